Source: an optimization exercise on an open RTL-to-GDS flow (aim: small area, a short achievable clock period and few clock cycles per item). Production flows keep margins and buffers that such runs may drop.
At most, simulation tests tie the RTL to the original design; equivalence was not proved.
Order is by start time. A run may have started before the one above it ended, and the first run may already hold edits.
Some runs may be left out. An edit can pass the tests and still lose a function that they never use.
Function not checked in run 4: the RTL went through the layout flow alone.

$ cat run.sh
#!/bin/bash
# synth_recipe.tcl (not shown) runs the flow's synth.tcl, then flattens the netlist and writes it again
# the make line also repeats each setting of config.mk as NAME=value (left out here)
make -C /OpenROAD-flow-scripts/flow DESIGN_CONFIG=/design/flow/config.mk WORK_HOME=/design/flow/orfs CLKGATE_MAP_FILE= SYNTH_SCRIPT=/design/flow/synth_recipe.tcl finish
$ cat config.mk
export PLATFORM = sky130hd
export DESIGN_NAME = prime_field_alu
export DESIGN_NICKNAME = prime_field_alu
export VERILOG_FILES = /design/flow/design.v
export SDC_FILE = /design/flow/constraint.sdc
export NUM_CORES = 4
export LEC_CHECK = 0
export CAP_MARGIN = 20
export CORE_MARGIN = 2
export CORE_UTILIZATION = 40
export SLEW_MARGIN = 20
$ cat design.v
package pfa_pkg;
    localparam int unsigned FIELD_W = 30;
    localparam logic [FIELD_W-1:0] FIELD_PRIME = 30'd998244353;
    localparam logic [FIELD_W-1:0] EXP_INV     = FIELD_PRIME - 30'd2;
    localparam logic [31:0]        PRIME_X2    = {1'b0, FIELD_PRIME, 1'b0};
    localparam logic [63:0] BARRETT_MU_64 = (64'd1 << 60) / 64'(FIELD_PRIME);
    localparam logic [30:0] BARRETT_MU    = BARRETT_MU_64[30:0];
    localparam int unsigned EXP_BITS = FIELD_W;
    localparam int unsigned BIT_W    = $clog2(EXP_BITS);
    typedef enum logic [1:0] {
        OP_ADD = 2'd0,
        OP_SUB = 2'd1,
        OP_MUL = 2'd2,
        OP_DIV = 2'd3
    } t_opcode;
    typedef struct packed {
        t_opcode            opcode;
        logic [FIELD_W-1:0] operand_a;
        logic [FIELD_W-1:0] operand_b;
    } t_in_word;
    typedef struct packed {
        logic [FIELD_W-1:0] result;
    } t_out_word;
    typedef logic [3:0] t_step;
    localparam t_step ST_IDLE      = 4'd0;
    localparam t_step ST_DISPATCH  = 4'd1;
    localparam t_step ST_ADD       = 4'd2;
    localparam t_step ST_SUB       = 4'd3;
    localparam t_step ST_MUL_GO    = 4'd4;
    localparam t_step ST_MUL_WAIT  = 4'd5;
    localparam t_step ST_DIV_INIT  = 4'd6;
    localparam t_step ST_BIT_TEST  = 4'd7;
    localparam t_step ST_ACC_GO    = 4'd8;
    localparam t_step ST_ACC_WAIT  = 4'd9;
    localparam t_step ST_LAST_TEST = 4'd10;
    localparam t_step ST_SQ_GO     = 4'd11;
    localparam t_step ST_SQ_WAIT   = 4'd12;
    localparam t_step ST_FIN_GO    = 4'd13;
    localparam t_step ST_FIN_WAIT  = 4'd14;
    localparam t_step ST_OUT       = 4'd15;
    typedef enum logic [2:0] {
        BR_NEXT     = 3'd0,
        BR_GOTO     = 3'd1,
        BR_WAIT_IN  = 3'd2,
        BR_DISPATCH = 3'd3,
        BR_WAIT_MUL = 3'd4,
        BR_BIT_CLR  = 3'd5,
        BR_LAST_BIT = 3'd6,
        BR_WAIT_OUT = 3'd7
    } t_branch;
    typedef enum logic [1:0] {
        XS_A   = 2'd0,
        XS_ACC = 2'd1,
        XS_SQ  = 2'd2
    } t_xsel;
    typedef enum logic [1:0] {
        YS_B   = 2'd0,
        YS_SQ  = 2'd1,
        YS_ACC = 2'd2
    } t_ysel;
    typedef enum logic [1:0] {
        DS_NONE = 2'd0,
        DS_ACC  = 2'd1,
        DS_SQ   = 2'd2,
        DS_RES  = 2'd3
    } t_dest;
    typedef struct packed {
        t_branch br;
        t_step   target;
        logic    mul_go;
        t_xsel   xsel;
        t_ysel   ysel;
        t_dest   mul_dest;
        logic    init_exp;
        logic    bit_inc;
        logic    wr_add;
        logic    wr_sub;
    } t_ucw;
    typedef struct packed {
        t_opcode opcode;
        logic    in_fire;
        logic    mul_done;
        logic    bit_clr;
        logic    last_bit;
        logic    out_free;
    } t_dp_status;
endpackage
module pfa_mulmod (
    input  logic                        i_clk,
    input  logic                        i_rst_n,
    input  logic                        i_go,
    input  logic [pfa_pkg::FIELD_W-1:0] i_x,
    input  logic [pfa_pkg::FIELD_W-1:0] i_y,
    output logic                        o_valid,
    output logic [pfa_pkg::FIELD_W-1:0] o_result
);
    logic [3:0]         r_v;
    logic [59:0]        r_prod;
    logic [30:0]        r_q;
    logic [31:0]        r_xlo1;
    logic [31:0]        r_qp;
    logic [31:0]        r_xlo2;
    logic [pfa_pkg::FIELD_W-1:0] r_res;
    logic [61:0]        w_q2;
    logic [31:0]        w_qp;
    logic [31:0]        w_rem;
    logic [31:0]        w_fix;
    assign w_q2  = 62'(r_prod[59:29]) * 62'(pfa_pkg::BARRETT_MU);
    assign w_qp  = 32'(r_q) * 32'(pfa_pkg::FIELD_PRIME);
    assign w_rem = r_xlo2 - r_qp;
    always_comb begin
        if (w_rem >= pfa_pkg::PRIME_X2) begin
            w_fix = w_rem - pfa_pkg::PRIME_X2;
        end else if (w_rem >= 32'(pfa_pkg::FIELD_PRIME)) begin
            w_fix = w_rem - 32'(pfa_pkg::FIELD_PRIME);
        end else begin
            w_fix = w_rem;
        end
    end
    always_ff @(posedge i_clk) begin
        if (!i_rst_n) begin
            r_v <= '0;
        end else begin
            r_v <= {r_v[2:0], i_go};
        end
    end
    always_ff @(posedge i_clk) begin
        r_prod <= 60'(i_x) * 60'(i_y);
        r_q    <= w_q2[61:31];
        r_xlo1 <= r_prod[31:0];
        r_qp   <= w_qp;
        r_xlo2 <= r_xlo1;
        r_res  <= w_fix[pfa_pkg::FIELD_W-1:0];
    end
    assign o_valid  = r_v[3];
    assign o_result = r_res;
endmodule
module pfa_useq (
    input  logic                i_clk,
    input  logic                i_rst_n,
    input  pfa_pkg::t_dp_status i_status,
    output pfa_pkg::t_ucw       o_ucw
);
    pfa_pkg::t_step r_step;
    pfa_pkg::t_step n_step;
    pfa_pkg::t_ucw  w_ucw;
    pfa_pkg::t_step w_inc;
    pfa_pkg::t_step w_disp;
    always_comb begin
        case (i_status.opcode)
            pfa_pkg::OP_ADD:  w_disp = pfa_pkg::ST_ADD;
            pfa_pkg::OP_SUB:  w_disp = pfa_pkg::ST_SUB;
            pfa_pkg::OP_MUL:  w_disp = pfa_pkg::ST_MUL_GO;
            pfa_pkg::OP_DIV:  w_disp = pfa_pkg::ST_DIV_INIT;
            default: w_disp = pfa_pkg::ST_IDLE;
        endcase
    end
    always_comb begin
        w_ucw = '0;
        case (r_step)
            pfa_pkg::ST_IDLE:      w_ucw.br = pfa_pkg::BR_WAIT_IN;
            pfa_pkg::ST_DISPATCH:  w_ucw.br = pfa_pkg::BR_DISPATCH;
            pfa_pkg::ST_ADD: begin
                w_ucw.wr_add = 1'b1;
                w_ucw.br     = pfa_pkg::BR_GOTO;
                w_ucw.target = pfa_pkg::ST_OUT;
            end
            pfa_pkg::ST_SUB: begin
                w_ucw.wr_sub = 1'b1;
                w_ucw.br     = pfa_pkg::BR_GOTO;
                w_ucw.target = pfa_pkg::ST_OUT;
            end
            pfa_pkg::ST_MUL_GO: begin
                w_ucw.mul_go = 1'b1;
                w_ucw.xsel   = pfa_pkg::XS_A;
                w_ucw.ysel   = pfa_pkg::YS_B;
            end
            pfa_pkg::ST_MUL_WAIT: begin
                w_ucw.br       = pfa_pkg::BR_WAIT_MUL;
                w_ucw.mul_dest = pfa_pkg::DS_RES;
                w_ucw.target   = pfa_pkg::ST_OUT;
            end
            pfa_pkg::ST_DIV_INIT:  w_ucw.init_exp = 1'b1;
            pfa_pkg::ST_BIT_TEST: begin
                w_ucw.br     = pfa_pkg::BR_BIT_CLR;
                w_ucw.target = pfa_pkg::ST_LAST_TEST;
            end
            pfa_pkg::ST_ACC_GO: begin
                w_ucw.mul_go = 1'b1;
                w_ucw.xsel   = pfa_pkg::XS_ACC;
                w_ucw.ysel   = pfa_pkg::YS_SQ;
            end
            pfa_pkg::ST_ACC_WAIT: begin
                w_ucw.br       = pfa_pkg::BR_WAIT_MUL;
                w_ucw.mul_dest = pfa_pkg::DS_ACC;
                w_ucw.target   = pfa_pkg::ST_LAST_TEST;
            end
            pfa_pkg::ST_LAST_TEST: begin
                w_ucw.br     = pfa_pkg::BR_LAST_BIT;
                w_ucw.target = pfa_pkg::ST_FIN_GO;
            end
            pfa_pkg::ST_SQ_GO: begin
                w_ucw.mul_go  = 1'b1;
                w_ucw.xsel    = pfa_pkg::XS_SQ;
                w_ucw.ysel    = pfa_pkg::YS_SQ;
                w_ucw.bit_inc = 1'b1;
            end
            pfa_pkg::ST_SQ_WAIT: begin
                w_ucw.br       = pfa_pkg::BR_WAIT_MUL;
                w_ucw.mul_dest = pfa_pkg::DS_SQ;
                w_ucw.target   = pfa_pkg::ST_BIT_TEST;
            end
            pfa_pkg::ST_FIN_GO: begin
                w_ucw.mul_go = 1'b1;
                w_ucw.xsel   = pfa_pkg::XS_A;
                w_ucw.ysel   = pfa_pkg::YS_ACC;
            end
            pfa_pkg::ST_FIN_WAIT: begin
                w_ucw.br       = pfa_pkg::BR_WAIT_MUL;
                w_ucw.mul_dest = pfa_pkg::DS_RES;
                w_ucw.target   = pfa_pkg::ST_OUT;
            end
            pfa_pkg::ST_OUT: begin
                w_ucw.br     = pfa_pkg::BR_WAIT_OUT;
                w_ucw.target = pfa_pkg::ST_IDLE;
            end
            default: begin
                w_ucw.br     = pfa_pkg::BR_GOTO;
                w_ucw.target = pfa_pkg::ST_IDLE;
            end
        endcase
    end
    assign w_inc = r_step + 4'd1;
    always_comb begin
        case (w_ucw.br)
            pfa_pkg::BR_NEXT:     n_step = w_inc;
            pfa_pkg::BR_GOTO:     n_step = w_ucw.target;
            pfa_pkg::BR_WAIT_IN:  n_step = i_status.in_fire ? w_inc : r_step;
            pfa_pkg::BR_DISPATCH: n_step = w_disp;
            pfa_pkg::BR_WAIT_MUL: n_step = i_status.mul_done ? w_ucw.target : r_step;
            pfa_pkg::BR_BIT_CLR:  n_step = i_status.bit_clr ? w_ucw.target : w_inc;
            pfa_pkg::BR_LAST_BIT: n_step = i_status.last_bit ? w_ucw.target : w_inc;
            pfa_pkg::BR_WAIT_OUT: n_step = i_status.out_free ? w_ucw.target : r_step;
            default:     n_step = pfa_pkg::ST_IDLE;
        endcase
    end
    always_ff @(posedge i_clk) begin
        if (!i_rst_n) begin
            r_step <= pfa_pkg::ST_IDLE;
        end else begin
            r_step <= n_step;
        end
    end
    assign o_ucw = w_ucw;
endmodule
module pfa_dpath (
    input  logic                i_clk,
    input  logic                i_rst_n,
    input  pfa_pkg::t_ucw       i_ucw,
    output pfa_pkg::t_dp_status o_status,
    input  logic                        i_in_valid,
    output logic                        o_in_ready,
    input  pfa_pkg::t_in_word           i_in_data,
    output logic                        o_out_valid,
    input  logic                        i_out_ready,
    output pfa_pkg::t_out_word          o_out_data
);
    pfa_pkg::t_opcode            r_op;
    logic [pfa_pkg::FIELD_W-1:0] r_a;
    logic [pfa_pkg::FIELD_W-1:0] r_b;
    logic [pfa_pkg::FIELD_W-1:0] r_acc;
    logic [pfa_pkg::FIELD_W-1:0] r_sq;
    logic [pfa_pkg::FIELD_W-1:0] r_res;
    logic [pfa_pkg::BIT_W-1:0]   r_bit;
    logic               r_out_valid;
    pfa_pkg::t_out_word          r_out_data;
    logic               w_in_ready;
    logic               w_in_fire;
    logic               w_out_free;
    logic               w_out_load;
    logic [pfa_pkg::FIELD_W:0]   w_sum;
    logic [pfa_pkg::FIELD_W-1:0] w_add;
    logic [pfa_pkg::FIELD_W-1:0] w_sub;
    logic [pfa_pkg::FIELD_W-1:0] w_mx;
    logic [pfa_pkg::FIELD_W-1:0] w_my;
    logic               w_mul_valid;
    logic [pfa_pkg::FIELD_W-1:0] w_mul_res;
    logic               w_mul_wr;
    function automatic logic [pfa_pkg::FIELD_W-1:0] reduce(input logic [pfa_pkg::FIELD_W-1:0] v);
        reduce = (v >= pfa_pkg::FIELD_PRIME) ? v - pfa_pkg::FIELD_PRIME : v;
    endfunction
    assign w_in_ready = (i_ucw.br == pfa_pkg::BR_WAIT_IN);
    assign w_in_fire  = i_in_valid && w_in_ready;
    assign w_out_free = !r_out_valid || i_out_ready;
    assign w_out_load = (i_ucw.br == pfa_pkg::BR_WAIT_OUT) && w_out_free;
    assign w_sum = {1'b0, r_a} + {1'b0, r_b};
    assign w_add = (w_sum >= {1'b0, pfa_pkg::FIELD_PRIME}) ?
                   pfa_pkg::FIELD_W'(w_sum - {1'b0, pfa_pkg::FIELD_PRIME}) : w_sum[pfa_pkg::FIELD_W-1:0];
    assign w_sub = (r_a >= r_b) ? r_a - r_b :
                   pfa_pkg::FIELD_W'({1'b0, r_a} + {1'b0, pfa_pkg::FIELD_PRIME} - {1'b0, r_b});
    always_comb begin
        case (i_ucw.xsel)
            pfa_pkg::XS_A:    w_mx = r_a;
            pfa_pkg::XS_ACC:  w_mx = r_acc;
            pfa_pkg::XS_SQ:   w_mx = r_sq;
            default: w_mx = r_a;
        endcase
        case (i_ucw.ysel)
            pfa_pkg::YS_B:    w_my = r_b;
            pfa_pkg::YS_SQ:   w_my = r_sq;
            pfa_pkg::YS_ACC:  w_my = r_acc;
            default: w_my = r_b;
        endcase
    end
    pfa_mulmod u_mulmod (
        .i_clk    (i_clk),
        .i_rst_n  (i_rst_n),
        .i_go     (i_ucw.mul_go),
        .i_x      (w_mx),
        .i_y      (w_my),
        .o_valid  (w_mul_valid),
        .o_result (w_mul_res)
    );
    assign w_mul_wr = (i_ucw.br == pfa_pkg::BR_WAIT_MUL) && w_mul_valid;
    always_ff @(posedge i_clk) begin
        if (w_in_fire) begin
            r_op <= i_in_data.opcode;
            r_a  <= reduce(i_in_data.operand_a);
            r_b  <= reduce(i_in_data.operand_b);
        end
        if (i_ucw.init_exp) begin
            r_acc <= pfa_pkg::FIELD_W'(1);
            r_sq  <= r_b;
            r_bit <= '0;
        end else if (i_ucw.bit_inc) begin
            r_bit <= r_bit + pfa_pkg::BIT_W'(1);
        end
        if (i_ucw.wr_add) begin
            r_res <= w_add;
        end else if (i_ucw.wr_sub) begin
            r_res <= w_sub;
        end
        if (w_mul_wr) begin
            case (i_ucw.mul_dest)
                pfa_pkg::DS_ACC:  r_acc <= w_mul_res;
                pfa_pkg::DS_SQ:   r_sq  <= w_mul_res;
                pfa_pkg::DS_RES:  r_res <= w_mul_res;
                default: ;
            endcase
        end
        if (w_out_load) begin
            r_out_data.result <= r_res;
        end
    end
    always_ff @(posedge i_clk) begin
        if (!i_rst_n) begin
            r_out_valid <= 1'b0;
        end else if (w_out_load) begin
            r_out_valid <= 1'b1;
        end else if (i_out_ready) begin
            r_out_valid <= 1'b0;
        end
    end
    assign o_in_ready  = w_in_ready;
    assign o_out_valid = r_out_valid;
    assign o_out_data  = r_out_data;
    assign o_status.opcode   = r_op;
    assign o_status.in_fire  = w_in_fire;
    assign o_status.mul_done = w_mul_valid;
    assign o_status.bit_clr  = !pfa_pkg::EXP_INV[r_bit];
    assign o_status.last_bit = (r_bit == pfa_pkg::BIT_W'(pfa_pkg::EXP_BITS - 1));
    assign o_status.out_free = w_out_free;
endmodule
module prime_field_alu (
    input  logic        i_clk,
    input  logic        i_rst_n,
    input  logic        i_in_valid,
    output logic        o_in_ready,
    input  logic [1:0]  i_in_opcode,
    input  logic [29:0] i_in_operand_a,
    input  logic [29:0] i_in_operand_b,
    output logic        o_out_valid,
    input  logic        i_out_ready,
    output logic [29:0] o_out_result
);
    pfa_pkg::t_in_word   w_in_data;
    pfa_pkg::t_out_word  w_out_data;
    assign w_in_data.opcode    = pfa_pkg::t_opcode'(i_in_opcode);
    assign w_in_data.operand_a = i_in_operand_a;
    assign w_in_data.operand_b = i_in_operand_b;
    assign o_out_result        = w_out_data.result;
    pfa_pkg::t_ucw       w_ucw;
    pfa_pkg::t_dp_status w_status;
    pfa_useq u_useq (
        .i_clk    (i_clk),
        .i_rst_n  (i_rst_n),
        .i_status (w_status),
        .o_ucw    (w_ucw)
    );
    pfa_dpath u_dpath (
        .i_clk    (i_clk),
        .i_rst_n  (i_rst_n),
        .i_ucw    (w_ucw),
        .o_status (w_status),
        .i_in_valid  (i_in_valid),
        .o_in_ready  (o_in_ready),
        .i_in_data   (w_in_data),
        .o_out_valid (o_out_valid),
        .i_out_ready (i_out_ready),
        .o_out_data  (w_out_data)
    );
endmodule
$ cat constraint.sdc
create_clock -name core_clock -period 10.0 [get_ports {i_clk}]
set_input_delay 2.0000 -clock core_clock [delete_from_list [all_inputs] [get_ports {i_clk}]]
set_output_delay 2.0000 -clock core_clock [all_outputs]
set_load 0.01 [all_outputs]
==> flow_metrics.env, run 1 <==
export IMPL_outcome="no timing/DRC/antenna violations"
export IMPL_netlist_instances=7334
export IMPL_vias_per_cell=5.38
export IMPL_setup_viol=0
export IMPL_cts_made_buffers=51
export IMPL_grt_pass1_vias=53501
export IMPL_finalInstanceArea_um2=72900
export IMPL_tns_ns=0
export IMPL_hold_class="flop to flop"
export IMPL_first_pass_iters=6
export IMPL_start_util=0.403
export IMPL_path_class="flop to flop"
export IMPL_end_kind="flop"
export IMPL_syn_num_nets=9304
export IMPL_grt_start_max_net_pins=61
export IMPL_crit_path_top_delay_cell="fa_1"
export IMPL_postCtsSetupBuffers=0
export IMPL_layout_min_cycle_time_ns=9.46
export IMPL_cts_tree="done"
export IMPL_yosysSeqAreaShare=0.143
export IMPL_final_cell_mix="inv_1, fa_1, ha_1"
export IMPL_clock_fmax_ghz=0.106
export IMPL_cts_clk_slew_worst_paths_ns=0.07
export IMPL_ioPinCount=98
export IMPL_ys_types=99
export IMPL_critPathRequiredTime_ns=10.56
export IMPL_antenna_found_initial=13
export IMPL_yosysWarnings=3
export IMPL_synth_area_per_cell_um2=9.05
export IMPL_cts_resized=0
export IMPL_vias=52073
export IMPL_synth_area_top_cells="fa_1, ha_1, dfxtp_1"
export IMPL_die_x_um=411
export IMPL_coreArea_um2=165000
export IMPL_clock_skew_ns=0.0557
export IMPL_drc=0
export IMPL_slowest_delay_ns=0.57
export IMPL_final_hold_viol_count=0
export IMPL_maxCapViolations=0
export IMPL_wl_per_cell_um=23.8
export IMPL_io_buffers=97
export IMPL_synth_edf_count=92
export IMPL_final_common_cell="inv_1"
export IMPL_dieArea_um2=169000
export IMPL_synth_area_um2=66400
export IMPL_fin_util=0.442
export IMPL_crit_top_cell="fa_1"
export IMPL_ant_nets=0
export IMPL_slew_headroom=0.256
export IMPL_dieHeight_um=411
export IMPL_cts_sinks=429
export IMPL_fin_crit_sh=0.946
export IMPL_worstSkewPairLatency_ns=0.67
export IMPL_layout_nets=9415
export IMPL_startpoint_type="flop"
export IMPL_cts_max_level=2
export IMPL_layout_drive_gt1_share=0.0544
export IMPL_hold_buffers=0
export IMPL_slew_viol_final=0
export IMPL_layout_area_overhead_vs_synth_pct=9.77
export IMPL_crit_fanout=12
export IMPL_dp_hpwl_mm=196
export IMPL_std_cell_rows=149
export IMPL_worst_slew_pin_slew_ns=1.11
export IMPL_yosysTopAreaCell="fa_1"
export IMPL_synth_main_ff_cell="dfxtp_1"
export IMPL_ys_ff_latch=429
export IMPL_drt_iter0_drc=4322
export IMPL_place_congestion=1.02
export IMPL_grt_use_total=0.275
export IMPL_arrival_ns=10.02
export IMPL_whs_ns=0.299
export IMPL_post_dp_cell_area_um2=71000
export IMPL_cts_buffer_depth=3
export IMPL_drt_total_wl_mm=231
export IMPL_synth_top_area_frac=0.324
export IMPL_grt_pass1_wl_mm=346
export IMPL_clockRootBuffer="clkbuf_16"
export IMPL_grt_overflow=0
export IMPL_fillCellCount=16189
export IMPL_async_reset_ff_frac=0
export IMPL_rsz0062_at_grt="no"
## path summary, 6_finish.rpt
check | depth (start not counted) | slack, ns | end | from
min | 0 | 0.30 | u_dpath.u_mulmod.r_xlo2[19] | u_dpath.u_mulmod.r_xlo1[19]
min reg2reg | 0 | 0.30 | u_dpath.u_mulmod.r_xlo2[19] | u_dpath.u_mulmod.r_xlo1[19]
max | 32 | 0.54 | u_dpath.u_mulmod.r_prod[59] | u_dpath.i_ucw[7]
max reg2reg | 32 | 0.54 | u_dpath.u_mulmod.r_prod[59] | u_dpath.i_ucw[7]
## final cells by class
| cell class | instances | area, µm² | share of cell area |
|---|---|---|---|
| repair buffers | 333 | 2830 | 0.0388 |
| flip-flops and latches | 429 | 9510 | 0.131 |
| inverters | 1418 | 5320 | 0.0731 |
| diodes | 4 | 10.0 | 0.000137 |
| multi-input cells | 5212 | 50600 | 0.694 |
| well taps | 2189 | 2740 | 0.0376 |
| clock inverters | 34 | 445 | 0.00611 |
| clock buffers | 62 | 1410 | 0.0193 |
## per-layer routing
metal | track usage | wire length [µm]
met4 | 0.112 | 11100
met3 | 0.0418 | 15900
met1 | 0.372 | 98600
met2 | 0.439 | 105000
met5 | 0 | 39
## cell families (layout without fill, tap and decap cells)
logic type,count (synthesis),after routing,synth area share
DFF,429,429,0.143
other,0,4,0
AOI/OAI and AO/OA,994,994,0.0998
adders and majority gates,1905,1905,0.480
muxes,63,63,0.00984
buffers and inverters,1693,1847,0.0963
and+or+nand+nor,1954,1954,0.131
xor gates and xnor gates,296,296,0.0391
## registers in the layout, summed over array words and instances (netlist names), 3 cells and up
signal,count
u_dpath.i_ucw,13
u_dpath.r_sq,30
u_dpath.u_mulmod.r_xlo2,32
u_dpath.r_a,30
u_dpath.u_mulmod.r_prod,60
u_dpath.u_mulmod.r_qp,32
u_dpath.u_mulmod.r_res,30
u_dpath.u_mulmod.r_xlo1,32
u_dpath.r_acc,30
u_dpath.r_b,30
u_dpath.r_out_data,30
u_dpath.r_res,30
u_dpath.u_mulmod.r_v,4
u_dpath.r_bit,5
u_useq.w_ucw,3
u_useq.r_step,4
u_dpath.u_mulmod.r_q,31
## synth_stat cells (all sizes together), types with 40 or more instances
| cell | instances |
|---|---|
| inv | 1416 |
| dfxtp | 337 |
| nand2b | 46 |
| nor3 | 66 |
| xnor2 | 202 |
| nand3b | 40 |
| xor2 | 94 |
| nand3 | 78 |
| edfxtp | 92 |
| ha | 831 |
| nand4 | 52 |
| o21a | 93 |
| fa | 1073 |
| mux2i | 54 |
| a22oi | 62 |
| nor4 | 41 |
| o21bai | 42 |
| o21ai | 180 |
| nor2 | 743 |
| a21o | 87 |
| clkbuf | 252 |
| nand2 | 686 |
| a21oi | 270 |
## metrics by stage
stage	cells	worst slack [ns]
after detailed placement	9581	0.326
after CTS	9677	0.298
after global placement	9581	0.370
final	9681	0.544
after global routing	9677	0.126
after floorplan	7334	0.891
## critical path: cells and delay by family (launching register included)
family | cells | cell delay (ns)
AOI/OAI and AO/OA | 11 | 2.68
xor gates and xnor gates | 1 | 0.13
adders and majority gates | 10 | 4.83
buffers and inverters | 7 | 0.65
DFF | 1 | 0.34
and+or+nand+nor | 3 | 0.73
Testbench counts, summed over its fixed seeds: cycles 121,270, items 3,200.
Power of run 1 is not shown: default switching activity piles up to over one toggle a cycle in this logic, so the estimate is an artifact.
==> run 2, diff against run 1 <==
==> design.v (replaced) <==
package pfa_pkg;
    localparam int unsigned FIELD_W = 30;
    localparam logic [FIELD_W-1:0] FIELD_PRIME = 30'd998244353;
    localparam logic [1:0] OP_ADD = 2'd0;
    localparam logic [1:0] OP_SUB = 2'd1;
    localparam logic [1:0] OP_MUL = 2'd2;
    localparam logic [1:0] OP_DIV = 2'd3;
endpackage
module pfa_mulmod (
    input  logic [29:0] i_acc,
    input  logic [29:0] i_x,
    input  logic [3:0]  i_d,
    output logic [29:0] o_r
);
    logic [34:0] w_w;
    logic [9:0]  w_t;
    logic [18:0] w_tm;
    logic [5:0]  w_q;
    logic [6:0]  w_q119;
    assign w_w    = {1'b0, i_acc, 4'b0} + 35'(i_x) * 35'(i_d);
    assign w_t    = w_w[34:25];
    assign w_tm   = 19'(w_t) * 19'd275;
    assign w_q    = w_tm[18:13];
    assign w_q119 = 7'(w_q * 7'd119);
    assign o_r    = w_w[29:0] - 30'(w_q) - {w_q119, 23'b0};
endmodule
module pfa_dpath (
    input  logic [29:0] i_u,
    input  logic [29:0] i_v,
    input  logic [29:0] i_r,
    input  logic [29:0] i_s,
    output logic        o_sel_u,
    output logic [29:0] o_t,
    output logic [29:0] o_z
);
    localparam logic [29:0] P = pfa_pkg::FIELD_PRIME;
    logic        w_ge;
    logic [30:0] w_duv;
    logic [30:0] w_dvu;
    logic [30:0] w_drs;
    logic [30:0] w_dsr;
    logic [29:0] w_mrs;
    logic [29:0] w_msr;
    logic [29:0] w_t;
    logic [29:0] w_z;
    logic [2:0]  w_k;
    logic [29:0] w_zs;
    logic [3:0]  w_lo;
    logic [3:0]  w_m;
    logic [10:0] w_m119;
    logic [29:0] w_add;
    assign w_duv = {1'b0, i_u} - {1'b0, i_v};
    assign w_dvu = {1'b0, i_v} - {1'b0, i_u};
    assign w_ge  = !w_duv[30];
    assign w_drs = {1'b0, i_r} - {1'b0, i_s};
    assign w_dsr = {1'b0, i_s} - {1'b0, i_r};
    assign w_mrs = w_drs[30] ? w_drs[29:0] + P : w_drs[29:0];
    assign w_msr = w_dsr[30] ? w_dsr[29:0] + P : w_dsr[29:0];
    always_comb begin
        if (!i_u[0]) begin
            o_sel_u = 1'b1;
            w_t     = i_u;
            w_z     = i_r;
        end else if (!i_v[0]) begin
            o_sel_u = 1'b0;
            w_t     = i_v;
            w_z     = i_s;
        end else if (w_ge) begin
            o_sel_u = 1'b1;
            w_t     = w_duv[29:0];
            w_z     = w_mrs;
        end else begin
            o_sel_u = 1'b0;
            w_t     = w_dvu[29:0];
            w_z     = w_msr;
        end
    end
    always_comb begin
        if (w_t[1])      w_k = 3'd1;
        else if (w_t[2]) w_k = 3'd2;
        else if (w_t[3]) w_k = 3'd3;
        else             w_k = 3'd4;
    end
    always_comb begin
        case (w_k)
            3'd1:    begin w_zs = {1'b0, w_z[29:1]};    w_lo = {3'b0, w_z[0]};   end
            3'd2:    begin w_zs = {2'b0, w_z[29:2]};    w_lo = {2'b0, w_z[1:0]}; end
            3'd3:    begin w_zs = {3'b0, w_z[29:3]};    w_lo = {1'b0, w_z[2:0]}; end
            default: begin w_zs = {4'b0, w_z[29:4]};    w_lo = w_z[3:0];         end
        endcase
        case (w_k)
            3'd1:    o_t = {1'b0, w_t[29:1]};
            3'd2:    o_t = {2'b0, w_t[29:2]};
            3'd3:    o_t = {3'b0, w_t[29:3]};
            default: o_t = {4'b0, w_t[29:4]};
        endcase
    end
    assign w_m    = 4'(-w_lo) & ((4'd1 << w_k) - 4'd1);
    assign w_m119 = 11'(w_m) * 11'd119;
    always_comb begin
        case (w_k)
            3'd1:    w_add = 30'({w_m119, 22'b0});
            3'd2:    w_add = 30'({w_m119, 21'b0});
            3'd3:    w_add = 30'({w_m119, 20'b0});
            default: w_add = 30'({w_m119, 19'b0});
        endcase
    end
    assign o_z = w_zs + w_add + 30'(w_lo != 4'd0);
endmodule
module prime_field_alu (
    input  logic        i_clk,
    input  logic        i_rst_n,
    input  logic        i_in_valid,
    output logic        o_in_ready,
    input  logic [1:0]  i_in_opcode,
    input  logic [29:0] i_in_operand_a,
    input  logic [29:0] i_in_operand_b,
    output logic        o_out_valid,
    input  logic        i_out_ready,
    output logic [29:0] o_out_result
);
    localparam logic [29:0] P = pfa_pkg::FIELD_PRIME;
    logic [29:0] r_a;
    logic [31:0] r_b;
    logic [29:0] r_s;
    logic [29:0] r_v;
    logic [1:0]  r_op;
    logic [2:0]  r_cnt;
    logic        r_busy;
    logic [29:0] r_out;
    logic        r_out_v;
    logic        w_is_as;
    logic        w_is_mul;
    logic        w_is_div;
    logic        w_u_one;
    logic        w_div_done;
    logic        w_complete;
    logic        w_out_free;
    logic        w_wr_out;
    logic        w_ready;
    logic        w_accept;
    logic        w_mul_step;
    logic        w_div_step;
    logic [30:0] w_sum;
    logic [30:0] w_dif;
    logic [29:0] w_add;
    logic [29:0] w_sub;
    logic [29:0] w_mul;
    logic [29:0] w_res;
    logic        w_sel_u;
    logic [29:0] w_t;
    logic [29:0] w_z;
    logic [30:0] w_ored;
    function automatic logic [29:0] reduce(input logic [29:0] v);
        reduce = (v >= P) ? v - P : v;
    endfunction
    assign w_is_as    = !r_op[1];
    assign w_is_mul   = (r_op == pfa_pkg::OP_MUL);
    assign w_is_div   = (r_op == pfa_pkg::OP_DIV);
    assign w_u_one    = (r_b[29:0] == 30'd1);
    assign w_div_done = w_u_one || (r_v == 30'd1) || (r_b[29:0] == 30'd0);
    assign w_complete = r_busy && (w_is_as || (w_is_mul && r_cnt == 3'd7) ||
                                   (w_is_div && w_div_done));
    assign w_out_free = !r_out_v || i_out_ready;
    assign w_wr_out   = w_complete && w_out_free;
    assign w_ready    = !r_busy || w_wr_out;
    assign w_accept   = i_in_valid && w_ready;
    assign w_mul_step = r_busy && w_is_mul && (r_cnt != 3'd7 || w_out_free);
    assign w_div_step = r_busy && w_is_div && !w_div_done;
    assign w_sum = {1'b0, r_a} + {1'b0, r_b[29:0]};
    assign w_add = (w_sum >= {1'b0, P}) ? 30'(w_sum - {1'b0, P}) : w_sum[29:0];
    assign w_dif = {1'b0, r_a} - {1'b0, r_b[29:0]};
    assign w_sub = w_dif[30] ? w_dif[29:0] + P : w_dif[29:0];
    pfa_mulmod u_mulmod (
        .i_acc (r_s),
        .i_x   (r_a),
        .i_d   (r_b[31:28]),
        .o_r   (w_mul)
    );
    pfa_dpath u_gcd (
        .i_u     (r_b[29:0]),
        .i_v     (r_v),
        .i_r     (r_a),
        .i_s     (r_s),
        .o_sel_u (w_sel_u),
        .o_t     (w_t),
        .o_z     (w_z)
    );
    always_comb begin
        case (r_op)
            pfa_pkg::OP_ADD: w_res = w_add;
            pfa_pkg::OP_SUB: w_res = w_sub;
            pfa_pkg::OP_MUL: w_res = w_mul;
            default:         w_res = w_u_one ? r_a : r_s;
        endcase
    end
    always_ff @(posedge i_clk) begin
        if (w_accept) begin
            r_a   <= reduce(i_in_operand_a);
            r_b   <= {2'b00, reduce(i_in_operand_b)};
            r_s   <= '0;
            r_v   <= P;
            r_op  <= i_in_opcode;
            r_cnt <= '0;
        end else if (w_mul_step) begin
            r_s   <= w_mul;
            r_b   <= {r_b[27:0], 4'b0};
            r_cnt <= r_cnt + 3'd1;
        end else if (w_div_step) begin
            if (w_sel_u) begin
                r_b[29:0] <= w_t;
                r_a       <= w_z;
            end else begin
                r_v <= w_t;
                r_s <= w_z;
            end
        end
        if (w_wr_out) begin
            r_out <= w_res;
        end
    end
    always_ff @(posedge i_clk) begin
        if (!i_rst_n) begin
            r_busy  <= 1'b0;
            r_out_v <= 1'b0;
        end else begin
            if (w_accept) begin
                r_busy <= 1'b1;
            end else if (w_wr_out) begin
                r_busy <= 1'b0;
            end
            if (w_wr_out) begin
                r_out_v <= 1'b1;
            end else if (i_out_ready) begin
                r_out_v <= 1'b0;
            end
        end
    end
    assign w_ored       = {1'b0, r_out} - {1'b0, P};
    assign o_in_ready   = w_ready;
    assign o_out_valid  = r_out_v;
    assign o_out_result = w_ored[30] ? r_out : w_ored[29:0];
endmodule
==> run 2 against run 1 <==
Compared with the run above:
- now fails the layout checks on setup timing
- setup slack lost 3.6 ns
- area after synthesis shrank 49%
- clock skew shrank 0.040 ns
- flip-flop and latch count shrank 270
- register-to-register slack lost 3.6 ns
- worst hold slack gained 0.16 ns
- via count shrank 25%
- sequential share of layout area shrank 3.4 points
- cell count shrank 35%
- maximum frequency shrank 28%
- synthesized cell count shrank 36%
- wire length shrank 27%
==> flow_metrics.env, run 2 <==
export IMPL_netlist_instances=4677
export IMPL_place_congestion=1.07
export IMPL_fillCellCount=8323
export IMPL_synth_xor_area_frac=0.101
export IMPL_clockRootBuffer="clkbuf_16"
export IMPL_path_class="flop to flop"
export IMPL_arrival_ns=13.28
export IMPL_drt_total_wl_mm=169
export IMPL_crit_path_top_delay_cell="fa_1"
export IMPL_synth_compound_area_frac=0.257
export IMPL_synth_edf_count=92
export IMPL_largest_register_ffs=32
export IMPL_cts_sinks=159
export IMPL_async_reset_ff_frac=0
export IMPL_ioPinCount=98
export IMPL_maxCapViolations=0
export IMPL_layout_drive_gt1_share=0.184
export IMPL_whs_ns=0.464
export IMPL_layout_nets=5684
export IMPL_grt_use_total=0.375
export IMPL_grt_overflow=0
export IMPL_worst_slew_pin_slew_ns=1.25
export IMPL_cts_max_level=4
export IMPL_final_hold_viol_count=0
export IMPL_cts_clk_slew_worst_paths_ns=0.07
export IMPL_finalInstanceArea_um2=42400
export IMPL_synth_most_common_cell="nand2_1"
export IMPL_hold_class="flop to flop"
export IMPL_outcome="complete, but fails checks"
export IMPL_drc=0
export IMPL_layout_area_overhead_vs_synth_pct=24.6
export IMPL_yosysWarnings=2
export IMPL_grt_start_max_net_pins=80
export IMPL_tns_ns=-132.60
export IMPL_setup_viol=60
export IMPL_synth_top_area_frac=0.134
export IMPL_die_x_um=296
export IMPL_crit_buf_inv=8
export IMPL_yosysTopAreaCell="ha_1"
export IMPL_syn_num_nets=5192
export IMPL_clock_skew_ns=0.0157
export IMPL_slew_headroom=0.164
export IMPL_start_util=0.405
export IMPL_wl_per_cell_um=26.7
export IMPL_synth_area_um2=34000
export IMPL_synthMuxAreaShare=0.0295
export IMPL_crit_top_cell="xnor2_1"
export IMPL_layout_min_cycle_time_ns=13.06
export IMPL_fin_crit_sh=1.31
export IMPL_final_cell_mix="buf_4, nand2_1, nor2_1"
export IMPL_stdcell_count=6321
export IMPL_final_common_cell="buf_4"
export IMPL_cts_tree="done"
export IMPL_synth_comb_area_leader="compound AO/OA/AOI/OAI gates"
export IMPL_top_register="r_b"
export IMPL_dp_hpwl_mm=137
export IMPL_finalWorstSetupSlack_ns=-3.06
export IMPL_grt_pass1_vias=36498
export IMPL_coreArea_um2=84000
export IMPL_first_pass_iters=6
export IMPL_hold_buffers=0
export IMPL_ant_nets=0
export IMPL_startpoint_type="flop"
export IMPL_yosysSeqAreaShare=0.121
export IMPL_cts_buffer_depth=2
export IMPL_worstSkewPairLatency_ns=0.50
export IMPL_synth_area_per_cell_um2=7.27
export IMPL_ys_ff_latch=159
export IMPL_dieHeight_um=296
export IMPL_crit_fanout=4
export IMPL_slew_viol_final=0
export IMPL_synth_area_top_cells="ha_1, edfxtp_1, xnor2_1"
export IMPL_clock_fmax_ghz=0.0766
export IMPL_slowest_delay_ns=0.55
export IMPL_io_buffers=97
export IMPL_drt_iter0_drc=4469
export IMPL_synth_main_ff_cell="edfxtp_1"
export IMPL_cp_top_family="adder cells"
export IMPL_vias=39183
export IMPL_post_dp_cell_area_um2=39800
export IMPL_std_cell_rows=106
export IMPL_synth_simple_area_share=0.237
export IMPL_cts_made_buffers=17
export IMPL_so_violations="setup timing"
export IMPL_critPathRequiredTime_ns=10.22
export IMPL_synth_commonest_cells="nand2_1, nor2_1, inv_1, a21oi_1, ha_1"
export IMPL_vias_per_cell=6.20
export IMPL_grt_pass1_wl_mm=241
export IMPL_dieArea_um2=87400
export IMPL_antenna_found_initial=10
export IMPL_placedCellCount=6219
export IMPL_synth_adder_area_share=0.184
export IMPL_ys_types=115
export IMPL_rsz0062_at_grt="yes"
export IMPL_end_kind="flop"
==> run 2: final timing paths <==
| path | end | slack (ns) | cells past startpoint | from |
|---|---|---|---|---|
| min reg2reg | r_cnt[1] | 0.46 | 2 | r_cnt[1] |
| min | r_cnt[1] | 0.46 | 2 | r_cnt[1] |
| max | r_out[29] | -3.06 | 65 | r_a[2] |
| max reg2reg | r_out[29] | -3.06 | 65 | r_a[2] |
==> run 2: what timing repair did <==
| item | CTS | global route |
|---|---|---|
| pin swaps | 90 | 83 |
| endpoints found under the setup margin | 60 | 61 |
| setup buffers | 42 | 35 |
| gates resized for setup | 115 | 167 |
==> run 2: through the flow <==
stage,worst slack (ns),utilization
global placement,-3.15,0.474
detailed placement,-3.31,0.474
global route,-3.79,0.505
CTS,-3.03,0.492
floorplan,-2.71,-
finish,-3.06,0.505
==> run 2: worst reg2reg max path, delay by kind of cell (launching register included) <==
family | cells | cell delay [ns]
xor gates and xnor gates | 10 | 1.58
DFF | 1 | 0.44
AOI/OAI and AO/OA | 23 | 3.80
adders and majority gates | 14 | 5.15
buffers and inverters | 8 | 0.55
and+or+nand+nor | 10 | 1.26
==> run 2: cell families (layout without fill, tap and decap cells) <==
group / count (synthesis) / count (layout)
AOI/OAI and AO/OA: 1327 / 1327
xor gates and xnor gates: 391 / 391
adders and majority gates: 449 / 449
buffers and inverters: 627 / 1132
DFF: 159 / 159
muxes: 77 / 77
other: 0 / 5
and+or+nand+nor: 1647 / 1647
==> run 2: layer usage <==
layer / vias up / part of all wire / GRT usage
met5: - / 0.00037 / 0
met4: 8 / 0.077 / 0.244
met3: 544 / 0.11 / 0.0879
met2: 2310 / 0.43 / 0.583
met1: 18594 / 0.38 / 0.465
li1: 17727 / - / -
==> run 2: cell type report <==
cell class                 count  area (µm²)  area share
multi-input combinational   3891       29100       0.687
timing repair buffer         678        5540       0.131
sequential                   159        4110      0.0969
inverter                     422        1590      0.0375
tap                         1134        1420      0.0335
clock buffer                  17         425      0.0100
clock inverter                15         158     0.00372
antenna                        5        12.5    0.000295
Testbench counts for the RTL of run 2, summed over its fixed seeds: cycles 16,140, items 3,200.
Power of run 2 is left out for the same reason.
==> run 3, diff against run 2 <==
==> design.v (replaced) <==
package pfa_pkg;
    localparam int unsigned FIELD_W = 30;
    localparam logic [FIELD_W-1:0] FIELD_PRIME = 30'd998244353;
    localparam logic [1:0] OP_ADD = 2'd0;
    localparam logic [1:0] OP_SUB = 2'd1;
    localparam logic [1:0] OP_MUL = 2'd2;
    localparam logic [1:0] OP_DIV = 2'd3;
endpackage
module pfa_mulmod (
    input  logic [31:0] i_us,
    input  logic [31:0] i_uc,
    input  logic [29:0] i_x,
    input  logic [3:0]  i_d,
    output logic [31:0] o_us,
    output logic [31:0] o_uc
);
    logic [35:0] w_p0, w_p1, w_p2, w_p3, w_p4, w_p5;
    logic [35:0] w_as, w_ac, w_bs, w_bc, w_cs, w_cc, w_ws, w_wc;
    logic [35:0] w_am, w_bm, w_cm, w_dm;
    logic [8:0]  w_t;
    logic [13:0] w_t17;
    logic [6:0]  w_q;
    logic [13:0] w_q119;
    logic [31:0] w_qp_n;
    logic [31:0] w_um;
    function automatic logic [35:0] maj(input logic [35:0] a, input logic [35:0] b,
                                        input logic [35:0] c);
        maj = (a & b) | (a & c) | (b & c);
    endfunction
    assign w_p0 = {i_us, 4'b0};
    assign w_p1 = {i_uc, 4'b0};
    assign w_p2 = 36'(i_x & {30{i_d[0]}});
    assign w_p3 = 36'({i_x & {30{i_d[1]}}, 1'b0});
    assign w_p4 = 36'({i_x & {30{i_d[2]}}, 2'b0});
    assign w_p5 = 36'({i_x & {30{i_d[3]}}, 3'b0});
    assign w_am = maj(w_p0, w_p1, w_p2);
    assign w_as = w_p0 ^ w_p1 ^ w_p2;
    assign w_ac = {w_am[34:0], 1'b0};
    assign w_bm = maj(w_p3, w_p4, w_p5);
    assign w_bs = w_p3 ^ w_p4 ^ w_p5;
    assign w_bc = {w_bm[34:0], 1'b0};
    assign w_cm = maj(w_as, w_ac, w_bs);
    assign w_cs = w_as ^ w_ac ^ w_bs;
    assign w_cc = {w_cm[34:0], 1'b0};
    assign w_dm = maj(w_cs, w_cc, w_bc);
    assign w_ws = w_cs ^ w_cc ^ w_bc;
    assign w_wc = {w_dm[34:0], 1'b0};
    assign w_t    = w_ws[35:27] + w_wc[35:27];
    assign w_t17  = {1'b0, w_t, 4'b0} + 14'(w_t) + 14'd8;
    assign w_q    = (w_t[8:3] == 6'b111111) ? 7'd0 : w_t17[13:7];
    assign w_q119 = 14'(w_q) * 14'd119;
    assign w_qp_n = ~{w_q119[8:0], 16'b0, w_q};
    assign w_um = (w_ws[31:0] & w_wc[31:0]) | (w_ws[31:0] & w_qp_n) | (w_wc[31:0] & w_qp_n);
    assign o_us = w_ws[31:0] ^ w_wc[31:0] ^ w_qp_n;
    assign o_uc = {w_um[30:0], 1'b1};
endmodule
module pfa_dpath (
    input  logic [29:0] i_u,
    input  logic [29:0] i_v,
    input  logic [30:0] i_s1,
    input  logic [29:0] i_s2,
    input  logic        i_pick2,
    output logic        o_sel_u,
    output logic [29:0] o_t,
    output logic [29:0] o_z,
    output logic        o_t_one
);
    logic [29:0] w_g;
    logic [29:0] w_p;
    logic [29:0] w_gg;
    logic [29:0] w_pp;
    logic [29:0] w_s0;
    logic [29:0] w_s1;
    logic        w_ge;
    logic [29:0] w_t;
    logic [4:0]  w_tl;
    logic [2:0]  w_k;
    logic [29:0] w_zs;
    logic [29:0] w_s2s;
    logic [29:0] w_h;
    logic [3:0]  w_lo;
    logic [3:0]  w_m;
    logic [10:0] w_c;
    assign w_g = i_u & ~i_v;
    assign w_p = i_u ^ ~i_v;
    always_comb begin
        logic [29:0] g;
        logic [29:0] p;
        g = w_g;
        p = w_p;
        for (int d = 1; d < 30; d = d * 2) begin
            for (int i = 29; i >= d; i--) begin
                g[i] = g[i] | (p[i] & g[i-d]);
                p[i] = p[i] & p[i-d];
            end
        end
        w_gg = g;
        w_pp = p;
    end
    assign w_s0 = w_p ^ {w_gg[28:0], 1'b0};
    assign w_s1 = w_p ^ {w_gg[28:0] | w_pp[28:0], 1'b1};
    assign w_ge = w_gg[29] | w_pp[29];
    always_comb begin
        if (!i_u[0]) begin
            o_sel_u = 1'b1;
            w_t     = i_u;
            w_tl    = i_u[4:0];
        end else if (!i_v[0]) begin
            o_sel_u = 1'b0;
            w_t     = i_v;
            w_tl    = i_v[4:0];
        end else begin
            o_sel_u = w_ge;
            w_t     = w_ge ? w_s1 : ~w_s0;
            w_tl    = w_s1[4:0];
        end
    end
    always_comb begin
        if (w_tl[1])      w_k = 3'd1;
        else if (w_tl[2]) w_k = 3'd2;
        else if (w_tl[3]) w_k = 3'd3;
        else              w_k = 3'd4;
    end
    always_comb begin
        case (w_k)
            3'd1:    begin o_t = {1'b0, w_t[29:1]}; w_zs = i_s1[30:1];         w_lo = {3'b0, i_s1[0]};
                           w_s2s = {1'b0, i_s2[29:1]}; end
            3'd2:    begin o_t = {2'b0, w_t[29:2]}; w_zs = {1'b0, i_s1[30:2]}; w_lo = {2'b0, i_s1[1:0]};
                           w_s2s = {2'b0, i_s2[29:2]}; end
            3'd3:    begin o_t = {3'b0, w_t[29:3]}; w_zs = {2'b0, i_s1[30:3]}; w_lo = {1'b0, i_s1[2:0]};
                           w_s2s = {3'b0, i_s2[29:3]}; end
            default: begin o_t = {4'b0, w_t[29:4]}; w_zs = {3'b0, i_s1[30:4]}; w_lo = i_s1[3:0];
                           w_s2s = {4'b0, i_s2[29:4]}; end
        endcase
    end
    assign o_t_one = (o_t == 30'd1);
    assign w_m = 4'(-w_lo) & ((4'd1 << w_k) - 4'd1);
    always_comb begin
        case (w_k)
            3'd1:    w_c = 11'(w_m * 11'd952);
            3'd2:    w_c = 11'(w_m * 11'd476);
            3'd3:    w_c = 11'(w_m * 11'd238);
            default: w_c = 11'(w_m * 11'd119);
        endcase
    end
    assign w_h = w_zs + {w_c, 19'b0} + 30'(w_lo != 4'd0);
    assign o_z = (i_pick2 && w_lo == 4'd1) ? w_s2s : w_h;
endmodule
module prime_field_alu (
    input  logic        i_clk,
    input  logic        i_rst_n,
    input  logic        i_in_valid,
    output logic        o_in_ready,
    input  logic [1:0]  i_in_opcode,
    input  logic [29:0] i_in_operand_a,
    input  logic [29:0] i_in_operand_b,
    output logic        o_out_valid,
    input  logic        i_out_ready,
    output logic [29:0] o_out_result
);
    localparam logic [29:0] P = pfa_pkg::FIELD_PRIME;
    logic [31:0] r_1;
    logic [31:0] r_2;
    logic [29:0] r_3;
    logic [29:0] r_4;
    logic [1:0]  r_op;
    logic [2:0]  r_cnt;
    logic        r_busy;
    logic        r_done;
    logic        r_u_one;
    logic [29:0] r_out;
    logic        r_out_v;
    logic        w_is_mul;
    logic        w_is_div;
    logic        w_in_mul;
    logic        w_in_div;
    logic        w_complete;
    logic        w_out_free;
    logic        w_wr_out;
    logic        w_ready;
    logic        w_accept;
    logic        w_mul_step;
    logic        w_div_step;
    logic [29:0] w_a_red;
    logic [29:0] w_b_red;
    logic        w_mask_x;
    logic        w_mask_y;
    logic        w_sub;
    logic        w_mf;
    logic [30:0] w_x;
    logic [30:0] w_y;
    logic [31:0] w_y1;
    logic [31:0] w_k;
    logic [31:0] w_s1;
    logic [31:0] w_s2;
    logic        w_pick2;
    logic [29:0] w_madd;
    logic [31:0] w_us;
    logic [31:0] w_uc;
    logic        w_sel_u;
    logic [29:0] w_t;
    logic [29:0] w_z;
    logic        w_t_one;
    function automatic logic [29:0] reduce(input logic [29:0] v);
        logic lo_zero;
        logic ge;
        lo_zero = (v[22:0] == 23'd0);
        ge      = (v[29:23] > 7'd119) || (v[29:23] == 7'd119 && !lo_zero);
        reduce  = ge ? {7'(v[29:23] - 7'd119 - 7'(lo_zero)), 23'(v[22:0] - 23'd1)} : v;
    endfunction
    assign w_is_mul   = (r_op == pfa_pkg::OP_MUL);
    assign w_is_div   = (r_op == pfa_pkg::OP_DIV);
    assign w_in_mul   = (i_in_opcode == pfa_pkg::OP_MUL);
    assign w_in_div   = (i_in_opcode == pfa_pkg::OP_DIV);
    assign w_complete = r_busy && (!r_op[1] || (w_is_mul && r_cnt == 3'd7) ||
                                   (w_is_div && r_done));
    assign w_out_free = !r_out_v || i_out_ready;
    assign w_wr_out   = w_complete && w_out_free;
    assign w_ready    = !r_busy || w_wr_out;
    assign w_accept   = i_in_valid && w_ready;
    assign w_mul_step = r_busy && w_is_mul && r_cnt != 3'd7;
    assign w_div_step = r_busy && w_is_div && !r_done;
    assign w_a_red = reduce(i_in_operand_a);
    assign w_b_red = reduce(i_in_operand_b);
    always_comb begin
        w_mask_x = 1'b1;
        w_mask_y = 1'b1;
        w_sub    = (r_op == pfa_pkg::OP_SUB);
        w_mf     = w_is_mul;
        if (w_is_div) begin
            if (r_done) begin
                w_mask_x = r_u_one;
                w_mask_y = !r_u_one;
                w_sub    = !r_u_one;
            end else begin
                w_mask_x = !(r_3[0] && !r_4[0]);
                w_mask_y = r_3[0];
            end
        end
    end
    assign w_x   = {r_1[30] & w_mf, r_1[29:0] & {30{w_mask_x}}};
    assign w_y   = {r_2[30] & w_mf, r_2[29:0] & {30{w_mask_y}}};
    assign w_y1  = w_sub ? ~{1'b0, w_y} : {1'b0, w_y};
    assign w_k   = w_sub ? 32'(P) : 32'(-{2'b0, P});
    assign w_s1  = {1'b0, w_x} + w_y1 + 32'(w_sub);
    assign w_s2  = {1'b0, w_x} + w_y1 + w_k + 32'(w_sub);
    assign w_pick2 = w_sub ? w_s1[31] : (w_mf ? (w_s2[31] == w_s1[31]) : !w_s2[31]);
    assign w_madd  = w_pick2 ? w_s2[29:0] : w_s1[29:0];
    pfa_mulmod u_mulmod (
        .i_x  (r_3),
        .i_d  (r_4[27:24]),
        .i_us (r_1),
        .i_uc (r_2),
        .o_us (w_us),
        .o_uc (w_uc)
    );
    pfa_dpath u_gcd (
        .i_u     (r_3),
        .i_v     (r_4),
        .i_s1    (w_s1[30:0]),
        .i_s2    (w_s2[29:0]),
        .i_pick2 (w_pick2),
        .o_sel_u (w_sel_u),
        .o_t     (w_t),
        .o_z     (w_z),
        .o_t_one (w_t_one)
    );
    always_ff @(posedge i_clk) begin
        if (w_accept) begin
            r_1     <= w_in_mul ? 32'(w_a_red & {30{w_b_red[28]}}) : 32'(w_a_red);
            r_2     <= w_in_mul ? 32'({w_a_red & {30{w_b_red[29]}}, 1'b0}) :
                       (w_in_div ? 32'd0 : 32'(w_b_red));
            r_3     <= w_in_div ? w_b_red : w_a_red;
            r_4     <= w_in_div ? P : w_b_red;
            r_op    <= i_in_opcode;
            r_cnt   <= '0;
            r_done  <= (w_b_red[29:1] == 29'd0);
            r_u_one <= w_b_red[0];
        end else if (w_mul_step) begin
            r_1   <= w_us;
            r_2   <= w_uc;
            r_4   <= {r_4[25:0], 4'b0};
            r_cnt <= r_cnt + 3'd1;
        end else if (w_div_step) begin
            if (w_sel_u) begin
                r_3 <= w_t;
                r_1 <= 32'(w_z);
            end else begin
                r_4 <= w_t;
                r_2 <= 32'(w_z);
            end
            r_done  <= w_t_one;
            r_u_one <= w_sel_u;
        end
        if (w_wr_out) begin
            r_out <= w_madd;
        end
    end
    always_ff @(posedge i_clk) begin
        if (!i_rst_n) begin
            r_busy  <= 1'b0;
            r_out_v <= 1'b0;
        end else begin
            if (w_accept) begin
                r_busy <= 1'b1;
            end else if (w_wr_out) begin
                r_busy <= 1'b0;
            end
            if (w_wr_out) begin
                r_out_v <= 1'b1;
            end else if (i_out_ready) begin
                r_out_v <= 1'b0;
            end
        end
    end
    assign o_in_ready   = w_ready;
    assign o_out_valid  = r_out_v;
    assign o_out_result = r_out;
endmodule
==> run 3 against run 2 <==
Compared with the run above:
- the run now finishes clean
- count of clock-buffer cells in the layout is the same
- non-clock buffer count down 522
- global-route usage down 5.2 points
- worst hold slack gained 0.012 ns
- clock skew increased by 0.00063 ns
==> flow_metrics.env, run 3 <==
export IMPL_crit_fanout=6
export IMPL_drc=0
export IMPL_hold_buffers=0
export IMPL_r2r_slack_ns=0.60
export IMPL_dieHeight_um=265
export IMPL_synth_edf_count=158
export IMPL_first_pass_iters=6
export IMPL_dp_hpwl_mm=91.2
export IMPL_yosysWarnings=3
export IMPL_cts_tree="done"
export IMPL_slew_viol_final=0
export IMPL_critPathRequiredTime_ns=10.27
export IMPL_final_hold_viol_count=0
export IMPL_synth_area_top_cells="edfxtp_1, fa_1, ha_1"
export IMPL_start_util=0.406
export IMPL_grt_pass1_vias=25732
export IMPL_dieArea_um2=70500
export IMPL_synth_commonest_cells="nand2_1, inv_1, a21oi_1, ha_1, nor2_1"
export IMPL_crit_buf_inv=7
export IMPL_synth_top_area_frac=0.174
export IMPL_cts_buffer_depth=2
export IMPL_drt_iter0_drc=3816
export IMPL_crit_path_top_delay_cell="fa_1"
export IMPL_layout_nets=3857
export IMPL_layout_min_cycle_time_ns=9.40
export IMPL_finalWorstSetupSlack_ns=0.596
export IMPL_fin_crit_sh=0.940
export IMPL_io_buffers=97
export IMPL_whs_ns=0.477
export IMPL_pre_cts_ws_ns=0.660
export IMPL_wl_per_cell_um=26.6
export IMPL_maxCapViolations=0
export IMPL_drt_total_wl_mm=115
export IMPL_hold_class="flop to flop"
export IMPL_arrival_ns=9.67
export IMPL_place_congestion=1.05
export IMPL_final_common_cell="nand2_1"
export IMPL_layout_area_overhead_vs_synth_pct=9.13
export IMPL_final_cell_mix="nand2_1, inv_1, a21oi_1"
export IMPL_cts_clk_slew_worst_paths_ns=0.08
export IMPL_cp_top_family="adder cells"
export IMPL_grt_overflow=0
export IMPL_grt_use_total=0.323
export IMPL_slew_headroom=0.126
export IMPL_antenna_found_initial=5
export IMPL_grt_pass1_wl_mm=169
export IMPL_grt_start_max_net_pins=64
export IMPL_vias_per_cell=6.38
export IMPL_startpoint_type="flop"
export IMPL_path_class="flop to flop"
export IMPL_rsz0062_at_grt="no"
export IMPL_worstSkewPairLatency_ns=0.51
export IMPL_ys_ff_latch=163
export IMPL_clock_skew_ns=0.0164
export IMPL_synth_main_ff_cell="edfxtp_1"
export IMPL_cts_max_level=4
export IMPL_end_kind="flop"
export IMPL_ant_nets=0
export IMPL_coreArea_um2=67400
export IMPL_layout_drive_gt1_share=0.0504
export IMPL_worst_slew_pin_slew_ns=1.30
export IMPL_cts_resized=0
export IMPL_synth_most_common_cell="nand2_1"
export IMPL_async_reset_ff_frac=0
export IMPL_ys_types=103
export IMPL_cts_sinks=163
export IMPL_std_cell_rows=95
export IMPL_slowest_delay_ns=0.54
export IMPL_outcome="no timing/DRC/antenna violations"
export IMPL_yosysSeqAreaShare=0.177
export IMPL_cts_made_buffers=17
export IMPL_largestRegisters="r_1: 32 flops, r_2: 32 flops"
export IMPL_synth_area_um2=27300
export IMPL_clockRootBuffer="clkbuf_16"
export IMPL_postCtsSetupBuffers=0
export IMPL_die_x_um=265
export IMPL_clock_fmax_ghz=0.106
export IMPL_yosysTopAreaCell="edfxtp_1"
export IMPL_netlist_instances=3433
export IMPL_syn_num_nets=3870
export IMPL_ioPinCount=98
export IMPL_tns_ns=0
export IMPL_synth_area_per_cell_um2=7.96
export IMPL_setup_viol=0
export IMPL_vias=27518
[run 3: cell count changes in the layout (fill, tap and decap cells not counted), moves of 66 or more]
cell,delta
ha_1,-117
nand2_1,-73
nor3_1,-73
inv_1,-100
nor2_1,-187
xnor2_1,-118
nand3_1,-76
buf_4,-474
a21oi_1,-76
edfxtp_1,+66
[run 3: final cells by class]
type,instances,area [µm²]
Fill cell,6704,37600
Antenna cell,5,12.5
Sequential cell,163,4840
Multi-Input combinational cell,2777,20700
Timing Repair Buffer,156,1410
Inverter,305,1140
Tap cell,873,1090
Clock buffer,17,425
Clock inverter,15,190
[run 3: cell families (layout without fill, tap and decap cells)]
group           count (synthesis)  in the layout  synth area share
flops                         163            163             0.177
other cells                     0              5                 0
mux                            47             47            0.0178
simple gates                 1108           1108             0.203
fa+ha+maj                     371            371             0.209
xor+xnor                      207            207            0.0671
buf+inv                       493            493            0.0685
compound gates               1044           1044             0.257
[run 3: path summary, 6_finish.rpt]
check | from | endpoint | cells after the start
worst max register to register | r_3[24] | r_1[29] | 35
worst min-delay path | r_cnt[1] | r_cnt[1] | 2
worst max-delay path | r_3[24] | r_1[29] | 35
worst min register to register | r_cnt[1] | r_cnt[1] | 2
[run 3: worst min-delay path: stages (launching register included)]
cell	delay [ns]
dfxtp_1	0.32
nand2_1	0.05
o21ai_0	0.06
[run 3: metal layers]
layer  global-route usage  share of wire  wire, µm  vias to the layer above
met3                0.103           0.13     15500                      288
met4                0.129          0.046      5260                        6
met2                0.461           0.40     46400                     1692
met5                    0        0.00039        45                        -
met1                0.449           0.42     47700                    13159
li1                     -              -         -                    12373
[run 3: metrics by stage]
step / std cells / cell area [µm²] / utilization
finish: 4311 / 29800 / 0.443
CTS: 4306 / 29800 / 0.442
global route: 4306 / 29800 / 0.442
floorplan: 3433 / 27300 / -
global placement: 4274 / 29200 / 0.433
detailed placement: 4274 / 29200 / 0.433
Testbench counts for the RTL of run 3, summed over its fixed seeds: cycles 16,140, items 3,200.
Power of run 3 is left out for the same reason.
==> run 4, diff against run 3 <==
--- a/design.v
+++ b/design.v
@@ -20,5 +20,14 @@
     logic [8:0]  w_t;
+    logic [13:0] w_ta;
+    logic [13:0] w_tb;
+    logic [13:0] w_tm;
+    logic [8:0]  w_hm;
     logic [13:0] w_t17;
     logic [6:0]  w_q;
-    logic [13:0] w_q119;
+    logic [8:0]  w_ha;
+    logic [8:0]  w_hb;
+    logic [8:0]  w_hc;
+    logic [8:0]  w_hs;
+    logic [8:0]  w_hk;
+    logic [8:0]  w_q119;
     logic [31:0] w_qp_n;
@@ -47,7 +56,34 @@
     assign w_wc = {w_dm[34:0], 1'b0};
-    assign w_t    = w_ws[35:27] + w_wc[35:27];
-    assign w_t17  = {1'b0, w_t, 4'b0} + 14'(w_t) + 14'd8;
-    assign w_q    = (w_t[8:3] == 6'b111111) ? 7'd0 : w_t17[13:7];
-    assign w_q119 = 14'(w_q) * 14'd119;
-    assign w_qp_n = ~{w_q119[8:0], 16'b0, w_q};
+    pfa_fadd #(.W(9)) u_tadd (
+        .i_a (w_ws[35:27]),
+        .i_b (w_wc[35:27]),
+        .i_c (1'b0),
+        .o_s (w_t),
+        .o_c ()
+    );
+    assign w_ta = {1'b0, w_t, 4'b0} ^ {5'b0, w_t} ^ 14'd8;
+    assign w_tm = ({1'b0, w_t, 4'b0} & {5'b0, w_t}) | (({1'b0, w_t, 4'b0} | {5'b0, w_t}) & 14'd8);
+    assign w_tb = {w_tm[12:0], 1'b0};
+    pfa_fadd #(.W(14)) u_t17 (
+        .i_a (w_ta),
+        .i_b (w_tb),
+        .i_c (1'b0),
+        .o_s (w_t17),
+        .o_c ()
+    );
+    assign w_q = (w_t[8:3] == 6'b111111) ? 7'd0 : w_t17[13:7];
+    assign w_ha = {w_q[1:0], 7'b0};
+    assign w_hb = ~{w_q[5:0], 3'b0};
+    assign w_hc = ~{2'b0, w_q};
+    assign w_hs = w_ha ^ w_hb ^ w_hc;
+    assign w_hm = (w_ha & w_hb) | (w_ha & w_hc) | (w_hb & w_hc);
+    assign w_hk = {w_hm[7:0], 1'b1};
+    pfa_fadd #(.W(9)) u_q119 (
+        .i_a (w_hs),
+        .i_b (w_hk),
+        .i_c (1'b1),
+        .o_s (w_q119),
+        .o_c ()
+    );
+    assign w_qp_n = ~{w_q119, 16'b0, w_q};
     assign w_um = (w_ws[31:0] & w_wc[31:0]) | (w_ws[31:0] & w_qp_n) | (w_wc[31:0] & w_qp_n);
@@ -56,2 +92,36 @@
 endmodule
+module pfa_fadd #(
+    parameter int W = 32
+) (
+    input  logic [W-1:0] i_a,
+    input  logic [W-1:0] i_b,
+    input  logic         i_c,
+    output logic [W-1:0] o_s,
+    output logic         o_c
+);
+    logic [W-1:0] w_g;
+    logic [W-1:0] w_p;
+    logic [W-1:0] w_gg;
+    logic [W-1:0] w_pp;
+    assign w_g = i_a & i_b;
+    assign w_p = i_a ^ i_b;
+    always_comb begin
+        logic [W-1:0] g;
+        logic [W-1:0] p;
+        g = w_g;
+        p = w_p;
+        for (int l = 0; (1 << l) < W; l++) begin
+            for (int i = 0; i < W; i++) begin
+                if (((i >> l) & 1) == 1) begin
+                    g[i] = g[i] | (p[i] & g[((i >> l) << l) - 1]);
+                    p[i] = p[i] & p[((i >> l) << l) - 1];
+                end
+            end
+        end
+        w_gg = g;
+        w_pp = p;
+    end
+    assign o_s = w_p ^ {w_gg[W-2:0] | (w_pp[W-2:0] & {(W-1){i_c}}), i_c};
+    assign o_c = w_gg[W-1] | (w_pp[W-1] & i_c);
+endmodule
 module pfa_dpath (
@@ -59,8 +129,5 @@
     input  logic [29:0] i_v,
-    input  logic [30:0] i_s1,
-    input  logic [29:0] i_s2,
-    input  logic        i_pick2,
     output logic        o_sel_u,
+    output logic [2:0]  o_k,
     output logic [29:0] o_t,
-    output logic [29:0] o_z,
     output logic        o_t_one
@@ -76,9 +143,2 @@
     logic [4:0]  w_tl;
-    logic [2:0]  w_k;
-    logic [29:0] w_zs;
-    logic [29:0] w_s2s;
-    logic [29:0] w_h;
-    logic [3:0]  w_lo;
-    logic [3:0]  w_m;
-    logic [10:0] w_c;
     assign w_g = i_u & ~i_v;
@@ -90,6 +150,8 @@
         p = w_p;
-        for (int d = 1; d < 30; d = d * 2) begin
-            for (int i = 29; i >= d; i--) begin
-                g[i] = g[i] | (p[i] & g[i-d]);
-                p[i] = p[i] & p[i-d];
+        for (int l = 0; l < 5; l++) begin
+            for (int i = 0; i < 30; i++) begin
+                if (((i >> l) & 1) == 1) begin
+                    g[i] = g[i] | (p[i] & g[((i >> l) << l) - 1]);
+                    p[i] = p[i] & p[((i >> l) << l) - 1];
+                end
             end
@@ -118,17 +180,13 @@
     always_comb begin
-        if (w_tl[1])      w_k = 3'd1;
-        else if (w_tl[2]) w_k = 3'd2;
-        else if (w_tl[3]) w_k = 3'd3;
-        else              w_k = 3'd4;
+        if (w_tl[1])      o_k = 3'd1;
+        else if (w_tl[2]) o_k = 3'd2;
+        else if (w_tl[3]) o_k = 3'd3;
+        else              o_k = 3'd4;
     end
     always_comb begin
-        case (w_k)
-            3'd1:    begin o_t = {1'b0, w_t[29:1]}; w_zs = i_s1[30:1];         w_lo = {3'b0, i_s1[0]};
-                           w_s2s = {1'b0, i_s2[29:1]}; end
-            3'd2:    begin o_t = {2'b0, w_t[29:2]}; w_zs = {1'b0, i_s1[30:2]}; w_lo = {2'b0, i_s1[1:0]};
-                           w_s2s = {2'b0, i_s2[29:2]}; end
-            3'd3:    begin o_t = {3'b0, w_t[29:3]}; w_zs = {2'b0, i_s1[30:3]}; w_lo = {1'b0, i_s1[2:0]};
-                           w_s2s = {3'b0, i_s2[29:3]}; end
-            default: begin o_t = {4'b0, w_t[29:4]}; w_zs = {3'b0, i_s1[30:4]}; w_lo = i_s1[3:0];
-                           w_s2s = {4'b0, i_s2[29:4]}; end
+        case (o_k)
+            3'd1:    o_t = {1'b0, w_t[29:1]};
+            3'd2:    o_t = {2'b0, w_t[29:2]};
+            3'd3:    o_t = {3'b0, w_t[29:3]};
+            default: o_t = {4'b0, w_t[29:4]};
         endcase
@@ -136,13 +194,2 @@
     assign o_t_one = (o_t == 30'd1);
-    assign w_m = 4'(-w_lo) & ((4'd1 << w_k) - 4'd1);
-    always_comb begin
-        case (w_k)
-            3'd1:    w_c = 11'(w_m * 11'd952);
-            3'd2:    w_c = 11'(w_m * 11'd476);
-            3'd3:    w_c = 11'(w_m * 11'd238);
-            default: w_c = 11'(w_m * 11'd119);
-        endcase
-    end
-    assign w_h = w_zs + {w_c, 19'b0} + 30'(w_lo != 4'd0);
-    assign o_z = (i_pick2 && w_lo == 4'd1) ? w_s2s : w_h;
 endmodule
@@ -191,6 +238,19 @@
     logic [30:0] w_y;
-    logic [31:0] w_y1;
-    logic [31:0] w_k;
-    logic [31:0] w_s1;
-    logic [31:0] w_s2;
+    logic [33:0] w_y1;
+    logic [33:0] w_k;
+    logic [33:0] w_s1;
+    logic [33:0] w_s2;
+    logic [3:0]  w_lo4;
+    logic [3:0]  w_mk;
+    logic [3:0]  w_m;
+    logic [10:0] w_m119;
+    logic [33:0] w_mp;
+    logic        w_use2;
+    logic [33:0] w_c1s;
+    logic [33:0] w_c1m;
+    logic [33:0] w_c2s;
+    logic [33:0] w_c2m;
+    logic [29:0] w_h1;
+    logic [29:0] w_h2;
+    logic [2:0]  w_gk;
     logic        w_pick2;
@@ -242,8 +302,47 @@
     assign w_y   = {r_2[30] & w_mf, r_2[29:0] & {30{w_mask_y}}};
-    assign w_y1  = w_sub ? ~{1'b0, w_y} : {1'b0, w_y};
-    assign w_k   = w_sub ? 32'(P) : 32'(-{2'b0, P});
-    assign w_s1  = {1'b0, w_x} + w_y1 + 32'(w_sub);
-    assign w_s2  = {1'b0, w_x} + w_y1 + w_k + 32'(w_sub);
-    assign w_pick2 = w_sub ? w_s1[31] : (w_mf ? (w_s2[31] == w_s1[31]) : !w_s2[31]);
+    assign w_y1  = w_sub ? ~{3'b0, w_y} : {3'b0, w_y};
+    assign w_k   = w_sub ? 34'(P) : 34'(-{4'b0, P});
+    assign w_lo4 = w_x[3:0] + w_y[3:0];
+    always_comb begin
+        case (w_gk)
+            3'd1:    w_mk = 4'b0001;
+            3'd2:    w_mk = 4'b0011;
+            3'd3:    w_mk = 4'b0111;
+            default: w_mk = 4'b1111;
+        endcase
+    end
+    assign w_m    = (w_is_div && !r_done) ? (4'(-w_lo4) & w_mk) : 4'd0;
+    assign w_m119 = 11'(w_m) * 11'd119;
+    assign w_mp   = {w_m119, 19'b0, w_m};
+    assign w_use2 = ((w_lo4 & w_mk) == 4'd1);
+    assign w_c1s = {3'b0, w_x} ^ w_y1 ^ w_mp;
+    assign w_c1m = ({3'b0, w_x} & w_y1) | ({3'b0, w_x} & w_mp) | (w_y1 & w_mp);
+    assign w_c2s = {3'b0, w_x} ^ w_y1 ^ w_k;
+    assign w_c2m = ({3'b0, w_x} & w_y1) | ({3'b0, w_x} & w_k) | (w_y1 & w_k);
+    pfa_fadd #(.W(34)) u_add1 (
+        .i_a (w_c1s),
+        .i_b ({w_c1m[32:0], w_sub}),
+        .i_c (1'b0),
+        .o_s (w_s1),
+        .o_c ()
+    );
+    pfa_fadd #(.W(34)) u_add2 (
+        .i_a (w_c2s),
+        .i_b ({w_c2m[32:0], w_sub}),
+        .i_c (1'b0),
+        .o_s (w_s2),
+        .o_c ()
+    );
+    assign w_pick2 = w_sub ? w_s1[33] :
+                     ((w_mf && w_s1[31]) ? w_s2[31] : !w_s2[33]);
     assign w_madd  = w_pick2 ? w_s2[29:0] : w_s1[29:0];
+    always_comb begin
+        case (w_gk)
+            3'd1:    begin w_h1 = w_s1[30:1]; w_h2 = {1'b0, w_s2[29:1]}; end
+            3'd2:    begin w_h1 = w_s1[31:2]; w_h2 = {2'b0, w_s2[29:2]}; end
+            3'd3:    begin w_h1 = w_s1[32:3]; w_h2 = {3'b0, w_s2[29:3]}; end
+            default: begin w_h1 = w_s1[33:4]; w_h2 = {4'b0, w_s2[29:4]}; end
+        endcase
+    end
+    assign w_z = (w_pick2 && w_use2) ? w_h2 : w_h1;
     pfa_mulmod u_mulmod (
@@ -259,8 +358,5 @@
         .i_v     (r_4),
-        .i_s1    (w_s1[30:0]),
-        .i_s2    (w_s2[29:0]),
-        .i_pick2 (w_pick2),
         .o_sel_u (w_sel_u),
+        .o_k     (w_gk),
         .o_t     (w_t),
-        .o_z     (w_z),
         .o_t_one (w_t_one)
--- a/config.mk
+++ b/config.mk
@@ -10,2 +10,3 @@
 export CORE_UTILIZATION = 40
+export SETUP_SLACK_MARGIN = 5
 export SLEW_MARGIN = 20
==> run 4 against run 3 <==
Compared with the run above:
- still clean
- flip-flop and latch count unchanged
- non-clock buffer count increased by 215
- clock skew increased by 0.0065 ns
- area after synthesis decreased by 6.1%
- via count decreased by 2.7%
==> flow_metrics.env, run 4 <==
export IMPL_crit_path_top_delay_cell="fa_1"
export IMPL_die_x_um=257
export IMPL_final_common_cell="nand2_1"
export IMPL_placedCellCount=3925
export IMPL_cts_clk_slew_worst_paths_ns=0.08
export IMPL_ant_nets=0
export IMPL_worstSkewPairLatency_ns=0.52
export IMPL_dieHeight_um=257
export IMPL_hold_class="flop to flop"
export IMPL_async_reset_ff_frac=0
export IMPL_clock_skew_ns=0.0229
export IMPL_fin_crit_sh=0.829
export IMPL_final_hold_viol_count=0
export IMPL_path_class="flop to flop"
export IMPL_ys_types=108
export IMPL_tns_ns=0
export IMPL_maxCapViolations=0
export IMPL_critPathRequiredTime_ns=10.39
export IMPL_dieArea_um2=66300
export IMPL_multi_input_area_um2=21900
export IMPL_synth_area_per_cell_um2=8.32
export IMPL_wl_per_cell_um=28.1
export IMPL_whs_ns=0.474
export IMPL_clock_fmax_ghz=0.121
export IMPL_ys_ff_latch=163
export IMPL_slew_headroom=0.213
export IMPL_io_buffers=97
export IMPL_final_cell_mix="nand2_1, inv_1, ha_1"
export IMPL_slowest_delay_ns=0.59
export IMPL_layout_min_cycle_time_ns=8.29
export IMPL_grt_pass1_wl_mm=171
export IMPL_setup_viol=0
export IMPL_first_pass_iters=9
export IMPL_fillCellCount=5843
export IMPL_grt_start_max_net_pins=59
export IMPL_finalWorstSetupSlack_ns=1.71
export IMPL_vias=26763
export IMPL_yosysTopAreaCell="edfxtp_1"
export IMPL_layout_drive_gt1_share=0.236
export IMPL_synth_commonest_cells="nand2_1, inv_1, ha_1, a21oi_1, o21ai_0"
export IMPL_drc=0
export IMPL_drt_total_wl_mm=118
export IMPL_end_kind="flop"
export IMPL_slew_viol_final=0
export IMPL_layout_nets=3791
export IMPL_place_congestion=1.02
export IMPL_drt_iter0_drc=3177
export IMPL_synth_top_area_frac=0.185
export IMPL_grt_use_total=0.347
export IMPL_antenna_cells=0
export IMPL_layout_area_overhead_vs_synth_pct=28.9
export IMPL_clockRootBuffer="clkbuf_16"
export IMPL_coreArea_um2=63300
export IMPL_pre_cts_ws_ns=0.986
export IMPL_worst_slew_pin_slew_ns=1.18
export IMPL_grt_overflow=0
export IMPL_synth_area_top_cells="edfxtp_1, fa_1, ha_1"
export IMPL_rsz0062_at_grt="yes"
export IMPL_synth_most_common_cell="nand2_1"
export IMPL_cts_buffer_depth=2
export IMPL_std_cell_rows=92
export IMPL_largestRegisters="r_1: 32 flops, r_2: 32 flops"
export IMPL_antenna_found_initial=3
export IMPL_cts_tree="done"
export IMPL_crit_fanout=4
export IMPL_synth_area_um2=25700
export IMPL_arrival_ns=8.68
export IMPL_synth_edf_count=158
export IMPL_yosysWarnings=6
export IMPL_syn_num_nets=3561
export IMPL_seqCellArea_um2=4840
export IMPL_cts_max_level=4
export IMPL_cts_sinks=163
export IMPL_grt_pass1_vias=26250
export IMPL_yosysSeqAreaShare=0.189
export IMPL_netlist_instances=3087
export IMPL_cts_made_buffers=17
export IMPL_vias_per_cell=6.41
export IMPL_dp_hpwl_mm=87.1
export IMPL_stdcell_count=4176
export IMPL_ioPinCount=98
export IMPL_synth_main_ff_cell="edfxtp_1"
export IMPL_outcome="no timing/DRC/antenna violations"
export IMPL_start_util=0.406
export IMPL_startpoint_type="flop"
run 4: logic make-up after synthesis:
family	after synthesis	synth area share
compound gates	895	0.236
xor+xnor	180	0.0614
fa+ha+maj	408	0.246
buf+inv	457	0.0698
flops	163	0.189
mux	46	0.0197
simple gates	938	0.178
run 4: cell type report:
cell class                 count  share of cell area
multi-input combinational   2471               0.662
clock inverter                15             0.00510
tap                          846              0.0320
timing repair buffer         371               0.108
inverter                     293              0.0338
clock buffer                  17              0.0128
sequential                   163               0.146
run 4: timing repair:
action / in CTS / in global routing
pin swaps: 118 / 114
hold buffers: 0 / 0
gates resized for setup: 380 / 207
gates cloned: 10 / 0
setup endpoints to repair: 250 / 163
setup buffers: 144 / 65
run 4: worst max-delay path: cells and delay by family, from the launching register on:
| kind | cells | cell delay, ns |
|---|---|---|
| flops | 1 | 0.45 |
| fa+ha+maj | 9 | 3.09 |
| xor+xnor | 5 | 1.09 |
| simple gates | 5 | 0.79 |
| compound gates | 10 | 1.81 |
| mux | 1 | 0.56 |
| buf+inv | 6 | 0.36 |
run 4: path summary, 6_finish.rpt:
check | slack (ns) | cells past startpoint | start | end
max | 1.71 | 36 | r_4[0] | r_2[3]
min | 0.47 | 2 | r_cnt[1] | r_cnt[1]
max reg2reg | 1.71 | 36 | r_4[0] | r_2[3]
min reg2reg | 0.47 | 2 | r_cnt[1] | r_cnt[1]
run 4: metal layers:
metal | track usage | vias to the layer above | wire [µm]
li1 | - | 11542 | -
met2 | 0.555 | 1668 | 53300
met3 | 0.0740 | 431 | 11500
met5 | 0 | - | 0
met1 | 0.430 | 13122 | 44200
met4 | 0.208 | 0 | 8440
run 4: through the flow:
stage | area (µm²) | util
5_1_grt | 33100 | 0.523
3_3_place_gp | 28300 | 0.447
2_1_floorplan | 26700 | -
3_5_place_dp | 28300 | 0.447
4_1_cts | 31800 | 0.502
6_report | 33100 | 0.523
Power of run 4 is left out for the same reason.
==> run 5, diff against run 4 <==
--- a/design.v
+++ b/design.v
@@ -19,14 +19,4 @@
     logic [35:0] w_am, w_bm, w_cm, w_dm;
-    logic [8:0]  w_t;
-    logic [13:0] w_ta;
-    logic [13:0] w_tb;
-    logic [13:0] w_tm;
-    logic [8:0]  w_hm;
-    logic [13:0] w_t17;
+    logic [7:0]  w_t;
     logic [6:0]  w_q;
-    logic [8:0]  w_ha;
-    logic [8:0]  w_hb;
-    logic [8:0]  w_hc;
-    logic [8:0]  w_hs;
-    logic [8:0]  w_hk;
     logic [8:0]  w_q119;
@@ -56,5 +46,21 @@
     assign w_wc = {w_dm[34:0], 1'b0};
-    pfa_fadd #(.W(9)) u_tadd (
-        .i_a (w_ws[35:27]),
-        .i_b (w_wc[35:27]),
+    localparam logic [255:0] QTAB_0 = 256'h0c3c7878f0f1e1c3c3878f0f1e1c3c3878f0f1e1e3c387870f1e1e3c387870f0;
+    localparam logic [255:0] QTAB_1 = 256'h0fc07f80ff01fe03fc07f00fe01fc03f80ff01fe03fc07f80fe01fc03f807f00;
+    localparam logic [255:0] QTAB_2 = 256'h00007fff0001fffc0007fff0001fffc000fffe0003fff8000fffe0003fff8000;
+    localparam logic [255:0] QTAB_3 = 256'h00007ffffffe00000007ffffffe0000000fffffffc0000000fffffffc0000000;
+    localparam logic [255:0] QTAB_4 = 256'h00007ffffffffffffff800000000000000fffffffffffffff000000000000000;
+    localparam logic [255:0] QTAB_5 = 256'h00007fffffffffffffffffffffffffffff000000000000000000000000000000;
+    localparam logic [255:0] QTAB_6 = 256'h0fff800000000000000000000000000000000000000000000000000000000000;
+    localparam logic [255:0] HTAB_0 = 256'h0c3c7878f0f1e1c3c3878f0f1e1c3c3878f0f1e1e3c387870f1e1e3c387870f0;
+    localparam logic [255:0] HTAB_1 = 256'h03fc07f80ff01fc03f807f00fe03fc07f80ff01fe03f807f00fe01fc07f80ff0;
+    localparam logic [255:0] HTAB_2 = 256'h0ffc0007fff0003fff8000fffe0003fff8000fffe0007fff0001fffc0007fff0;
+    localparam logic [255:0] HTAB_3 = 256'h03c07878f0fe1e3c3c078f0f1fe3c3c780f0f1e1fc3c78780f1e1e3fc7878f00;
+    localparam logic [255:0] HTAB_4 = 256'h003c07f80ff1fe03fc7f80ff01e03fc0780ff01fe3fc07f8ff01fe03c07f80f0;
+    localparam logic [255:0] HTAB_5 = 256'h0ffc0007fff001fffc007fff001fffc007fff0001ffc0007ff0001ffc0007ff0;
+    localparam logic [255:0] HTAB_6 = 256'h0003fffffff0000003ffffff0000003ffffff0000003ffffff0000003ffffff0;
+    localparam logic [255:0] HTAB_7 = 256'h03c387870f01e1c3c3878f0fe1e3c3c7870f01e1e3c387870fe1e1c3c7878f00;
+    localparam logic [255:0] HTAB_8 = 256'h0c03f807f001fe03fc07f00ffe03fc07f80ffe01fc03f807f001fe03f807f000;
+    pfa_fadd #(.W(8)) u_tadd (
+        .i_a (w_ws[35:28]),
+        .i_b (w_wc[35:28]),
         .i_c (1'b0),
@@ -63,26 +69,6 @@
     );
-    assign w_ta = {1'b0, w_t, 4'b0} ^ {5'b0, w_t} ^ 14'd8;
-    assign w_tm = ({1'b0, w_t, 4'b0} & {5'b0, w_t}) | (({1'b0, w_t, 4'b0} | {5'b0, w_t}) & 14'd8);
-    assign w_tb = {w_tm[12:0], 1'b0};
-    pfa_fadd #(.W(14)) u_t17 (
-        .i_a (w_ta),
-        .i_b (w_tb),
-        .i_c (1'b0),
-        .o_s (w_t17),
-        .o_c ()
-    );
-    assign w_q = (w_t[8:3] == 6'b111111) ? 7'd0 : w_t17[13:7];
-    assign w_ha = {w_q[1:0], 7'b0};
-    assign w_hb = ~{w_q[5:0], 3'b0};
-    assign w_hc = ~{2'b0, w_q};
-    assign w_hs = w_ha ^ w_hb ^ w_hc;
-    assign w_hm = (w_ha & w_hb) | (w_ha & w_hc) | (w_hb & w_hc);
-    assign w_hk = {w_hm[7:0], 1'b1};
-    pfa_fadd #(.W(9)) u_q119 (
-        .i_a (w_hs),
-        .i_b (w_hk),
-        .i_c (1'b1),
-        .o_s (w_q119),
-        .o_c ()
-    );
+    assign w_q    = {QTAB_6[w_t], QTAB_5[w_t], QTAB_4[w_t], QTAB_3[w_t],
+                     QTAB_2[w_t], QTAB_1[w_t], QTAB_0[w_t]};
+    assign w_q119 = {HTAB_8[w_t], HTAB_7[w_t], HTAB_6[w_t], HTAB_5[w_t], HTAB_4[w_t],
+                     HTAB_3[w_t], HTAB_2[w_t], HTAB_1[w_t], HTAB_0[w_t]};
     assign w_qp_n = ~{w_q119, 16'b0, w_q};
@@ -143,4 +129,8 @@
     logic [4:0]  w_tl;
-    assign w_g = i_u & ~i_v;
-    assign w_p = i_u ^ ~i_v;
+    logic [29:0] w_a;
+    logic [29:0] w_b;
+    assign w_a = i_u & {30{!(i_u[0] && !i_v[0])}};
+    assign w_b = i_v & {30{i_u[0]}};
+    assign w_g = w_a & ~w_b;
+    assign w_p = w_a ^ ~w_b;
     always_comb begin
@@ -164,17 +154,5 @@
     assign w_ge = w_gg[29] | w_pp[29];
-    always_comb begin
-        if (!i_u[0]) begin
-            o_sel_u = 1'b1;
-            w_t     = i_u;
-            w_tl    = i_u[4:0];
-        end else if (!i_v[0]) begin
-            o_sel_u = 1'b0;
-            w_t     = i_v;
-            w_tl    = i_v[4:0];
-        end else begin
-            o_sel_u = w_ge;
-            w_t     = w_ge ? w_s1 : ~w_s0;
-            w_tl    = w_s1[4:0];
-        end
-    end
+    assign o_sel_u = w_ge;
+    assign w_t     = w_ge ? w_s1 : ~w_s0;
+    assign w_tl    = (!i_u[0]) ? i_u[4:0] : ((!i_v[0]) ? i_v[4:0] : (i_u[4:0] ^ i_v[4:0]));
     always_comb begin
@@ -217,2 +195,7 @@
     logic        r_u_one;
+    logic        r_mx;
+    logic        r_my;
+    logic        r_sub;
+    logic        r_mf;
+    logic        r_gs;
     logic [29:0] r_out;
@@ -231,2 +214,5 @@
     logic [29:0] w_a_red;
+    logic        w_done0;
+    logic        w_u_odd;
+    logic        w_v_odd;
     logic [29:0] w_b_red;
@@ -242,10 +228,14 @@
     logic [33:0] w_s2;
-    logic [3:0]  w_lo4;
+    logic [4:0]  w_l5;
+    logic [4:0]  w_le;
+    logic [29:0] w_ha;
+    logic [29:0] w_hb;
+    logic [29:0] w_hc;
     logic [3:0]  w_mk;
     logic [3:0]  w_m;
+    logic [5:0]  w_mi;
     logic [10:0] w_m119;
-    logic [33:0] w_mp;
     logic        w_use2;
-    logic [33:0] w_c1s;
-    logic [33:0] w_c1m;
+    logic [29:0] w_c1s;
+    logic [29:0] w_c1m;
     logic [33:0] w_c2s;
@@ -284,18 +274,9 @@
     assign w_b_red = reduce(i_in_operand_b);
-    always_comb begin
-        w_mask_x = 1'b1;
-        w_mask_y = 1'b1;
-        w_sub    = (r_op == pfa_pkg::OP_SUB);
-        w_mf     = w_is_mul;
-        if (w_is_div) begin
-            if (r_done) begin
-                w_mask_x = r_u_one;
-                w_mask_y = !r_u_one;
-                w_sub    = !r_u_one;
-            end else begin
-                w_mask_x = !(r_3[0] && !r_4[0]);
-                w_mask_y = r_3[0];
-            end
-        end
-    end
+    assign w_done0 = (w_b_red[29:1] == 29'd0);
+    assign w_u_odd = w_sel_u ? w_t[0] : r_3[0];
+    assign w_v_odd = w_sel_u ? r_4[0] : w_t[0];
+    assign w_mask_x = r_mx;
+    assign w_mask_y = r_my;
+    assign w_sub    = r_sub;
+    assign w_mf     = r_mf;
     assign w_x   = {r_1[30] & w_mf, r_1[29:0] & {30{w_mask_x}}};
@@ -304,3 +285,3 @@
     assign w_k   = w_sub ? 34'(P) : 34'(-{4'b0, P});
-    assign w_lo4 = w_x[3:0] + w_y[3:0];
+    assign w_l5  = {1'b0, w_x[3:0]} + {1'b0, w_y1[3:0]} + 5'(w_sub);
     always_comb begin
@@ -313,17 +294,35 @@
     end
-    assign w_m    = (w_is_div && !r_done) ? (4'(-w_lo4) & w_mk) : 4'd0;
-    assign w_m119 = 11'(w_m) * 11'd119;
-    assign w_mp   = {w_m119, 19'b0, w_m};
-    assign w_use2 = ((w_lo4 & w_mk) == 4'd1);
-    assign w_c1s = {3'b0, w_x} ^ w_y1 ^ w_mp;
-    assign w_c1m = ({3'b0, w_x} & w_y1) | ({3'b0, w_x} & w_mp) | (w_y1 & w_mp);
-    assign w_c2s = {3'b0, w_x} ^ w_y1 ^ w_k;
-    assign w_c2m = ({3'b0, w_x} & w_y1) | ({3'b0, w_x} & w_k) | (w_y1 & w_k);
-    pfa_fadd #(.W(34)) u_add1 (
+    assign w_m    = r_gs ? (4'(-w_l5[3:0]) & w_mk) : 4'd0;
+    assign w_le   = {1'b0, w_l5[3:0]} + {1'b0, w_m};
+    assign w_use2 = ((w_l5[3:0] & w_mk) == 4'd1);
+    localparam logic [63:0] M119_0 = 64'haaaaaaaaaaaaaaaa;
+    localparam logic [63:0] M119_1 = 64'hccccccccccccaaaa;
+    localparam logic [63:0] M119_2 = 64'hf0f0f0f0eeeeaaaa;
+    localparam logic [63:0] M119_3 = 64'h55aa545444440000;
+    localparam logic [63:0] M119_4 = 64'h993298988888aaaa;
+    localparam logic [63:0] M119_5 = 64'he1c2e0e0eeeeaaaa;
+    localparam logic [63:0] M119_6 = 64'hfe02fefeeeeeaaaa;
+    localparam logic [63:0] M119_7 = 64'h5556545444440000;
+    localparam logic [63:0] M119_8 = 64'h3330323222220000;
+    localparam logic [63:0] M119_9 = 64'h0f0e0e0e00000000;
+    localparam logic [63:0] M119_10 = 64'h00fe000000000000;
+    assign w_mi   = {w_gk[1:0] - 2'd1, w_l5[3:0]};
+    assign w_m119 = {11{r_gs}} & {M119_10[w_mi], M119_9[w_mi], M119_8[w_mi], M119_7[w_mi],
+                                  M119_6[w_mi], M119_5[w_mi], M119_4[w_mi], M119_3[w_mi],
+                                  M119_2[w_mi], M119_1[w_mi], M119_0[w_mi]};
+    assign w_ha  = {3'b0, w_x[30:4]};
+    assign w_hb  = w_y1[33:4];
+    assign w_hc  = {w_m119, 19'b0};
+    assign w_c1s = w_ha ^ w_hb ^ w_hc;
+    assign w_c1m = (w_ha & w_hb) | (w_ha & w_hc) | (w_hb & w_hc);
+    pfa_fadd #(.W(30)) u_add1 (
         .i_a (w_c1s),
-        .i_b ({w_c1m[32:0], w_sub}),
-        .i_c (1'b0),
-        .o_s (w_s1),
+        .i_b ({w_c1m[28:0], w_le[4]}),
+        .i_c (w_l5[4]),
+        .o_s (w_s1[33:4]),
         .o_c ()
     );
+    assign w_s1[3:0] = w_le[3:0];
+    assign w_c2s = {3'b0, w_x} ^ w_y1 ^ w_k;
+    assign w_c2m = ({3'b0, w_x} & w_y1) | ({3'b0, w_x} & w_k) | (w_y1 & w_k);
     pfa_fadd #(.W(34)) u_add2 (
@@ -348,4 +347,4 @@
     pfa_mulmod u_mulmod (
-        .i_x  (r_3),
-        .i_d  (r_4[27:24]),
+        .i_x  (r_4),
+        .i_d  (r_3[27:24]),
         .i_us (r_1),
@@ -368,8 +367,13 @@
                        (w_in_div ? 32'd0 : 32'(w_b_red));
-            r_3     <= w_in_div ? w_b_red : w_a_red;
-            r_4     <= w_in_div ? P : w_b_red;
+            r_3     <= w_b_red;
+            r_4     <= w_in_div ? P : w_a_red;
             r_op    <= i_in_opcode;
             r_cnt   <= '0;
-            r_done  <= (w_b_red[29:1] == 29'd0);
+            r_done  <= w_done0;
             r_u_one <= w_b_red[0];
+            r_sub   <= (i_in_opcode == pfa_pkg::OP_SUB) || (w_in_div && w_done0 && !w_b_red[0]);
+            r_mf    <= w_in_mul;
+            r_gs    <= w_in_div && !w_done0;
+            r_mx    <= !w_in_div || !w_done0 || w_b_red[0];
+            r_my    <= !w_in_div || (w_done0 ? !w_b_red[0] : w_b_red[0]);
         end else if (w_mul_step) begin
@@ -377,3 +381,3 @@
             r_2   <= w_uc;
-            r_4   <= {r_4[25:0], 4'b0};
+            r_3   <= {r_3[25:0], 4'b0};
             r_cnt <= r_cnt + 3'd1;
@@ -389,2 +393,6 @@
             r_u_one <= w_sel_u;
+            r_sub   <= w_t_one && !w_sel_u;
+            r_gs    <= !w_t_one;
+            r_mx    <= w_t_one ? w_sel_u : !(w_u_odd && !w_v_odd);
+            r_my    <= w_t_one ? !w_sel_u : w_u_odd;
         end
--- a/config.mk
+++ b/config.mk
@@ -10,3 +10,3 @@
 export CORE_UTILIZATION = 40
-export SETUP_SLACK_MARGIN = 5
+export SETUP_SLACK_MARGIN = 3
 export SLEW_MARGIN = 20
==> run 5 against run 4 <==
Compared with the run above:
- still clean on timing, DRC and antenna
- cell count fell by 0.17%
- wire length fell by 10%
- core utilization fell by 6.3 points
- highest routed layer unchanged
- non-clock buffer count fell by 149
- clock skew fell by 0.0037 ns
- via count fell by 0.58%
- cell area fell by 8.3%
- first-iteration DRC count rose by 12%
- maximum frequency rose by 19%
- setup slack improved by 1.3 ns
- worst hold slack got worse by 0.0022 ns
==> flow_metrics.env, run 5 <==
export IMPL_hp_start="r_cnt[2]"
export IMPL_place_congestion=1.00
export IMPL_maxCapViolations=0
export IMPL_synth_main_ff_cell="edfxtp_1"
export IMPL_dr_wl_met3_mm=11.2
export IMPL_wl_per_cell_um=25.2
export IMPL_placedCellCount=4069
export IMPL_vias=26608
export IMPL_final_common_cell="nand2_1"
export IMPL_cts_clk_slew_worst_paths_ns=0.07
export IMPL_startpoint="i_in_operand_b[4]"
export IMPL_layout_nets=3715
export IMPL_dieArea_um2=69000
export IMPL_critPathRequiredTime_ns=10.16
export IMPL_clock_fmax_ghz=0.143
export IMPL_grt_pass1_wl_mm=157
export IMPL_cts_max_level=4
export IMPL_start_util=0.406
export IMPL_synth_edf_count=162
export IMPL_fillCellCount=6545
export IMPL_path_class="input pin to flop"
export IMPL_cts_tree="done"
export IMPL_slew_headroom=0.287
export IMPL_dieHeight_um=263
export IMPL_final_hold_viol_count=0
export IMPL_setup_viol=0
export IMPL_r2r_start="r_3[25]"
export IMPL_fin_crit_sh=0.697
export IMPL_die_x_um=263
export IMPL_yosysTopAreaCell="edfxtp_1"
export IMPL_ant_nets=0
export IMPL_stdcell_count=4169
export IMPL_drt_total_wl_mm=105
export IMPL_drt_iter0_drc=3566
export IMPL_grt_pass1_vias=24709
export IMPL_worstSkewPairLatency_ns=0.49
export IMPL_route_met2_wl_mm=45.7
export IMPL_netlist_instances=3255
export IMPL_worst_slew_pin_slew_ns=1.06
export IMPL_grt_overflow=0
export IMPL_arrival_ns=7.14
export IMPL_hold_class="flop to flop"
export IMPL_synth_most_common_cell="nand2_1"
export IMPL_finalWorstSetupSlack_ns=3.03
export IMPL_highest_layer="met4"
export IMPL_largestRegisters="r_1: 32 flops, r_2: 32 flops"
export IMPL_tns_ns=0
export IMPL_coreArea_um2=66000
export IMPL_syn_num_nets=3679
export IMPL_antenna_found_initial=1
export IMPL_grt_use_total=0.293
export IMPL_hold_buffers=0
export IMPL_ys_types=96
export IMPL_ioPinCount=98
export IMPL_cts_sinks=167
export IMPL_synth_area_um2=26800
export IMPL_std_cell_rows=94
export IMPL_yosysWarnings=6
export IMPL_synth_area_per_cell_um2=8.22
export IMPL_grt_start_max_net_pins=78
export IMPL_synth_top_area_frac=0.182
export IMPL_final_cell_mix="nand2_1, nor2_1, inv_1"
export IMPL_layout_area_overhead_vs_synth_pct=13.5
export IMPL_vias_per_cell=6.38
export IMPL_clockRootBuffer="clkbuf_16"
export IMPL_cts_buffer_depth=2
export IMPL_rsz0062_at_grt="no"
export IMPL_seqCellArea_um2=4960
export IMPL_cts_made_buffers=17
export IMPL_ys_ff_latch=167
export IMPL_synth_area_top_cells="edfxtp_1, fa_1, ha_1"
export IMPL_first_pass_iters=7
export IMPL_wl_met1_mm=44.4
export IMPL_yosysSeqAreaShare=0.186
export IMPL_multi_input_area_um2=20800
export IMPL_drc=0
export IMPL_layout_drive_gt1_share=0.0972
export IMPL_startpoint_type="input pin"
export IMPL_pre_cts_ws_ns=1.64
export IMPL_io_buffers=97
export IMPL_layout_min_cycle_time_ns=6.97
export IMPL_async_reset_ff_frac=0
export IMPL_end_kind="flop"
export IMPL_crit_fanout=9
export IMPL_outcome="no timing/DRC/antenna violations"
export IMPL_synth_commonest_cells="nand2_1, nor2_1, inv_1, ha_1, and2_1"
export IMPL_dp_hpwl_mm=79.1
export IMPL_clock_skew_ns=0.0192
export IMPL_slew_viol_final=0
[run 5: changes by cell type in the layout (fill, tap and decap cells not counted), moves of 33 or more]
cell / before / now
inv_1: 268 / 213
buf_6: 60 / 6
and2_1: 118 / 193
o21ai_1: 46 / 5
nand2_1: 289 / 323
nor2_1: 167 / 219
xnor2_1: 92 / 145
buf_4: 193 / 105
xor2_1: 31 / 64
o21ai_0: 131 / 177
[run 5: logic make-up (layout without fill, tap and decap cells)]
family | count (synthesis) | after routing | share of synthesized area
simple gates | 1062 | 1062 | 0.197
compound gates | 939 | 943 | 0.240
buf+inv | 430 | 475 | 0.0627
fa+ha+maj | 358 | 358 | 0.209
xor+xnor | 217 | 217 | 0.0710
flops | 167 | 167 | 0.186
mux | 81 | 81 | 0.0353
other cells | 1 | 2 | 0.000140
[run 5: layer usage]
layer | global-route usage | vias to the layer above
met2 | 0.448 | 1641
met4 | 0.105 | 0
met3 | 0.0471 | 249
met5 | 0 | -
met1 | 0.418 | 12774
li1 | - | 11944
[run 5: area by class of cell]
class	instances	area share
Timing Repair inverter	2	0.000330
Inverter	219	0.0276
Clock buffer	17	0.0140
Antenna cell	1	0.0000824
Tap cell	864	0.0356
Multi-Input combinational cell	2662	0.684
Sequential cell	167	0.163
Clock inverter	15	0.00618
Timing Repair Buffer	222	0.0687
[run 5: path summary, 6_finish.rpt]
check | cells after the start | slack, ns | endpoint
setup / recovery | 16 | 3.03 | r_my
hold / removal | 2 | 0.47 | r_cnt[2]
setup reg to reg | 23 | 3.17 | r_2[1]
hold reg to reg | 2 | 0.47 | r_cnt[2]
[run 5: what timing repair did]
action	CTS	global route
resized for setup	51	57
pin swaps	12	19
setup buffers	24	34
hold endpoints to repair	0	0
gates cloned	6	2
setup endpoints to repair	95	95
[run 5: metrics by stage]
stage | hold slack, ns | instance area [µm²] | utilization
after floorplan | 0.440 | 26800 | -
after global placement | 0.453 | 28600 | 0.434
after detailed placement | 0.463 | 28600 | 0.434
after CTS | 0.473 | 29800 | 0.452
after global routing | 0.512 | 30400 | 0.460
final | 0.472 | 30400 | 0.460
[run 5: critical path: stages]
cell	delay (ns)
clkdlybuf4s50_1	0.54
or4_1	0.74
nor4_4	0.26
nand4_1	0.13
buf_4	0.19
buf_4	0.17
o31ai_2	0.62
nor2_1	0.34
nand3b_1	0.20
xor2_1	0.39
nand2_1	0.13
nor4_1	0.53
nand4b_1	0.30
xnor2_1	0.21
o32ai_1	0.25
a31oi_1	0.13
Testbench counts for the RTL of run 5, summed over its fixed seeds: cycles 16,140, items 3,200.
Power of run 5 is left out for the same reason.
==> run 6, diff against run 5 <==
--- a/design.v
+++ b/design.v
@@ -9,39 +9,13 @@
 module pfa_mulmod (
-    input  logic [31:0] i_us,
-    input  logic [31:0] i_uc,
+    input  logic [31:0] i_ws,
+    input  logic [31:0] i_wc,
+    input  logic [6:0]  i_q,
+    input  logic [8:0]  i_h,
     input  logic [29:0] i_x,
     input  logic [3:0]  i_d,
-    output logic [31:0] o_us,
-    output logic [31:0] o_uc
+    output logic [31:0] o_ws,
+    output logic [31:0] o_wc,
+    output logic [6:0]  o_q,
+    output logic [8:0]  o_h
 );
-    logic [35:0] w_p0, w_p1, w_p2, w_p3, w_p4, w_p5;
-    logic [35:0] w_as, w_ac, w_bs, w_bc, w_cs, w_cc, w_ws, w_wc;
-    logic [35:0] w_am, w_bm, w_cm, w_dm;
-    logic [7:0]  w_t;
-    logic [6:0]  w_q;
-    logic [8:0]  w_q119;
-    logic [31:0] w_qp_n;
-    logic [31:0] w_um;
-    function automatic logic [35:0] maj(input logic [35:0] a, input logic [35:0] b,
-                                        input logic [35:0] c);
-        maj = (a & b) | (a & c) | (b & c);
-    endfunction
-    assign w_p0 = {i_us, 4'b0};
-    assign w_p1 = {i_uc, 4'b0};
-    assign w_p2 = 36'(i_x & {30{i_d[0]}});
-    assign w_p3 = 36'({i_x & {30{i_d[1]}}, 1'b0});
-    assign w_p4 = 36'({i_x & {30{i_d[2]}}, 2'b0});
-    assign w_p5 = 36'({i_x & {30{i_d[3]}}, 3'b0});
-    assign w_am = maj(w_p0, w_p1, w_p2);
-    assign w_as = w_p0 ^ w_p1 ^ w_p2;
-    assign w_ac = {w_am[34:0], 1'b0};
-    assign w_bm = maj(w_p3, w_p4, w_p5);
-    assign w_bs = w_p3 ^ w_p4 ^ w_p5;
-    assign w_bc = {w_bm[34:0], 1'b0};
-    assign w_cm = maj(w_as, w_ac, w_bs);
-    assign w_cs = w_as ^ w_ac ^ w_bs;
-    assign w_cc = {w_cm[34:0], 1'b0};
-    assign w_dm = maj(w_cs, w_cc, w_bc);
-    assign w_ws = w_cs ^ w_cc ^ w_bc;
-    assign w_wc = {w_dm[34:0], 1'b0};
     localparam logic [255:0] QTAB_0 = 256'h0c3c7878f0f1e1c3c3878f0f1e1c3c3878f0f1e1e3c387870f1e1e3c387870f0;
@@ -62,5 +36,35 @@
     localparam logic [255:0] HTAB_8 = 256'h0c03f807f001fe03fc07f00ffe03fc07f80ffe01fc03f807f001fe03f807f000;
+    logic [35:0] w_a0, w_a1, w_a2, w_p0, w_p1, w_p2, w_p3;
+    logic [35:0] w_s1, w_c1, w_s2, w_c2, w_s3, w_c3, w_s4, w_c4, w_s5, w_c5;
+    logic [35:0] w_m1, w_m2, w_m3, w_m4, w_m5;
+    logic [7:0]  w_t;
+    function automatic logic [35:0] maj(input logic [35:0] a, input logic [35:0] b,
+                                        input logic [35:0] c);
+        maj = (a & b) | (a & c) | (b & c);
+    endfunction
+    assign w_a0 = {i_ws, 4'b0};
+    assign w_a1 = {i_wc, 4'b0};
+    assign w_a2 = {~{i_h, 16'b0, i_q}, 4'b0};
+    assign w_p0 = 36'(i_x & {30{i_d[0]}});
+    assign w_p1 = 36'({i_x & {30{i_d[1]}}, 1'b0});
+    assign w_p2 = 36'({i_x & {30{i_d[2]}}, 2'b0});
+    assign w_p3 = 36'({i_x & {30{i_d[3]}}, 3'b0});
+    assign w_m1 = maj(w_a0, w_a1, w_a2);
+    assign w_s1 = w_a0 ^ w_a1 ^ w_a2;
+    assign w_c1 = {w_m1[34:0], 1'b0};
+    assign w_m2 = maj(w_p0, w_p1, w_p2);
+    assign w_s2 = w_p0 ^ w_p1 ^ w_p2;
+    assign w_c2 = {w_m2[34:0], 1'b0};
+    assign w_m3 = maj(w_s1, w_c1, w_s2);
+    assign w_s3 = w_s1 ^ w_c1 ^ w_s2;
+    assign w_c3 = {w_m3[34:0], 1'b0};
+    assign w_m4 = maj(w_s3, w_c3, w_c2);
+    assign w_s4 = w_s3 ^ w_c3 ^ w_c2;
+    assign w_c4 = {w_m4[34:0], 1'b0};
+    assign w_m5 = maj(w_s4, w_c4, w_p3);
+    assign w_s5 = w_s4 ^ w_c4 ^ w_p3;
+    assign w_c5 = {w_m5[34:0], 1'b0};
     pfa_fadd #(.W(8)) u_tadd (
-        .i_a (w_ws[35:28]),
-        .i_b (w_wc[35:28]),
+        .i_a (w_s5[35:28]),
+        .i_b (w_c5[35:28]),
         .i_c (1'b0),
@@ -69,10 +73,8 @@
     );
-    assign w_q    = {QTAB_6[w_t], QTAB_5[w_t], QTAB_4[w_t], QTAB_3[w_t],
-                     QTAB_2[w_t], QTAB_1[w_t], QTAB_0[w_t]};
-    assign w_q119 = {HTAB_8[w_t], HTAB_7[w_t], HTAB_6[w_t], HTAB_5[w_t], HTAB_4[w_t],
-                     HTAB_3[w_t], HTAB_2[w_t], HTAB_1[w_t], HTAB_0[w_t]};
-    assign w_qp_n = ~{w_q119, 16'b0, w_q};
-    assign w_um = (w_ws[31:0] & w_wc[31:0]) | (w_ws[31:0] & w_qp_n) | (w_wc[31:0] & w_qp_n);
-    assign o_us = w_ws[31:0] ^ w_wc[31:0] ^ w_qp_n;
-    assign o_uc = {w_um[30:0], 1'b1};
+    assign o_q = {QTAB_6[w_t], QTAB_5[w_t], QTAB_4[w_t], QTAB_3[w_t],
+                  QTAB_2[w_t], QTAB_1[w_t], QTAB_0[w_t]};
+    assign o_h = {HTAB_8[w_t], HTAB_7[w_t], HTAB_6[w_t], HTAB_5[w_t], HTAB_4[w_t],
+                  HTAB_3[w_t], HTAB_2[w_t], HTAB_1[w_t], HTAB_0[w_t]};
+    assign o_ws = w_s5[31:0];
+    assign o_wc = {w_c5[31:1], 1'b1};
 endmodule
@@ -129,2 +131,4 @@
     logic [4:0]  w_tl;
+    logic        w_one1;
+    logic        w_one0;
     logic [29:0] w_a;
@@ -171,3 +175,9 @@
     end
-    assign o_t_one = (o_t == 30'd1);
+    always_comb begin
+        logic [29:0] one;
+        one = 30'd1 << o_k;
+        w_one1 = (w_s1 == one);
+        w_one0 = (~w_s0 == one);
+    end
+    assign o_t_one = w_ge ? w_one1 : w_one0;
 endmodule
@@ -201,2 +211,4 @@
     logic [29:0] r_out;
+    logic [6:0]  r_q;
+    logic [8:0]  r_h;
     logic        r_out_v;
@@ -215,2 +227,3 @@
     logic        w_done0;
+    logic        w_u_one0;
     logic        w_u_odd;
@@ -222,4 +235,4 @@
     logic        w_mf;
-    logic [30:0] w_x;
-    logic [30:0] w_y;
+    logic [31:0] w_x;
+    logic [31:0] w_y;
     logic [33:0] w_y1;
@@ -230,2 +243,3 @@
     logic [4:0]  w_le;
+    logic [3:0]  w_lr;
     logic [29:0] w_ha;
@@ -233,2 +247,8 @@
     logic [29:0] w_hc;
+    logic [6:0]  w_q1;
+    logic [8:0]  w_h2q;
+    logic [31:0] w_zq;
+    logic [31:0] w_zq1;
+    logic [6:0]  w_nq;
+    logic [8:0]  w_nh;
     logic [3:0]  w_mk;
@@ -254,7 +274,11 @@
     function automatic logic [29:0] reduce(input logic [29:0] v);
-        logic lo_zero;
-        logic ge;
+        logic        lo_zero;
+        logic        ge;
+        logic [22:0] dec;
         lo_zero = (v[22:0] == 23'd0);
         ge      = (v[29:23] > 7'd119) || (v[29:23] == 7'd119 && !lo_zero);
-        reduce  = ge ? {7'(v[29:23] - 7'd119 - 7'(lo_zero)), 23'(v[22:0] - 23'd1)} : v;
+        for (int i = 0; i < 23; i++) begin
+            dec[i] = v[i] ^ ((v[22:0] & ((23'd1 << i) - 23'd1)) == 23'd0);
+        end
+        reduce  = ge ? {7'(v[29:23] - 7'd119 - 7'(lo_zero)), dec} : v;
     endfunction
@@ -274,3 +298,5 @@
     assign w_b_red = reduce(i_in_operand_b);
-    assign w_done0 = (w_b_red[29:1] == 29'd0);
+    assign w_u_one0 = (i_in_operand_b == 30'd1) || (i_in_operand_b == P + 30'd1);
+    assign w_done0 = (i_in_operand_b[29:1] == 29'd0) || (i_in_operand_b == P) ||
+                     (i_in_operand_b == P + 30'd1);
     assign w_u_odd = w_sel_u ? w_t[0] : r_3[0];
@@ -281,6 +307,9 @@
     assign w_mf     = r_mf;
-    assign w_x   = {r_1[30] & w_mf, r_1[29:0] & {30{w_mask_x}}};
-    assign w_y   = {r_2[30] & w_mf, r_2[29:0] & {30{w_mask_y}}};
-    assign w_y1  = w_sub ? ~{3'b0, w_y} : {3'b0, w_y};
-    assign w_k   = w_sub ? 34'(P) : 34'(-{4'b0, P});
+    assign w_x   = {r_1[31:30] & {2{w_mf}}, r_1[29:0] & {30{w_mask_x}}};
+    assign w_y   = {r_2[31:30] & {2{w_mf}}, r_2[29:0] & {30{w_mask_y}}};
+    assign w_y1  = w_sub ? ~{2'b0, w_y} : {2'b0, w_y};
+    assign w_q1  = r_q + 7'd1;
+    assign w_h2q = r_h + 9'd119;
+    assign w_zq  = ~{r_h, 16'b0, r_q};
+    assign w_zq1 = ~{w_h2q, 16'b0, w_q1};
     assign w_l5  = {1'b0, w_x[3:0]} + {1'b0, w_y1[3:0]} + 5'(w_sub);
@@ -294,5 +323,6 @@
     end
-    assign w_m    = r_gs ? (4'(-w_l5[3:0]) & w_mk) : 4'd0;
-    assign w_le   = {1'b0, w_l5[3:0]} + {1'b0, w_m};
+    assign w_m    = 4'(-w_l5[3:0]) & w_mk;
     assign w_use2 = ((w_l5[3:0] & w_mk) == 4'd1);
+    assign w_lr   = r_gs ? w_m : (w_mf ? w_zq[3:0] : 4'd0);
+    assign w_le   = {1'b0, w_l5[3:0]} + {1'b0, w_lr};
     localparam logic [63:0] M119_0 = 64'haaaaaaaaaaaaaaaa;
@@ -309,8 +339,8 @@
     assign w_mi   = {w_gk[1:0] - 2'd1, w_l5[3:0]};
-    assign w_m119 = {11{r_gs}} & {M119_10[w_mi], M119_9[w_mi], M119_8[w_mi], M119_7[w_mi],
-                                  M119_6[w_mi], M119_5[w_mi], M119_4[w_mi], M119_3[w_mi],
-                                  M119_2[w_mi], M119_1[w_mi], M119_0[w_mi]};
-    assign w_ha  = {3'b0, w_x[30:4]};
+    assign w_m119 = {M119_10[w_mi], M119_9[w_mi], M119_8[w_mi], M119_7[w_mi],
+                     M119_6[w_mi], M119_5[w_mi], M119_4[w_mi], M119_3[w_mi],
+                     M119_2[w_mi], M119_1[w_mi], M119_0[w_mi]};
+    assign w_ha  = {2'b0, w_x[31:4]};
     assign w_hb  = w_y1[33:4];
-    assign w_hc  = {w_m119, 19'b0};
+    assign w_hc  = r_gs ? {w_m119, 19'b0} : (w_mf ? {2'b0, w_zq[31:4]} : 30'd0);
     assign w_c1s = w_ha ^ w_hb ^ w_hc;
@@ -325,4 +355,5 @@
     assign w_s1[3:0] = w_le[3:0];
-    assign w_c2s = {3'b0, w_x} ^ w_y1 ^ w_k;
-    assign w_c2m = ({3'b0, w_x} & w_y1) | ({3'b0, w_x} & w_k) | (w_y1 & w_k);
+    assign w_k   = w_mf ? {2'b0, w_zq1} : (w_sub ? 34'(P) : 34'(-{4'b0, P}));
+    assign w_c2s = {2'b0, w_x} ^ w_y1 ^ w_k;
+    assign w_c2m = ({2'b0, w_x} & w_y1) | ({2'b0, w_x} & w_k) | (w_y1 & w_k);
     pfa_fadd #(.W(34)) u_add2 (
@@ -334,4 +365,3 @@
     );
-    assign w_pick2 = w_sub ? w_s1[33] :
-                     ((w_mf && w_s1[31]) ? w_s2[31] : !w_s2[33]);
+    assign w_pick2 = w_sub ? w_s1[33] : (w_mf ? !w_s2[31] : !w_s2[33]);
     assign w_madd  = w_pick2 ? w_s2[29:0] : w_s1[29:0];
@@ -347,8 +377,12 @@
     pfa_mulmod u_mulmod (
+        .i_ws (r_1),
+        .i_wc (r_2),
+        .i_q  (r_q),
+        .i_h  (r_h),
         .i_x  (r_4),
         .i_d  (r_3[27:24]),
-        .i_us (r_1),
-        .i_uc (r_2),
-        .o_us (w_us),
-        .o_uc (w_uc)
+        .o_ws (w_us),
+        .o_wc (w_uc),
+        .o_q  (w_nq),
+        .o_h  (w_nh)
     );
@@ -364,7 +398,9 @@
         if (w_accept) begin
-            r_1     <= w_in_mul ? 32'(w_a_red & {30{w_b_red[28]}}) : 32'(w_a_red);
-            r_2     <= w_in_mul ? 32'({w_a_red & {30{w_b_red[29]}}, 1'b0}) :
+            r_1     <= w_in_mul ? 32'(i_in_operand_a & {30{i_in_operand_b[28]}}) : 32'(w_a_red);
+            r_2     <= w_in_mul ? 32'({i_in_operand_a & {30{i_in_operand_b[29]}}, 1'b1}) :
                        (w_in_div ? 32'd0 : 32'(w_b_red));
-            r_3     <= w_b_red;
-            r_4     <= w_in_div ? P : w_a_red;
+            r_q     <= '0;
+            r_h     <= '0;
+            r_3     <= i_in_operand_b;
+            r_4     <= w_in_div ? P : i_in_operand_a;
             r_op    <= i_in_opcode;
@@ -372,8 +408,8 @@
             r_done  <= w_done0;
-            r_u_one <= w_b_red[0];
-            r_sub   <= (i_in_opcode == pfa_pkg::OP_SUB) || (w_in_div && w_done0 && !w_b_red[0]);
+            r_u_one <= w_u_one0;
+            r_sub   <= (i_in_opcode == pfa_pkg::OP_SUB) || (w_in_div && w_done0 && !w_u_one0);
             r_mf    <= w_in_mul;
             r_gs    <= w_in_div && !w_done0;
-            r_mx    <= !w_in_div || !w_done0 || w_b_red[0];
-            r_my    <= !w_in_div || (w_done0 ? !w_b_red[0] : w_b_red[0]);
+            r_mx    <= !w_in_div || !w_done0 || w_u_one0;
+            r_my    <= !w_in_div || (w_done0 ? !w_u_one0 : i_in_operand_b[0]);
         end else if (w_mul_step) begin
@@ -381,2 +417,4 @@
             r_2   <= w_uc;
+            r_q   <= w_nq;
+            r_h   <= w_nh;
             r_3   <= {r_3[25:0], 4'b0};
--- a/config.mk
+++ b/config.mk
@@ -10,3 +10,4 @@
 export CORE_UTILIZATION = 40
-export SETUP_SLACK_MARGIN = 3
+export SETUP_SLACK_MARGIN = 4
 export SLEW_MARGIN = 20
+export TNS_END_PERCENT = 20
==> run 6 against run 5 <==
Compared with the run above:
- still clean on timing, DRC and antenna
- cell count is 2.8% higher
- core utilization is 1.1 points higher
- critical path depth grew 13
- via count hardly changed
- critical path type is now flop to flop
- critical endpoint is now r_1[5]
- largest cell class unchanged
==> flow_metrics.env, run 6 <==
export IMPL_async_reset_ff_frac=0
export IMPL_layout_nets=3864
export IMPL_layout_min_cycle_time_ns=6.37
export IMPL_startpoint_type="flop"
export IMPL_grt_pass1_wl_mm=158
export IMPL_synth_edf_count=162
export IMPL_syn_num_nets=3767
export IMPL_path_class="flop to flop"
export IMPL_ys_types=89
export IMPL_hold_class="flop to flop"
export IMPL_crit_buf_inv=7
export IMPL_r2r_slack_ns=3.63
export IMPL_rsz0062_at_grt="yes"
export IMPL_cts_max_level=4
export IMPL_vias=26614
export IMPL_yosysSeqAreaShare=0.194
export IMPL_drt_iter0_drc=3854
export IMPL_fin_crit_sh=0.637
export IMPL_worst_slew_pin_slew_ns=1.08
export IMPL_clockRootBuffer="clkbuf_16"
export IMPL_r2r_start="r_sub"
export IMPL_ant_nets=0
export IMPL_grt_pass1_vias=25380
export IMPL_clock_skew_ns=0.0161
export IMPL_dieArea_um2=69800
export IMPL_dieHeight_um=264
export IMPL_tns_ns=0
export IMPL_maxCapViolations=0
export IMPL_io_buffers=97
export IMPL_std_cell_rows=95
export IMPL_outcome="no timing/DRC/antenna violations"
export IMPL_arrival_ns=6.60
export IMPL_place_congestion=0.959
export IMPL_cts_buffer_depth=2
export IMPL_final_hold_viol_count=0
export IMPL_ys_ff_latch=182
export IMPL_grt_start_max_net_pins=56
export IMPL_layout_area_overhead_vs_synth_pct=16.6
export IMPL_cp_top_family="compound AO/OA/AOI/OAI gates"
export IMPL_first_pass_iters=8
export IMPL_hp_start="r_cnt[2]"
export IMPL_clock_fmax_ghz=0.157
export IMPL_vias_per_cell=6.21
export IMPL_coreArea_um2=67000
export IMPL_cts_clk_slew_worst_paths_ns=0.08
export IMPL_crit_fanout=6
export IMPL_fillCellCount=6563
export IMPL_ioPinCount=98
export IMPL_end_kind="flop"
export IMPL_synth_main_ff_cell="edfxtp_1"
export IMPL_antenna_found_initial=3
export IMPL_synth_most_common_cell="nand2_1"
export IMPL_final_cell_mix="nand2_1, inv_1, o21ai_0"
export IMPL_drc=0
export IMPL_layout_drive_gt1_share=0.116
export IMPL_slew_viol_final=0
export IMPL_cts_tree="done"
export IMPL_cts_made_buffers=17
export IMPL_drt_total_wl_mm=106
export IMPL_die_x_um=264
export IMPL_synth_area_top_cells="edfxtp_1, fa_1, ha_1"
export IMPL_slowest_delay_ns=0.60
export IMPL_wl_per_cell_um=24.7
export IMPL_yosysTopAreaCell="edfxtp_1"
export IMPL_synth_top_area_frac=0.180
export IMPL_final_common_cell="nand2_1"
export IMPL_dp_hpwl_mm=78.5
export IMPL_yosysWarnings=6
export IMPL_largestRegisters="r_1: 32 flops, r_2: 32 flops"
export IMPL_slew_headroom=0.275
export IMPL_worstSkewPairLatency_ns=0.52
export IMPL_synth_area_per_cell_um2=8.20
export IMPL_cts_sinks=182
export IMPL_synth_area_um2=27100
export IMPL_grt_use_total=0.297
export IMPL_synth_commonest_cells="nand2_1, inv_1, o21ai_0, nor2_1, a21oi_1"
export IMPL_setup_viol=0
export IMPL_critPathRequiredTime_ns=10.23
export IMPL_grt_overflow=0
export IMPL_netlist_instances=3301
export IMPL_startpoint="r_sub"
export IMPL_start_util=0.404
export IMPL_crit_path_top_delay_cell="fa_2"
[run 6: cell types whose count changed after synthesis, sizes merged, moves of 20 or more]
cell    previous run  this run
xnor2            150       112
o21ai            192       219
and2             194       169
fa               148       203
inv              217       343
nor2             225       205
nand2            329       364
o221ai            49        26
buf               53        23
[run 6: worst paths after layout]
path / to / cells after the start
hold / removal: r_cnt[2] / 2
setup / recovery: r_1[5] / 29
setup reg to reg: r_1[5] / 29
hold reg to reg: r_cnt[2] / 2
[run 6: cell type report]
class                           count  area [µm²]  share of cell area
Multi-Input combinational cell   2581       20800               0.659
Sequential cell                   182        5270               0.167
Timing Repair Buffer              269        2540              0.0803
Inverter                          346        1330              0.0420
Tap cell                          873        1090              0.0346
Clock buffer                       17         425              0.0135
Clock inverter                     14         119             0.00376
Timing Repair inverter              1        5.00            0.000158
Antenna cell                        1        2.50           0.0000792
[run 6: cell families (layout without fill, tap and decap cells)]
logic type      count (synthesis)  after routing  synth area share
other cells                     1              2          0.000139
simple gates                  994            998             0.176
fa+ha+maj                     400            400             0.241
xor+xnor                      165            165            0.0534
flops                         182            182             0.194
buf+inv                       542            647            0.0755
compound gates                942            942             0.230
mux                            75             75            0.0292
[run 6: layer usage]
layer / vias to the layer above / GRT usage / wire [µm]
li1: 11884 / - / -
met1: 12865 / 0.412 / 44400
met2: 1620 / 0.449 / 45700
met3: 243 / 0.0658 / 11500
met4: 2 / 0.115 / 4020
met5: - / 0 / 13
[run 6: what timing repair did]
item | 4_1_cts | 5_1_grt
setup buffers | 78 | 32
hold buffers | 0 | 0
pin swaps | 41 | 17
gates resized for setup | 129 | 58
cloned | 5 | 2
setup endpoints to repair | 110 | 109
[run 6: worst register-to-register path, delay by kind of cell (launching register included)]
| kind | cells | cell delay [ns] |
|---|---|---|
| AOI/OAI and AO/OA | 10 | 1.89 |
| adders and majority gates | 5 | 1.70 |
| buffers and inverters | 7 | 0.91 |
| and+or+nand+nor | 5 | 0.69 |
| DFF | 1 | 0.54 |
| muxes | 2 | 0.35 |
[run 6: stage by stage]
stage	std cells	worst slack (ns)	utilization	hold slack [ns]	cell area (µm²)
5_1_grt	4283	3.42	0.471	0.509	31600
4_1_cts	4248	3.77	0.462	0.469	31000
3_3_place_gp	4134	2.11	0.435	0.454	29100
6_report	4284	3.63	0.471	0.466	31600
2_1_floorplan	3301	3.68	-	0.440	27400
3_5_place_dp	4134	2.02	0.435	0.459	29100
Testbench counts for the RTL of run 6, summed over its fixed seeds: cycles 16,142, items 3,200.
Power of run 6 is left out for the same reason.
==> run 7, diff against run 6 <==
--- a/config.mk
+++ b/config.mk
@@ -9,3 +9,4 @@
 export CORE_MARGIN = 2
-export CORE_UTILIZATION = 40
+export CORE_UTILIZATION = 55
+export PLACE_DENSITY = 0.7
 export SETUP_SLACK_MARGIN = 4
==> run 7 against run 6 <==
Compared with the run above:
- global-route usage grew 14 points
- die area shrank 27%
- area after synthesis is the same
- critical path depth is the same
- synthesized cell count is the same
- sequential share of layout area grew 0.15 points
- first-iteration DRC count grew 15%
- worst hold slack gained 0.018 ns
==> flow_metrics.env, run 7 <==
export IMPL_outcome="no timing/DRC/antenna violations"
export IMPL_yosysTopAreaCell="edfxtp_1"
export IMPL_synth_area_per_cell_um2=8.20
export IMPL_end_kind="flop"
export IMPL_clockRootBuffer="clkbuf_16"
export IMPL_io_buffers=97
export IMPL_dieArea_um2=51000
export IMPL_clock_skew_ns=0.0226
export IMPL_synth_xor_area_frac=0.0534
export IMPL_maxCapViolations=0
export IMPL_largestRegisters="r_1: 32 flops, r_2: 32 flops"
export IMPL_coreArea_um2=48700
export IMPL_crit_fanout=15
export IMPL_vias_per_cell=6.82
export IMPL_cts_clk_slew_worst_paths_ns=0.08
export IMPL_path_class="flop to flop"
export IMPL_critPathRequiredTime_ns=10.25
export IMPL_drt_iter0_drc=4445
export IMPL_place_congestion=1.01
export IMPL_yosysWarnings=6
export IMPL_cts_sinks=182
export IMPL_slowest_delay_ns=0.49
export IMPL_synth_commonest_cells="nand2_1, inv_1, o21ai_0, nor2_1, a21oi_1"
export IMPL_start_util=0.555
export IMPL_drc=0
export IMPL_cts_buffer_depth=2
export IMPL_reg2reg_to="r_1[10]"
export IMPL_synth_area_top_cells="edfxtp_1, fa_1, ha_1"
export IMPL_drt_total_wl_mm=111
export IMPL_fin_crit_sh=0.637
export IMPL_cts_made_buffers=17
export IMPL_arrival_ns=6.62
export IMPL_worstSkewPairLatency_ns=0.53
export IMPL_layout_area_overhead_vs_synth_pct=15.6
export IMPL_final_common_cell="nand2_1"
export IMPL_setup_viol=0
export IMPL_layout_nets=3853
export IMPL_clock_fmax_ghz=0.157
export IMPL_ys_ff_latch=182
export IMPL_yosysSeqAreaShare=0.194
export IMPL_grt_pass1_wl_mm=164
export IMPL_dieHeight_um=226
export IMPL_slew_headroom=0.208
export IMPL_hp_start="r_cnt[1]"
export IMPL_cts_max_level=4
export IMPL_holdPathEnd="r_cnt[1]"
export IMPL_grt_start_max_net_pins=66
export IMPL_async_reset_ff_frac=0
export IMPL_slew_viol_final=0
export IMPL_cts_tree="done"
export IMPL_synth_area_um2=27100
export IMPL_final_hold_viol_count=0
export IMPL_crit_path_top_delay_cell="edfxtp_1"
export IMPL_wl_per_cell_um=27.4
export IMPL_synth_comb_area_leader="adder cells"
export IMPL_netlist_instances=3301
export IMPL_grt_use_total=0.435
export IMPL_startpoint_type="flop"
export IMPL_ioPinCount=98
export IMPL_final_cell_mix="nand2_1, inv_1, o21ai_0, fa_1, a21oi_1"
export IMPL_grt_pass1_vias=26534
export IMPL_grt_overflow=0
export IMPL_worst_slew_pin_slew_ns=1.18
export IMPL_synth_adder_area_share=0.241
export IMPL_worst_r2r_path_depth=29
export IMPL_std_cell_rows=81
export IMPL_syn_num_nets=3767
export IMPL_layout_min_cycle_time_ns=6.37
export IMPL_first_pass_iters=7
export IMPL_synth_compound_area_frac=0.230
export IMPL_rsz0062_at_grt="yes"
export IMPL_synth_simple_area_share=0.176
export IMPL_r2r_slack_ns=3.63
export IMPL_tns_ns=0
export IMPL_hold_depth=2
export IMPL_layout_drive_gt1_share=0.113
export IMPL_synth_main_ff_cell="edfxtp_1"
export IMPL_ys_types=89
export IMPL_r2r_start="r_3[2]"
export IMPL_synth_top_area_frac=0.180
export IMPL_antenna_found_initial=4
export IMPL_synthMuxAreaShare=0.0292
export IMPL_synth_most_common_cell="nand2_1"
export IMPL_die_x_um=226
export IMPL_dp_hpwl_mm=83.0
export IMPL_synth_edf_count=162
export IMPL_vias=27720
export IMPL_hold_class="flop to flop"
export IMPL_ant_nets=0
run 7: cell counts after synthesis:
No cell type changed its count.
run 7: worst max-delay path by stage:
stage	start	end	slack [ns]	cells after the start
4_1_cts	r_my	r_1[1]	3.87	28
5_1_grt	r_4[2]	r_1[10]	3.34	28
2_1_floorplan	r_4[3]	r_1[15]	3.68	33
6_report	r_3[2]	r_1[10]	3.63	29
3_3_place_gp	r_sub	r_1[3]	2.49	27
3_5_place_dp	r_sub	r_2[3]	2.29	27
run 7: layout make-up:
cell class,count,area (µm²)
Clock inverter,15,138
Tap cell,664,831
Timing Repair inverter,1,5.00
Sequential cell,182,5270
Timing Repair Buffer,260,2610
Multi-Input combinational cell,2579,20700
Inverter,346,1330
Antenna cell,2,5.00
Clock buffer,17,425
Fill cell,4203,17500
run 7: worst max-delay path, delay by kind of cell (launching register included):
family	cells	cell delay, ns
flip-flops	1	0.49
AND/OR/NAND/NOR	7	1.16
buffers and inverters	4	0.62
multiplexers	2	0.45
AO/OA/AOI/OAI	13	2.62
adder cells (fa/ha/maj)	3	0.73
run 7: stage by stage:
| step | hold slack (ns) | cells | setup slack, ns | util | area [µm²] |
|---|---|---|---|---|---|
| 2_1_floorplan | 0.440 | 3301 | 3.68 | - | 27400 |
| 6_report | 0.484 | 4066 | 3.63 | 0.642 | 31300 |
| 4_1_cts | 0.482 | 4036 | 3.87 | 0.634 | 30900 |
| 3_3_place_gp | 0.450 | 3924 | 2.49 | 0.592 | 28900 |
| 3_5_place_dp | 0.471 | 3924 | 2.29 | 0.592 | 28900 |
| 5_1_grt | 0.521 | 4066 | 3.34 | 0.642 | 31300 |
run 7: layer usage:
layer,routed length [µm],vias to the layer above,global-route usage
met3,15200,390,0.125
met1,41900,13317,0.575
met2,48300,2145,0.659
li1,-,11864,-
met5,39,-,0
met4,6030,4,0.203
run 7: logic make-up (layout without fill, tap and decap cells):
group                    after synthesis  count (layout)
AO/OA/AOI/OAI                        942             942
adder cells (fa/ha/maj)              400             400
flip-flops                           182             182
other                                  1               3
XOR/XNOR                             165             165
buffers and inverters                542             639
AND/OR/NAND/NOR                      994             996
multiplexers                          75              75
run 7: repair_timing:
action / 4_1_cts / 5_1_grt
cloned: 9 / 3
hold buffers: 0 / 0
pin swaps: 45 / 8
setup buffers: 71 / 25
gates resized for setup: 147 / 33
setup endpoints to repair: 110 / 109
Power of run 7 is left out for the same reason.
==> run 8, diff against run 7 <==
--- a/config.mk
+++ b/config.mk
@@ -9,6 +9,5 @@
 export CORE_MARGIN = 2
-export CORE_UTILIZATION = 55
-export PLACE_DENSITY = 0.7
-export SETUP_SLACK_MARGIN = 4
+export CORE_UTILIZATION = 40
+export SETUP_SLACK_MARGIN = 4.5
 export SLEW_MARGIN = 20
-export TNS_END_PERCENT = 20
+export TNS_END_PERCENT = 10
==> run 8 against run 7 <==
Compared with the run above:
- still clean
- flip-flop and latch count did not move
- non-clock buffer count increased by 25
- register-to-register slack about the same
- first-iteration DRC count shrank 16%
==> flow_metrics.env, run 8 <==
export IMPL_reg2reg_to="r_2[28]"
export IMPL_dieArea_um2=69800
export IMPL_synth_main_ff_cell="edfxtp_1"
export IMPL_ioPinCount=98
export IMPL_grt_pass1_vias=25345
export IMPL_grt_pass1_wl_mm=158
export IMPL_synth_area_top_cells="edfxtp_1, fa_1, ha_1"
export IMPL_startpoint_type="flop"
export IMPL_antenna_cells=0
export IMPL_syn_num_nets=3767
export IMPL_cts_max_level=4
export IMPL_hp_start="r_cnt[2]"
export IMPL_rsz0062_at_grt="yes"
export IMPL_synth_commonest_cells="nand2_1, inv_1, o21ai_0, nor2_1, a21oi_1"
export IMPL_place_congestion=0.959
export IMPL_r2r_slack_ns=3.64
export IMPL_layout_min_cycle_time_ns=6.36
export IMPL_layout_drive_gt1_share=0.126
export IMPL_cts_tree="done"
export IMPL_hold_depth=2
export IMPL_clock_skew_ns=0.0177
export IMPL_cts_clk_slew_worst_paths_ns=0.08
export IMPL_ys_types=89
export IMPL_clockRootBuffer="clkbuf_16"
export IMPL_fillCellCount=6540
export IMPL_worstSkewPairLatency_ns=0.52
export IMPL_final_cell_mix="nand2_1, inv_1, o21ai_0"
export IMPL_grt_overflow=0
export IMPL_vias=26812
export IMPL_crit_fanout=4
export IMPL_slowest_delay_ns=0.60
export IMPL_layout_nets=3880
export IMPL_setup_viol=0
export IMPL_wl_per_cell_um=24.7
export IMPL_synth_area_per_cell_um2=8.20
export IMPL_worst_path_stages=28
export IMPL_synth_area_um2=27100
export IMPL_holdPathEnd="r_cnt[2]"
export IMPL_ys_ff_latch=182
export IMPL_startpoint="r_sub"
export IMPL_crit_buf_inv=6
export IMPL_final_common_cell="nand2_1"
export IMPL_synth_edf_count=162
export IMPL_drt_iter0_drc=3738
export IMPL_start_util=0.404
export IMPL_final_hold_viol_count=0
export IMPL_largestRegisters="r_1: 32 flops, r_2: 32 flops"
export IMPL_vias_per_cell=6.24
export IMPL_slew_viol_final=0
export IMPL_antenna_found_initial=3
export IMPL_yosysTopAreaCell="edfxtp_1"
export IMPL_fin_crit_sh=0.636
export IMPL_maxCapViolations=0
export IMPL_coreArea_um2=67000
export IMPL_io_buffers=97
export IMPL_ant_nets=0
export IMPL_async_reset_ff_frac=0
export IMPL_synth_most_common_cell="nand2_1"
export IMPL_dp_hpwl_mm=78.5
export IMPL_dieHeight_um=264
export IMPL_netlist_instances=3301
export IMPL_outcome="no timing/DRC/antenna violations"
export IMPL_grt_start_max_net_pins=56
export IMPL_drc=0
export IMPL_critPathRequiredTime_ns=10.22
export IMPL_die_x_um=264
export IMPL_synth_top_area_frac=0.180
export IMPL_crit_path_top_delay_cell="fa_2"
export IMPL_first_pass_iters=7
export IMPL_slew_headroom=0.266
export IMPL_tns_ns=0
export IMPL_fin_util=0.477
export IMPL_layout_area_overhead_vs_synth_pct=18.0
export IMPL_arrival_ns=6.58
export IMPL_whs_ns=0.466
export IMPL_end_kind="flop"
export IMPL_cts_made_buffers=17
export IMPL_path_class="flop to flop"
export IMPL_yosysWarnings=6
export IMPL_grt_use_total=0.297
export IMPL_drt_total_wl_mm=106
export IMPL_worst_slew_pin_slew_ns=1.10
export IMPL_r2r_start="r_sub"
export IMPL_cp_top_family="compound AO/OA/AOI/OAI gates"
export IMPL_clock_fmax_ghz=0.157
export IMPL_std_cell_rows=95
export IMPL_yosysSeqAreaShare=0.194
export IMPL_worst_r2r_path_depth=28
export IMPL_cts_buffer_depth=2
export IMPL_cts_sinks=182
export IMPL_hold_class="flop to flop"
## run 8: cell type report
class | instances | area (µm²) | share of cell area
timing repair buffer | 285 | 2750 | 0.0861
clock inverter | 14 | 119 | 0.00372
timing repair inverter | 1 | 5.00 | 0.000157
tap | 873 | 1090 | 0.0342
inverter | 346 | 1330 | 0.0415
sequential | 182 | 5270 | 0.165
clock buffer | 17 | 425 | 0.0133
multi-input combinational | 2581 | 21000 | 0.656
## run 8: worst max path at each step
stage                   end  slack [ns]
floorplan           r_1[15]        3.68
global placement     r_1[3]        2.11
detailed placement   r_1[4]        2.02
CTS                 r_1[10]        3.77
global route        r_2[28]        3.42
finish              r_2[28]        3.64
## run 8: metal layers
metal,global-route usage,wire [µm]
met5,0,36
met4,0.114,4340
met3,0.0656,11400
met2,0.448,46100
met1,0.413,44300
## run 8: repair_timing
| item | in CTS | in global routing |
|---|---|---|
| pin swaps | 40 | 24 |
| setup endpoints to repair | 165 | 119 |
| resized for setup | 123 | 90 |
| hold buffers | 0 | 0 |
| setup buffers | 77 | 44 |
| cloned | 5 | 7 |
## run 8: cell families (layout without fill, tap and decap cells)
kind of cell,after synthesis,in the layout,share of synthesized area
multiplexers,75,75,0.0292
XOR/XNOR,165,165,0.0534
other,1,1,0.000139
adder cells (fa/ha/maj),400,400,0.241
AO/OA/AOI/OAI,942,942,0.230
flip-flops,182,182,0.194
buffers and inverters,542,663,0.0755
AND/OR/NAND/NOR,994,998,0.176
## run 8: tightest hold or removal path: stages, from the launching register on
cell	delay, ns
dfxtp_1	0.32
nand2_1	0.05
o21ai_0	0.06
## run 8: stage by stage
step / cell area (µm²) / worst slack [ns] / instances
finish: 32000 / 3.64 / 4299
global route: 32000 / 3.42 / 4299
CTS: 30900 / 3.77 / 4247
detailed placement: 29100 / 2.02 / 4134
global placement: 29100 / 2.11 / 4134
floorplan: 27400 / 3.68 / 3301
Power of run 8 is left out for the same reason.
==> run 9, diff against run 8 <==
--- a/design.v
+++ b/design.v
@@ -12,3 +12,2 @@
     input  logic [6:0]  i_q,
-    input  logic [8:0]  i_h,
     input  logic [29:0] i_x,
@@ -18,3 +17,3 @@
     output logic [6:0]  o_q,
-    output logic [8:0]  o_h
+    output logic [8:0]  o_hq
 );
@@ -27,11 +26,2 @@
     localparam logic [255:0] QTAB_6 = 256'h0fff800000000000000000000000000000000000000000000000000000000000;
-    localparam logic [255:0] HTAB_0 = 256'h0c3c7878f0f1e1c3c3878f0f1e1c3c3878f0f1e1e3c387870f1e1e3c387870f0;
-    localparam logic [255:0] HTAB_1 = 256'h03fc07f80ff01fc03f807f00fe03fc07f80ff01fe03f807f00fe01fc07f80ff0;
-    localparam logic [255:0] HTAB_2 = 256'h0ffc0007fff0003fff8000fffe0003fff8000fffe0007fff0001fffc0007fff0;
-    localparam logic [255:0] HTAB_3 = 256'h03c07878f0fe1e3c3c078f0f1fe3c3c780f0f1e1fc3c78780f1e1e3fc7878f00;
-    localparam logic [255:0] HTAB_4 = 256'h003c07f80ff1fe03fc7f80ff01e03fc0780ff01fe3fc07f8ff01fe03c07f80f0;
-    localparam logic [255:0] HTAB_5 = 256'h0ffc0007fff001fffc007fff001fffc007fff0001ffc0007ff0001ffc0007ff0;
-    localparam logic [255:0] HTAB_6 = 256'h0003fffffff0000003ffffff0000003ffffff0000003ffffff0000003ffffff0;
-    localparam logic [255:0] HTAB_7 = 256'h03c387870f01e1c3c3878f0fe1e3c3c7870f01e1e3c387870fe1e1c3c7878f00;
-    localparam logic [255:0] HTAB_8 = 256'h0c03f807f001fe03fc07f00ffe03fc07f80ffe01fc03f807f001fe03f807f000;
     logic [35:0] w_a0, w_a1, w_a2, w_p0, w_p1, w_p2, w_p3;
@@ -40,2 +30,15 @@
     logic [7:0]  w_t;
+    logic [8:0]  w_h;
+    localparam logic [127:0] HQ_0 = 128'haaaaaaaaaaaaaaaaaaaaaaaaaaaaaaaa;
+    localparam logic [127:0] HQ_1 = 128'h66666666666666666666666666666666;
+    localparam logic [127:0] HQ_2 = 128'h1e1e1e1e1e1e1e1e1e1e1e1e1e1e1e1e;
+    localparam logic [127:0] HQ_3 = 128'hab54ab54ab54ab54ab54ab54ab54ab54;
+    localparam logic [127:0] HQ_4 = 128'h66cd993266cd993266cd993266cd9932;
+    localparam logic [127:0] HQ_5 = 128'h1e3c78f1e1c3870e1e3c78f1e1c3870e;
+    localparam logic [127:0] HQ_6 = 128'h01fc07f01fc07f01fe03f80fe03f80fe;
+    localparam logic [127:0] HQ_7 = 128'h5556aaa5556aaa5554aaad554aaad554;
+    localparam logic [127:0] HQ_8 = 128'h9998ccc66673339998ccce6673331998;
+    assign w_h  = {HQ_8[i_q], HQ_7[i_q], HQ_6[i_q], HQ_5[i_q], HQ_4[i_q],
+                   HQ_3[i_q], HQ_2[i_q], HQ_1[i_q], HQ_0[i_q]};
+    assign o_hq = w_h;
     function automatic logic [35:0] maj(input logic [35:0] a, input logic [35:0] b,
@@ -46,3 +49,3 @@
     assign w_a1 = {i_wc, 4'b0};
-    assign w_a2 = {~{i_h, 16'b0, i_q}, 4'b0};
+    assign w_a2 = {~{w_h, 16'b0, i_q}, 4'b0};
     assign w_p0 = 36'(i_x & {30{i_d[0]}});
@@ -51,16 +54,16 @@
     assign w_p3 = 36'({i_x & {30{i_d[3]}}, 3'b0});
-    assign w_m1 = maj(w_a0, w_a1, w_a2);
-    assign w_s1 = w_a0 ^ w_a1 ^ w_a2;
+    assign w_m1 = maj(w_a0, w_a1, w_p0);
+    assign w_s1 = w_a0 ^ w_a1 ^ w_p0;
     assign w_c1 = {w_m1[34:0], 1'b0};
-    assign w_m2 = maj(w_p0, w_p1, w_p2);
-    assign w_s2 = w_p0 ^ w_p1 ^ w_p2;
+    assign w_m2 = maj(w_p1, w_p2, w_p3);
+    assign w_s2 = w_p1 ^ w_p2 ^ w_p3;
     assign w_c2 = {w_m2[34:0], 1'b0};
-    assign w_m3 = maj(w_s1, w_c1, w_s2);
-    assign w_s3 = w_s1 ^ w_c1 ^ w_s2;
+    assign w_m3 = maj(w_s1, w_c1, w_a2);
+    assign w_s3 = w_s1 ^ w_c1 ^ w_a2;
     assign w_c3 = {w_m3[34:0], 1'b0};
-    assign w_m4 = maj(w_s3, w_c3, w_c2);
-    assign w_s4 = w_s3 ^ w_c3 ^ w_c2;
+    assign w_m4 = maj(w_s3, w_c3, w_s2);
+    assign w_s4 = w_s3 ^ w_c3 ^ w_s2;
     assign w_c4 = {w_m4[34:0], 1'b0};
-    assign w_m5 = maj(w_s4, w_c4, w_p3);
-    assign w_s5 = w_s4 ^ w_c4 ^ w_p3;
+    assign w_m5 = maj(w_s4, w_c4, w_c2);
+    assign w_s5 = w_s4 ^ w_c4 ^ w_c2;
     assign w_c5 = {w_m5[34:0], 1'b0};
@@ -75,4 +78,2 @@
                   QTAB_2[w_t], QTAB_1[w_t], QTAB_0[w_t]};
-    assign o_h = {HTAB_8[w_t], HTAB_7[w_t], HTAB_6[w_t], HTAB_5[w_t], HTAB_4[w_t],
-                  HTAB_3[w_t], HTAB_2[w_t], HTAB_1[w_t], HTAB_0[w_t]};
     assign o_ws = w_s5[31:0];
@@ -212,3 +213,3 @@
     logic [6:0]  r_q;
-    logic [8:0]  r_h;
+    logic [8:0]  w_hq;
     logic        r_out_v;
@@ -252,3 +253,2 @@
     logic [6:0]  w_nq;
-    logic [8:0]  w_nh;
     logic [3:0]  w_mk;
@@ -311,4 +311,4 @@
     assign w_q1  = r_q + 7'd1;
-    assign w_h2q = r_h + 9'd119;
-    assign w_zq  = ~{r_h, 16'b0, r_q};
+    assign w_h2q = w_hq + 9'd119;
+    assign w_zq  = ~{w_hq, 16'b0, r_q};
     assign w_zq1 = ~{w_h2q, 16'b0, w_q1};
@@ -380,3 +380,2 @@
         .i_q  (r_q),
-        .i_h  (r_h),
         .i_x  (r_4),
@@ -386,3 +385,3 @@
         .o_q  (w_nq),
-        .o_h  (w_nh)
+        .o_hq (w_hq)
     );
@@ -402,3 +401,2 @@
             r_q     <= '0;
-            r_h     <= '0;
             r_3     <= i_in_operand_b;
@@ -418,3 +416,2 @@
             r_q   <= w_nq;
-            r_h   <= w_nh;
             r_3   <= {r_3[25:0], 4'b0};
--- a/config.mk
+++ b/config.mk
@@ -9,5 +9,6 @@
 export CORE_MARGIN = 2
-export CORE_UTILIZATION = 40
-export SETUP_SLACK_MARGIN = 4.5
+export CORE_UTILIZATION = 55
+export PLACE_DENSITY = 0.7
+export SETUP_SLACK_MARGIN = 4
 export SLEW_MARGIN = 20
-export TNS_END_PERCENT = 10
+export TNS_END_PERCENT = 20
==> run 9 against run 8 <==
Compared with the run above:
- still clean
- area after synthesis shrank 0.73%
- cell area shrank 2.9%
- global-route usage grew 12 points
- count of clock-buffer cells in the layout is the same
- via count is essentially flat
- cell count shrank 8.4%
- flip-flop and latch count shrank 8
- register-to-register slack gained 0.15 ns
- critical endpoint is now r_2[1]
==> flow_metrics.env, run 9 <==
export IMPL_layout_nets=3788
export IMPL_start_util=0.554
export IMPL_crit_path_top_delay_cell="fa_1"
export IMPL_place_congestion=0.989
export IMPL_crit_buf_inv=4
export IMPL_dieHeight_um=225
export IMPL_largestRegisters="r_1: 32 flops, r_2: 32 flops"
export IMPL_dp_hpwl_mm=78.8
export IMPL_drc=0
export IMPL_wl_per_cell_um=27.1
export IMPL_rsz0062_at_grt="yes"
export IMPL_cts_clk_slew_worst_paths_ns=0.07
export IMPL_clockRootBuffer="clkbuf_16"
export IMPL_synth_area_per_cell_um2=8.34
export IMPL_ys_types=106
export IMPL_end_kind="flop"
export IMPL_critPathRequiredTime_ns=10.26
export IMPL_slew_headroom=0.215
export IMPL_grt_pass1_vias=25762
export IMPL_hold_class="flop to flop"
export IMPL_multi_input_area_um2=20700
export IMPL_yosysTopAreaCell="edfxtp_1"
export IMPL_worstSkewPairLatency_ns=0.52
export IMPL_cts_max_level=4
export IMPL_synth_most_common_cell="nand2_1"
export IMPL_async_reset_ff_frac=0
export IMPL_ioPinCount=98
export IMPL_path_class="flop to flop"
export IMPL_hold_depth=2
export IMPL_cts_made_buffers=17
export IMPL_slew_viol_final=0
export IMPL_slowest_delay_ns=0.61
export IMPL_grt_pass1_wl_mm=159
export IMPL_io_buffers=97
export IMPL_grt_overflow=0
export IMPL_cp_top_family="compound AO/OA/AOI/OAI gates"
export IMPL_worst_r2r_path_depth=25
export IMPL_maxCapViolations=0
export IMPL_final_hold_viol_count=0
export IMPL_cts_sinks=174
export IMPL_fin_crit_sh=0.621
export IMPL_antenna_found_initial=0
export IMPL_grt_use_total=0.421
export IMPL_synth_area_top_cells="edfxtp_1, fa_1, ha_1"
export IMPL_first_pass_iters=7
export IMPL_netlist_instances=3223
export IMPL_finalInstanceArea_um2=31000
export IMPL_synth_commonest_cells="nand2_1, inv_1, ha_1, o21ai_0, fa_1"
export IMPL_post_dp_cell_area_um2=28200
export IMPL_outcome="no timing/DRC/antenna violations"
export IMPL_dieArea_um2=50600
export IMPL_coreArea_um2=48500
export IMPL_fillCellCount=4230
export IMPL_ant_nets=0
export IMPL_layout_min_cycle_time_ns=6.21
export IMPL_std_cell_rows=81
export IMPL_clock_skew_ns=0.0162
export IMPL_startpoint_type="flop"
export IMPL_synth_top_area_frac=0.181
export IMPL_drt_total_wl_mm=107
export IMPL_yosysSeqAreaShare=0.190
export IMPL_grt_start_max_net_pins=77
export IMPL_setup_viol=0
export IMPL_layout_area_overhead_vs_synth_pct=15.4
export IMPL_crit_top_cell="ha_4"
export IMPL_vias=26834
export IMPL_cts_tree="done"
export IMPL_synth_main_ff_cell="edfxtp_1"
export IMPL_crit_fanout=5
export IMPL_seqCellArea_um2=5110
export IMPL_drt_iter0_drc=4525
export IMPL_arrival_ns=6.47
export IMPL_vias_per_cell=6.81
export IMPL_ys_ff_latch=174
export IMPL_layout_drive_gt1_share=0.123
export IMPL_yosysWarnings=6
export IMPL_worst_slew_pin_slew_ns=1.16
export IMPL_syn_num_nets=3708
export IMPL_tns_ns=0
export IMPL_synth_edf_count=162
export IMPL_synth_area_um2=26900
export IMPL_cts_buffer_depth=2
export IMPL_worst_path_stages=25
export IMPL_final_cell_mix="nand2_1, inv_1, ha_1"
export IMPL_die_x_um=225
export IMPL_clock_fmax_ghz=0.161
export IMPL_final_common_cell="nand2_1"
## run 9: cell types whose count changed after synthesis, sizes merged, moves of 9 or more
cell | previous run | this run
a221o | 9 | 20
mux2i | 53 | 40
ha | 197 | 217
xor2 | 53 | 44
clkbuf | 173 | 141
nor2 | 205 | 175
buf | 23 | 42
## run 9: kinds of logic after synthesis
kind of cell / count (synthesis) / share of synthesized area
mux: 62 / 0.0259
xor+xnor: 163 / 0.0534
other cells: 1 / 0.000140
compound gates: 919 / 0.229
simple gates: 961 / 0.173
buf+inv: 524 / 0.0767
flops: 174 / 0.190
fa+ha+maj: 419 / 0.251
## run 9: worst paths after layout
| kind | startpoint | endpoint | slack, ns |
|---|---|---|---|
| min reg2reg | r_cnt[2] | r_cnt[2] | 0.47 |
| min | r_cnt[2] | r_cnt[2] | 0.47 |
| max | r_mx | r_2[1] | 3.79 |
| max reg2reg | r_mx | r_2[1] | 3.79 |
## run 9: metal layers
metal,vias to the layer above,track usage,wire [µm]
met4,0,0.232,7210
met1,12812,0.569,41400
met2,1949,0.632,45600
li1,11597,-,-
met3,476,0.0870,12700
met5,-,0,0
## run 9: worst min-delay path, delay by kind of cell, from the launching register on
family / cells / cell delay [ns]
AO/OA/AOI/OAI: 1 / 0.06
flip-flops: 1 / 0.32
AND/OR/NAND/NOR: 1 / 0.05
## run 9: cell type report
cell class,instances,area share
tap,622,0.0251
inverter,341,0.0420
multi-input combinational,2529,0.669
antenna,1,0.0000807
clock buffer,17,0.0137
clock inverter,15,0.00597
timing repair buffer,239,0.0792
timing repair inverter,1,0.000242
sequential,174,0.165
## run 9: through the flow
stage / hold WS, ns / util / setup slack [ns] / instances
6_report: 0.468 / 0.639 / 3.79 / 3939
5_1_grt: 0.499 / 0.639 / 3.58 / 3938
4_1_cts: 0.470 / 0.627 / 3.90 / 3906
3_5_place_dp: 0.458 / 0.582 / 1.65 / 3803
3_3_place_gp: 0.449 / 0.582 / 1.81 / 3803
2_1_floorplan: 0.440 / - / 2.85 / 3223
## run 9: what timing repair did
item | in CTS | in global routing
cloned | 14 | 0
hold endpoints to repair | 0 | 0
setup buffers | 57 | 32
endpoints found under the setup margin | 100 | 99
hold buffers | 0 | 0
resized for setup | 174 | 61
pin swaps | 47 | 34
Testbench counts for the RTL of run 9, summed over its fixed seeds: cycles 16,142, items 3,200.
Power of run 9 is left out for the same reason.
==> run 10, diff against run 9 <==
--- a/design.v
+++ b/design.v
@@ -243,2 +243,4 @@
     logic [4:0]  w_l5;
+    logic [3:0]  w_lrs;
+    logic [3:0]  w_lg;
     logic [4:0]  w_le;
@@ -277,2 +279,4 @@
         logic [22:0] dec;
+        logic [6:0]  hi119;
+        logic [6:0]  hi120;
         lo_zero = (v[22:0] == 23'd0);
@@ -282,3 +286,5 @@
         end
-        reduce  = ge ? {7'(v[29:23] - 7'd119 - 7'(lo_zero)), dec} : v;
+        hi119   = v[29:23] - 7'd119;
+        hi120   = v[29:23] - 7'd120;
+        reduce  = ge ? {(lo_zero ? hi120 : hi119), dec} : v;
     endfunction
@@ -323,4 +329,6 @@
     end
-    assign w_m    = 4'(-w_l5[3:0]) & w_mk;
-    assign w_use2 = ((w_l5[3:0] & w_mk) == 4'd1);
+    assign w_lrs  = r_1[3:0] + r_2[3:0];
+    assign w_lg   = r_mx ? (r_my ? w_lrs : r_1[3:0]) : r_2[3:0];
+    assign w_m    = 4'(-w_lg) & w_mk;
+    assign w_use2 = ((w_lg & w_mk) == 4'd1);
     assign w_lr   = r_gs ? w_m : (w_mf ? w_zq[3:0] : 4'd0);
@@ -338,3 +346,3 @@
     localparam logic [63:0] M119_10 = 64'h00fe000000000000;
-    assign w_mi   = {w_gk[1:0] - 2'd1, w_l5[3:0]};
+    assign w_mi   = {w_gk[1:0] - 2'd1, w_lg};
     assign w_m119 = {M119_10[w_mi], M119_9[w_mi], M119_8[w_mi], M119_7[w_mi],
==> run 10 against run 9 <==
Compared with the run above:
- sequential share of layout area rose by 0.45 points
- maximum frequency fell by 6.3%
- worst hold slack got worse by 0.0010 ns
- synthesized cell count fell by 2.0%
- core utilization fell by 0.39 points
- cell area fell by 2.7%
- global-route usage rose by 0.61 points
- clock skew fell by 0.0010 ns
==> flow_metrics.env, run 10 <==
export IMPL_use_met3=0.102
export IMPL_synth_edf_count=162
export IMPL_std_cell_rows=80
export IMPL_final_hold_viol_count=0
export IMPL_place_congestion=0.994
export IMPL_final_cell_mix="nand2_1, inv_1, fa_1"
export IMPL_worst_slew_pin_slew_ns=1.08
export IMPL_vias=26602
export IMPL_fin_util=0.635
export IMPL_ant_nets=0
export IMPL_yosysSeqAreaShare=0.193
export IMPL_layout_area_overhead_vs_synth_pct=14.3
export IMPL_layout_nets=3718
export IMPL_maxCapViolations=0
export IMPL_setup_viol=0
export IMPL_first_pass_iters=10
export IMPL_ys_types=98
export IMPL_drt_total_wl_mm=108
export IMPL_path_class="flop to flop"
export IMPL_start_util=0.555
export IMPL_drc=0
export IMPL_slew_headroom=0.281
export IMPL_outcome="no timing/DRC/antenna violations"
export IMPL_clockRootBuffer="clkbuf_16"
export IMPL_reg2reg_to="r_1[8]"
export IMPL_yosysWarnings=6
export IMPL_drt_iter0_drc=3816
export IMPL_final_common_cell="nand2_1"
export IMPL_largestRegisters="r_1: 32 flops, r_2: 32 flops"
export IMPL_syn_num_nets=3630
export IMPL_grt_start_max_net_pins=71
export IMPL_synth_area_top_cells="edfxtp_1, fa_1, ha_1"
export IMPL_dieArea_um2=49800
export IMPL_synth_area_per_cell_um2=8.36
export IMPL_tns_ns=0
export IMPL_vias_per_cell=6.86
export IMPL_dp_hpwl_mm=78.7
export IMPL_slew_viol_final=0
export IMPL_synth_most_common_cell="nand2_1"
export IMPL_grt_overflow=0
export IMPL_r2r_start="r_3[1]"
export IMPL_wl_per_cell_um=27.7
export IMPL_crit_end="r_1[8]"
export IMPL_cts_buffer_depth=2
export IMPL_grt_pass1_wl_mm=159
export IMPL_grt_use_total=0.427
export IMPL_cts_tree="done"
export IMPL_cts_max_level=4
export IMPL_synth_main_ff_cell="edfxtp_1"
export IMPL_hold_class="flop to flop"
export IMPL_startpoint="r_3[1]"
export IMPL_dieHeight_um=223
export IMPL_worst_path_stages=27
export IMPL_top_usage_layer="met2"
export IMPL_antenna_found_initial=3
export IMPL_grt_pass1_vias=25318
export IMPL_crit_fanout=14
export IMPL_worstSkewPairLatency_ns=0.52
export IMPL_clock_fmax_ghz=0.151
export IMPL_use_met2=0.647
export IMPL_startpoint_type="flop"
export IMPL_cts_made_buffers=17
export IMPL_crit_path_top_delay_cell="edfxtp_1"
export IMPL_die_x_um=223
export IMPL_synth_commonest_cells="nand2_1, inv_1, ha_1, fa_1, o21ai_0"
export IMPL_ys_ff_latch=174
export IMPL_layout_drive_gt1_share=0.110
export IMPL_fillCellCount=4056
export IMPL_io_buffers=97
export IMPL_async_reset_ff_frac=0
export IMPL_cts_clk_slew_worst_paths_ns=0.08
export IMPL_crit_buf_inv=5
export IMPL_layout_min_cycle_time_ns=6.63
export IMPL_critPathRequiredTime_ns=10.26
export IMPL_cp_top_family="compound AO/OA/AOI/OAI gates"
export IMPL_netlist_instances=3157
export IMPL_cts_sinks=174
export IMPL_ioPinCount=98
export IMPL_synth_top_area_frac=0.184
export IMPL_yosysTopAreaCell="edfxtp_1"
export IMPL_slowest_delay_ns=0.47
export IMPL_rsz0062_at_grt="yes"
export IMPL_end_kind="flop"
export IMPL_worst_r2r_path_depth=27
export IMPL_met1_usage=0.575
export IMPL_whs_ns=0.467
export IMPL_r2r_slack_ns=3.37
export IMPL_clock_skew_ns=0.0152
export IMPL_fin_crit_sh=0.663
export IMPL_synth_area_um2=26400
export IMPL_arrival_ns=6.89
export IMPL_coreArea_um2=47500
==> run 10: changes by cell type after synthesis, sizes merged, moves of 11 or more <==
cell   before  now
a31oi      33   22
ha        217  204
nor2      175  189
inv       336  308
a21o       64   43
o21ai     221  208
nand2     365  345
==> run 10: cells by family after synthesis <==
family,Yosys count,share of synthesized area
XOR/XNOR,163,0.0549
flip-flops,174,0.193
other,1,0.000142
adder cells (fa/ha/maj),407,0.251
buffers and inverters,498,0.0730
AND/OR/NAND/NOR,965,0.177
multiplexers,69,0.0295
AO/OA/AOI/OAI,880,0.222
==> run 10: how the worst min path moves through the flow <==
| stage | start | to | slack, ns | cells after the start |
|---|---|---|---|---|
| 3_3_place_gp | r_cnt[2] | r_cnt[2] | 0.45 | 2 |
| 2_1_floorplan | r_cnt[1] | r_cnt[1] | 0.44 | 2 |
| 6_report | r_cnt[1] | r_cnt[1] | 0.47 | 2 |
| 3_5_place_dp | r_cnt[1] | r_cnt[1] | 0.46 | 2 |
| 5_1_grt | r_cnt[1] | r_cnt[1] | 0.50 | 2 |
| 4_1_cts | r_cnt[1] | r_cnt[1] | 0.47 | 2 |
==> run 10: timing repair <==
action,in CTS,in global routing
gates cloned,10,2
hold buffers,0,0
pin swaps,30,26
setup endpoints to repair,114,102
gates resized for setup,131,52
setup buffers,64,26
==> run 10: metrics by stage <==
stage	instance area, µm²	setup slack, ns	instances
6_report	30200	3.37	3877
5_1_grt	30200	3.20	3873
3_3_place_gp	27900	1.85	3737
3_5_place_dp	27900	1.67	3739
2_1_floorplan	26400	3.31	3157
4_1_cts	29700	3.83	3845
==> run 10: area by class of cell <==
cell class,instances,area (µm²),area share
Antenna cell,4,10.0,0.000332
Clock buffer,18,429,0.0142
Clock inverter,14,121,0.00402
Inverter,313,1210,0.0400
Multi-Input combinational cell,2493,20200,0.670
Sequential cell,174,5110,0.169
Tap cell,615,769,0.0255
Timing Repair Buffer,245,2320,0.0768
Timing Repair inverter,1,5.00,0.000166
==> run 10: worst register-to-register path: stages, from the launching register on <==
cell	delay (ns)
edfxtp_1	0.47
inv_1	0.34
o221a_4	0.27
buf_4	0.14
clkinv_1	0.08
a211o_2	0.43
nand2_4	0.19
buf_12	0.17
nand3_2	0.12
a21oi_2	0.16
nand2_1	0.06
o21ai_0	0.11
ha_1	0.29
a21o_1	0.19
a21o_1	0.20
ha_4	0.29
nand3_1	0.09
a21boi_0	0.27
o211ai_1	0.15
a211o_2	0.39
a211oi_4	0.27
or2_4	0.17
or3b_4	0.43
a31o_4	0.29
buf_6	0.15
a2111oi_0	0.41
or3_1	0.20
nand2_1	0.06
==> run 10: routing by layer <==
metal  vias up  routed length (µm)
met1     12843               41400
met3       423               13200
met4         4                6460
met5         -                  37
met2      1909               46400
li1      11423                   -
Testbench counts for the RTL of run 10, summed over its fixed seeds: cycles 16,142, items 3,200.
Power of run 10 is left out for the same reason.
==> run 11, diff against run 10 <==
--- a/config.mk
+++ b/config.mk
@@ -9,4 +9,3 @@
 export CORE_MARGIN = 2
-export CORE_UTILIZATION = 55
-export PLACE_DENSITY = 0.7
+export CORE_UTILIZATION = 40
 export SETUP_SLACK_MARGIN = 4
==> run 11 against run 10 <==
Compared with the run above:
- register-to-register slack improved by 0.19 ns
- core utilization fell by 17 points
- clock skew fell by 0.0011 ns
- sequential share of layout area fell by 0.26 points
- worst hold slack improved by 0.00052 ns
- count of clock-buffer cells in the layout fell by 1
- cell area rose by 1.5%
- flip-flop and latch count did not move
- critical path type unchanged
- cell count rose by 6.2%
- area after synthesis did not move
- global-route usage fell by 12 points
==> flow_metrics.env, run 11 <==
export IMPL_end_kind="flop"
export IMPL_ant_nets=0
export IMPL_synth_main_ff_cell="edfxtp_1"
export IMPL_first_pass_iters=9
export IMPL_post_dp_cell_area_um2=28200
export IMPL_syn_num_nets=3630
export IMPL_grt_pass1_vias=24454
export IMPL_cts_max_level=4
export IMPL_hold_buffers=0
export IMPL_cts_clk_slew_worst_paths_ns=0.08
export IMPL_crit_fanout=6
export IMPL_slew_viol_final=0
export IMPL_grt_start_max_net_pins=62
export IMPL_slew_headroom=0.283
export IMPL_cts_sinks=174
export IMPL_layout_drive_gt1_share=0.113
export IMPL_synth_area_per_cell_um2=8.36
export IMPL_hold_class="flop to flop"
export IMPL_ioPinCount=98
export IMPL_final_hold_viol_count=0
export IMPL_r2r_start="r_3[0]"
export IMPL_layout_area_overhead_vs_synth_pct=16.1
export IMPL_startpoint_type="flop"
export IMPL_path_class="flop to flop"
export IMPL_cts_buffer_depth=2
export IMPL_yosysSeqAreaShare=0.193
export IMPL_drt_iter0_drc=3644
export IMPL_clock_fmax_ghz=0.155
export IMPL_async_reset_ff_frac=0
export IMPL_dieArea_um2=68100
export IMPL_fillCellCount=6400
export IMPL_drc=0
export IMPL_fin_util=0.468
export IMPL_antenna_found_initial=2
export IMPL_synth_most_common_cell="nand2_1"
export IMPL_grt_pass1_wl_mm=158
export IMPL_antenna_cells=0
export IMPL_dp_hpwl_mm=77.2
export IMPL_netlist_instances=3157
export IMPL_layout_min_cycle_time_ns=6.44
export IMPL_synth_area_top_cells="edfxtp_1, fa_1, ha_1"
export IMPL_ys_ff_latch=174
export IMPL_clockRootBuffer="clkbuf_16"
export IMPL_synth_commonest_cells="nand2_1, inv_1, ha_1, fa_1, o21ai_0"
export IMPL_dieHeight_um=261
export IMPL_coreArea_um2=65500
export IMPL_critPathRequiredTime_ns=10.26
export IMPL_yosysTopAreaCell="edfxtp_1"
export IMPL_layout_nets=3714
export IMPL_vias_per_cell=6.31
export IMPL_hp_start="r_cnt[2]"
export IMPL_reg2reg_to="r_1[15]"
export IMPL_grt_use_total=0.310
export IMPL_rsz0062_at_grt="yes"
export IMPL_hold_depth=2
export IMPL_io_buffers=97
export IMPL_fin_crit_sh=0.644
export IMPL_worst_r2r_path_depth=27
export IMPL_synth_edf_count=162
export IMPL_grt_overflow=0
export IMPL_std_cell_rows=94
export IMPL_wl_per_cell_um=25.9
export IMPL_clock_skew_ns=0.0141
export IMPL_start_util=0.403
export IMPL_die_x_um=261
export IMPL_holdPathEnd="r_cnt[2]"
export IMPL_cts_tree="done"
export IMPL_worstSkewPairLatency_ns=0.51
export IMPL_vias=25969
export IMPL_final_cell_mix="nand2_1, inv_1, fa_1"
export IMPL_largestRegisters="r_1: 32 flops, r_2: 32 flops"
export IMPL_maxCapViolations=0
export IMPL_tns_ns=0
export IMPL_finalInstanceArea_um2=30600
export IMPL_synth_area_um2=26400
export IMPL_place_congestion=0.969
export IMPL_worst_slew_pin_slew_ns=1.07
export IMPL_cts_made_buffers=17
export IMPL_drt_total_wl_mm=107
export IMPL_yosysWarnings=6
export IMPL_ys_types=98
export IMPL_outcome="no timing/DRC/antenna violations"
export IMPL_arrival_ns=6.70
export IMPL_whs_ns=0.467
export IMPL_synth_top_area_frac=0.184
export IMPL_final_common_cell="nand2_1"
export IMPL_setup_viol=0
export IMPL_r2r_slack_ns=3.56
==> run 11: area by class of cell <==
cell class / instances / area, µm² / area share
Multi-Input combinational cell: 2493 / 20300 / 0.664
Sequential cell: 174 / 5110 / 0.167
Timing Repair Buffer: 240 / 2300 / 0.0751
Inverter: 313 / 1210 / 0.0396
Tap cell: 864 / 1080 / 0.0353
Clock buffer: 17 / 425 / 0.0139
Clock inverter: 15 / 164 / 0.00535
Timing Repair inverter: 2 / 12.5 / 0.000408
==> run 11: logic make-up after synthesis <==
kind of cell    Yosys count  share of synthesized area
simple gates            965                      0.177
compound gates          880                      0.222
buf+inv                 498                     0.0730
fa+ha+maj               407                      0.251
flops                   174                      0.193
xor+xnor                163                     0.0549
mux                      69                     0.0295
other cells               1                   0.000142
==> run 11: metal layers <==
layer | part of all wire | track usage
met2 | 0.43 | 0.469
met5 | 0 | 0
met4 | 0.051 | 0.142
met3 | 0.11 | 0.0567
met1 | 0.41 | 0.430
==> run 11: what timing repair did <==
item	4_1_cts	5_1_grt
hold endpoints to repair	0	0
cloned	12	3
setup buffers	61	26
pin swaps	37	32
endpoints found under the setup margin	102	102
gates resized for setup	150	60
==> run 11: worst max-delay path by stage <==
stage,startpoint,end,slack (ns),cells past startpoint
after detailed placement,r_3[0],r_1[6],1.92,26
after floorplan,r_3[0],r_2[6],3.31,32
final,r_3[0],r_1[15],3.56,27
after global placement,r_3[0],r_1[6],2.01,26
after CTS,r_3[0],r_1[15],3.77,27
after global routing,r_3[0],r_1[15],3.41,27
==> run 11: critical path, stage by stage, from the launching register on <==
cell and delay (ns):
edfxtp_1 0.54, buf_6 0.19, o221a_4 0.33, buf_4 0.16, o311ai_4 0.08, buf_6 0.17
inv_4 0.06, ha_4 0.17, or3_4 0.39, nand3b_1 0.14, o21ai_4 0.10, fa_2 0.38
a21o_1 0.16, a21o_1 0.22, ha_4 0.28, and3_4 0.18, a31o_4 0.14, o211ai_1 0.11
a211o_1 0.38, a211oi_2 0.29, or2_4 0.16, or3b_4 0.40, buf_6 0.14, a31o_4 0.30
mux2i_4 0.22, nor2_2 0.13, nor3_2 0.06, a221o_1 0.29
==> run 11: per-stage QoR <==
step	cells	worst slack [ns]
final	4118	3.56
after global routing	4118	3.41
after CTS	4089	3.77
after detailed placement	3984	1.92
after global placement	3984	2.01
after floorplan	3157	3.31
Power of run 11 is left out for the same reason.

==> separate check: timing with driven ports <==
The flow's constraints put no driver on any port. The routed layouts listed below were extracted and timed again, unchanged, in two steps.
Step 1: set_driving_cell puts a clkbuf_16 on i_clk and a buf_2 on each other input, an assumption about the parent block.
Step 2 moves the port delays by t, midway between the first and last clock arrival at a register: inputs arrive t later, outputs are due t later. That takes back most of the time a late clock gives input paths.
Three values: ideal, step 1, step 2; two values: the first two.
run	t (ns)	setup slack, ns	worst register clock-pin slew, ns
run 1	0.718	0.544 / 0.544 / 0.544	0.08 / 0.08
run 2	0.559	-3.063 / -3.063 / -3.063	0.08 / 0.08
run 3	0.567	0.596 / 0.596 / 0.596	0.08 / 0.08
run 4	0.577	1.712 / 1.712 / 1.712	0.09 / 0.09
run 5	0.542	3.025 / 3.066 / 2.524	0.08 / 0.08
run 6	0.573	3.626 / 3.626 / 3.292	0.08 / 0.08
run 7	0.581	3.630 / 3.630 / 3.246	0.09 / 0.09
run 8	0.575	3.641 / 3.641 / 3.291	0.08 / 0.08
run 9	0.562	3.790 / 3.790 / 3.378	0.08 / 0.08
run 10	0.571	3.371 / 3.371 / 3.179	0.08 / 0.08
run 11	0.570	3.561 / 3.561 / 3.127	0.09 / 0.09
The setup slack of run 5, which loses most, moves by +0.041 ns with the drivers and by -0.501 ns with both steps.
